This design comes from an exercise in tuning for small area on the open sky130 flow, not from production work. At most, simulation tests tie the RTL to the original design; equivalence was not proved. The runs stand in the order in which they began. Some may have run side by side, so a run need not build on the results above it, and the first need not be the original design. The series may have gaps, and a smaller design here may also do less where the tests do not look. The RTL of runs 2 to 6 and 14 was laid out without a check of its function. The flow treats the clock pin as an ideal source, which a real chip does not have. No activity file was given, so power comes from the tool's default toggle rates.

[design/flow/config.mk]
export PLATFORM = sky130hd
export DESIGN_NAME = rv_exec_top
export DESIGN_NICKNAME = rv_exec_top
export VERILOG_FILES = /design/flow/design.v
export SDC_FILE = /design/flow/constraint.sdc
export NUM_CORES = 4
export LEC_CHECK = 0
export CAP_MARGIN = 20
export CORE_MARGIN = 2
export CORE_UTILIZATION = 40
export SLEW_MARGIN = 20
[design/flow/constraint.sdc]
create_clock -name core_clock -period 10.0 [get_ports {in_clk}]
set_input_delay 2.0000 -clock core_clock [delete_from_list [all_inputs] [get_ports {in_clk}]]
set_output_delay 2.0000 -clock core_clock [all_outputs]
set_load 0.01 [all_outputs]
[design/flow/design.v]
`default_nettype none
package rv_exec_pkg;
  localparam int NUM_REGS     = 32;
  localparam int XLEN_DEFAULT = 32;
  localparam logic [4:0] REG_X0 = 5'd0;
  localparam logic [4:0] OP_LUI   = 5'd0;
  localparam logic [4:0] OP_AUIPC = 5'd1;
  localparam logic [4:0] OP_ADDI  = 5'd2;
  localparam logic [4:0] OP_SLTI  = 5'd3;
  localparam logic [4:0] OP_SLTIU = 5'd4;
  localparam logic [4:0] OP_XORI  = 5'd5;
  localparam logic [4:0] OP_ORI   = 5'd6;
  localparam logic [4:0] OP_ANDI  = 5'd7;
  localparam logic [4:0] OP_SLLI  = 5'd8;
  localparam logic [4:0] OP_SRLI  = 5'd9;
  localparam logic [4:0] OP_SRAI  = 5'd10;
  localparam logic [4:0] OP_ADD   = 5'd11;
  localparam logic [4:0] OP_SUB   = 5'd12;
  localparam logic [4:0] OP_SLL   = 5'd13;
  localparam logic [4:0] OP_SLT   = 5'd14;
  localparam logic [4:0] OP_SLTU  = 5'd15;
  localparam logic [4:0] OP_XOR   = 5'd16;
  localparam logic [4:0] OP_SRL   = 5'd17;
  localparam logic [4:0] OP_SRA   = 5'd18;
  localparam logic [4:0] OP_OR    = 5'd19;
  localparam logic [4:0] OP_AND   = 5'd20;
endpackage
`default_nettype wire
`default_nettype none
import rv_exec_pkg::*;
module rv_exec_top
#(
  parameter int XLEN = XLEN_DEFAULT
) (
  input  logic            in_clk,
  input  logic            in_rst,
  input  logic            instr_valid_i,
  output logic                 instr_ready_o,
  input  logic [4:0]        op_i,
  input  logic [4:0]      rd_i,
  input  logic [4:0]      rs1_i,
  input  logic [4:0]      rs2_i,
  input  logic [XLEN-1:0] imm_i,
  input  logic [XLEN-1:0] pc_i,
  output logic                 res_valid_o,
  input  logic            res_ready_i,
  output logic [4:0]           res_rd_o,
  output logic [XLEN-1:0]      res_data_o
);
  logic [4:0] t;
  logic       last;
  always_ff @(posedge in_clk or negedge in_rst) begin
    if (!in_rst) t <= '0;
    else         t <= t + 5'd1;
  end
  assign last = (t == 5'd31);
  logic clr_done;    
  logic s_p1;
  logic s_p2;
  logic s_wb;
  logic c;           
  logic is_lui, is_auipc, uses_rs2, is_sub, is_slt, is_sltu;
  logic is_xor, is_or, is_and, is_sll, is_srl, is_sra;
  logic two_pass, inv_b;
  always_comb begin
    is_lui   = 1'b0; is_auipc = 1'b0; uses_rs2 = 1'b0; is_sub  = 1'b0;
    is_slt   = 1'b0; is_sltu  = 1'b0; is_xor   = 1'b0; is_or   = 1'b0;
    is_and   = 1'b0; is_sll   = 1'b0; is_srl   = 1'b0; is_sra  = 1'b0;
    case (op_i)
      OP_LUI:   is_lui   = 1'b1;
      OP_AUIPC: is_auipc = 1'b1;
      OP_SLTI:  is_slt   = 1'b1;
      OP_SLTIU: is_sltu  = 1'b1;
      OP_XORI:  is_xor   = 1'b1;
      OP_ORI:   is_or    = 1'b1;
      OP_ANDI:  is_and   = 1'b1;
      OP_SLLI:  is_sll   = 1'b1;
      OP_SRLI:  is_srl   = 1'b1;
      OP_SRAI:  is_sra   = 1'b1;
      OP_ADD:   uses_rs2 = 1'b1;
      OP_SUB:   begin uses_rs2 = 1'b1; is_sub  = 1'b1; end
      OP_SLL:   begin uses_rs2 = 1'b1; is_sll  = 1'b1; end
      OP_SLT:   begin uses_rs2 = 1'b1; is_slt  = 1'b1; end
      OP_SLTU:  begin uses_rs2 = 1'b1; is_sltu = 1'b1; end
      OP_XOR:   begin uses_rs2 = 1'b1; is_xor  = 1'b1; end
      OP_SRL:   begin uses_rs2 = 1'b1; is_srl  = 1'b1; end
      OP_SRA:   begin uses_rs2 = 1'b1; is_sra  = 1'b1; end
      OP_OR:    begin uses_rs2 = 1'b1; is_or   = 1'b1; end
      OP_AND:   begin uses_rs2 = 1'b1; is_and  = 1'b1; end
      default:  ;
    endcase
  end
  assign two_pass = is_slt | is_sltu | is_sll | is_srl | is_sra;
  assign inv_b    = is_sub | is_slt | is_sltu;
  logic [31:0] taps;       
  logic [4:0]  wb_rd;
  logic        wbit;
  logic [31:0] out_q;
  assign taps[0] = 1'b0;
  assign wbit    = clr_done & out_q[t];
  for (genvar r = 1; r < 32; r++) begin : g_reg
    logic [31:0] ring;
    logic        wen;
    assign wen     = !clr_done || (s_wb && wb_rd == 5'(r));
    assign taps[r] = ring[0];
    always_ff @(posedge in_clk) begin
      ring <= {wen ? wbit : ring[0], ring[31:1]};
    end
  end
  logic a_bit, b_bit, bx, cin, sum, cout, lt;
  assign a_bit = is_auipc ? pc_i[t] : (!is_lui & taps[rs1_i]);
  assign b_bit = uses_rs2 ? taps[rs2_i] : imm_i[t];
  assign bx    = b_bit ^ inv_b;
  assign cin   = (t == 5'd0) ? inv_b : c;
  assign sum   = a_bit ^ bx ^ cin;
  assign cout  = (a_bit & bx) | (a_bit & cin) | (bx & cin);
  assign lt    = (is_slt && (a_bit != b_bit)) ? a_bit : !cout;
  logic [4:0] sh;
  logic       p1_bit, p2_bit, p2_shift, shift, in_bit;
  assign sh = wb_rd;    
  always_comb begin
    if (is_xor)                p1_bit = a_bit ^ b_bit;
    else if (is_or)            p1_bit = a_bit | b_bit;
    else if (is_and)           p1_bit = a_bit & b_bit;
    else if (is_srl | is_sra)  p1_bit = a_bit;
    else if (is_sll)           p1_bit = 1'b0;
    else                       p1_bit = sum;
  end
  always_comb begin
    if (is_sll) begin
      p2_shift = (t <= ~sh);
      p2_bit   = a_bit;
    end else if (is_srl | is_sra) begin
      p2_shift = (t < sh);
      p2_bit   = is_sra & out_q[31];
    end else begin
      p2_shift = 1'b1;
      p2_bit   = (t == 5'd0) & c;
    end
  end
  assign shift  = s_p1 | (s_p2 & p2_shift);
  assign in_bit = s_p1 ? p1_bit : p2_bit;
  always_ff @(posedge in_clk) begin
    if (shift) out_q <= {in_bit, out_q[31:1]};
  end
  always_ff @(posedge in_clk) begin
    if (s_p1) c <= last ? lt : cout;
  end
  logic accept, start;
  assign instr_ready_o = last & ((s_p1 & !two_pass) | s_p2);
  assign accept        = instr_valid_i & instr_ready_o;
  assign start         = last & !s_p1 & !s_p2 & instr_valid_i &
                         (!res_valid_o | res_ready_i);
  always_ff @(posedge in_clk) begin
    if (accept)                  wb_rd <= rd_i;
    else if (s_p1 && t < 5'd5)   wb_rd <= {b_bit, wb_rd[4:1]};
  end
  always_ff @(posedge in_clk or negedge in_rst) begin
    if (!in_rst) begin
      clr_done    <= 1'b0;
      s_p1        <= 1'b0;
      s_p2        <= 1'b0;
      s_wb        <= 1'b0;
      res_valid_o <= 1'b0;
    end else begin
      if (accept)           res_valid_o <= 1'b1;
      else if (res_ready_i) res_valid_o <= 1'b0;
      if (last) begin
        clr_done <= 1'b1;
        s_p1     <= start;
        s_p2     <= s_p1 & two_pass & instr_valid_i;
        s_wb     <= accept;
      end
    end
  end
  assign res_rd_o   = wb_rd;
  assign res_data_o = out_q;
endmodule
`default_nettype wire
[design/flow/run.sh]
#!/bin/bash
# synth_recipe.tcl (not shown) runs the flow's synth.tcl, then flattens the netlist and writes it again
# the make line also repeats each setting of config.mk as NAME=value (left out here)
make -C /OpenROAD-flow-scripts/flow DESIGN_CONFIG=/design/flow/config.mk WORK_HOME=/design/flow/orfs CLKGATE_MAP_FILE= SYNTH_SCRIPT=/design/flow/synth_recipe.tcl finish
==> results of run 1 <==
-- sequential cells by signal, summed over array words and instances (netlist names) --
| signal | count |
|---|---|
| wb_rd | 5 |
| s_p2 | 1 |
| g.ring | 992 |
| clr_done | 1 |
| s_p1 | 1 |
| s_wb | 1 |
| out_q | 32 |
| c | 1 |
| t | 5 |
| res_valid_o | 1 |
-- critical path: stages --
cell and delay, ps:
clkdlybuf4s50_1 860, nor2b_1 300, mux2i_1 140, a221oi_1 350, a2bb2oi_1 370, a21oi_1 160
nor2_1 120, clkdlybuf4s50_1 620
-- cell usage after synthesis (3+ instances only) --
library cell  instances  share of area (%)
nand3_1              41               0.85
clkbuf_2              3              0.062
clkbuf_1             14               0.22
o21ai_0              40               0.83
ha_1                 15               0.77
a31oi_1               3              0.077
mux4_2               21                2.0
nor3_1                9               0.19
a221oi_1              4               0.14
mux2i_1              33                1.4
nand2b_1              5               0.13
mux2_2               10               0.46
dfrtp_1              10                1.0
a22oi_1               3              0.093
a22o_1                3               0.11
o21ai_1               3              0.062
a2111oi_0             4               0.14
nand2_1              54               0.84
nor2b_1              10               0.26
dfxtp_1             992                 82
nor2_1               24               0.37
inv_1                21               0.33
a21oi_1              11               0.23
xnor2_1               3               0.11
edfxtp_1             38                4.7
nand3b_1              4               0.12
mux4_1                7               0.76
buf_2                 7               0.14
-- cells by family after synthesis --
kind of cell / synth area share [%]
DFF: 87.65
xor gates and xnor gates: 0.1445
muxes: 4.593
AOI/OAI and AO/OA: 2.591
adders and majority gates: 0.8567
buffers and inverters: 0.9651
and+or+nand+nor: 3.195
-- where the power goes --
part           internal, mW  total, mW  switching, mW
combinational        0.0634      0.112         0.0489
sequential             4.18       4.18        0.00584
clock                  1.87       3.33           1.46
-- layout make-up --
type / instances / area (um^2) / area share [%]
sequential: 1040 / 21250 / 72.51
multi-input combinational: 350 / 2759 / 9.413
clock buffer: 123 / 2556 / 8.721
timing repair buffer: 127 / 1269 / 4.329
tap: 782 / 978.4 / 3.338
clock inverter: 40 / 416.7 / 1.421
inverter: 21 / 78.83 / 0.2689
-- routing by layer --
metal	global-route usage [%]	routed length (um)	part of all wire, %
met5	0	24	0.066
met1	16.17	17570	48
met3	4.053	2460	6.8
met4	4.311	811	2.2
met2	17.62	15570	43
-- path summary, 6_finish.rpt --
path	end
worst max-delay path	instr_ready_o
worst min-delay path	g_reg[9].ring[27]$_DFF_P_
worst max register to register	out_q[31]$_DFFE_PP_
worst min register to register	g_reg[9].ring[27]$_DFF_P_
max in group asynchronous	t[0]$_DFF_PN0_
min in group asynchronous	res_valid_o$_DFFE_PN0P_
==> results_dict.tcl, run 1 <==
set metrics [dict create \
    fin_area_um2 29310 \
    root_buffer "clkbuf_16" \
    cts_setup_buffers 0 \
    r2r-start "t[0]$_DFF_PN0_" \
    vias_per_cell 4.297 \
    r2r_slack_ps 5010 \
    dp_hpwl_mm 22.96 \
    critPathMaxFanout 17 \
    peakVddDrop_uv 157.8 \
    grt_max_degree 37 \
    worst_slew_pin_slew_ps 1091 \
    firstDrtPassIters 5 \
    period_minus_slack_ps 6934 \
    row_count 90 \
    route.detailed.drc 0 \
    htreeDepth 3 \
    hp-class "reg -> reg" \
    start_util_pct 40.32 \
    layout_common_cells "992 x dfxtp_1, 126 x clkdlybuf4s50_1, 90 x clkbuf_16" \
    netlist_area_um2 24240 \
    ctsHoldBuffers 0 \
    cts_resized 0 \
    n_antenna_cell 0 \
    synth-edff-count 38 \
    drt-initial-drc-count 648 \
    drv_slew 0 \
    grt_usage_pct 11.89 \
    fp.dieH_um 250.2 \
    layout-drive-gt1-share_pct 11.17 \
    clock_sinks 1040 \
    fin_util_pct 48.74 \
    cts_buffer_depth 3 \
    grt_remaining_overflow 0 \
    placed_cell_area_um2 26340 \
    drv_cap 0 \
    totalPowerFinal_mw 7.631 \
    final_common_cell "dfxtp_1" \
    ys_warn_count 1 \
    drt-total-wl_mm 36.44 \
    relSlewSlack_pct 27.26 \
    coreArea_um2 60130 \
    ys_seq_area_share_pct 87.65 \
    fin_nets 1733 \
    critPathRequiredTime_ps 8000 \
    grt_pass1_vias 10700 \
    min-delay-start "g_reg[9].ring[28]$_DFF_P_" \
    yosys.cell_types.count 65 \
    dieWidth_um 250.2 \
    area_growth_pct 20.90 \
    syn_avg_cell_area_um2 16.84 \
    finalWorstSetupSlack_ps 3066 \
    pre_cts_ws_ps 2877 \
    powerDensity_nw_per_um2 260.3 \
    setup_violations 0 \
    crit_start "op_i[0]" \
    p_leak_nw 11.54 \
    fin_tns_setup_ps 0 \
    worst_clock_skew_ps 23.42 \
    status "finished clean" \
    clock_latency_ps 630 \
    gp_congestion 0.8330 \
    synth_cells 1440 \
    pin_count 127 \
    ant_nets 0 \
    synth_seq_cells 1040 \
    max_freq_mhz 144.2 \
    port_buffers 126 \
    hold_viol_final 0 \
    antenna_found_initial 5 \
    crit_type "in -> out" \
    synthArstFlopShare_pct 0.9615 \
    grt_first_pass_wirelength_mm 57.83 \
    final_cells 2483 \
    path_clk_slew_ps 60 \
    numCtsBuffers 89 \
    rsz0062_at_grt "no" \
    synthFlopType "dfxtp_1" \
    fillCellCount 5100 \
    die-area_um2 62590 \
    timing.hold.ws_ps 306.4 \
    arrival_ps 4930 \
    vias 10670 \
    r2r_cells 15 \
    whs_path_depth 0 \
    fin_crit_sh_pct 69.34 \
    cp-end-kind "output pin" \
    tritoncts "built" \
    start_kind "input port" \
    dpl.cell_count 2320 \
    wl_per_cell_um 14.67 \
]
==> inputs of run 2 (changes only) <==
--- a/design/flow/design.v
+++ b/design/flow/design.v
@@ -99,3 +99,3 @@
   assign taps[0] = 1'b0;
-  assign wbit    = clr_done & out_q[t];
+  assign wbit    = clr_done & out_q[0];
   for (genvar r = 1; r < 32; r++) begin : g_reg
@@ -140,4 +140,4 @@
   end
-  assign shift  = s_p1 | (s_p2 & p2_shift);
-  assign in_bit = s_p1 ? p1_bit : p2_bit;
+  assign shift  = s_p1 | s_wb | (s_p2 & p2_shift);
+  assign in_bit = s_p1 ? p1_bit : (s_wb ? out_q[0] : p2_bit);
   always_ff @(posedge in_clk) begin
@@ -151,3 +151,3 @@
   assign accept        = instr_valid_i & instr_ready_o;
-  assign start         = last & !s_p1 & !s_p2 & instr_valid_i &
+  assign start         = last & !s_p1 & !s_p2 & !s_wb & instr_valid_i &
                          (!res_valid_o | res_ready_i);
@@ -165,3 +165,3 @@
     end else begin
-      if (accept)           res_valid_o <= 1'b1;
+      if (last && s_wb)     res_valid_o <= 1'b1;
       else if (res_ready_i) res_valid_o <= 1'b0;
--- a/design/flow/config.mk
+++ b/design/flow/config.mk
@@ -10,2 +10,3 @@
 export CORE_UTILIZATION = 40
+export CTS_BUF_LIST = sky130_fd_sc_hd__clkbuf_2
 export SLEW_MARGIN = 20
==> run 2 against run 1 <==
Fmax rose by 8.7%. Power shrank 11%. Critical path type unchanged. Core utilization is 1.6 points lower. Worst hold slack lost 32 ps. Clock power decreased by 26%. Largest cell class unchanged.
==> results_dict.tcl, run 2 <==
set metrics [dict create \
    route.detailed.drc 0 \
    peakVddDrop_uv 96.47 \
    syn_avg_cell_area_um2 16.79 \
    synth_seq_cells 1040 \
    drv_cap 0 \
    row_count 90 \
    fin_crit_sh_pct 63.78 \
    finalWorstSetupSlack_ps 3622 \
    ctsHoldBuffers 0 \
    final_common_cell "dfxtp_1" \
    yosys.cell_types.count 61 \
    clock_latency_ps 1270 \
    grt_remaining_overflow 0 \
    pre_cts_ws_ps 3592 \
    hold_viol_final 0 \
    setup_violations 0 \
    layout-drive-gt1-share_pct 20.17 \
    cp-end-kind "output pin" \
    worst_clock_skew_ps 71.52 \
    ant_nets 0 \
    yosysTopAreaCellShare_pct 82.04 \
    min-delay-start "g_reg[29].ring[25]$_DFF_P_" \
    ys_warn_count 1 \
    yosys-top-cells-count "992 x dfxtp_1, 50 x nand2_1, 41 x mux2i_1" \
    htreeDepth 4 \
    numCtsBuffers 222 \
    largest_reg_flops 992 \
    yosys-top-cells-area "dfxtp_1 82%, edfxtp_1 4.7%, mux2i_1 1.7%" \
    crit_type "in -> out" \
    fp.dieH_um 250.0 \
    arrival_ps 4380 \
    pin_count 127 \
    port_buffers 126 \
    dp_hpwl_mm 22.14 \
    layout_common_cells "992 x dfxtp_1, 330 x clkbuf_2, 126 x clkdlybuf4s50_1" \
    synthFlopType "dfxtp_1" \
    crit_start "op_i[1]" \
    synth-edff-count 38 \
    drt-initial-drc-count 385 \
    critPathMaxFanout 19 \
    relSlewSlack_pct 36.21 \
    hp-class "reg -> reg" \
    cts_setup_buffers 0 \
    largest_register "g.ring" \
    reg_top3 "g.ring x992, out_q x32" \
    wl_per_cell_um 13.41 \
    clock_sinks 1040 \
    drv_slew 0 \
    yosys.area.top_type "dfxtp_1" \
    max_freq_mhz 156.8 \
    vias_per_cell 4.110 \
    root_buffer "clkbuf_2" \
    status "finished clean" \
    rsz0062_at_grt "no" \
    gp_congestion 0.8058 \
    period_minus_slack_ps 6378 \
    critPathRequiredTime_ps 8000 \
    tritoncts "built" \
    start_kind "input port" \
    drt-total-wl_mm 36.41 \
    p_leak_nw 11.71 \
    post-synth-top-count-cell "dfxtp_1" \
    fin_util_pct 47.19 \
    synth_cells 1442 \
    grt_usage_pct 11.99 \
    dieWidth_um 250.0 \
    area_growth_pct 17.23 \
    start_util_pct 40.25 \
    ys_seq_area_share_pct 87.79 \
    cts_buffer_depth 3 \
    die-area_um2 62500 \
    grt_max_degree 34 \
    r2r_slack_ps 5670 \
    path_clk_slew_ps 110 \
    synthArstFlopShare_pct 0.9615 \
    fin_tns_setup_ps 0 \
    coreArea_um2 60130 \
    grt_first_pass_wirelength_mm 58.28 \
    grt_pass1_vias 11540 \
    r2r-start "t[0]$_DFF_PN0_" \
    worst_slew_pin_slew_ps 949.6 \
    fin_nets 1864 \
    firstDrtPassIters 4 \
    antenna_found_initial 7 \
    netlist_area_um2 24210 \
    vias 11160 \
    cts_resized 0 \
    powerDensity_nw_per_um2 239.2 \
]
==> run 2: changes by cell type in the layout (fill, tap and decap cells not counted), sizes merged, moves of 5 or more <==
| cell | delta |
|---|---|
| nor2b | +12 |
| mux2i | +7 |
| o21ai | -21 |
| mux4 | -8 |
| diode | +5 |
| a21boi | +21 |
| nand3 | -23 |
| clkbuf | +207 |
| clkinv | +23 |
==> run 2: routing by layer <==
layer / vias up / track usage [%] / part of all wire (%)
met3: 67 / 5.194 / 7.0
met5: - / 0 / 0.19
met4: 10 / 6.878 / 2.3
li1: 5532 / - / -
met2: 285 / 17.23 / 43
met1: 5268 / 15.03 / 48
==> run 2: where the power goes <==
group / internal, mW / switching [mW] / leakage, nW / total (mW)
sequential: 4.19 / 0.0136 / 8.48 / 4.20
combinational: 0.0774 / 0.0579 / 1.67 / 0.135
clock: 0.995 / 1.45 / 1.56 / 2.45
==> run 2: final timing paths <==
| kind | to | cells past startpoint |
|---|---|---|
| hold / removal | g_reg[29].ring[24]$_DFF_P_ | 0 |
| hold reg to reg | g_reg[29].ring[24]$_DFF_P_ | 0 |
| min in group asynchronous | t[1]$_DFF_PN0_ | 1 |
| setup reg to reg | out_q[31]$_DFFE_PP_ | 14 |
| max in group asynchronous | t[3]$_DFF_PN0_ | 1 |
| setup / recovery | instr_ready_o | 7 |
==> run 2: final cells by class <==
cell class | instances | area [um^2]
fillers | 5287 | 31760
flip-flops and latches | 1040 | 21250
multi-input cells | 349 | 2716
clock buffers | 330 | 1652
repair buffers | 129 | 1291
well taps | 782 | 978.4
clock inverters | 63 | 407.9
inverters | 18 | 67.56
diodes | 5 | 12.51
==> run 2: cell families (layout without fill, tap and decap cells) <==
logic type | count (synthesis) | after routing | share of synthesized area, %
DFF | 1040 | 1040 | 87.79
and+or+nand+nor | 157 | 157 | 3.231
AOI/OAI and AO/OA | 100 | 100 | 2.910
muxes | 70 | 70 | 4.006
buffers and inverters | 53 | 540 | 0.9872
adders and majority gates | 16 | 16 | 0.8581
xor gates and xnor gates | 6 | 6 | 0.2171
other | 0 | 5 | 0
==> run 2: critical path: stages <==
cell	delay (ps)
clkdlybuf4s50_1	880
nor3b_1	250
o21ai_0	120
a21o_1	230
a31o_2	240
and2_1	170
clkdlybuf4s50_1	480
==> run 2: per-stage QoR <==
stage,hold WS [ps],cells,area (um^2),power (mW)
after floorplan,309.6,1442,24210,4.351
after global placement,309.6,2317,26290,4.435
after detailed placement,312.1,2317,26290,4.436
after CTS,254.7,2710,28350,6.935
after global routing,232.1,2714,28370,7.165
final,274.6,2716,28380,6.788
==> inputs of run 3 (changes only) <==
--- a/design/flow/config.mk
+++ b/design/flow/config.mk
@@ -10,3 +10,5 @@
 export CORE_UTILIZATION = 40
-export CTS_BUF_LIST = sky130_fd_sc_hd__clkbuf_2
+export CTS_BUF_LIST = sky130_fd_sc_hd__clkbuf_16
+export CTS_CLUSTER_DIAMETER = 60
+export CTS_CLUSTER_SIZE = 30
 export SLEW_MARGIN = 20
==> run 3 against run 2 <==
Still clean on timing, DRC and antenna. Critical path depth did not move. Clock skew down 46 ps. Setup slack got worse by 48 ps. Power is 3.9% lower. Design area down 2.0%. Register-to-register slack hardly changed. First-iteration DRC count increased by 23%. Critical path type unchanged.
==> results_dict.tcl, run 3 <==
set metrics [dict create \
    clock_sinks 1040 \
    fin_tns_setup_ps 0 \
    dp_hpwl_mm 22.14 \
    seq_area_um2 21250 \
    drt-total-wl_mm 34.39 \
    ys_seq_area_share_pct 87.79 \
    dieWidth_um 250.0 \
    syn_avg_cell_area_um2 16.79 \
    drt-initial-drc-count 472 \
    worst_slew_pin_slew_ps 970.4 \
    htreeDepth 2 \
    yosys.area_share.simple_pct 3.231 \
    cts_resized 0 \
    critPathMaxFanout 19 \
    synth-edff-count 38 \
    setup_violations 0 \
    path_clk_slew_ps 100 \
    start_util_pct 40.25 \
    vias_per_cell 4.186 \
    root_buffer "clkbuf_16" \
    critPathRequiredTime_ps 8000 \
    relSlewSlack_pct 34.81 \
    r2r_slack_ps 5670 \
    synth_fa_ha_area_share_pct 0.8581 \
    fin_nets 1689 \
    final_cells 2388 \
    ant_nets 0 \
    row_count 90 \
    wl_per_cell_um 14.40 \
    start_kind "input port" \
    yosys.cell_types.count 61 \
    port_buffers 126 \
    synthArstFlopShare_pct 0.9615 \
    synth_comb_area_leader "multiplexers" \
    worst_clock_skew_ps 25.37 \
    rsz0062_at_grt "no" \
    grt_pass1_vias 9832 \
    p_leak_nw 10.87 \
    reg_top3 "g.ring x992, out_q x32" \
    status "finished clean" \
    yosys-top-cells-area "dfxtp_1 82%, edfxtp_1 4.7%, mux2i_1 1.7%" \
    tritoncts "built" \
    cp-end-kind "output pin" \
    ys_warn_count 1 \
    final_common_cell "dfxtp_1" \
    layout_common_cells "992 x dfxtp_1, 126 x clkdlybuf4s50_1, 50 x nand2_1" \
    die-area_um2 62500 \
    gp_congestion 0.8058 \
    hp-class "reg -> reg" \
    powerDensity_nw_per_um2 234.7 \
    wl_met3_mm 2.148 \
    fin_crit_sh_pct 64.26 \
    route.layer.met1.wl_mm 17.17 \
    area_growth_pct 14.88 \
    arrival_ps 4430 \
    synth_compound_area_share_pct 2.910 \
    wl_met2_mm 14.04 \
    grt_max_degree 34 \
    largest_reg_flops 992 \
    yosys-top-cells-count "992 x dfxtp_1, 50 x nand2_1, 41 x mux2i_1" \
    grt_first_pass_wirelength_mm 54.03 \
    grt_usage_pct 10.98 \
    synth_seq_cells 1040 \
    crit_type "in -> out" \
    period_minus_slack_ps 6426 \
    route.detailed.drc 0 \
    pin_count 127 \
    highest_layer "met5" \
    vias 9995 \
    drv_slew 0 \
    post-synth-top-count-cell "dfxtp_1" \
    drv_cap 0 \
    clock_latency_ps 590 \
    coreArea_um2 60130 \
    layout-drive-gt1-share_pct 6.172 \
    cts_buffer_depth 3 \
    peakVddDrop_uv 136.7 \
    largest_register "g.ring" \
    synth_xor_xnor_area_share_pct 0.2171 \
    synthFlopType "dfxtp_1" \
    fp.dieH_um 250.0 \
    grt_remaining_overflow 0 \
    dpl.cell_count 2317 \
    muxShareOfSynthArea_pct 4.006 \
    yosysTopAreaCellShare_pct 82.04 \
    yosys.area.top_type "dfxtp_1" \
    max_freq_mhz 155.6 \
    fillCellCount 5176 \
    cts_setup_buffers 0 \
    ctsHoldBuffers 0 \
    firstDrtPassIters 4 \
    numCtsBuffers 47 \
    multi_input_area_um2 2716 \
    antenna_found_initial 3 \
    synth_cells 1442 \
    netlist_area_um2 24210 \
    hold_viol_final 0 \
]
run 3: path summary, 6_finish.rpt:
kind	start	to	cells past startpoint
worst max-delay path	op_i[1]	instr_ready_o	7
worst min-delay path	g_reg[27].ring[20]$_DFF_P_	g_reg[27].ring[19]$_DFF_P_	0
worst max register to register	t[0]$_DFF_PN0_	out_q[31]$_DFFE_PP_	14
worst min register to register	g_reg[27].ring[20]$_DFF_P_	g_reg[27].ring[19]$_DFF_P_	0
max in group asynchronous	in_rst	clr_done$_DFFE_PN0N_	1
min in group asynchronous	in_rst	t[1]$_DFF_PN0_	1
run 3: cells by family after synthesis:
logic type,count (synthesis)
flip-flops,1040
buffers and inverters,53
AO/OA/AOI/OAI,100
XOR/XNOR,6
AND/OR/NAND/NOR,157
multiplexers,70
adder cells (fa/ha/maj),16
run 3: area by class of cell:
| class | count | share of cell area [%] |
|---|---|---|
| Timing Repair Buffer | 129 | 4.643 |
| Inverter | 18 | 0.2430 |
| Sequential cell | 1040 | 76.42 |
| Multi-Input combinational cell | 349 | 9.768 |
| Clock inverter | 19 | 0.9809 |
| Tap cell | 782 | 3.519 |
| Antenna cell | 2 | 0.01800 |
| Clock buffer | 49 | 4.409 |
run 3: worst max-delay path, stage by stage:
cell and delay (ps):
clkdlybuf4s50_1 920, nor3b_1 250, o21ai_0 120, a21o_1 230, a31o_2 240, and2_1 170, clkdlybuf4s50_1 480
run 3: layer usage:
| metal | global-route usage [%] | up-vias |
|---|---|---|
| met2 | 16.24 | 219 |
| met4 | 3.610 | 6 |
| li1 | - | 4965 |
| met5 | 0 | - |
| met3 | 3.369 | 69 |
| met1 | 15.35 | 4736 |
run 3: power by group:
part / internal [mW] / switching [mW] / total, mW
Clock: 0.937 / 1.25 / 2.19
Combinational: 0.0774 / 0.0577 / 0.135
Sequential: 4.19 / 0.0136 / 4.20
run 3: metrics by stage:
stage	hold slack [ps]	power, mW	setup WS, ps	cell area [um^2]	utilization (%)
after floorplan	309.6	4.351	4923	24210	-
after global placement	309.6	4.435	3570	26290	43.72
after detailed placement	312.1	4.436	3592	26290	43.72
after CTS	304.5	6.618	3584	27790	46.21
after global routing	310.9	6.773	3486	27800	46.24
final	303.6	6.526	3574	27810	46.24
==> inputs of run 4 (changes only) <==
--- a/design/flow/config.mk
+++ b/design/flow/config.mk
@@ -10,5 +10,5 @@
 export CORE_UTILIZATION = 40
-export CTS_BUF_LIST = sky130_fd_sc_hd__clkbuf_16
-export CTS_CLUSTER_DIAMETER = 60
-export CTS_CLUSTER_SIZE = 30
+export CTS_BUF_LIST = sky130_fd_sc_hd__clkbuf_8
+export CTS_CLUSTER_DIAMETER = 50
+export CTS_CLUSTER_SIZE = 18
 export SLEW_MARGIN = 20
==> run 4 against run 3 <==
Sequential share of layout area increased by 0.18 points. Global-route usage is 0.24 points higher. First-iteration DRC count fell by 15%. Synthesized cell count did not move. Largest cell class unchanged. Largest power group unchanged.
==> results_dict.tcl, run 4 <==
set metrics [dict create \
    synth_cells 1442 \
    vias 10260 \
    firstDrtPassIters 5 \
    fin_area_um2 27740 \
    yosys.cell_types.count 61 \
    start_kind "input port" \
    relSlewSlack_pct 35.10 \
    r2r_slack_ps 5670 \
    syn_avg_cell_area_um2 16.79 \
    cp_common_cell "clkdlybuf4s50_1" \
    layout_common_cells "992 x dfxtp_1, 126 x clkdlybuf4s50_1, 83 x clkbuf_8" \
    synthArstFlopShare_pct 0.9615 \
    gp_congestion 0.8058 \
    cts_resized 0 \
    setup_violations 0 \
    route.detailed.drc 0 \
    netlist_area_um2 24210 \
    largest_reg_flops 992 \
    synth-edff-count 38 \
    fin_crit_sh_pct 64.19 \
    start_util_pct 40.25 \
    numCtsBuffers 77 \
    critPathRequiredTime_ps 8000 \
    timing.rr.end "out_q[31]$_DFFE_PP_" \
    grt_remaining_overflow 0 \
    crit_type "in -> out" \
    fp.dieH_um 250.0 \
    wl_per_cell_um 14.28 \
    cts_buffer_depth 3 \
    drv_slew 0 \
    yosys-top-cells-area "dfxtp_1 82%, edfxtp_1 4.7%, mux2i_1 1.7%" \
    hp-class "reg -> reg" \
    die-area_um2 62500 \
    dp_hpwl_mm 22.14 \
    r2r-start "t[0]$_DFF_PN0_" \
    ant_nets 0 \
    coreArea_um2 60130 \
    layout-drive-gt1-share_pct 8.656 \
    reg_top3 "g.ring x992, out_q x32" \
    ctsHoldBuffers 0 \
    drv_cap 0 \
    yosys.area.top_type "dfxtp_1" \
    pin_count 127 \
    peakVddDrop_uv 110.6 \
    synthFlopType "dfxtp_1" \
    final_common_cell "dfxtp_1" \
    ys_seq_area_share_pct 87.79 \
    clock_latency_ps 640 \
    status "finished clean" \
    grt_max_degree 34 \
    max_freq_mhz 155.8 \
    yosys-top-cells-count "992 x dfxtp_1, 50 x nand2_1, 41 x mux2i_1" \
    drt-initial-drc-count 399 \
    grt_first_pass_wirelength_mm 54.99 \
    arrival_ps 4420 \
    totalPowerFinal_mw 6.416 \
    n_antenna_cell 0 \
    endpoint "instr_ready_o" \
    grt_usage_pct 11.22 \
    area_growth_pct 14.61 \
    grt_pass1_vias 10140 \
    drt-total-wl_mm 34.76 \
    crit_start "op_i[1]" \
    worst_slew_pin_slew_ps 966.0 \
    vias_per_cell 4.216 \
    fin_tns_setup_ps 0 \
    root_buffer "clkbuf_8" \
    cts_setup_buffers 0 \
    crit_path_top_delay_cell "clkdlybuf4s50_1" \
    hold_viol_final 0 \
    worst_clock_skew_ps 21.32 \
    period_minus_slack_ps 6419 \
    pre_cts_ws_ps 3592 \
    p_leak_nw 10.92 \
    clock_sinks 1040 \
    row_count 90 \
    htreeDepth 3 \
    port_buffers 126 \
    yosysTopAreaCellShare_pct 82.04 \
    cp_cell_sequence "clkdlybuf4s50_1 -> nor3b_1 -> o21ai_0 -> a21o_1 -> a31o_2 -> and2_1 -> clkdlybuf4s50_1" \
    fin_nets 1719 \
    post-synth-top-count-cell "dfxtp_1" \
    cp_slowest_stage_delay_ps 920 \
    rsz0062_at_grt "no" \
    cp-end-kind "output pin" \
    ys_warn_count 1 \
    fin_util_pct 46.14 \
    tritoncts "built" \
    largest_register "g.ring" \
    finalWorstSetupSlack_ps 3581 \
    dieWidth_um 250.0 \
    antenna_found_initial 3 \
    synth_seq_cells 1040 \
    powerDensity_nw_per_um2 231.3 \
    placed_cell_area_um2 26290 \
    fillCellCount 5180 \
    critPathMaxFanout 19 \
    path_clk_slew_ps 100 \
    r2r_cells 14 \
]
==> run 4: changes by cell type in the layout (fill, tap and decap cells not counted), sizes merged <==
cell,delta
bufinv,+1
clkbuf,+34
clkinv,-3
clkinvlp,+1
diode,-2
inv,+15
==> run 4: worst max-delay path: cells and delay by family <==
family / cells / cell delay [ps]
buf+inv: 2 / 1400
compound gates: 3 / 590
simple gates: 2 / 420
==> run 4: cell families (layout without fill, tap and decap cells) <==
| logic type | after synthesis | after routing | share of synthesized area (%) |
|---|---|---|---|
| buf+inv | 53 | 263 | 0.9872 |
| fa+ha+maj | 16 | 16 | 0.8581 |
| compound gates | 100 | 100 | 2.910 |
| simple gates | 157 | 157 | 3.231 |
| flops | 1040 | 1040 | 87.79 |
| mux | 70 | 70 | 4.006 |
| xor+xnor | 6 | 6 | 0.2171 |
==> run 4: area by class of cell <==
class / count / area (um^2) / share of cell area (%)
Inverter: 18 / 67.56 / 0.2435
Timing Repair Buffer: 129 / 1291 / 4.654
Clock buffer: 83 / 1142 / 4.118
Multi-Input combinational cell: 349 / 2716 / 9.791
Sequential cell: 1040 / 21250 / 76.60
Tap cell: 782 / 978.4 / 3.527
Clock inverter: 33 / 296.5 / 1.069
==> run 4: power breakdown <==
| part | internal [mW] | switching [mW] | leakage, nW |
|---|---|---|---|
| Clock | 0.830 | 1.25 | 0.771 |
| Sequential | 4.19 | 0.0138 | 8.48 |
| Combinational | 0.0774 | 0.0581 | 1.67 |
| Total | 5.10 | 1.32 | 10.9 |
==> run 4: per-stage QoR <==
step | std cells | hold WS, ps
after floorplan | 1442 | 309.6
after global placement | 2317 | 309.6
after detailed placement | 2317 | 312.1
after CTS | 2433 | 313.3
after global routing | 2434 | 320.6
final | 2434 | 309.6
==> run 4: worst min-delay path by stage <==
stage                               startpoint                          to  slack [ps]  cells after the start
finish              g_reg[27].ring[20]$_DFF_P_  g_reg[27].ring[19]$_DFF_P_         310                      0
global route        g_reg[27].ring[20]$_DFF_P_  g_reg[27].ring[19]$_DFF_P_         320                      0
CTS                 g_reg[27].ring[20]$_DFF_P_  g_reg[27].ring[19]$_DFF_P_         310                      0
detailed placement  g_reg[11].ring[27]$_DFF_P_  g_reg[11].ring[26]$_DFF_P_         310                      0
global placement      g_reg[6].ring[2]$_DFF_P_    g_reg[6].ring[1]$_DFF_P_         310                      0
floorplan            g_reg[10].ring[1]$_DFF_P_   g_reg[10].ring[0]$_DFF_P_         310                      0
==> run 4: routing by layer <==
layer,wire (um),global-route usage [%],up-vias
met4,833,4.055,6
met5,34,0,-
li1,-,-,5053
met1,17180,15.44,4885
met3,2210,3.671,71
met2,14500,16.55,247
==> inputs of run 5 (changes only) <==
==> design/flow/flow/run.sh (new file) <==
#!/bin/bash
# The standard layout (standard.sh, standard synthesis unchanged) with two changes:
#  - each port gets a sky130_fd_sc_hd__buf_1 buffer instead of the default buffer cell;
#  - clock tree synthesis with larger sink clusters and no dummy loads.
# make's output goes to standard.log; ORFS keeps each tool's full log under orfs/logs/.
set -euo pipefail
export BUFFER_PORTS_ARGS="-buffer_cell sky130_fd_sc_hd__buf_1"
export CTS_ARGS="-sink_clustering_enable -repair_clock_nets -dont_use_dummy_load -buf_list sky130_fd_sc_hd__clkbuf_16 -sink_clustering_size 30 -sink_clustering_max_diameter 60"
bash standard.sh > standard.log 2>&1
==> design/flow/standard.sh (new file) <==
#!/bin/bash
# synth_recipe.tcl (not shown) runs the flow's synth.tcl, then flattens the netlist and writes it again
# the make line also repeats each setting of config.mk as NAME=value (left out here)
make -C /OpenROAD-flow-scripts/flow DESIGN_CONFIG=/design/flow/config.mk WORK_HOME=/design/flow/orfs CLKGATE_MAP_FILE= SYNTH_SCRIPT=/design/flow/synth_recipe.tcl "${@:-finish}"
--- a/design/flow/config.mk
+++ b/design/flow/config.mk
@@ -10,5 +10,2 @@
 export CORE_UTILIZATION = 40
-export CTS_BUF_LIST = sky130_fd_sc_hd__clkbuf_8
-export CTS_CLUSTER_DIAMETER = 50
-export CTS_CLUSTER_SIZE = 18
 export SLEW_MARGIN = 20
removed: design/flow/run.sh
==> run 5 against run 4 <==
Still clean. Global-route usage is 0.18 points lower. Wire length decreased by 1.1%. First-iteration DRC count increased by 36%. Cell count is 2.8% lower. Sequential power hardly changed. Critical path type unchanged. Highest routed layer unchanged.
==> results_dict.tcl, run 5 <==
set metrics [dict create \
    reg_top3 "g.ring x992, out_q x32" \
    r2r_slack_ps 5770 \
    setup_violations 0 \
    port_buffers 126 \
    ant_nets 0 \
    cp-end-kind "output pin" \
    grt_first_pass_wirelength_mm 53.90 \
    path_clk_slew_ps 100 \
    drv_cap 0 \
    netlist_area_um2 24210 \
    crit_path_top_delay_cell "buf_1" \
    syn_avg_cell_area_um2 16.79 \
    final_common_cell "dfxtp_1" \
    critPathRequiredTime_ps 8000 \
    dpl.cell_count 2317 \
    synthFlopType "dfxtp_1" \
    cts_buffer_depth 3 \
    yosys.area.top_type "dfxtp_1" \
    cp_slowest_stage_delay_ps 620 \
    yosysTopAreaCellShare_pct 82.04 \
    arrival_ps 3760 \
    ys_warn_count 1 \
    wl_per_cell_um 14.54 \
    fin_tns_setup_ps 0 \
    grt_pass1_vias 9564 \
    worstSetupPathDepth 7 \
    status "finished clean" \
    hp-class "reg -> reg" \
    drt-total-wl_mm 34.38 \
    post-synth-top-count-cell "dfxtp_1" \
    cp_num_buf_inv 2 \
    fillCellCount 5288 \
    peakVddDrop_uv 140.2 \
    placed_cell_area_um2 25500 \
    start_util_pct 40.25 \
    fin_area_um2 26690 \
    pin_count 127 \
    yosys.cell_types.count 61 \
    n_antenna_cell 0 \
    endpoint "instr_ready_o" \
    timing.rr.end "out_q[31]$_DFFE_PP_" \
    fp.dieH_um 250.0 \
    cts_resized 0 \
    gp_congestion 0.8128 \
    root_buffer "clkbuf_16" \
    coreArea_um2 60130 \
    drt-initial-drc-count 541 \
    grt_usage_pct 11.05 \
    die-area_um2 62500 \
    numCtsBuffers 47 \
    worst_slew_pin_slew_ps 947.1 \
    fin_crit_sh_pct 57.63 \
    min-delay-start "g_reg[2].ring[22]$_DFF_P_" \
    crit_type "in -> out" \
    max_freq_mhz 173.5 \
    powerDensity_nw_per_um2 234.1 \
    synth_cells 1442 \
    timing.hold.ws_ps 258.1 \
    start_kind "input port" \
    r2r-start "t[0]$_DFF_PN0_" \
    largest_reg_flops 992 \
    synth_seq_cells 1040 \
    grt_remaining_overflow 0 \
    drv_slew 0 \
    htreeDepth 2 \
    hold_viol_final 0 \
    route.detailed.drc 0 \
    antenna_found_initial 3 \
    area_growth_pct 10.27 \
    layout-drive-gt1-share_pct 5.180 \
    layout_common_cells "992 x dfxtp_1, 126 x buf_1, 50 x nand2_1" \
    tritoncts "built" \
    period_minus_slack_ps 5763 \
    ctsHoldBuffers 0 \
    dieWidth_um 250.0 \
    vias 9986 \
    cp_common_cell "buf_1" \
    final_cells 2365 \
    crit_start "op_i[1]" \
    cp_top_family "buffers and inverters" \
    synth-edff-count 38 \
    firstDrtPassIters 4 \
    dp_hpwl_mm 22.49 \
    largest_register "g.ring" \
    cts_setup_buffers 0 \
    fin_nets 1689 \
    p_leak_nw 10.39 \
    clock_latency_ps 600 \
    critPathMaxFanout 19 \
    worst_clock_skew_ps 64.17 \
    cp_cell_sequence "buf_1 -> nor3b_1 -> o21ai_0 -> a21o_1 -> a31o_2 -> and2_1 -> buf_1" \
    grt_max_degree 34 \
    ys_seq_area_share_pct 87.79 \
    relSlewSlack_pct 35.97 \
    clock_sinks 1040 \
    vias_per_cell 4.222 \
    yosys-top-cells-count "992 x dfxtp_1, 50 x nand2_1, 41 x mux2i_1" \
    r2r_cells 14 \
    row_count 90 \
    yosys-top-cells-area "dfxtp_1 82%, edfxtp_1 4.7%, mux2i_1 1.7%" \
    rsz0062_at_grt "no" \
    synthArstFlopShare_pct 0.9615 \
]
run 5: cell counts after synthesis:
No cell type changed its count.
run 5: final cells by class:
class | instances | area (um^2) | area share [%]
Sequential cell | 1040 | 21250 | 79.61
Multi-Input combinational cell | 349 | 2716 | 10.18
Clock buffer | 47 | 1176 | 4.406
Tap cell | 782 | 978.4 | 3.666
Timing Repair Buffer | 129 | 503.0 | 1.884
Inverter | 18 | 67.56 | 0.2531
run 5: kinds of logic (layout without fill, tap and decap cells):
| family | count (synthesis) | count (layout) | synth area share [%] |
|---|---|---|---|
| simple gates | 157 | 157 | 3.231 |
| compound gates | 100 | 100 | 2.910 |
| flops | 1040 | 1040 | 87.79 |
| mux | 70 | 70 | 4.006 |
| fa+ha+maj | 16 | 16 | 0.8581 |
| buf+inv | 53 | 194 | 0.9872 |
| xor+xnor | 6 | 6 | 0.2171 |
run 5: how the worst min path moves through the flow:
stage	to	slack, ps	depth (start not counted)
floorplan	g_reg[10].ring[0]$_DFF_P_	310	0
global placement	g_reg[7].ring[14]$_DFF_P_	310	0
detailed placement	g_reg[23].ring[27]$_DFF_P_	310	0
CTS	g_reg[2].ring[21]$_DFF_P_	260	0
global route	g_reg[2].ring[21]$_DFF_P_	250	0
finish	g_reg[2].ring[21]$_DFF_P_	260	0
run 5: through the flow:
step	worst slack, ps	util, %	total power, mW
after global placement	4229	42.41	4.394
after global routing	4111	44.39	6.491
after floorplan	4923	-	4.351
after CTS	4241	44.36	6.334
after detailed placement	4175	42.41	4.395
final	4237	44.39	6.248
run 5: metal layers:
| metal | part of all wire (%) | global-route usage (%) | up-vias |
|---|---|---|---|
| li1 | - | - | 4957 |
| met3 | 5.5 | 2.701 | 77 |
| met4 | 2.8 | 4.175 | 4 |
| met5 | 0.061 | 0 | - |
| met2 | 42 | 16.48 | 229 |
| met1 | 50 | 15.56 | 4719 |
run 5: where the power goes:
group	total (mW)	internal [mW]	switching [mW]
logic	0.0944	0.0383	0.0561
clock network	1.95	0.841	1.11
registers	4.20	4.19	0.0140
total	6.25	5.07	1.18
run 5: worst reg2reg max path: stages, from the launching register on:
cell      delay [ps]
dfrtp_1          540
buf_4            450
mux2i_1          160
mux4_2           500
nand3_1          100
nand4_1          240
a22oi_2          300
xnor2_1          180
fa_1             490
a21boi_0         150
o32a_1           320
nor2_1            80
o22ai_1          100
a22o_1           270
o221ai_1         160
==> inputs of run 6 (changes only) <==
==> design/flow/run.sh (new file) <==
#!/bin/bash
# synth_recipe.tcl (not shown) runs the flow's synth.tcl, then flattens the netlist and writes it again
# the make line also repeats each setting of config.mk as NAME=value (left out here)
make -C /OpenROAD-flow-scripts/flow DESIGN_CONFIG=/design/flow/config.mk WORK_HOME=/design/flow/orfs CLKGATE_MAP_FILE= SYNTH_SCRIPT=/design/flow/synth_recipe.tcl finish
--- a/design/flow/config.mk
+++ b/design/flow/config.mk
@@ -10,2 +10,5 @@
 export CORE_UTILIZATION = 40
+export CTS_BUF_LIST = sky130_fd_sc_hd__clkbuf_16
+export CTS_CLUSTER_DIAMETER = 70
+export CTS_CLUSTER_SIZE = 36
 export SLEW_MARGIN = 20
removed: design/flow/flow/run.sh
removed: design/flow/standard.sh
==> run 6 against run 5 <==
Power up 2.7%. Register-to-register slack worse by 90 ps. Clock-buffer cell count down 6. Critical path type unchanged. Clock power up 7%. Core utilization up 1.7 points. Synthesized cell count unchanged. Combinational power up 43%. Sequential power about the same. Wire length down 0.72%. Largest cell class unchanged. Sequential share of layout area down 2.9 points.
==> results_dict.tcl, run 6 <==
set metrics [dict create \
    multi_input_area_um2 2716 \
    grt_remaining_overflow 0 \
    peakVddDrop_uv 150.0 \
    grt_use_met2_pct 16.36 \
    dp_hpwl_mm 22.14 \
    cts_resized 0 \
    max_freq_mhz 155.9 \
    swShare_pct 20.37 \
    worst_clock_skew_ps 34.95 \
    synth_fa_ha_area_share_pct 0.8581 \
    layout-drive-gt1-share_pct 5.643 \
    hold_viol_final 0 \
    grt_busiest_layer "met2" \
    reg_top3 "g.ring x992, out_q x32" \
    synth-edff-count 38 \
    status "finished clean" \
    area_growth_pct 14.39 \
    layout_common_cells "992 x dfxtp_1, 126 x clkdlybuf4s50_1, 50 x nand2_1" \
    netlist_area_um2 24210 \
    die-area_um2 62500 \
    firstDrtPassIters 4 \
    vias 10010 \
    port_buffers 126 \
    synth_seq_cells 1040 \
    grt_util_met1_pct 15.50 \
    p_leak_nw 10.81 \
    tritoncts "built" \
    cp_common_cell "clkdlybuf4s50_1" \
    route.detailed.drc 0 \
    cp-end-kind "output pin" \
    path_clk_slew_ps 120 \
    root_buffer "clkbuf_16" \
    ant_nets 0 \
    ys_seq_area_share_pct 87.79 \
    grt_max_degree 38 \
    ctsHoldBuffers 0 \
    dieWidth_um 250.0 \
    clockPowerShare_pct 32.3 \
    fin_util_pct 46.05 \
    synthFlopType "dfxtp_1" \
    ys_warn_count 1 \
    fin_nets 1683 \
    drt-total-wl_mm 34.13 \
    hp-class "reg -> reg" \
    fp.dieH_um 250.0 \
    grt_first_pass_wirelength_mm 53.91 \
    seq_area_um2 21250 \
    row_count 90 \
    p_int_mw 5.110 \
    drv_slew 0 \
    grt_usage_pct 10.89 \
    final_common_cell "dfxtp_1" \
    crit_type "in -> out" \
    yosys-top-cells-area "dfxtp_1 82%, edfxtp_1 4.7%, mux2i_1 1.7%" \
    cp_cell_sequence "clkdlybuf4s50_1 -> nor3b_1 -> o21ai_0 -> a21o_1 -> a31o_2 -> and2_1 -> clkdlybuf4s50_1" \
    yosys-top-cells-count "992 x dfxtp_1, 50 x nand2_1, 41 x mux2i_1" \
    setup_violations 0 \
    antenna_found_initial 3 \
    yosysTopAreaCellShare_pct 82.04 \
    fin_crit_sh_pct 64.13 \
    coreArea_um2 60130 \
    arrival_ps 4410 \
    largest_register "g.ring" \
    vias_per_cell 4.205 \
    clock_latency_ps 570 \
    critPathMaxFanout 19 \
    fin_tns_setup_ps 0 \
    worst_slew_pin_slew_ps 947.0 \
    pin_count 127 \
    fillCellCount 5190 \
    period_minus_slack_ps 6413 \
    critPathRequiredTime_ps 8000 \
    muxShareOfSynthArea_pct 4.006 \
    drv_cap 0 \
    rsz0062_at_grt "no" \
    wl_per_cell_um 14.34 \
    p_sw_mw 1.307 \
    synth_compound_area_share_pct 2.910 \
    synth_cells 1442 \
    clock_sinks 1040 \
    crit_path_top_delay_cell "clkdlybuf4s50_1" \
    cp_slowest_stage_delay_ps 900 \
    synthArstFlopShare_pct 0.9615 \
    htreeDepth 2 \
    yosys.area.top_type "dfxtp_1" \
    drt-initial-drc-count 469 \
    largest_reg_flops 992 \
    cts_setup_buffers 0 \
    start_util_pct 40.25 \
    synth_xor_xnor_area_share_pct 0.2171 \
    yosys.area_share.simple_pct 3.231 \
    gr-usage-met3_pct 2.712 \
    p_seq_share_pct 65.6 \
    yosys.cell_types.count 61 \
    cts_buffer_depth 3 \
    numCtsBuffers 41 \
    post-synth-top-count-cell "dfxtp_1" \
    relSlewSlack_pct 36.38 \
    syn_avg_cell_area_um2 16.79 \
    start_kind "input port" \
    powerDensity_nw_per_um2 231.7 \
    grt_pass1_vias 9732 \
    gp_congestion 0.8058 \
    power.share.combinational_pct 2.1 \
    synth_comb_area_leader "multiplexers" \
]
==> run 6: cell type report <==
type                    count  share of cell area [%]
flip-flops and latches   1040                   76.75
multi-input cells         349                   9.810
repair buffers            129                   4.663
clock buffers              41                   3.705
well taps                 782                   3.534
clock inverters            18                   1.270
inverters                  18                  0.2440
diodes                      3                 0.02711
==> run 6: per-layer routing <==
layer,part of all wire (%),vias to the layer above
met5,0.12,-
met4,2.3,6
met3,5.7,61
met2,41,199
met1,51,4784
li1,-,4958
==> run 6: power groups by stage <==
stage / logic, mW / registers (mW) / clock network [mW]
after floorplan: 0.0501 / 4.30 / 0
after global placement: 0.133 / 4.30 / 0
after detailed placement: 0.133 / 4.30 / 0
after CTS: 0.133 / 4.21 / 2.16
after global routing: 0.145 / 4.21 / 2.30
final: 0.135 / 4.21 / 2.08
==> run 6: metrics by stage <==
stage	hold WS [ps]	cell area (um^2)	instances	total power [mW]	worst slack (ps)
after floorplan	309.6	24210	1442	4.351	4923
after global placement	309.6	26290	2317	4.435	3570
after detailed placement	312.1	26290	2317	4.436	3592
after CTS	294.1	27670	2376	6.502	3584
after global routing	297.7	27680	2377	6.659	3486
final	290.4	27690	2380	6.416	3587
==> run 6: worst paths after layout <==
path                            cells after the start                   endpoint                      start  slack [ps]
worst max-delay path                                7              instr_ready_o                    op_i[1]        3590
worst min-delay path                                0  g_reg[6].ring[20]$_DFF_P_  g_reg[6].ring[21]$_DFF_P_         290
worst max register to register                     14        out_q[31]$_DFFE_PP_             t[0]$_DFF_PN0_        5680
worst min register to register                      0  g_reg[6].ring[20]$_DFF_P_  g_reg[6].ring[21]$_DFF_P_         290
max in group asynchronous                           1       clr_done$_DFFE_PN0N_                     in_rst        7790
min in group asynchronous                           1             t[1]$_DFF_PN0_                     in_rst        1800
==> run 6: cell families (layout without fill, tap and decap cells) <==
group                      after synthesis  after routing
and+or+nand+nor                        157            157
muxes                                   70             70
AOI/OAI and AO/OA                      100            100
adders and majority gates               16             16
other                                    0              3
xor gates and xnor gates                 6              6
buffers and inverters                   53            206
DFF                                   1040           1040
==> run 6: critical path, delay by kind of cell <==
kind                   cells  cell delay, ps
AND/OR/NAND/NOR            2             430
buffers and inverters      2            1380
AO/OA/AOI/OAI              3             600
==> inputs of run 7 (changes only) <==
--- a/design/flow/design.v
+++ b/design/flow/design.v
@@ -63,3 +63,3 @@
   logic is_xor, is_or, is_and, is_sll, is_srl, is_sra;
-  logic two_pass, inv_b;
+  logic two_pass, inv_b, is_shift;
   always_comb begin
@@ -92,3 +92,4 @@
   end
-  assign two_pass = is_slt | is_sltu | is_sll | is_srl | is_sra;
+  assign is_shift = is_sll | is_srl | is_sra;
+  assign two_pass = is_slt | is_sltu | is_shift;
   assign inv_b    = is_sub | is_slt | is_sltu;
@@ -118,3 +119,3 @@
   logic [4:0] sh;
-  logic       p1_bit, p2_bit, p2_shift, shift, in_bit;
+  logic       p1_bit, p2_bit, p2_shift, shift, in_bit, sh_hit;
   assign sh = wb_rd;    
@@ -128,8 +129,9 @@
   end
+  assign sh_hit = (t == sh);
   always_comb begin
     if (is_sll) begin
-      p2_shift = (t <= ~sh);
+      p2_shift = c;
       p2_bit   = a_bit;
     end else if (is_srl | is_sra) begin
-      p2_shift = (t < sh);
+      p2_shift = c & !sh_hit;
       p2_bit   = is_sra & out_q[31];
@@ -146,3 +148,4 @@
   always_ff @(posedge in_clk) begin
-    if (s_p1) c <= last ? lt : cout;
+    if (s_p1)                c <= last ? (is_shift | lt) : cout;
+    else if (s_p2 & is_shift) c <= c & !sh_hit;
   end
@@ -155,3 +158,3 @@
     if (accept)                  wb_rd <= rd_i;
-    else if (s_p1 && t < 5'd5)   wb_rd <= {b_bit, wb_rd[4:1]};
+    else if (s_p1 && t < 5'd5)   wb_rd <= {b_bit ^ is_sll, wb_rd[4:1]};
   end
==> design/flow/flow/run.sh (new file) <==
#!/bin/bash
# The standard layout (standard.sh, standard synthesis unchanged) with two changes:
#  - each port gets a sky130_fd_sc_hd__buf_1 buffer instead of the default buffer cell;
#  - clock tree synthesis with larger sink clusters and no dummy loads.
# make's output goes to standard.log; ORFS keeps each tool's full log under orfs/logs/.
set -euo pipefail
export BUFFER_PORTS_ARGS="-buffer_cell sky130_fd_sc_hd__buf_1"
export CTS_ARGS="-sink_clustering_enable -repair_clock_nets -dont_use_dummy_load -buf_list sky130_fd_sc_hd__clkbuf_16 -sink_clustering_size 40 -sink_clustering_max_diameter 60"
bash standard.sh > standard.log 2>&1
==> design/flow/standard.sh (new file) <==
#!/bin/bash
# synth_recipe.tcl (not shown) runs the flow's synth.tcl, then flattens the netlist and writes it again
# the make line also repeats each setting of config.mk as NAME=value (left out here)
make -C /OpenROAD-flow-scripts/flow DESIGN_CONFIG=/design/flow/config.mk WORK_HOME=/design/flow/orfs CLKGATE_MAP_FILE= SYNTH_SCRIPT=/design/flow/synth_recipe.tcl "${@:-finish}"
--- a/design/flow/config.mk
+++ b/design/flow/config.mk
@@ -10,5 +10,2 @@
 export CORE_UTILIZATION = 40
-export CTS_BUF_LIST = sky130_fd_sc_hd__clkbuf_16
-export CTS_CLUSTER_DIAMETER = 70
-export CTS_CLUSTER_SIZE = 36
 export SLEW_MARGIN = 20
removed: design/flow/run.sh
==> run 7 against run 6 <==
Still clean. Global-route usage is essentially flat. Combinational power shrank 24%. Via count shrank 0.79%. Highest routed layer unchanged.
==> results_dict.tcl, run 7 <==
set metrics [dict create \
    wl_per_cell_um 14.39 \
    clockPowerShare_pct 30.4 \
    vias_per_cell 4.231 \
    layout_common_cells "992 x dfxtp_1, 126 x buf_1, 56 x nand2_1" \
    crit_path_top_delay_cell "buf_1" \
    worstSetupPathDepth 7 \
    dieWidth_um 249.4 \
    hp-class "reg -> reg" \
    timing.rr.end "out_q[31]$_DFFE_PP_" \
    critPathMaxFanout 18 \
    synthFlopType "dfxtp_1" \
    cp-end-kind "output pin" \
    powerDensity_nw_per_um2 234.5 \
    drv_cap 0 \
    netlist_area_um2 24090 \
    synthArstFlopShare_pct 0.9615 \
    yosysTopAreaCellShare_pct 82.44 \
    totalPowerFinal_mw 6.222 \
    vias 9929 \
    rsz0062_at_grt "no" \
    final_common_cell "dfxtp_1" \
    largest_register "g.ring" \
    yosys-top-cells-count "992 x dfxtp_1, 56 x nand2_1, 38 x edfxtp_1" \
    yosys.area.top_type "dfxtp_1" \
    cp_cell_sequence "buf_1 -> xnor2_1 -> or3_1 -> and3_1 -> a21oi_1 -> nor2b_1 -> buf_1" \
    largest_reg_flops 992 \
    syn_avg_cell_area_um2 16.82 \
    cts_buffer_depth 3 \
    whs_path_depth 0 \
    cp_num_buf_inv 2 \
    row_count 89 \
    synth_seq_cells 1040 \
    yosys.cell_types.count 56 \
    yosys-top-cells-area "dfxtp_1 82%, edfxtp_1 4.7%, mux4_2 1.9%" \
    critPathRequiredTime_ps 8000 \
    path_clk_slew_ps 120 \
    ys_warn_count 1 \
    route.detailed.drc 0 \
    ant_nets 0 \
    firstDrtPassIters 5 \
    swShare_pct 19.05 \
    numCtsBuffers 44 \
    crit_type "in -> out" \
    fp.dieH_um 249.4 \
    root_buffer "clkbuf_16" \
    status "finished clean" \
    fin_nets 1666 \
    layout-drive-gt1-share_pct 5.223 \
    synth_cells 1432 \
    period_minus_slack_ps 5780 \
    power.share.combinational_pct 1.7 \
    grt_pass1_vias 9700 \
    antenna_found_initial 1 \
    synth-edff-count 38 \
    ctsHoldBuffers 0 \
    arrival_ps 3780 \
    hold_end "g_reg[29].ring[21]$_DFF_P_" \
    relSlewSlack_pct 32.60 \
    die-area_um2 62200 \
    worst_slew_pin_slew_ps 1006 \
    cp_top_family "buffers and inverters" \
    fin_crit_sh_pct 57.80 \
    grt_remaining_overflow 0 \
    htreeDepth 2 \
    cts_resized 0 \
    ys_seq_area_share_pct 88.22 \
    grt_max_degree 41 \
    drt-initial-drc-count 410 \
    fin_tns_setup_ps 0 \
    area_growth_pct 10.14 \
    setup_violations 0 \
    p_int_mw 5.037 \
    tritoncts "built" \
    peakVddDrop_uv 125.9 \
    max_freq_mhz 173.0 \
    hold_viol_final 0 \
    reg_top3 "g.ring x992, out_q x32" \
    coreArea_um2 59240 \
    drv_slew 0 \
    cts_setup_buffers 0 \
    clock_latency_ps 600 \
    post-synth-top-count-cell "dfxtp_1" \
    worst_clock_skew_ps 71.80 \
    clock_sinks 1040 \
    p_seq_share_pct 67.9 \
    r2r_slack_ps 5420 \
    min-delay-start "g_reg[29].ring[22]$_DFF_P_" \
    r2r-start "t[0]$_DFF_PN0_" \
    grt_first_pass_wirelength_mm 53.27 \
    start_kind "input port" \
    pin_count 127 \
    port_buffers 126 \
    timing.hold.ws_ps 239.2 \
    start_util_pct 40.66 \
    grt_usage_pct 10.87 \
    cp_common_cell "buf_1" \
    gp_congestion 0.7788 \
    p_sw_mw 1.185 \
    cp_slowest_stage_delay_ps 630 \
    p_leak_nw 10.23 \
    dp_hpwl_mm 21.72 \
    r2r_cells 15 \
    drt-total-wl_mm 33.78 \
]
==> run 7: cell types whose count changed after synthesis, sizes merged, moves of 5 or more <==
cell | before | now
a22o | 5 | 0
buf | 15 | 8
clkbuf | 20 | 29
ha | 15 | 5
inv | 18 | 9
mux2i | 41 | 26
mux4 | 20 | 26
nand2 | 50 | 56
nand2b | 4 | 9
nand3 | 18 | 25
==> run 7: kinds of logic (layout without fill, tap and decap cells) <==
kind of cell,Yosys count,after routing,synth area share [%]
DFF,1040,1040,88.22
and+or+nand+nor,178,178,3.704
AOI/OAI and AO/OA,90,90,2.524
muxes,62,62,4.072
buffers and inverters,46,184,0.7739
xor gates and xnor gates,10,10,0.3636
adders and majority gates,6,6,0.3428
other,0,4,0
==> run 7: area by class of cell <==
| class | instances | area [um^2] |
|---|---|---|
| antenna | 4 | 10.01 |
| tap | 773 | 967.2 |
| multi-input combinational | 346 | 2659 |
| sequential | 1040 | 21250 |
| fill | 5169 | 32710 |
| timing repair buffer | 131 | 510.5 |
| clock buffer | 44 | 1101 |
| inverter | 9 | 33.78 |
==> run 7: through the flow <==
step | utilization [%] | instance area (um^2) | cells | worst slack [ps]
2_1_floorplan | - | 24090 | 1432 | 4891
3_3_place_gp | 42.90 | 25410 | 2299 | 3824
3_5_place_dp | 42.90 | 25410 | 2299 | 3906
4_1_cts | 44.76 | 26510 | 2343 | 4224
6_report | 44.79 | 26530 | 2347 | 4220
5_1_grt | 44.77 | 26520 | 2343 | 4044
==> run 7: worst reg2reg max path, stage by stage (launching register included) <==
cell and delay, ps:
dfrtp_1 840, buf_4 410, mux4_2 540, nor2b_1 140
a2111oi_0 390, buf_4 170, a311oi_1 80, nor2_1 210
inv_1 100, fa_1 540, a21oi_1 140, nor3_1 60
a21oi_1 170, o221ai_1 140, a211oi_1 310, o22ai_1 110
==> run 7: metal layers <==
layer  global-route usage [%]  up-vias  routed length [um]
li1                         -     4931                   -
met2                    16.50      229               14070
met5                        0        -                  16
met4                    3.890        2                 953
met1                    15.12     4701               16960
met3                    2.722       66                1769
==> run 7: worst max path at each step <==
stage / from / slack, ps / end
after global routing: op_i[0] / 4040 / instr_ready_o
after floorplan: op_i[0] / 4890 / instr_ready_o
after global placement: op_i[1] / 3820 / out_q[31]$_DFFE_PP_
after CTS: op_i[0] / 4220 / instr_ready_o
after detailed placement: op_i[1] / 3910 / out_q[31]$_DFFE_PP_
final: op_i[0] / 4220 / instr_ready_o
==> run 7: power groups by stage <==
stage                     Clock [mW]  Sequential (mW)  Combinational, mW
after floorplan                    0             4.32             0.0466
after global routing            2.12             4.23              0.113
final                           1.89             4.23              0.103
after detailed placement           0             4.32              0.104
after CTS                       1.98             4.23              0.105
after global placement             0             4.32              0.105
==> inputs of run 8 (changes only) <==
--- a/design/flow/config.mk
+++ b/design/flow/config.mk
@@ -9,3 +9,4 @@
 export CORE_MARGIN = 2
-export CORE_UTILIZATION = 40
+export CORE_UTILIZATION = 65
+export PLACE_DENSITY = 0.75
 export SLEW_MARGIN = 20
==> run 8 against run 7 <==
Wire length is 7.2% higher. Core utilization is 26 points higher. Register-to-register slack worse by 110 ps. Cell count is 13% lower. Non-clock buffer count is 1 lower. Synthesized area stayed put. Still clean. Clock power is 5% lower.
==> results_dict.tcl, run 8 <==
set metrics [dict create \
    status "finished clean" \
    synth_comb_area_leader "multiplexers" \
    p_leak_nw 10.16 \
    drv_cap 0 \
    wl_per_cell_um 17.78 \
    power.share.combinational_pct 1.7 \
    synth-edff-count 38 \
    yosys-top-cells-count "992 x dfxtp_1, 56 x nand2_1, 38 x edfxtp_1" \
    area_growth_pct 8.046 \
    multi_input_area_um2 2665 \
    antenna_found_initial 1 \
    tritoncts "built" \
    synth_xor_xnor_area_share_pct 0.3636 \
    grt_usage_pct 19.17 \
    cts_resized 0 \
    yosys.area.top_type "dfxtp_1" \
    cp_slowest_stage_delay_ps 600 \
    hold_end "g_reg[12].ring[24]$_DFF_P_" \
    worst_slew_pin_slew_ps 882.2 \
    powerDensity_nw_per_um2 235.5 \
    synth_cells 1432 \
    ant_nets 0 \
    grt_remaining_overflow 0 \
    clock_sinks 1040 \
    grt_pass1_vias 10050 \
    pre_cts_ws_ps 4164 \
    whs_path_depth 0 \
    peakVddDrop_uv 195.1 \
    ys_seq_area_share_pct 88.22 \
    grt_first_pass_wirelength_mm 55.70 \
    start_util_pct 65.95 \
    synthArstFlopShare_pct 0.9615 \
    yosys.area_share.simple_pct 3.704 \
    netlist_area_um2 24090 \
    finalWorstSetupSlack_ps 4241 \
    ys_warn_count 1 \
    gp_congestion 0.8165 \
    drv_slew 0 \
    synth_compound_area_share_pct 2.524 \
    drt-initial-drc-count 466 \
    arrival_ps 3760 \
    hold_viol_final 0 \
    grt_max_degree 41 \
    p_seq_share_pct 68.9 \
    clockPowerShare_pct 29.4 \
    final_common_cell "dfxtp_1" \
    firstDrtPassIters 5 \
    start_kind "input port" \
    layout_common_cells "992 x dfxtp_1, 126 x buf_1, 56 x nand2_1" \
    r2r_cells 14 \
    synth_seq_cells 1040 \
    r2r_slack_ps 5310 \
    htreeDepth 2 \
    layout-drive-gt1-share_pct 4.923 \
    muxShareOfSynthArea_pct 4.072 \
    drt-total-wl_mm 36.22 \
    post-synth-top-count-cell "dfxtp_1" \
    critPathMaxFanout 18 \
    critPathRequiredTime_ps 8000 \
    largest_register "g.ring" \
    root_buffer "clkbuf_16" \
    numCtsBuffers 39 \
    p_int_mw 4.953 \
    largest_reg_flops 992 \
    yosys-top-cells-area "dfxtp_1 82%, edfxtp_1 4.7%, mux4_2 1.9%" \
    min-delay-start "g_reg[12].ring[25]$_DFF_P_" \
    route.detailed.drc 0 \
    r2r-start "t[0]$_DFF_PN0_" \
    crit_path_top_delay_cell "buf_1" \
    crit_type "in -> out" \
    fin_tns_setup_ps 0 \
    worst_clock_skew_ps 91.28 \
    die-area_um2 38610 \
    synthFlopType "dfxtp_1" \
    ctsHoldBuffers 0 \
    period_minus_slack_ps 5759 \
    hp-class "reg -> reg" \
    vias_per_cell 4.869 \
    dp_hpwl_mm 22.84 \
    port_buffers 126 \
    pin_count 127 \
    timing.rr.end "out_q[31]$_DFFE_PP_" \
    reg_top3 "g.ring x992, out_q x32" \
    swShare_pct 19.18 \
    row_count 70 \
    coreArea_um2 36520 \
    cp-end-kind "output pin" \
    yosys.cell_types.count 56 \
    max_freq_mhz 173.6 \
    clock_latency_ps 600 \
    cp_common_cell "buf_1" \
    cts_setup_buffers 0 \
    path_clk_slew_ps 120 \
    yosysTopAreaCellShare_pct 82.44 \
    synth_fa_ha_area_share_pct 0.3428 \
    fp.dieH_um 196.5 \
    dieWidth_um 196.5 \
    syn_avg_cell_area_um2 16.82 \
    cp_cell_sequence "buf_1 -> xnor2_1 -> or3_1 -> and3_1 -> a21oi_1 -> nor2b_1 -> buf_1" \
    relSlewSlack_pct 41.06 \
    setup_violations 0 \
    vias 9919 \
    rsz0062_at_grt "no" \
    fillCellCount 2235 \
    p_sw_mw 1.176 \
    fin_nets 1660 \
    fin_crit_sh_pct 57.59 \
    seq_area_um2 21250 \
    cts_buffer_depth 3 \
]
==> run 8: cell counts after synthesis <==
Identical to the previous run, type by type.
==> run 8: logic make-up (layout without fill, tap and decap cells) <==
logic type | count (synthesis) | in the layout
mux | 62 | 62
fa+ha+maj | 6 | 6
xor+xnor | 10 | 10
flops | 1040 | 1040
other cells | 0 | 5
buf+inv | 46 | 178
simple gates | 178 | 178
compound gates | 90 | 90
==> run 8: through the flow <==
step                cell area, um^2  instances  power [mW]  util, %  hold slack (ps)
global placement              25020       1993       4.420    68.52            310.1
global route                  26010       2032       6.323    71.23            250.5
finish                        26030       2037       6.129    71.26            253.4
detailed placement            25020       1993       4.422    68.52            312.1
CTS                           26000       2032       6.180    71.19            253.4
floorplan                     24090       1432       4.371        -            309.6
==> run 8: how the worst max path moves through the flow <==
| stage | slack (ps) | to | cells after the start | from |
|---|---|---|---|---|
| floorplan | 4890 | instr_ready_o | 6 | op_i[0] |
| global placement | 4260 | instr_ready_o | 7 | op_i[0] |
| detailed placement | 4160 | out_q[31]$_DFFE_PP_ | 14 | rs1_i[1] |
| CTS | 4270 | instr_ready_o | 7 | op_i[0] |
| global route | 4070 | instr_ready_o | 7 | op_i[0] |
| finish | 4240 | instr_ready_o | 7 | op_i[0] |
==> run 8: per-layer routing <==
| metal | track usage (%) | part of all wire [%] | vias up |
|---|---|---|---|
| met5 | 0 | 0 | - |
| met4 | 6.734 | 2.7 | 0 |
| met2 | 31.72 | 47 | 210 |
| li1 | - | - | 4915 |
| met3 | 2.995 | 4.4 | 59 |
| met1 | 26.10 | 46 | 4735 |
==> run 8: critical path: cells and delay by family <==
kind / cells / cell delay, ps
AOI/OAI and AO/OA: 1 / 150
xor gates and xnor gates: 1 / 200
buffers and inverters: 2 / 730
and+or+nand+nor: 3 / 670
==> run 8: power by group through the flow <==
| stage | sequential, mW | combinational, mW | clock [mW] |
|---|---|---|---|
| 2_1_floorplan | 4.32 | 0.0466 | 0 |
| 3_3_place_gp | 4.32 | 0.102 | 0 |
| 3_5_place_dp | 4.32 | 0.103 | 0 |
| 4_1_cts | 4.23 | 0.103 | 1.85 |
| 5_1_grt | 4.23 | 0.112 | 1.98 |
| 6_report | 4.23 | 0.102 | 1.80 |
==> run 8: area by class of cell <==
class,instances,area share [%]
Clock buffer,39,3.750
Sequential cell,1040,81.65
Inverter,9,0.1298
Tap cell,468,2.250
Antenna cell,5,0.04807
Timing Repair Buffer,130,1.933
Multi-Input combinational cell,346,10.24
==> inputs of run 9 (changes only) <==
--- a/design/flow/flow/run.sh
+++ b/design/flow/flow/run.sh
@@ -7,3 +7,3 @@
 export BUFFER_PORTS_ARGS="-buffer_cell sky130_fd_sc_hd__buf_1"
-export CTS_ARGS="-sink_clustering_enable -repair_clock_nets -dont_use_dummy_load -buf_list sky130_fd_sc_hd__clkbuf_16 -sink_clustering_size 40 -sink_clustering_max_diameter 60"
+export CTS_ARGS="-sink_clustering_enable -repair_clock_nets -dont_use_dummy_load -buf_list sky130_fd_sc_hd__clkbuf_16 -sink_clustering_size 30 -sink_clustering_max_diameter 60"
 bash standard.sh > standard.log 2>&1
--- a/design/flow/config.mk
+++ b/design/flow/config.mk
@@ -9,4 +9,3 @@
 export CORE_MARGIN = 2
-export CORE_UTILIZATION = 65
-export PLACE_DENSITY = 0.75
+export CORE_UTILIZATION = 40
 export SLEW_MARGIN = 20
==> run 9 against run 8 <==
Still clean. Critical path depth unchanged. Global-route usage is 8.2 points lower. Design area grew 2.4%. Cell count increased by 15%. First-iteration DRC count decreased by 3.2%. Largest cell class unchanged.
==> results_dict.tcl, run 9 <==
set metrics [dict create \
    port_buffers 126 \
    placed_cell_area_um2 25410 \
    cp_top_family "buffers and inverters" \
    hold_viol_final 0 \
    yosysTopAreaCellShare_pct 82.44 \
    cp_common_cell "buf_1" \
    pin_count 127 \
    netlist_area_um2 24090 \
    layout-drive-gt1-share_pct 5.524 \
    final_common_cell "dfxtp_1" \
    cp_num_buf_inv 2 \
    yosys.area.top_type "dfxtp_1" \
    vias_per_cell 4.255 \
    syn_avg_cell_area_um2 16.82 \
    wl_per_cell_um 14.47 \
    totalPowerFinal_mw 6.331 \
    fin_nets 1671 \
    gp_congestion 0.7788 \
    dieWidth_um 249.4 \
    p_seq_share_pct 66.7 \
    vias 10000 \
    r2r_slack_ps 5430 \
    yosys-top-cells-count "992 x dfxtp_1, 56 x nand2_1, 38 x edfxtp_1" \
    power.share.combinational_pct 1.6 \
    timing.rr.end "out_q[31]$_DFFE_PP_" \
    hold_end "g_reg[27].ring[29]$_DFF_P_" \
    fin_area_um2 26650 \
    drt-total-wl_mm 34.02 \
    powerDensity_nw_per_um2 237.5 \
    final_cells 2351 \
    fin_crit_sh_pct 57.82 \
    cts_setup_buffers 0 \
    drv_slew 0 \
    synthArstFlopShare_pct 0.9615 \
    cts_buffer_depth 3 \
    p_int_mw 5.119 \
    ys_warn_count 1 \
    ant_nets 0 \
    whs_path_depth 0 \
    largest_reg_flops 992 \
    setup_violations 0 \
    swShare_pct 19.15 \
    worst_clock_skew_ps 58.67 \
    p_leak_nw 10.29 \
    fp.dieH_um 249.4 \
    crit_type "in -> out" \
    layout_common_cells "992 x dfxtp_1, 126 x buf_1, 56 x nand2_1" \
    critPathRequiredTime_ps 8000 \
    fillCellCount 5158 \
    max_freq_mhz 172.9 \
    seq_area_um2 21250 \
    route.detailed.drc 0 \
    reg_top3 "g.ring x992, out_q x32" \
    grt_usage_pct 10.94 \
    period_minus_slack_ps 5782 \
    coreArea_um2 59240 \
    path_clk_slew_ps 100 \
    cp-end-kind "output pin" \
    worst_slew_pin_slew_ps 999.8 \
    start_util_pct 40.66 \
    area_growth_pct 10.65 \
    drt-initial-drc-count 451 \
    cp_cell_sequence "buf_1 -> xnor2_1 -> or3_1 -> and3_1 -> a21oi_1 -> nor2b_1 -> buf_1" \
    dpl.cell_count 2299 \
    grt_pass1_vias 9751 \
    htreeDepth 2 \
    r2r-start "t[0]$_DFF_PN0_" \
    multi_input_area_um2 2659 \
    post-synth-top-count-cell "dfxtp_1" \
    peakVddDrop_uv 125.2 \
    root_buffer "clkbuf_16" \
    numCtsBuffers 49 \
    crit_path_top_delay_cell "buf_1" \
    cp_slowest_stage_delay_ps 630 \
    synth-edff-count 38 \
    synthFlopType "dfxtp_1" \
    hp-class "reg -> reg" \
    clock_sinks 1040 \
    grt_first_pass_wirelength_mm 53.67 \
    largest_register "g.ring" \
    arrival_ps 3780 \
    dp_hpwl_mm 21.72 \
    firstDrtPassIters 4 \
    ctsHoldBuffers 0 \
    drv_cap 0 \
    status "finished clean" \
    relSlewSlack_pct 33.04 \
    die-area_um2 62200 \
    tritoncts "built" \
    cts_resized 0 \
    synth_seq_cells 1040 \
    fin_tns_setup_ps 0 \
    timing.hold.ws_ps 257.3 \
    start_kind "input port" \
    grt_max_degree 34 \
    clock_latency_ps 610 \
    ys_seq_area_share_pct 88.22 \
    rsz0062_at_grt "no" \
    r2r_cells 15 \
    yosys.cell_types.count 56 \
    p_sw_mw 1.213 \
    critPathMaxFanout 18 \
    grt_remaining_overflow 0 \
    row_count 89 \
    antenna_found_initial 2 \
    min-delay-start "g_reg[27].ring[30]$_DFF_P_" \
    yosys-top-cells-area "dfxtp_1 82%, edfxtp_1 4.7%, mux4_2 1.9%" \
    clockPowerShare_pct 31.7 \
    synth_cells 1432 \
]
## run 9: how the worst max path moves through the flow
| stage | slack [ps] | to | depth (start not counted) | startpoint |
|---|---|---|---|---|
| after global routing | 4040 | instr_ready_o | 7 | op_i[0] |
| final | 4220 | instr_ready_o | 7 | op_i[0] |
| after detailed placement | 3910 | out_q[31]$_DFFE_PP_ | 13 | op_i[1] |
| after global placement | 3820 | out_q[31]$_DFFE_PP_ | 13 | op_i[1] |
| after CTS | 4220 | instr_ready_o | 7 | op_i[0] |
| after floorplan | 4890 | instr_ready_o | 6 | op_i[0] |
## run 9: final cells by class
class                      instances  area share (%)
sequential                      1040           79.73
multi-input combinational        346           9.975
clock buffer                      49           4.600
tap                              773           3.629
timing repair buffer             131           1.915
inverter                           9          0.1267
antenna                            3         0.02817
## run 9: routing by layer
layer	track usage (%)	up-vias	part of all wire (%)	routed length (um)
li1	-	4937	-	-
met1	15.22	4756	50	17040
met2	16.43	239	41	14030
met3	2.420	72	5.3	1791
met4	4.802	0	3.4	1157
met5	0	-	0	0
## run 9: per-stage QoR
stage	setup slack [ps]	utilization [%]
after floorplan	4891	-
after global placement	3824	42.90
after detailed placement	3906	42.90
after CTS	4224	44.97
after global routing	4044	44.98
final	4218	44.99
## run 9: worst register-to-register path: stages, from the launching register on
cell	delay, ps
dfrtp_1	840
buf_4	400
mux4_2	530
nor2b_1	140
a2111oi_0	400
buf_4	170
a311oi_1	80
nor2_1	210
inv_1	100
fa_1	550
a21oi_1	140
nor3_1	60
a21oi_1	150
o221ai_1	130
a211oi_1	310
o22ai_1	110
## run 9: logic make-up (layout without fill, tap and decap cells)
group	Yosys count	after routing	synth area share, %
AO/OA/AOI/OAI	90	90	2.524
other	0	3	0
XOR/XNOR	10	10	0.3636
buffers and inverters	46	189	0.7739
AND/OR/NAND/NOR	178	178	3.704
flip-flops	1040	1040	88.22
multiplexers	62	62	4.072
adder cells (fa/ha/maj)	6	6	0.3428
## run 9: power groups by stage
stage	registers (mW)	clock network [mW]	logic (mW)
2_1_floorplan	4.32	0	0.0466
3_3_place_gp	4.32	0	0.105
3_5_place_dp	4.32	0	0.104
4_1_cts	4.23	2.09	0.105
5_1_grt	4.23	2.24	0.113
6_report	4.22	2.00	0.104
==> inputs of run 10 (changes only) <==
--- a/design/flow/flow/run.sh
+++ b/design/flow/flow/run.sh
@@ -7,3 +7,3 @@
 export BUFFER_PORTS_ARGS="-buffer_cell sky130_fd_sc_hd__buf_1"
-export CTS_ARGS="-sink_clustering_enable -repair_clock_nets -dont_use_dummy_load -buf_list sky130_fd_sc_hd__clkbuf_16 -sink_clustering_size 30 -sink_clustering_max_diameter 60"
+export CTS_ARGS="-sink_clustering_enable -repair_clock_nets -dont_use_dummy_load -buf_list sky130_fd_sc_hd__clkbuf_16 -sink_clustering_size 32 -sink_clustering_max_diameter 50"
 bash standard.sh > standard.log 2>&1
--- a/design/flow/config.mk
+++ b/design/flow/config.mk
@@ -9,3 +9,4 @@
 export CORE_MARGIN = 2
-export CORE_UTILIZATION = 40
+export CORE_UTILIZATION = 65
+export PLACE_DENSITY = 0.75
 export SLEW_MARGIN = 20
==> run 10 against run 9 <==
Still clean. Sequential cell count stayed put. Critical path depth unchanged. Largest power group unchanged. Fmax rose by 0.26%. Critical path type unchanged.
==> results_dict.tcl, run 10 <==
set metrics [dict create \
    status "finished clean" \
    fin_crit_sh_pct 57.67 \
    worst_clock_skew_ps 69.49 \
    layout-drive-gt1-share_pct 5.527 \
    netlist_area_um2 24090 \
    die-area_um2 38610 \
    worst_slew_pin_slew_ps 888.1 \
    drv_cap 0 \
    hold_viol_final 0 \
    largest_register "g.ring" \
    power.share.combinational_pct 1.6 \
    cts_buffer_depth 3 \
    root_buffer "clkbuf_16" \
    synthArstFlopShare_pct 0.9615 \
    p_seq_share_pct 66.7 \
    p_sw_mw 1.211 \
    grt_remaining_overflow 0 \
    grt_usage_pct 18.98 \
    yosys.area.top_type "dfxtp_1" \
    critPathMaxFanout 18 \
    fin_nets 1670 \
    pin_count 127 \
    start_util_pct 65.95 \
    synth_seq_cells 1040 \
    ys_seq_area_share_pct 88.22 \
    pre_cts_ws_ps 4164 \
    setup_violations 0 \
    p_leak_nw 10.28 \
    area_growth_pct 9.043 \
    layout_common_cells "992 x dfxtp_1, 126 x buf_1, 56 x nand2_1" \
    cp-end-kind "output pin" \
    clock_sinks 1040 \
    largest_reg_flops 992 \
    grt_pass1_vias 10080 \
    firstDrtPassIters 5 \
    relSlewSlack_pct 40.66 \
    finalWorstSetupSlack_ps 4233 \
    rsz0062_at_grt "no" \
    start_kind "input port" \
    grt_max_degree 34 \
    ant_nets 0 \
    coreArea_um2 36520 \
    yosysTopAreaCellShare_pct 82.44 \
    antenna_found_initial 1 \
    yosys-top-cells-count "992 x dfxtp_1, 56 x nand2_1, 38 x edfxtp_1" \
    reg_top3 "g.ring x992, out_q x32" \
    swShare_pct 19.13 \
    htreeDepth 2 \
    cts_setup_buffers 0 \
    hp-class "reg -> reg" \
    tritoncts "built" \
    clock_latency_ps 620 \
    critPathRequiredTime_ps 8000 \
    fp.dieH_um 196.5 \
    fin_tns_setup_ps 0 \
    vias_per_cell 4.905 \
    final_common_cell "dfxtp_1" \
    dieWidth_um 196.5 \
    synth-edff-count 38 \
    crit_type "in -> out" \
    wl_per_cell_um 17.60 \
    grt_first_pass_wirelength_mm 55.26 \
    peakVddDrop_uv 186.8 \
    dpl.cell_count 1993 \
    post-synth-top-count-cell "dfxtp_1" \
    yosys-top-cells-area "dfxtp_1 82%, edfxtp_1 4.7%, mux4_2 1.9%" \
    clockPowerShare_pct 31.7 \
    gp_congestion 0.8165 \
    arrival_ps 3770 \
    drt-initial-drc-count 414 \
    ys_warn_count 1 \
    max_freq_mhz 173.4 \
    synth_cells 1432 \
    drt-total-wl_mm 35.95 \
    final_cells 2043 \
    synthFlopType "dfxtp_1" \
    cts_resized 0 \
    p_int_mw 5.119 \
    period_minus_slack_ps 5767 \
    route.detailed.drc 0 \
    port_buffers 126 \
    numCtsBuffers 49 \
    row_count 70 \
    yosys.cell_types.count 56 \
    powerDensity_nw_per_um2 241.0 \
    drv_slew 0 \
    vias 10020 \
    syn_avg_cell_area_um2 16.82 \
    ctsHoldBuffers 0 \
    dp_hpwl_mm 22.84 \
    path_clk_slew_ps 110 \
]
-- run 10: cell families (layout without fill, tap and decap cells) --
family	count (synthesis)	count (layout)	synth area share [%]
other cells	0	1	0
xor+xnor	10	10	0.3636
buf+inv	46	188	0.7739
compound gates	90	90	2.524
flops	1040	1040	88.22
mux	62	62	4.072
simple gates	178	178	3.704
fa+ha+maj	6	6	0.3428
-- run 10: area by class of cell --
| cell class | count | area (um^2) |
|---|---|---|
| fillers | 2217 | 10260 |
| multi-input cells | 346 | 2665 |
| diodes | 1 | 2.502 |
| clock buffers | 49 | 1226 |
| well taps | 468 | 585.6 |
| inverters | 9 | 33.78 |
| repair buffers | 130 | 503.0 |
| flip-flops and latches | 1040 | 21250 |
-- run 10: per-stage QoR --
| step | instance area (um^2) | hold WS [ps] | util [%] | total power [mW] |
|---|---|---|---|---|
| 2_1_floorplan | 24090 | 309.6 | - | 4.371 |
| 3_3_place_gp | 25020 | 310.1 | 68.52 | 4.420 |
| 3_5_place_dp | 25020 | 312.1 | 68.52 | 4.422 |
| 4_1_cts | 26250 | 281.8 | 71.87 | 6.391 |
| 5_1_grt | 26260 | 285.7 | 71.91 | 6.531 |
| 6_report | 26270 | 283.5 | 71.92 | 6.330 |
-- run 10: critical path: stages --
cell     delay (ps)
buf_1           610
xnor2_1         200
or3_1           400
and3_1          210
a21oi_1         150
nor2b_1          60
buf_1           130
-- run 10: final timing paths --
path,slack [ps],to,cells after the start,startpoint
max in group asynchronous,8120,s_p1$_DFFE_PN0N_,1,in_rst
min in group asynchronous,1430,t[1]$_DFF_PN0_,1,in_rst
max,4230,instr_ready_o,7,op_i[0]
max reg2reg,5390,out_q[31]$_DFFE_PP_,14,t[0]$_DFF_PN0_
min,280,g_reg[23].ring[26]$_DFF_P_,0,g_reg[23].ring[27]$_DFF_P_
min reg2reg,280,g_reg[23].ring[26]$_DFF_P_,0,g_reg[23].ring[27]$_DFF_P_
-- run 10: per-layer routing --
| metal | routed length, um | track usage (%) |
|---|---|---|
| met1 | 16340 | 25.70 |
| met2 | 16770 | 30.88 |
| met3 | 1788 | 3.303 |
| met4 | 1044 | 7.548 |
| met5 | 0 | 0 |
-- run 10: power groups by stage --
stage	combinational (mW)	sequential (mW)	clock, mW
2_1_floorplan	0.0466	4.32	0
3_3_place_gp	0.102	4.32	0
3_5_place_dp	0.103	4.32	0
4_1_cts	0.103	4.22	2.06
5_1_grt	0.112	4.23	2.19
6_report	0.102	4.22	2.00
==> inputs of run 11 (changes only) <==
==> design/flow/flow/run.sh (replaced) <==
#!/bin/bash
# The standard layout (standard.sh; standard synthesis unchanged) with these changes:
#  - each port gets a sky130_fd_sc_hd__buf_1 buffer instead of the default buffer cell;
#  - clock tree synthesis without dummy loads, and with the largest sink clusters (from a
#    short list) whose worst flip-flop clock-pin slew, estimated right after CTS, stays
#    under SLEW_TARGET_PS; CTS is rerun with smaller clusters until it does.
# make's output goes to standard_<step>.log, the slew checks to clkslew_<size>.log; ORFS keeps
# each tool's full log under orfs/logs/.
set -euo pipefail
SLEW_TARGET_PS=${SLEW_TARGET_PS:-118}
RES=orfs/results/sky130hd/rv_exec_top/base
LOGS=orfs/logs/sky130hd/rv_exec_top/base
export BUFFER_PORTS_ARGS="-buffer_cell sky130_fd_sc_hd__buf_1"

bash standard.sh place > standard_place.log 2>&1

chosen=""
for size in 48 44 40 36 32 28 24 20; do
  export CTS_ARGS="-sink_clustering_enable -repair_clock_nets -dont_use_dummy_load -buf_list sky130_fd_sc_hd__clkbuf_16 -sink_clustering_size $size -sink_clustering_max_diameter 80"
  rm -f $RES/4_1_cts.odb $RES/4_cts.odb $RES/4_cts.sdc
  bash standard.sh cts > standard_cts_$size.log 2>&1
  cp $LOGS/4_1_cts.log cts_$size.log
  ODB=$RES/4_1_cts.odb SDC=$RES/4_cts.sdc openroad -no_init -exit flow/clkslew.tcl > clkslew_$size.log 2>&1
  slew=$(awk '/^CLKSLEW/ {print $2}' clkslew_$size.log)
  echo "size $size: worst clock-pin slew $slew ps" >> cts_choice.log
  if awk -v s="$slew" -v t="$SLEW_TARGET_PS" 'BEGIN { exit !(s != "" && s + 0 <= t) }'; then
    chosen=$size
    break
  fi
done
echo "chosen size: ${chosen:-20 (last tried)}" >> cts_choice.log

bash standard.sh > standard_finish.log 2>&1
==> design/flow/flow/clkslew.tcl (new file) <==
# usage: ODB SDC env; prints worst flop clock pin slew (ps) with placement-estimated parasitics
read_liberty /OpenROAD-flow-scripts/flow/platforms/sky130hd/lib/sky130_fd_sc_hd__tt_025C_1v80.lib
read_db $::env(ODB)
read_sdc $::env(SDC)
source /OpenROAD-flow-scripts/flow/platforms/sky130hd/setRC.tcl
estimate_parasitics -placement
set_propagated_clock [all_clocks]
set w 0
foreach pin [all_registers -clock_pins -edge_triggered] {
  foreach edge {rise fall} { foreach a {min max} {
    set s [sta::time_ui_sta [get_property $pin slew_${a}_$edge]]
    set w [expr {max($w, $s*1e12)}]
  } }
}
puts "CLKSLEW $w"
==> run 11 against run 10 <==
Still clean. Register-to-register slack worse by 50 ps. Global-route usage shrank 0.16 points. Combinational power about the same.
==> results_dict.tcl, run 11 <==
set metrics [dict create \
    status "finished clean" \
    cts_resized 0 \
    fillCellCount 2245 \
    synthFlopType "dfxtp_1" \
    max_freq_mhz 173.9 \
    cp_slowest_stage_delay_ps 590 \
    grt_pass1_vias 10030 \
    cp_num_buf_inv 2 \
    numCtsBuffers 40 \
    grt_remaining_overflow 0 \
    hold_viol_final 0 \
    grt_util_met1_pct 25.82 \
    grt_use_met2_pct 31.14 \
    netlist_area_um2 24090 \
    synthArstFlopShare_pct 0.9615 \
    reg_top3 "g.ring x992, out_q x32" \
    start_util_pct 65.95 \
    ys_seq_area_share_pct 88.22 \
    vias 10020 \
    area_growth_pct 8.150 \
    muxShareOfSynthArea_pct 4.072 \
    synth_cells 1432 \
    dieWidth_um 196.5 \
    layout_common_cells "992 x dfxtp_1, 126 x buf_1, 56 x nand2_1" \
    row_count 70 \
    synth_seq_cells 1040 \
    worst_slew_pin_slew_ps 871.8 \
    clock_sinks 1040 \
    antenna_found_initial 1 \
    vias_per_cell 4.917 \
    drt-total-wl_mm 35.91 \
    post-synth-top-count-cell "dfxtp_1" \
    drt-initial-drc-count 381 \
    fin_nets 1661 \
    rsz0062_at_grt "no" \
    layout-drive-gt1-share_pct 4.984 \
    period_minus_slack_ps 5749 \
    yosys.cell_types.count 56 \
    final_common_cell "dfxtp_1" \
    route.detailed.drc 0 \
    drv_cap 0 \
    firstDrtPassIters 6 \
    ys_warn_count 1 \
    die-area_um2 38610 \
    arrival_ps 3750 \
    grt_busiest_layer "met2" \
    cts_buffer_depth 3 \
    yosys-top-cells-count "992 x dfxtp_1, 56 x nand2_1, 38 x edfxtp_1" \
    setup_violations 0 \
    path_clk_slew_ps 110 \
    syn_avg_cell_area_um2 16.82 \
    largest_reg_flops 992 \
    grt_max_degree 34 \
    root_buffer "clkbuf_16" \
    final_cells 2038 \
    peakVddDrop_uv 178.4 \
    port_buffers 126 \
    synth_xor_xnor_area_share_pct 0.3636 \
    yosysTopAreaCellShare_pct 82.44 \
    pin_count 127 \
    grt_usage_pct 18.82 \
    largest_register "g.ring" \
    htreeDepth 2 \
    gp_congestion 0.8165 \
    drv_slew 0 \
    ctsHoldBuffers 0 \
    relSlewSlack_pct 41.88 \
    ant_nets 0 \
    synth-edff-count 38 \
    yosys.area.top_type "dfxtp_1" \
    cp-end-kind "output pin" \
    start_kind "input port" \
    crit_path_top_delay_cell "buf_1" \
    powerDensity_nw_per_um2 236.0 \
    p_leak_nw 10.17 \
    fin_crit_sh_pct 57.49 \
    coreArea_um2 36520 \
    cp_cell_sequence "buf_1 -> xnor2_1 -> or3_1 -> and3_1 -> a21oi_1 -> nor2b_1 -> buf_1" \
    r2r_slack_ps 5340 \
    grt_first_pass_wirelength_mm 55.20 \
    synth_fa_ha_area_share_pct 0.3428 \
    hp-class "reg -> reg" \
    fin_util_pct 71.33 \
    tritoncts "built" \
    cp_top_family "buffers and inverters" \
    critPathRequiredTime_ps 8000 \
    gr-usage-met3_pct 2.909 \
    yosys-top-cells-area "dfxtp_1 82%, edfxtp_1 4.7%, mux4_2 1.9%" \
    wl_per_cell_um 17.62 \
    seq_area_um2 21250 \
    fp.dieH_um 196.5 \
    dpl.cell_count 1993 \
    worst_clock_skew_ps 77.01 \
    yosys.area_share.simple_pct 3.704 \
    cp_common_cell "buf_1" \
    cts_setup_buffers 0 \
    crit_type "in -> out" \
    dp_hpwl_mm 22.84 \
    critPathMaxFanout 18 \
    fin_tns_setup_ps 0 \
    synth_comb_area_leader "multiplexers" \
    clock_latency_ps 580 \
    multi_input_area_um2 2665 \
    synth_compound_area_share_pct 2.524 \
]
==> run 11: cell counts after synthesis <==
No cell type changed its count.
==> run 11: power by group <==
group          leakage [nW]  switching [mW]  internal (mW)
registers              8.49          0.0175           4.21
logic                  1.19          0.0640         0.0384
clock network         0.493            1.10          0.725
==> run 11: path summary, 6_finish.rpt <==
path                                               to  cells after the start                  startpoint
max                                     instr_ready_o                      7                     op_i[0]
min                        g_reg[23].ring[26]$_DFF_P_                      0  g_reg[23].ring[27]$_DFF_P_
max reg2reg                       out_q[31]$_DFFE_PP_                     14              t[0]$_DFF_PN0_
min reg2reg                g_reg[23].ring[26]$_DFF_P_                      0  g_reg[23].ring[27]$_DFF_P_
max in group asynchronous            s_p2$_DFFE_PN0N_                      1                      in_rst
min in group asynchronous              t[1]$_DFF_PN0_                      1                      in_rst
==> run 11: cell type report <==
type                            instances  area share (%)
Inverter                                9          0.1297
Clock buffer                           40           3.842
Antenna cell                            5         0.04803
Timing Repair Buffer                  130           1.931
Tap cell                              468           2.248
Sequential cell                      1040           81.57
Multi-Input combinational cell        346           10.23
==> run 11: logic make-up (layout without fill, tap and decap cells) <==
| group | count (synthesis) | count (layout) |
|---|---|---|
| simple gates | 178 | 178 |
| mux | 62 | 62 |
| xor+xnor | 10 | 10 |
| compound gates | 90 | 90 |
| other cells | 0 | 5 |
| flops | 1040 | 1040 |
| fa+ha+maj | 6 | 6 |
| buf+inv | 46 | 179 |
==> run 11: per-layer routing <==
metal	share of wire [%]	wire [um]	vias up
li1	-	-	4921
met1	46	16540	4816
met2	47	16720	212
met3	4.6	1639	71
met4	2.8	1000	0
met5	0	0	-
==> run 11: worst reg2reg max path, stage by stage (launching register included) <==
cell and delay [ps]:
dfrtp_1 680, buf_4 410, mux2_2 400, and3_1 230, o311ai_0 690, a311oi_1 220
nor2_1 190, inv_1 100, fa_1 540, a21oi_1 140, nor3_1 60, a21oi_1 150
o221ai_1 130, a211oi_1 320, o22ai_1 130
==> run 11: per-stage QoR <==
step                      setup slack, ps  instance area [um^2]  hold slack, ps  total power [mW]
after floorplan                      4891                 24090           309.6             4.371
after CTS                            4275                 26030           286.5             6.195
after detailed placement             4164                 25020           312.1             4.422
after global routing                 4071                 26040           278.6             6.342
final                                4251                 26050           283.2             6.148
after global placement               4258                 25020           310.1             4.420
==> inputs of run 12 (changes only) <==
--- a/design/flow/flow/run.sh
+++ b/design/flow/flow/run.sh
@@ -3,3 +3,3 @@
 #  - each port gets a sky130_fd_sc_hd__buf_1 buffer instead of the default buffer cell;
-#  - clock tree synthesis without dummy loads, and with the largest sink clusters (from a
+#  - clock tree synthesis with buf_12 buffers, without dummy loads, and with the largest sink clusters (from a
 #    short list) whose worst flip-flop clock-pin slew, estimated right after CTS, stays
@@ -18,3 +18,3 @@
 for size in 48 44 40 36 32 28 24 20; do
-  export CTS_ARGS="-sink_clustering_enable -repair_clock_nets -dont_use_dummy_load -buf_list sky130_fd_sc_hd__clkbuf_16 -sink_clustering_size $size -sink_clustering_max_diameter 80"
+  export CTS_ARGS="-sink_clustering_enable -repair_clock_nets -dont_use_dummy_load -buf_list sky130_fd_sc_hd__buf_12 -sink_clustering_size $size -sink_clustering_max_diameter 80"
   rm -f $RES/4_1_cts.odb $RES/4_cts.odb $RES/4_cts.sdc
==> run 12 against run 11 <==
Still clean on timing, DRC and antenna. Via count fell by 0.46%. Global-route usage rose by 0.44 points. Core utilization fell by 0.35 points. Synthesized area did not move. Largest cell class unchanged. Largest power group unchanged. Highest routed layer is now met5.
==> results_dict.tcl, run 12 <==
set metrics [dict create \
    ctsHoldBuffers 0 \
    root_buffer "buf_12" \
    grt_remaining_overflow 0 \
    reg_top3 "g.ring x992, out_q x32" \
    grt_usage_pct 19.25 \
    fp.dieH_um 196.5 \
    largest_reg_flops 992 \
    relSlewSlack_pct 37.31 \
    hp-class "reg -> reg" \
    cp-end-kind "output pin" \
    route.detailed.drc 0 \
    cp_slowest_stage_delay_ps 600 \
    r2r_slack_ps 5320 \
    hold_viol_final 0 \
    vias_per_cell 4.892 \
    yosys-top-cells-area "dfxtp_1 82%, edfxtp_1 4.7%, mux4_2 1.9%" \
    fin_util_pct 70.98 \
    status "finished clean" \
    grt_pass1_vias 9929 \
    wl_per_cell_um 17.89 \
    p_seq_share_pct 68.6 \
    power.share.combinational_pct 1.7 \
    post-synth-top-count-cell "dfxtp_1" \
    max_freq_mhz 174.0 \
    synth_seq_cells 1040 \
    final_cells 2039 \
    fillCellCount 2248 \
    min-delay-start "g_reg[2].ring[16]$_DFF_P_" \
    coreArea_um2 36520 \
    cts_buffer_depth 3 \
    path_clk_slew_ps 100 \
    tritoncts "built" \
    area_growth_pct 7.620 \
    totalPowerFinal_mw 6.158 \
    start_util_pct 65.95 \
    clock_sinks 1040 \
    placed_cell_area_um2 25020 \
    cts_resized 0 \
    synth-edff-count 38 \
    cp_num_buf_inv 2 \
    grt_max_degree 34 \
    crit_path_top_delay_cell "buf_1" \
    r2r_cells 14 \
    numCtsBuffers 44 \
    drt-total-wl_mm 36.48 \
    p_sw_mw 1.225 \
    ys_warn_count 1 \
    drv_slew 0 \
    swShare_pct 19.90 \
    finalWorstSetupSlack_ps 4254 \
    hold_end "g_reg[2].ring[15]$_DFF_P_" \
    critPathMaxFanout 18 \
    timing.hold.ws_ps 274.5 \
    largest_register "g.ring" \
    die-area_um2 38610 \
    gp_congestion 0.8165 \
    cp_cell_sequence "buf_1 -> xnor2_1 -> or3_1 -> and3_1 -> a21oi_1 -> nor2b_1 -> buf_1" \
    drt-initial-drc-count 472 \
    fin_crit_sh_pct 57.46 \
    drv_cap 0 \
    layout_common_cells "992 x dfxtp_1, 126 x buf_1, 56 x nand2_1" \
    worst_slew_pin_slew_ps 938.3 \
    p_int_mw 4.933 \
    cp_top_family "buffers and inverters" \
    rsz0062_at_grt "no" \
    dieWidth_um 196.5 \
    peakVddDrop_uv 225.5 \
    cts_setup_buffers 0 \
    grt_first_pass_wirelength_mm 55.87 \
    firstDrtPassIters 5 \
    fin_tns_setup_ps 0 \
    p_leak_nw 10.09 \
    setup_violations 0 \
    yosysTopAreaCellShare_pct 82.44 \
    pre_cts_ws_ps 4164 \
    yosys.cell_types.count 56 \
    critPathRequiredTime_ps 8000 \
    powerDensity_nw_per_um2 237.6 \
    final_common_cell "dfxtp_1" \
    arrival_ps 3750 \
    synthFlopType "dfxtp_1" \
    antenna_found_initial 2 \
    yosys-top-cells-count "992 x dfxtp_1, 56 x nand2_1, 38 x edfxtp_1" \
    r2r-start "t[0]$_DFF_PN0_" \
    row_count 70 \
    period_minus_slack_ps 5747 \
    timing.rr.end "out_q[31]$_DFFE_PP_" \
    htreeDepth 2 \
    dp_hpwl_mm 22.84 \
    syn_avg_cell_area_um2 16.82 \
    start_kind "input port" \
    clock_latency_ps 560 \
    ys_seq_area_share_pct 88.22 \
    ant_nets 0 \
    clockPowerShare_pct 29.8 \
    yosys.area.top_type "dfxtp_1" \
    layout-drive-gt1-share_pct 5.226 \
    cp_common_cell "buf_1" \
    vias 9974 \
    synthArstFlopShare_pct 0.9615 \
    fin_nets 1665 \
    worst_clock_skew_ps 94.45 \
    netlist_area_um2 24090 \
    dpl.cell_count 1993 \
    whs_path_depth 0 \
    fin_area_um2 25920 \
    pin_count 127 \
    synth_cells 1432 \
    port_buffers 126 \
    crit_type "in -> out" \
]
==> run 12: layout make-up <==
| cell class | instances | area, um^2 | share of cell area, % |
|---|---|---|---|
| repair buffers | 130 | 503.0 | 1.940 |
| inverters | 9 | 33.78 | 0.1303 |
| clock buffers | 44 | 880.8 | 3.398 |
| multi-input cells | 346 | 2665 | 10.28 |
| diodes | 2 | 5.005 | 0.01931 |
| well taps | 468 | 585.6 | 2.259 |
| flip-flops and latches | 1040 | 21250 | 81.97 |
==> run 12: worst max-delay path by stage <==
stage,cells after the start,end,start,slack (ps)
detailed placement,14,out_q[31]$_DFFE_PP_,rs1_i[1],4160
finish,7,instr_ready_o,op_i[0],4250
global route,7,instr_ready_o,op_i[0],4070
global placement,7,instr_ready_o,op_i[0],4260
floorplan,6,instr_ready_o,op_i[0],4890
CTS,7,instr_ready_o,op_i[0],4270
==> run 12: kinds of logic after synthesis <==
| family | count (synthesis) | synth area share, % |
|---|---|---|
| multiplexers | 62 | 4.072 |
| flip-flops | 1040 | 88.22 |
| buffers and inverters | 46 | 0.7739 |
| AND/OR/NAND/NOR | 178 | 3.704 |
| adder cells (fa/ha/maj) | 6 | 0.3428 |
| AO/OA/AOI/OAI | 90 | 2.524 |
| XOR/XNOR | 10 | 0.3636 |
==> run 12: metal layers <==
layer	wire [um]	share of wire (%)	GRT usage, %
met3	1557	4.3	3.251
met2	17200	47	31.91
met1	16720	46	25.98
met4	985	2.7	6.790
met5	21	0.058	0
==> run 12: power by group through the flow <==
stage | sequential [mW] | clock [mW] | combinational (mW)
after floorplan | 4.32 | 0 | 0.0466
after global placement | 4.32 | 0 | 0.102
after detailed placement | 4.32 | 0 | 0.103
after CTS | 4.22 | 1.89 | 0.103
after global routing | 4.23 | 2.01 | 0.112
final | 4.22 | 1.83 | 0.102
==> inputs of run 13 (changes only) <==
--- a/design/flow/flow/run.sh
+++ b/design/flow/flow/run.sh
@@ -9,3 +9,3 @@
 set -euo pipefail
-SLEW_TARGET_PS=${SLEW_TARGET_PS:-118}
+SLEW_TARGET_PS=${SLEW_TARGET_PS:-120}
 RES=orfs/results/sky130hd/rv_exec_top/base
@@ -17,3 +17,3 @@
 chosen=""
-for size in 48 44 40 36 32 28 24 20; do
+for size in 40 38 36 34 32 30 28 26 24 22 20; do
   export CTS_ARGS="-sink_clustering_enable -repair_clock_nets -dont_use_dummy_load -buf_list sky130_fd_sc_hd__buf_12 -sink_clustering_size $size -sink_clustering_max_diameter 80"
--- a/design/flow/config.mk
+++ b/design/flow/config.mk
@@ -9,4 +9,4 @@
 export CORE_MARGIN = 2
-export CORE_UTILIZATION = 65
-export PLACE_DENSITY = 0.75
+export CORE_UTILIZATION = 70
+export PLACE_DENSITY = 0.85
 export SLEW_MARGIN = 20
==> run 13 against run 12 <==
Still clean on timing, DRC and antenna. Die area shrank 7.0%. Sequential cell count stayed put. Clock skew rose by 10 ps. Highest routed layer unchanged. Clock power is 8% higher. Sequential power barely moved. Worst hold slack improved by 18 ps. Via count rose by 9.9%. Wire length increased by 36%. Core utilization grew 6.1 points. Global-route usage up 7.7 points. Combinational power barely moved.
==> results_dict.tcl, run 13 <==
set metrics [dict create \
    status "finished clean" \
    relSlewSlack_pct 26.45 \
    timing.rr.end "out_q[31]$_DFFE_PP_" \
    hold_end "g_reg[29].ring[2]$_DFF_P_" \
    die-area_um2 35910 \
    cts_buffer_depth 3 \
    fin_crit_sh_pct 57.64 \
    drt-initial-drc-count 894 \
    clock_sinks 1040 \
    p_leak_nw 10.12 \
    netlist_area_um2 24090 \
    post-synth-top-count-cell "dfxtp_1" \
    wl_per_cell_um 24.40 \
    drv_slew 0 \
    cp_num_buf_inv 2 \
    drt-total-wl_mm 49.44 \
    vias 10960 \
    gp_congestion 0.8617 \
    cts_resized 0 \
    finalWorstSetupSlack_ps 4236 \
    synth-edff-count 38 \
    setup_violations 0 \
    start_util_pct 71.48 \
    worst_slew_pin_slew_ps 1095 \
    start_kind "input port" \
    critPathRequiredTime_ps 8000 \
    largest_register "g.ring" \
    yosysTopAreaCellShare_pct 82.44 \
    fp.dieH_um 189.5 \
    grt_pass1_vias 11380 \
    hold_viol_final 0 \
    r2r-start "t[0]$_DFF_PN0_" \
    fin_tns_setup_ps 0 \
    crit_start "op_i[4]" \
    drv_cap 0 \
    arrival_ps 3760 \
    firstDrtPassIters 5 \
    ys_seq_area_share_pct 88.22 \
    min-delay-start "g_reg[29].ring[3]$_DFF_P_" \
    clock_latency_ps 570 \
    pin_count 127 \
    synth_cells 1432 \
    hp-class "reg -> reg" \
    dp_hpwl_mm 26.48 \
    layout_common_cells "992 x dfxtp_1, 126 x buf_1, 56 x nand2_1" \
    tritoncts "built" \
    worst_clock_skew_ps 104.8 \
    pre_cts_ws_ps 4202 \
    ys_warn_count 1 \
    cp_slowest_stage_delay_ps 470 \
    r2r_cells 14 \
    layout-drive-gt1-share_pct 5.340 \
    area_growth_pct 7.786 \
    dpl.cell_count 1973 \
    yosys.area.top_type "dfxtp_1" \
    ctsHoldBuffers 0 \
    synth_seq_cells 1040 \
    cp-end-kind "output pin" \
    final_common_cell "dfxtp_1" \
    r2r_slack_ps 5610 \
    cp_common_cell "buf_1" \
    crit_type "in -> out" \
    coreArea_um2 33700 \
    grt_first_pass_wirelength_mm 70.99 \
    final_cells 2026 \
    powerDensity_nw_per_um2 242.7 \
    grt_usage_pct 26.99 \
    antenna_found_initial 4 \
    yosys-top-cells-count "992 x dfxtp_1, 56 x nand2_1, 38 x edfxtp_1" \
    port_buffers 126 \
    root_buffer "buf_12" \
    grt_remaining_overflow 0 \
    synthArstFlopShare_pct 0.9615 \
    cp_top_family "simple AND/OR/NAND/NOR gates" \
    yosys-top-cells-area "dfxtp_1 82%, edfxtp_1 4.7%, mux4_2 1.9%" \
    yosys.cell_types.count 56 \
    whs_path_depth 0 \
    cts_setup_buffers 0 \
    path_clk_slew_ps 90 \
    row_count 67 \
    route.detailed.drc 0 \
    grt_max_degree 34 \
    fin_nets 1669 \
    largest_reg_flops 992 \
    vias_per_cell 5.408 \
    cp_cell_sequence "buf_1 -> nand2b_1 -> or3_1 -> and3_1 -> a21oi_1 -> nor2b_1 -> buf_1" \
    dieWidth_um 189.5 \
    peakVddDrop_uv 271.1 \
    critPathMaxFanout 14 \
    totalPowerFinal_mw 6.301 \
    crit_path_top_delay_cell "buf_1" \
    syn_avg_cell_area_um2 16.82 \
    numCtsBuffers 47 \
    synthFlopType "dfxtp_1" \
    period_minus_slack_ps 5764 \
    htreeDepth 2 \
    max_freq_mhz 173.5 \
    rsz0062_at_grt "no" \
    ant_nets 0 \
    reg_top3 "g.ring x992, out_q x32" \
]
==> run 13: kinds of logic after synthesis <==
| kind of cell | Yosys count | synth area share [%] |
|---|---|---|
| xor gates and xnor gates | 10 | 0.3636 |
| muxes | 62 | 4.072 |
| and+or+nand+nor | 178 | 3.704 |
| AOI/OAI and AO/OA | 90 | 2.524 |
| DFF | 1040 | 88.22 |
| buffers and inverters | 46 | 0.7739 |
| adders and majority gates | 6 | 0.3428 |
==> run 13: how the worst max path moves through the flow <==
stage	endpoint	slack (ps)	depth (start not counted)
2_1_floorplan	instr_ready_o	4890	6
3_3_place_gp	instr_ready_o	4140	7
3_5_place_dp	out_q[31]$_DFFE_PP_	4200	14
4_1_cts	instr_ready_o	4240	7
5_1_grt	instr_ready_o	4090	7
6_report	instr_ready_o	4240	7
==> run 13: final cells by class <==
class / instances / area (um^2)
Timing Repair Buffer: 131 / 514.2
Sequential cell: 1040 / 21250
Inverter: 9 / 33.78
Clock buffer: 47 / 940.9
Antenna cell: 5 / 12.51
Fill cell: 1636 / 7736
Multi-Input combinational cell: 346 / 2651
Tap cell: 448 / 560.5
==> run 13: worst register-to-register path, cell delays in order, from the launching register on <==
cell and delay [ps]:
dfrtp_1 750, buf_4 400, mux4_2 570, nor2b_1 160
o311ai_0 390, a311oi_1 120, nor2_1 170, inv_1 100
fa_1 540, a21oi_1 140, nor3_1 60, a21oi_1 120
o221ai_1 130, a211oi_1 310, o22ai_1 120
==> run 13: routing by layer <==
layer / global-route usage (%) / wire length (um)
met1: 33.54 / 18780
met2: 47.48 / 25180
met3: 5.264 / 3454
met4: 9.422 / 2012
met5: 0 / 13
==> run 13: power by group <==
part	switching (mW)	leakage (nW)	internal (mW)
Sequential	0.0244	8.49	4.21
Clock	1.23	0.442	0.734
Combinational	0.0635	1.18	0.0394
==> run 13: metrics by stage <==
stage	hold slack, ps	utilization (%)	cell area [um^2]
detailed placement	312.1	74.18	25000
CTS	281.1	76.97	25940
finish	292.5	77.04	25960
global placement	310.2	74.18	25000
floorplan	309.6	-	24090
global route	289.5	77.01	25950
==> inputs of run 14 (changes only) <==
--- a/design/flow/design.v
+++ b/design/flow/design.v
@@ -27,2 +27,16 @@
 endpackage
+`default_nettype wire
+`default_nettype none
+module rv_ring (
+  input  logic in_clk,
+  input  logic we,
+  input  logic wbit,
+  output logic tap
+);
+  logic [31:0] ring;
+  always_ff @(posedge in_clk) begin
+    ring <= {we ? wbit : ring[0], ring[31:1]};
+  end
+  assign tap = ring[0];
+endmodule
 `default_nettype wire
@@ -102,9 +116,8 @@
   for (genvar r = 1; r < 32; r++) begin : g_reg
-    logic [31:0] ring;
-    logic        wen;
-    assign wen     = !clr_done || (s_wb && wb_rd == 5'(r));
-    assign taps[r] = ring[0];
-    always_ff @(posedge in_clk) begin
-      ring <= {wen ? wbit : ring[0], ring[31:1]};
-    end
+    rv_ring u_ring (
+      .in_clk (in_clk),
+      .we     (!clr_done || (s_wb && wb_rd == 5'(r))),
+      .wbit   (wbit),
+      .tap    (taps[r])
+    );
   end
--- a/design/flow/flow/run.sh
+++ b/design/flow/flow/run.sh
@@ -3,2 +3,4 @@
 #  - each port gets a sky130_fd_sc_hd__buf_1 buffer instead of the default buffer cell;
+#  - before repair_design, every combinational cell is shrunk to its smallest equivalent cell
+#    (flow/pre_resize.tcl, an ORFS PRE_RESIZE hook);
 #  - clock tree synthesis with buf_12 buffers, without dummy loads, and with the largest sink clusters (from a
@@ -13,2 +15,4 @@
 export BUFFER_PORTS_ARGS="-buffer_cell sky130_fd_sc_hd__buf_1"
+export FLOW_FLOW_DIR="$PWD/flow"
+export PRE_RESIZE_TCL="$PWD/flow/pre_resize.tcl"
 
==> design/flow/flow/downsize.tcl (new file) <==
# Replace every combinational cell by the smallest-area cell of the same function
# (sta::find_equiv_cells, not dont-use). Registers and clock buffers are left alone.
proc my_downsize {} {
  sta::make_equiv_cells [get_libs *]
  set regs {}
  foreach r [all_registers -cells] { dict set regs [get_full_name $r] 1 }
  set n 0
  set saved 0.0
  foreach inst [get_cells *] {
    set iname [get_full_name $inst]
    if {[dict exists $regs $iname]} { continue }
    set lc [get_lib_cells -of_objects $inst]
    if {$lc eq "" || $lc eq "NULL"} { continue }
    set name [get_name $lc]
    if {[string match "*tapvpwrvgnd*" $name] || [string match "*clkbuf*" $name]} { continue }
    set equivs [sta::find_equiv_cells $lc]
    if {$equivs eq ""} { continue }
    set best_name $name
    set area [get_property $lc area]
    set best_area $area
    foreach e $equivs {
      set en [get_name $e]
      set skip 0
      foreach p $::env(DONT_USE_CELLS) { if {[string match $p $en]} { set skip 1 } }
      if {$skip} { continue }
      set a [get_property $e area]
      if {$a < $best_area - 1e-6} { set best_name $en; set best_area $a }
    }
    if {$best_name ne $name} {
      set saved [expr {$saved + $area - $best_area}]
      replace_cell $iname $best_name
      incr n
    }
  }
  puts "my_downsize: replaced $n cells, saved [format %.1f $saved] um2"
}
==> design/flow/flow/pre_resize.tcl (new file) <==
# ORFS PRE_RESIZE hook: shrink combinational cells to their smallest equivalent before
# repair_design, which then re-buffers or upsizes wherever slew or capacitance needs it.
source $::env(FLOW_FLOW_DIR)/downsize.tcl
my_downsize
--- a/design/flow/config.mk
+++ b/design/flow/config.mk
@@ -9,4 +9,5 @@
 export CORE_MARGIN = 2
-export CORE_UTILIZATION = 70
-export PLACE_DENSITY = 0.85
+export CORE_UTILIZATION = 65
+export PLACE_DENSITY = 0.75
 export SLEW_MARGIN = 20
+export SYNTH_HIERARCHICAL = 1
==> run 14 against run 13 <==
Clock-buffer cell count fell by 8. Clock skew fell by 32 ps. Largest cell class unchanged. Still clean. Global-route usage fell by 7.3 points. Combinational power fell by 12%. First-iteration DRC count fell by 40%. Setup slack got worse by 250 ps. Synthesized cell count fell by 5.5%. Largest power group unchanged. Power fell by 4.3%. Sequential cell count did not move. Synthesized area fell by 0.25%. Die area rose by 7.3%.
==> results_dict.tcl, run 14 <==
set metrics [dict create \
    yosys-top-cells-count "992 x dfxtp_1, 39 x o21ai_0, 38 x edfxtp_1" \
    drv_slew 0 \
    synthFlopType "dfxtp_1" \
    die-area_um2 38520 \
    peakVddDrop_uv 186.0 \
    synthArstFlopShare_pct 0.9615 \
    ant_nets 0 \
    drt-initial-drc-count 539 \
    cts_resized 0 \
    relSlewSlack_pct 34.41 \
    drv_cap 0 \
    yosys-top-cells-area "dfxtp_1 83%, edfxtp_1 4.7%, mux4_2 2.2%" \
    yosys.area.top_type "dfxtp_1" \
    muxShareOfSynthArea_pct 5.770 \
    root_buffer "buf_12" \
    largest_register "g.u_ring.ring" \
    layout-drive-gt1-share_pct 6.024 \
    area_growth_pct 6.639 \
    max_freq_mhz 166.4 \
    wl_per_cell_um 18.67 \
    clock_latency_ps 540 \
    drt-total-wl_mm 36.68 \
    route.detailed.drc 0 \
    p_leak_nw 9.972 \
    post-synth-top-count-cell "dfxtp_1" \
    synth-edff-count 38 \
    dpl.cell_count 1923 \
    arrival_ps 4010 \
    port_buffers 126 \
    dieWidth_um 196.3 \
    antenna_found_initial 9 \
    critPathMaxFanout 16 \
    path_clk_slew_ps 110 \
    status "finished clean" \
    vias_per_cell 4.925 \
    synth_compound_area_share_pct 2.348 \
    hold_viol_final 0 \
    grt_max_degree 34 \
    grt_pass1_vias 9948 \
    largest_reg_flops 992 \
    start_kind "input port" \
    gp_congestion 0.7981 \
    row_count 70 \
    htreeDepth 2 \
    cts_setup_buffers 0 \
    cts_buffer_depth 3 \
    setup_violations 0 \
    start_util_pct 65.79 \
    crit_path_top_delay_cell "buf_1" \
    final_common_cell "dfxtp_1" \
    ys_warn_count 8 \
    netlist_area_um2 24030 \
    critPathRequiredTime_ps 8000 \
    yosysTopAreaCellShare_pct 82.65 \
    ctsHoldBuffers 0 \
    synth_cells 1353 \
    worst_clock_skew_ps 73.17 \
    reg_top3 "g.u_ring.ring x992, out_q x32" \
    synth_fa_ha_area_share_pct 0.3437 \
    crit_type "in -> out" \
    fp.dieH_um 196.3 \
    vias 9677 \
    synth_comb_area_leader "multiplexers" \
    powerDensity_nw_per_um2 235.3 \
    cp_cell_sequence "buf_1 -> nor2b_1 -> nor3b_1 -> o41ai_1 -> a21oi_1 -> nor2b_1 -> buf_1" \
    fin_crit_sh_pct 60.11 \
    clock_sinks 1040 \
    yosys.area_share.simple_pct 2.000 \
    grt_first_pass_wirelength_mm 56.06 \
    synth_seq_cells 1040 \
    fin_tns_setup_ps 0 \
    final_cells 1965 \
    cp_slowest_stage_delay_ps 590 \
    pin_count 127 \
    firstDrtPassIters 4 \
    hp-class "reg -> reg" \
    coreArea_um2 36520 \
    worst_slew_pin_slew_ps 983.8 \
    grt_remaining_overflow 0 \
    rsz0062_at_grt "no" \
    cp-end-kind "output pin" \
    syn_avg_cell_area_um2 17.76 \
    period_minus_slack_ps 6011 \
    tritoncts "built" \
    synth_xor_xnor_area_share_pct 0.3645 \
    fin_nets 1590 \
    cp_num_buf_inv 2 \
    grt_usage_pct 19.64 \
    dp_hpwl_mm 22.58 \
    ys_seq_area_share_pct 88.44 \
    yosys.cell_types.count 57 \
    layout_common_cells "992 x dfxtp_1, 126 x buf_1, 40 x buf_12" \
    numCtsBuffers 39 \
    cp_top_family "buffers and inverters" \
]
## run 14: per-layer routing
| metal | global-route usage (%) | up-vias | part of all wire [%] |
|---|---|---|---|
| met5 | 0 | - | 0.095 |
| met4 | 7.351 | 6 | 3.1 |
| met3 | 4.470 | 67 | 6.0 |
| met2 | 31.65 | 273 | 47 |
| met1 | 26.31 | 4632 | 44 |
| li1 | - | 4699 | - |
## run 14: logic make-up (layout without fill, tap and decap cells)
family | count (synthesis) | after routing
other | 0 | 3
adders and majority gates | 6 | 6
and+or+nand+nor | 89 | 89
buffers and inverters | 39 | 180
AOI/OAI and AO/OA | 86 | 86
muxes | 83 | 83
DFF | 1040 | 1040
xor gates and xnor gates | 10 | 10
## run 14: report_power, final
group	leakage (nW)	internal, mW	switching [mW]
sequential	8.49	4.19	0.0101
combinational	1.12	0.0357	0.0553
clock	0.366	0.613	1.13
## run 14: Yosys stat by module, one instance, submodules excluded
module	cells inside	cell area (um^2)	times used
rv_exec_top	330	3704	1
rv_ring	33	655.6	31
## run 14: final timing paths
kind	slack, ps	depth (start not counted)	startpoint	end
setup / recovery	3990	7	op_i[0]	instr_ready_o
hold / removal	270	0	g_reg[19].u_ring.ring[31]$_DFF_P_	g_reg[19].u_ring.ring[30]$_DFF_P_
setup reg to reg	5640	14	t[0]$_DFF_PN0_	out_q[31]$_DFFE_PP_
hold reg to reg	270	0	g_reg[19].u_ring.ring[31]$_DFF_P_	g_reg[19].u_ring.ring[30]$_DFF_P_
max in group asynchronous	7950	1	in_rst	clr_done$_DFFE_PN0N_
min in group asynchronous	1500	1	in_rst	t[0]$_DFF_PN0_
## run 14: worst reg2reg max path: stages, from the launching register on
cell and delay, ps:
dfrtp_1 510, clkbuf_2 530, mux2_2 410, o311ai_0 310, o221ai_1 250, o2bb2ai_1 280, xor2_1 210, fa_1 570
a21oi_1 150, nor3_1 60, a21oi_1 140, o221ai_1 130, o21ai_0 120, a21oi_1 110, a221o_1 270
## run 14: final cells by class
type | instances | area [um^2]
Antenna cell | 3 | 7.507
Fill cell | 2269 | 10900
Multi-Input combinational cell | 274 | 2451
Sequential cell | 1040 | 21250
Inverter | 12 | 45.04
Timing Repair Buffer | 129 | 503.0
Clock buffer | 39 | 780.7
Tap cell | 468 | 585.6
## run 14: stage by stage
step	area [um^2]	worst slack (ps)	hold WS, ps	utilization [%]	power (mW)
detailed placement	24840	3875	312.1	68.00	4.385
global route	25620	3749	263.7	70.14	6.213
floorplan	24030	4743	309.6	-	4.343
finish	25620	3989	270.2	70.16	6.028
CTS	25620	3984	268.7	70.14	6.075
global placement	24970	3933	310.1	68.37	4.385
==> inputs of run 15 (changes only) <==
--- a/design/flow/design.v
+++ b/design/flow/design.v
@@ -27,16 +27,2 @@
 endpackage
-`default_nettype wire
-`default_nettype none
-module rv_ring (
-  input  logic in_clk,
-  input  logic we,
-  input  logic wbit,
-  output logic tap
-);
-  logic [31:0] ring;
-  always_ff @(posedge in_clk) begin
-    ring <= {we ? wbit : ring[0], ring[31:1]};
-  end
-  assign tap = ring[0];
-endmodule
 `default_nettype wire
@@ -116,8 +102,9 @@
   for (genvar r = 1; r < 32; r++) begin : g_reg
-    rv_ring u_ring (
-      .in_clk (in_clk),
-      .we     (!clr_done || (s_wb && wb_rd == 5'(r))),
-      .wbit   (wbit),
-      .tap    (taps[r])
-    );
+    logic [31:0] ring;
+    logic        wen;
+    assign wen     = !clr_done || (s_wb && wb_rd == 5'(r));
+    assign taps[r] = ring[0];
+    always_ff @(posedge in_clk) begin
+      ring <= {wen ? wbit : ring[0], ring[31:1]};
+    end
   end
--- a/design/flow/flow/run.sh
+++ b/design/flow/flow/run.sh
@@ -3,4 +3,2 @@
 #  - each port gets a sky130_fd_sc_hd__buf_1 buffer instead of the default buffer cell;
-#  - before repair_design, every combinational cell is shrunk to its smallest equivalent cell
-#    (flow/pre_resize.tcl, an ORFS PRE_RESIZE hook);
 #  - clock tree synthesis with buf_12 buffers, without dummy loads, and with the largest sink clusters (from a
@@ -15,4 +13,2 @@
 export BUFFER_PORTS_ARGS="-buffer_cell sky130_fd_sc_hd__buf_1"
-export FLOW_FLOW_DIR="$PWD/flow"
-export PRE_RESIZE_TCL="$PWD/flow/pre_resize.tcl"
 
--- a/design/flow/config.mk
+++ b/design/flow/config.mk
@@ -12,2 +12 @@
 export SLEW_MARGIN = 20
-export SYNTH_HIERARCHICAL = 1
removed: design/flow/flow/downsize.tcl
removed: design/flow/flow/pre_resize.tcl
==> run 15 against run 14 <==
First-iteration DRC count fell by 31%. Global-route usage fell by 0.88 points. Non-clock buffer count rose by 1. Combinational power rose by 12%. Highest routed layer is now met4.
==> results_dict.tcl, run 15 <==
set metrics [dict create \
    ys_seq_area_share_pct 88.22 \
    dp_hpwl_mm 22.84 \
    hp-class "reg -> reg" \
    numCtsBuffers 42 \
    fin_nets 1663 \
    wl_per_cell_um 17.54 \
    ctsHoldBuffers 0 \
    peakVddDrop_uv 175.6 \
    ys_warn_count 1 \
    fillCellCount 2257 \
    yosys.cell_types.count 56 \
    synth-edff-count 38 \
    worst_slew_pin_slew_ps 877.2 \
    cts_resized 0 \
    htreeDepth 2 \
    start_kind "input port" \
    cp_num_buf_inv 2 \
    cp_top_family "buffers and inverters" \
    cts_buffer_depth 3 \
    fin_tns_setup_ps 0 \
    period_minus_slack_ps 5765 \
    critPathRequiredTime_ps 8000 \
    synth_cells 1432 \
    vias_per_cell 4.885 \
    ant_nets 0 \
    port_buffers 126 \
    dieWidth_um 196.5 \
    cp-end-kind "output pin" \
    cp_cell_sequence "buf_1 -> xnor2_1 -> or3_1 -> and3_1 -> a21oi_1 -> nor2b_1 -> buf_1" \
    netlist_area_um2 24090 \
    row_count 70 \
    layout-drive-gt1-share_pct 5.105 \
    max_freq_mhz 173.5 \
    setup_violations 0 \
    hold_viol_final 0 \
    clock_sinks 1040 \
    clock_latency_ps 550 \
    drt-initial-drc-count 371 \
    final_cells 2039 \
    dpl.cell_count 1993 \
    fin_crit_sh_pct 57.65 \
    final_common_cell "dfxtp_1" \
    yosys-top-cells-count "992 x dfxtp_1, 56 x nand2_1, 38 x edfxtp_1" \
    arrival_ps 3770 \
    largest_register "g.ring" \
    grt_first_pass_wirelength_mm 54.66 \
    reg_top3 "g.ring x992, out_q x32" \
    layout_common_cells "992 x dfxtp_1, 126 x buf_1, 56 x nand2_1" \
    yosys-top-cells-area "dfxtp_1 82%, edfxtp_1 4.7%, mux4_2 1.9%" \
    tritoncts "built" \
    die-area_um2 38610 \
    fp.dieH_um 196.5 \
    grt_remaining_overflow 0 \
    relSlewSlack_pct 41.40 \
    start_util_pct 65.95 \
    crit_type "in -> out" \
    area_growth_pct 7.475 \
    post-synth-top-count-cell "dfxtp_1" \
    synthFlopType "dfxtp_1" \
    critPathMaxFanout 18 \
    cp_slowest_stage_delay_ps 610 \
    firstDrtPassIters 4 \
    synthArstFlopShare_pct 0.9615 \
    vias 9961 \
    antenna_found_initial 1 \
    grt_max_degree 34 \
    rsz0062_at_grt "no" \
    gp_congestion 0.8165 \
    powerDensity_nw_per_um2 235.9 \
    root_buffer "buf_12" \
    drv_slew 0 \
    yosysTopAreaCellShare_pct 82.44 \
    drv_cap 0 \
    p_leak_nw 10.07 \
    worst_clock_skew_ps 79.39 \
    yosys.area.top_type "dfxtp_1" \
    synth_seq_cells 1040 \
    pin_count 127 \
    cts_setup_buffers 0 \
    route.detailed.drc 0 \
    drt-total-wl_mm 35.76 \
    syn_avg_cell_area_um2 16.82 \
    crit_path_top_delay_cell "buf_1" \
    cp_common_cell "buf_1" \
    grt_pass1_vias 9939 \
    path_clk_slew_ps 110 \
    grt_usage_pct 18.77 \
    coreArea_um2 36520 \
    totalPowerFinal_mw 6.108 \
    status "finished clean" \
    largest_reg_flops 992 \
]
==> run 15: cell types whose count changed in the layout (fill, tap and decap cells not counted), sizes merged, moves of 6 or more <==
cell    change
mux2       -33
mux2i      +15
nand2      +36
a21boi     +22
nand3      +17
o21ai      -18
nor3        +8
nor2       +15
buf         +6
nor2b      +11
==> run 15: per-stage QoR <==
step	util (%)	setup WS, ps	cell area (um^2)	hold slack [ps]
3_5_place_dp	68.52	4164	25020	312.1
5_1_grt	70.86	4071	25880	275.3
4_1_cts	70.82	4275	25860	262.3
2_1_floorplan	-	4891	24090	309.6
3_3_place_gp	68.52	4258	25020	310.1
6_report	70.88	4235	25890	264.9
==> run 15: final timing paths <==
check,from,slack [ps],to,cells past startpoint
worst max register to register,t[0]$_DFF_PN0_,5370,out_q[31]$_DFFE_PP_,14
worst min register to register,g_reg[28].ring[4]$_DFF_P_,260,g_reg[28].ring[3]$_DFF_P_,0
min in group asynchronous,in_rst,1510,t[0]$_DFF_PN0_,1
worst max-delay path,op_i[0],4230,instr_ready_o,7
worst min-delay path,g_reg[28].ring[4]$_DFF_P_,260,g_reg[28].ring[3]$_DFF_P_,0
max in group asynchronous,in_rst,8060,s_p1$_DFFE_PN0N_,1
==> run 15: worst reg2reg max path, delay by kind of cell, from the launching register on <==
kind                       cells  cell delay, ps
muxes                          1             400
and+or+nand+nor                3             480
DFF                            1             690
buffers and inverters          2             520
AOI/OAI and AO/OA              7            1750
adders and majority gates      1             540
==> run 15: layout make-up <==
type | instances | area (um^2) | area share, %
Antenna cell | 4 | 10.01 | 0.03866
Clock buffer | 42 | 840.8 | 3.248
Inverter | 9 | 33.78 | 0.1305
Multi-Input combinational cell | 346 | 2665 | 10.29
Sequential cell | 1040 | 21250 | 82.08
Tap cell | 468 | 585.6 | 2.262
Timing Repair Buffer | 130 | 503.0 | 1.943
==> run 15: metal layers <==
| metal | vias to the layer above | track usage, % | part of all wire, % |
|---|---|---|---|
| met1 | 4782 | 25.72 | 46 |
| met3 | 64 | 3.559 | 4.6 |
| met2 | 200 | 30.58 | 46 |
| li1 | 4915 | - | - |
| met4 | 0 | 6.201 | 2.9 |
| met5 | - | 0 | 0 |
==> run 15: kinds of logic after synthesis <==
group                      synth area share, %
buffers and inverters                   0.7739
muxes                                    4.072
and+or+nand+nor                          3.704
AOI/OAI and AO/OA                        2.524
adders and majority gates               0.3428
DFF                                      88.22
xor gates and xnor gates                0.3636
==> run 15: where the power goes <==
group	total [mW]	leakage, nW	switching [mW]	internal (mW)
Combinational	0.102	1.19	0.0639	0.0384
Clock	1.78	0.395	1.12	0.659
Sequential	4.22	8.49	0.0173	4.21
Total	6.11	10.1	1.21	4.90
==> inputs of run 16 (changes only) <==
--- a/design/flow/design.v
+++ b/design/flow/design.v
@@ -27,2 +27,40 @@
 endpackage
+`default_nettype wire
+`default_nettype none
+module rv_ring (
+  input  logic in_clk,
+  input  logic we,
+  input  logic wbit,
+  output logic tap
+);
+  logic [31:0] ring;
+  always_ff @(posedge in_clk) begin
+    ring <= {we ? wbit : ring[0], ring[31:1]};
+  end
+  assign tap = ring[0];
+endmodule
+`default_nettype wire
+`default_nettype none
+module rv_mux4 (
+  input  logic [3:0] d,
+  input  logic [1:0] s,
+  output logic       y
+);
+  assign y = d[s];
+endmodule
+module rv_mux32 (
+  input  logic [31:0] d,
+  input  logic [4:0]  s,
+  output logic        y
+);
+  logic [7:0] l1;
+  logic [1:0] l2;
+  for (genvar i = 0; i < 8; i++) begin : g_l1
+    rv_mux4 u_mux (.d(d[4*i +: 4]), .s(s[1:0]), .y(l1[i]));
+  end
+  for (genvar i = 0; i < 2; i++) begin : g_l2
+    rv_mux4 u_mux (.d(l1[4*i +: 4]), .s(s[3:2]), .y(l2[i]));
+  end
+  assign y = s[4] ? l2[1] : l2[0];
+endmodule
 `default_nettype wire
@@ -102,13 +140,17 @@
   for (genvar r = 1; r < 32; r++) begin : g_reg
-    logic [31:0] ring;
-    logic        wen;
-    assign wen     = !clr_done || (s_wb && wb_rd == 5'(r));
-    assign taps[r] = ring[0];
-    always_ff @(posedge in_clk) begin
-      ring <= {wen ? wbit : ring[0], ring[31:1]};
-    end
+    rv_ring u_ring (
+      .in_clk (in_clk),
+      .we     (!clr_done || (s_wb && wb_rd == 5'(r))),
+      .wbit   (wbit),
+      .tap    (taps[r])
+    );
   end
   logic a_bit, b_bit, bx, cin, sum, cout, lt;
-  assign a_bit = is_auipc ? pc_i[t] : (!is_lui & taps[rs1_i]);
-  assign b_bit = uses_rs2 ? taps[rs2_i] : imm_i[t];
+  logic pc_bit, imm_bit, rs1_bit, rs2_bit;
+  rv_mux32 u_pc_mux  (.d(pc_i),  .s(t),     .y(pc_bit));
+  rv_mux32 u_imm_mux (.d(imm_i), .s(t),     .y(imm_bit));
+  rv_mux32 u_rs1_mux (.d(taps),  .s(rs1_i), .y(rs1_bit));
+  rv_mux32 u_rs2_mux (.d(taps),  .s(rs2_i), .y(rs2_bit));
+  assign a_bit = is_auipc ? pc_bit : (!is_lui & rs1_bit);
+  assign b_bit = uses_rs2 ? rs2_bit : imm_bit;
   assign bx    = b_bit ^ inv_b;
--- a/design/flow/flow/run.sh
+++ b/design/flow/flow/run.sh
@@ -3,2 +3,4 @@
 #  - each port gets a sky130_fd_sc_hd__buf_1 buffer instead of the default buffer cell;
+#  - before repair_design, every combinational cell is shrunk to its smallest equivalent cell
+#    (flow/pre_resize.tcl, an ORFS PRE_RESIZE hook);
 #  - clock tree synthesis with buf_12 buffers, without dummy loads, and with the largest sink clusters (from a
@@ -13,2 +15,4 @@
 export BUFFER_PORTS_ARGS="-buffer_cell sky130_fd_sc_hd__buf_1"
+export FLOW_FLOW_DIR="$PWD/flow"
+export PRE_RESIZE_TCL="$PWD/flow/pre_resize.tcl"
 
==> design/flow/flow/downsize.tcl (new file) <==
# Replace every combinational cell by the smallest-area cell of the same function
# (sta::find_equiv_cells, not dont-use). Registers and clock buffers are left alone.
proc my_downsize {} {
  sta::make_equiv_cells [get_libs *]
  set regs {}
  foreach r [all_registers -cells] { dict set regs [get_full_name $r] 1 }
  set n 0
  set saved 0.0
  foreach inst [get_cells *] {
    set iname [get_full_name $inst]
    if {[dict exists $regs $iname]} { continue }
    set lc [get_lib_cells -of_objects $inst]
    if {$lc eq "" || $lc eq "NULL"} { continue }
    set name [get_name $lc]
    if {[string match "*tapvpwrvgnd*" $name] || [string match "*clkbuf*" $name]} { continue }
    set equivs [sta::find_equiv_cells $lc]
    if {$equivs eq ""} { continue }
    set best_name $name
    set area [get_property $lc area]
    set best_area $area
    foreach e $equivs {
      set en [get_name $e]
      set skip 0
      foreach p $::env(DONT_USE_CELLS) { if {[string match $p $en]} { set skip 1 } }
      if {$skip} { continue }
      set a [get_property $e area]
      if {$a < $best_area - 1e-6} { set best_name $en; set best_area $a }
    }
    if {$best_name ne $name} {
      set saved [expr {$saved + $area - $best_area}]
      replace_cell $iname $best_name
      incr n
    }
  }
  puts "my_downsize: replaced $n cells, saved [format %.1f $saved] um2"
}
==> design/flow/flow/pre_resize.tcl (new file) <==
# ORFS PRE_RESIZE hook: shrink combinational cells to their smallest equivalent before
# repair_design, which then re-buffers or upsizes wherever slew or capacitance needs it.
source $::env(FLOW_FLOW_DIR)/downsize.tcl
my_downsize
--- a/design/flow/config.mk
+++ b/design/flow/config.mk
@@ -12 +12,2 @@
 export SLEW_MARGIN = 20
+export SYNTH_HIERARCHICAL = 1
==> run 16 against run 15 <==
Die area fell by 0.72%. Setup slack better by 120 ps. Power is 0.52% lower. Critical path type unchanged. Critical endpoint unchanged. Largest power group unchanged.
==> results_dict.tcl, run 16 <==
set metrics [dict create \
    drt-total-wl_mm 31.87 \
    largest_reg_flops 992 \
    syn_avg_cell_area_um2 18.34 \
    grt_pass1_vias 9482 \
    dieWidth_um 195.8 \
    status "finished clean" \
    yosys-top-cells-count "992 x dfxtp_1, 40 x mux2_4, 40 x mux4_2" \
    firstDrtPassIters 4 \
    ctsHoldBuffers 0 \
    rsz0062_at_grt "no" \
    path_clk_slew_ps 90 \
    layout_common_cells "992 x dfxtp_1, 126 x buf_1, 42 x buf_12" \
    clockPowerShare_pct 29.4 \
    clock_sinks 1040 \
    fin_nets 1550 \
    ant_nets 0 \
    grt_first_pass_wirelength_mm 50.54 \
    row_count 70 \
    powerDensity_nw_per_um2 237.7 \
    synthFlopType "dfxtp_1" \
    p_int_mw 4.886 \
    drv_cap 0 \
    synth_seq_cells 1040 \
    r2r_slack_ps 5750 \
    synth_cells 1304 \
    whs_path_depth 0 \
    grt_remaining_overflow 0 \
    fin_crit_sh_pct 56.49 \
    reg_top3 "g.u_ring.ring x992, out_q x32" \
    cts_buffer_depth 3 \
    post-synth-top-count-cell "dfxtp_1" \
    peakVddDrop_uv 226.2 \
    p_seq_share_pct 69.2 \
    start_kind "input port" \
    period_minus_slack_ps 5649 \
    antenna_found_initial 3 \
    numCtsBuffers 42 \
    coreArea_um2 36430 \
    crit_type "in -> out" \
    gp_congestion 0.8296 \
    yosys.cell_types.count 55 \
    r2r_cells 12 \
    drt-initial-drc-count 358 \
    start_util_pct 65.63 \
    yosys.area.top_type "dfxtp_1" \
    root_buffer "buf_12" \
    arrival_ps 3650 \
    yosys-top-cells-area "dfxtp_1 83%, edfxtp_1 4.8%, mux4_2 3.8%" \
    cts_setup_buffers 0 \
    power.share.combinational_pct 1.4 \
    netlist_area_um2 23910 \
    drv_slew 0 \
    grt_max_degree 34 \
    cts_resized 0 \
    fin_tns_setup_ps 0 \
    synth-edff-count 38 \
    worst_clock_skew_ps 75.49 \
    dp_hpwl_mm 19.54 \
    critPathRequiredTime_ps 8000 \
    htreeDepth 2 \
    relSlewSlack_pct 37.92 \
    die-area_um2 38340 \
    timing.hold.ws_ps 278.8 \
    synthArstFlopShare_pct 0.9615 \
    p_sw_mw 1.190 \
    vias 9247 \
    ys_seq_area_share_pct 88.87 \
    hold_viol_final 0 \
    swShare_pct 19.59 \
    grt_usage_pct 17.07 \
    yosysTopAreaCellShare_pct 83.06 \
    max_freq_mhz 177.0 \
    layout-drive-gt1-share_pct 6.121 \
    final_common_cell "dfxtp_1" \
    route.detailed.drc 0 \
    largest_register "g.u_ring.ring" \
    p_leak_nw 9.927 \
    pin_count 127 \
    area_growth_pct 6.897 \
    vias_per_cell 4.806 \
    ys_warn_count 8 \
    hp-class "reg -> reg" \
    fp.dieH_um 195.8 \
    tritoncts "built" \
    worst_slew_pin_slew_ps 931.2 \
    critPathMaxFanout 21 \
    setup_violations 0 \
    wl_per_cell_um 16.57 \
    clock_latency_ps 520 \
    port_buffers 126 \
    cp-end-kind "output pin" \
]
==> run 16: changes by cell type in the layout (fill, tap and decap cells not counted), moves of 8 or more <==
cell / delta
a21boi_0: -23
mux2_1: +40
mux2_2: -8
mux2i_1: -23
mux4_2: +20
nand2_1: -41
nand3_1: -18
nor2_1: -21
nor2b_1: -20
o21ai_0: +18
==> run 16: power groups by stage <==
stage / Sequential (mW) / Combinational [mW] / Clock (mW)
after floorplan: 4.31 / 0.0419 / 0
after global placement: 4.30 / 0.0849 / 0
after detailed placement: 4.30 / 0.0837 / 0
after CTS: 4.21 / 0.0841 / 1.84
after global routing: 4.21 / 0.0905 / 1.97
final: 4.21 / 0.0834 / 1.79
==> run 16: logic make-up (layout without fill, tap and decap cells) <==
| kind of cell | count (synthesis) | after routing | synth area share, % |
|---|---|---|---|
| AO/OA/AOI/OAI | 68 | 68 | 1.695 |
| XOR/XNOR | 11 | 11 | 0.4029 |
| adder cells (fa/ha/maj) | 6 | 6 | 0.3454 |
| buffers and inverters | 28 | 177 | 0.5704 |
| flip-flops | 1040 | 1040 | 88.87 |
| multiplexers | 85 | 85 | 6.499 |
| other | 1 | 4 | 0.01568 |
| AND/OR/NAND/NOR | 65 | 65 | 1.596 |
==> run 16: final timing paths <==
path,end,start
worst max-delay path,instr_ready_o,op_i[0]
worst min-delay path,g_reg[24].u_ring.ring[23]$_DFF_P_,g_reg[24].u_ring.ring[24]$_DFF_P_
worst max register to register,out_q[31]$_DFFE_PP_,t[0]$_DFF_PN0_
worst min register to register,g_reg[24].u_ring.ring[23]$_DFF_P_,g_reg[24].u_ring.ring[24]$_DFF_P_
max in group asynchronous,t[0]$_DFF_PN0_,in_rst
min in group asynchronous,t[1]$_DFF_PN0_,in_rst
==> run 16: metal layers <==
layer  share of wire [%]  up-vias  track usage (%)
met4                 2.3        0            5.640
met2                  47      127            27.92
li1                    -     4563                -
met3                 3.0       53            2.716
met1                  48     4504            23.71
met5                   0        -                0
==> run 16: critical path: stages <==
cell,delay (ps)
buf_1,570
xor2_1,270
o211ai_1,140
a211oi_1,350
o21a_1,150
buf_1,170
==> run 16: layout make-up <==
class                      instances  area [um^2]
multi-input combinational        237         2370
clock buffer                      42        840.8
timing repair buffer             126        473.0
antenna                            2        5.005
fill                            2285        10880
sequential                      1040        21250
inverter                           9        33.78
tap                              468        585.6
==> run 16: per-stage QoR <==
stage          util, %  worst slack [ps]  power, mW  cells  area (um^2)
5_1_grt          70.14              4201      6.273   1923        25560
4_1_cts          70.13              4355      6.131   1922        25550
6_report         70.15              4351      6.076   1924        25560
2_1_floorplan        -              5038      4.348   1305        23910
3_5_place_dp     67.83              4222      4.387   1880        24710
3_3_place_gp     68.26              4376      4.387   1880        24870
==> run 16: modules after synthesis (local to each module, per instance) <==
module / cells inside / flops+latches / area [um^2] / times used
rv_exec_top: 237 / 48 / 2625 / 1
rv_mux4: 1 / 0 / 22.52 / 40
rv_ring: 33 / 32 / 655.6 / 31
rv_mux32: 1 / 0 / 15.01 / 4

[afterwards: timing with drivers on the ports]
No port has a modelled driver above. Below, the same layouts with a new extraction and two added sets of constraints.
Step 1: set_driving_cell puts a clkbuf_16 on in_clk and a buf_2 on each other input, an assumption about the parent block.
Step 2, shift: input delay + t, output delay - t, t = (earliest + latest rising clock arrival at the registers) / 2. This alone moves slack from input paths to output paths.
a / b / c = no drivers / after step 1 / after step 2; a / b = the first two.
| run | t (ns) | setup slack, ns | worst data-port slew with drivers (ns) | pins driven straight from the clock port |
|---|---|---|---|---|
| run 1 | 0.675 | 3.066 / 3.039 / 2.884 | 0.10 | 1 |
| run 2 | 1.289 | 3.622 / 3.588 / 3.588 | 0.11 | 1 |
| run 3 | 0.643 | 3.574 / 3.539 / 3.539 | 0.11 | 1 |
| run 4 | 0.686 | 3.581 / 3.543 / 3.543 | 0.12 | 1 |
| run 5 | 0.621 | 4.237 / 4.202 / 4.088 | 0.11 | 1 |
| run 6 | 0.615 | 3.587 / 3.551 / 3.551 | 0.11 | 1 |
| run 7 | 0.617 | 4.220 / 4.187 / 4.080 | 0.10 | 1 |
| run 8 | 0.607 | 4.241 / 4.209 / 4.072 | 0.09 | 1 |
| run 9 | 0.629 | 4.218 / 4.186 / 4.066 | 0.10 | 1 |
| run 10 | 0.627 | 4.233 / 4.201 / 4.091 | 0.08 | 1 |
| run 11 | 0.598 | 4.251 / 4.220 / 4.110 | 0.09 | 1 |
| run 12 | 0.567 | 4.254 / 4.222 / 4.078 | 0.09 | 1 |
| run 13 | 0.572 | 4.236 / 4.200 / 4.028 | 0.09 | 1 |
| run 14 | 0.557 | 3.989 / 3.952 / 3.821 | 0.09 | 1 |
| run 15 | 0.557 | 4.235 / 4.202 / 4.114 | 0.09 | 1 |
| run 16 | 0.538 | 4.351 / 4.319 / 4.124 | 0.07 | 1 |
After both steps every run listed still meets setup and hold. For run 16, which loses most, drivers alone change the setup slack by -0.032 ns; drivers and shift together by -0.227 ns.
